From an optimization exercise on the open Yosys and OpenROAD flow, aimed at small area; shortcuts taken in it are not production practice.
Where RTL was checked, it was by simulation tests only, not by an equivalence proof against the original.
Runs are listed by start time; runs that overlapped did not see each other's results, and the first one shown may already differ from the original design.
Not every run is shown, and edits may drop behaviour that the tests do not exercise.
No functional check of the RTL was part of runs 2 to 9.
Power and IR drop assume default switching activity.

--- run.sh ---
#!/bin/bash
# synth_recipe.tcl (not shown) runs the flow's synth.tcl, then flattens the netlist and writes it again
# the make line also repeats each setting of config.mk as NAME=value (left out here)
make -C /OpenROAD-flow-scripts/flow DESIGN_CONFIG=/design/flow/config.mk WORK_HOME=/design/flow/orfs CLKGATE_MAP_FILE= SYNTH_SCRIPT=/design/flow/synth_recipe.tcl finish
--- config.mk ---
export PLATFORM = sky130hd
export DESIGN_NAME = rv_core
export DESIGN_NICKNAME = rv_core
export VERILOG_FILES = /design/flow/design.v
export SDC_FILE = /design/flow/constraint.sdc
export NUM_CORES = 4
export LEC_CHECK = 0
export CAP_MARGIN = 20
export CORE_MARGIN = 2
export CORE_UTILIZATION = 40
export SLEW_MARGIN = 20
--- constraint.sdc ---
create_clock -name core_clock -period 15.0 [get_ports {clk}]
set_input_delay 3.0000 -clock core_clock [delete_from_list [all_inputs] [get_ports {clk}]]
set_output_delay 3.0000 -clock core_clock [all_outputs]
set_load 0.01 [all_outputs]
--- design.v ---
package rv_pkg;
  localparam int xlen = 32;
  typedef logic [xlen-1:0] word_t;
  typedef logic [4:0]      reg_addr_t;
  typedef logic [3:0]      byte_en_t;
  typedef logic [2:0]      funct3_t;
  typedef enum logic [6:0] {
    op_lui    = 7'b0110111,
    op_auipc  = 7'b0010111,
    op_jal    = 7'b1101111,
    op_jalr   = 7'b1100111,
    op_branch = 7'b1100011,
    op_load   = 7'b0000011,
    op_store  = 7'b0100011,
    op_imm    = 7'b0010011,
    op_reg    = 7'b0110011,
    op_system = 7'b1110011
  } opcode_e;
  localparam funct3_t f3_beq  = 3'b000;
  localparam funct3_t f3_bne  = 3'b001;
  localparam funct3_t f3_blt  = 3'b100;
  localparam funct3_t f3_bge  = 3'b101;
  localparam funct3_t f3_bltu = 3'b110;
  localparam funct3_t f3_bgeu = 3'b111;
  localparam funct3_t f3_byte   = 3'b000;
  localparam funct3_t f3_half   = 3'b001;
  localparam funct3_t f3_word   = 3'b010;
  localparam funct3_t f3_byte_u = 3'b100;
  localparam funct3_t f3_half_u = 3'b101;
  localparam logic [6:0] funct7_alt = 7'd32;
  typedef enum logic [3:0] {
    alu_add, alu_sub, alu_sll, alu_slt, alu_sltu,
    alu_xor, alu_srl, alu_sra, alu_or, alu_and
  } alu_op_e;
  typedef enum logic {a_rs1, a_pc} a_sel_e;
  typedef enum logic {b_rs2, b_imm} b_sel_e;
  typedef enum logic [1:0] {wb_alu, wb_load, wb_pc4, wb_imm} wb_sel_e;
  localparam word_t reset_pc   = '0;
  localparam word_t insn_bytes = 32'd4;
endpackage
`timescale 1ns/10ps
module rv_decoder (
  input  rv_pkg::word_t     insn,
  output rv_pkg::reg_addr_t rs1,
  output rv_pkg::reg_addr_t rs2,
  output rv_pkg::reg_addr_t rd,
  output logic              reg_we,
  output rv_pkg::word_t     imm,
  output rv_pkg::alu_op_e   alu_op,
  output rv_pkg::a_sel_e    a_sel,
  output rv_pkg::b_sel_e    b_sel,
  output rv_pkg::wb_sel_e   wb_sel,
  output logic              is_branch,
  output logic              is_jal,
  output logic              is_jalr,
  output logic              is_load,
  output logic              is_store,
  output rv_pkg::funct3_t   funct3,
  output logic              halt,
  output logic              illegal
);
  rv_pkg::opcode_e opcode;
  logic [6:0]      funct7;
  logic            is_ecall;
  rv_pkg::word_t   imm_i, imm_s, imm_b, imm_j, imm_u;
  function automatic rv_pkg::alu_op_e alu_map(input rv_pkg::funct3_t f3, input logic alt);
    case (f3)
      3'b000:  alu_map = alt ? rv_pkg::alu_sub : rv_pkg::alu_add;
      3'b001:  alu_map = rv_pkg::alu_sll;
      3'b010:  alu_map = rv_pkg::alu_slt;
      3'b011:  alu_map = rv_pkg::alu_sltu;
      3'b100:  alu_map = rv_pkg::alu_xor;
      3'b101:  alu_map = alt ? rv_pkg::alu_sra : rv_pkg::alu_srl;
      3'b110:  alu_map = rv_pkg::alu_or;
      default: alu_map = rv_pkg::alu_and;
    endcase
  endfunction
  assign opcode   = rv_pkg::opcode_e'(insn[6:0]);
  assign rd       = insn[11:7];
  assign funct3   = insn[14:12];
  assign rs1      = insn[19:15];
  assign rs2      = insn[24:20];
  assign funct7   = insn[31:25];
  assign is_ecall = (opcode == rv_pkg::op_system) && (insn[31:7] == '0);
  assign imm_i = {{20{insn[31]}}, insn[31:20]};
  assign imm_s = {{20{insn[31]}}, insn[31:25], insn[11:7]};
  assign imm_b = {{19{insn[31]}}, insn[31], insn[7], insn[30:25], insn[11:8], 1'b0};
  assign imm_j = {{11{insn[31]}}, insn[31], insn[19:12], insn[20], insn[30:21], 1'b0};
  assign imm_u = {insn[31:12], 12'b0};
  always_comb begin
    reg_we    = 1'b0;
    imm       = imm_i;
    alu_op    = rv_pkg::alu_add;
    a_sel     = rv_pkg::a_rs1;
    b_sel     = rv_pkg::b_imm;
    wb_sel    = rv_pkg::wb_alu;
    is_branch = 1'b0;
    is_jal    = 1'b0;
    is_jalr   = 1'b0;
    is_load   = 1'b0;
    is_store  = 1'b0;
    halt      = 1'b0;
    illegal   = 1'b0;
    case (opcode)
      rv_pkg::op_lui: begin
        reg_we = 1'b1;
        imm    = imm_u;
        wb_sel = rv_pkg::wb_imm;
      end
      rv_pkg::op_auipc: begin
        reg_we = 1'b1;
        imm    = imm_u;
        a_sel  = rv_pkg::a_pc;
      end
      rv_pkg::op_jal: begin
        reg_we = 1'b1;
        imm    = imm_j;
        wb_sel = rv_pkg::wb_pc4;
        is_jal = 1'b1;
      end
      rv_pkg::op_jalr: begin
        reg_we  = 1'b1;
        wb_sel  = rv_pkg::wb_pc4;
        is_jalr = 1'b1;
        illegal = (funct3 != 3'b000);
      end
      rv_pkg::op_branch: begin
        imm       = imm_b;
        b_sel     = rv_pkg::b_rs2;
        is_branch = 1'b1;
        illegal   = (funct3 == 3'b010) || (funct3 == 3'b011);
      end
      rv_pkg::op_load: begin
        reg_we  = 1'b1;
        wb_sel  = rv_pkg::wb_load;
        is_load = 1'b1;
        illegal = (funct3 == 3'b011) || (funct3[2:1] == 2'b11);
      end
      rv_pkg::op_store: begin
        imm      = imm_s;
        is_store = 1'b1;
        illegal  = (funct3 > rv_pkg::f3_word);
      end
      rv_pkg::op_imm: begin
        reg_we = 1'b1;
        alu_op = alu_map(funct3, funct3 == 3'b101 && funct7 == rv_pkg::funct7_alt);
        if (funct3 == 3'b001 || funct3 == 3'b101) begin
          illegal = !(funct7 == 7'd0 ||
                      (funct3 == 3'b101 && funct7 == rv_pkg::funct7_alt));
        end
      end
      rv_pkg::op_reg: begin
        reg_we  = 1'b1;
        b_sel   = rv_pkg::b_rs2;
        alu_op  = alu_map(funct3, funct7 == rv_pkg::funct7_alt);
        illegal = !(funct7 == 7'd0 || (funct7 == rv_pkg::funct7_alt &&
                    (funct3 == 3'b000 || funct3 == 3'b101)));
      end
      rv_pkg::op_system: begin
        halt    = is_ecall;
        illegal = !is_ecall;
      end
      default: illegal = 1'b1;
    endcase
    if (illegal) begin
      reg_we    = 1'b0;
      is_branch = 1'b0;
      is_jalr   = 1'b0;
      is_load   = 1'b0;
      is_store  = 1'b0;
    end
  end
endmodule
`timescale 1ns/10ps
module rv_regfile (
  input  logic              clk,
  input  logic              rst,
  input  logic              we,
  input  rv_pkg::reg_addr_t rs1,
  input  rv_pkg::reg_addr_t rs2,
  input  rv_pkg::reg_addr_t rd,
  input  rv_pkg::word_t     rd_data,
  output rv_pkg::word_t     rs1_data,
  output rv_pkg::word_t     rs2_data
);
  localparam int num_regs = 32;
  rv_pkg::word_t regs [1:num_regs-1];
  always_ff @(posedge clk) begin
    if (rst) begin
      for (int i = 1; i < num_regs; i++) begin
        regs[i] <= '0;
      end
    end else if (we && rd != '0) begin
      regs[rd] <= rd_data;
    end
  end
  assign rs1_data = (rs1 == '0) ? '0 : regs[rs1];
  assign rs2_data = (rs2 == '0) ? '0 : regs[rs2];
endmodule
`timescale 1ns/10ps
module rv_alu (
  input  rv_pkg::word_t   a,
  input  rv_pkg::word_t   b,
  input  rv_pkg::alu_op_e op,
  output rv_pkg::word_t   result
);
  logic [4:0] shamt;
  logic       lt_signed;
  logic       lt_unsigned;
  assign shamt = b[4:0];
  assign lt_signed   = $signed(a) < $signed(b);
  assign lt_unsigned = a < b;
  always_comb begin
    case (op)
      rv_pkg::alu_add: begin
        result = a + b;
      end
      rv_pkg::alu_sub: begin
        result = a - b;
      end
      rv_pkg::alu_sll: begin
        result = a << shamt;
      end
      rv_pkg::alu_slt: begin
        result = {{(rv_pkg::xlen-1){1'b0}}, lt_signed};
      end
      rv_pkg::alu_sltu: begin
        result = {{(rv_pkg::xlen-1){1'b0}}, lt_unsigned};
      end
      rv_pkg::alu_xor: begin
        result = a ^ b;
      end
      rv_pkg::alu_srl: begin
        result = a >> shamt;
      end
      rv_pkg::alu_sra: begin
        result = $signed(a) >>> shamt;
      end
      rv_pkg::alu_or: begin
        result = a | b;
      end
      rv_pkg::alu_and: begin
        result = a & b;
      end
      default: begin
        result = a + b;
      end
    endcase
  end
endmodule
`timescale 1ns/10ps
module rv_next_pc (
  input  logic            clk,
  input  logic            rst,
  input  logic            is_branch,
  input  logic            is_jal,
  input  logic            is_jalr,
  input  rv_pkg::funct3_t funct3,
  input  rv_pkg::word_t   rs1_data,
  input  rv_pkg::word_t   rs2_data,
  input  rv_pkg::word_t   imm,
  output rv_pkg::word_t   pc,
  output rv_pkg::word_t   pc_plus4
);
  logic          take;
  rv_pkg::word_t jalr_target;
  rv_pkg::word_t pc_next;
  always_comb begin
    case (funct3)
      rv_pkg::f3_beq:  take = (rs1_data == rs2_data);
      rv_pkg::f3_bne:  take = (rs1_data != rs2_data);
      rv_pkg::f3_blt:  take = ($signed(rs1_data) < $signed(rs2_data));
      rv_pkg::f3_bge:  take = ($signed(rs1_data) >= $signed(rs2_data));
      rv_pkg::f3_bltu: take = (rs1_data < rs2_data);
      rv_pkg::f3_bgeu: take = (rs1_data >= rs2_data);
      default:         take = 1'b0;
    endcase
  end
  assign pc_plus4 = pc + rv_pkg::insn_bytes;
  assign jalr_target = (rs1_data + imm) & ~rv_pkg::word_t'(1);
  always_comb begin
    if (is_jalr) begin
      pc_next = jalr_target;
    end else if (is_jal || (is_branch && take)) begin
      pc_next = pc + imm;
    end else begin
      pc_next = pc_plus4;
    end
  end
  always_ff @(posedge clk) begin
    if (rst) begin
      pc <= rv_pkg::reset_pc;
    end else begin
      pc <= pc_next;
    end
  end
endmodule
`timescale 1ns/10ps
module rv_lsu (
  input  logic             is_load,
  input  logic             is_store,
  input  rv_pkg::funct3_t  funct3,
  input  rv_pkg::word_t    addr,
  input  rv_pkg::word_t    store_src,
  input  rv_pkg::word_t    dmem_rdata,
  output rv_pkg::word_t    dmem_addr,
  output rv_pkg::word_t    dmem_wdata,
  output rv_pkg::byte_en_t dmem_be,
  output rv_pkg::word_t    load_data
);
  logic [1:0]    offset;
  logic [4:0]    bit_shift;
  rv_pkg::word_t rdata_shifted;
  assign offset    = addr[1:0];
  assign bit_shift = {offset, 3'b000};
  assign dmem_addr  = {addr[rv_pkg::xlen-1:2], 2'b00};
  assign dmem_wdata = store_src << bit_shift;
  always_comb begin
    dmem_be = '0;
    if (is_store) begin
      case (funct3)
        rv_pkg::f3_byte: dmem_be = rv_pkg::byte_en_t'(4'b0001 << offset);
        rv_pkg::f3_half: dmem_be = rv_pkg::byte_en_t'(4'b0011 << offset);
        rv_pkg::f3_word: dmem_be = 4'b1111;
        default:         dmem_be = '0;
      endcase
    end
  end
  assign rdata_shifted = dmem_rdata >> bit_shift;
  always_comb begin
    load_data = '0;
    if (is_load) begin
      case (funct3)
        rv_pkg::f3_byte:   load_data = {{24{rdata_shifted[7]}}, rdata_shifted[7:0]};
        rv_pkg::f3_half:   load_data = {{16{rdata_shifted[15]}}, rdata_shifted[15:0]};
        rv_pkg::f3_byte_u: load_data = {24'b0, rdata_shifted[7:0]};
        rv_pkg::f3_half_u: load_data = {16'b0, rdata_shifted[15:0]};
        default:           load_data = rdata_shifted;
      endcase
    end
  end
endmodule
`timescale 1ns/10ps
module rv_core (
  input  logic             clk,
  input  logic             rst,
  input  rv_pkg::word_t    insn,
  input  rv_pkg::word_t    dmem_rdata,
  output rv_pkg::word_t    pc,
  output rv_pkg::word_t    dmem_addr,
  output rv_pkg::word_t    dmem_wdata,
  output rv_pkg::byte_en_t dmem_be,
  output logic             halt
);
  rv_pkg::reg_addr_t rs1, rs2, rd;
  logic              reg_we;
  rv_pkg::word_t     imm;
  rv_pkg::alu_op_e   alu_op;
  rv_pkg::a_sel_e    a_sel;
  rv_pkg::b_sel_e    b_sel;
  rv_pkg::wb_sel_e   wb_sel;
  logic              is_branch, is_jal, is_jalr, is_load, is_store;
  rv_pkg::funct3_t   funct3;
  rv_pkg::word_t     rs1_data, rs2_data, rd_data;
  rv_pkg::word_t     alu_a, alu_b, alu_result;
  rv_pkg::word_t     pc_plus4, load_data;
  rv_decoder decoder0 (
    .insn(insn), .rs1(rs1), .rs2(rs2), .rd(rd), .reg_we(reg_we), .imm(imm),
    .alu_op(alu_op), .a_sel(a_sel), .b_sel(b_sel), .wb_sel(wb_sel),
    .is_branch(is_branch), .is_jal(is_jal), .is_jalr(is_jalr),
    .is_load(is_load), .is_store(is_store), .funct3(funct3),
    .halt(halt), .illegal()
  );
  rv_regfile regfile0 (
    .clk(clk), .rst(rst), .we(reg_we), .rs1(rs1), .rs2(rs2), .rd(rd),
    .rd_data(rd_data), .rs1_data(rs1_data), .rs2_data(rs2_data)
  );
  assign alu_a = (a_sel == rv_pkg::a_pc) ? pc : rs1_data;
  assign alu_b = (b_sel == rv_pkg::b_imm) ? imm : rs2_data;
  rv_alu alu0 (.a(alu_a), .b(alu_b), .op(alu_op), .result(alu_result));
  rv_next_pc next_pc0 (
    .clk(clk), .rst(rst), .is_branch(is_branch), .is_jal(is_jal), .is_jalr(is_jalr),
    .funct3(funct3), .rs1_data(rs1_data), .rs2_data(rs2_data), .imm(imm),
    .pc(pc), .pc_plus4(pc_plus4)
  );
  rv_lsu lsu0 (
    .is_load(is_load), .is_store(is_store && !rst), .funct3(funct3), .addr(alu_result),
    .store_src(rs2_data), .dmem_rdata(dmem_rdata), .dmem_addr(dmem_addr),
    .dmem_wdata(dmem_wdata), .dmem_be(dmem_be), .load_data(load_data)
  );
  always_comb begin
    case (wb_sel)
      rv_pkg::wb_alu:  rd_data = alu_result;
      rv_pkg::wb_load: rd_data = load_data;
      rv_pkg::wb_pc4:  rd_data = pc_plus4;
      default:         rd_data = imm;
    endcase
  end
endmodule
==> summary.md, run 1 <==
| Metric | Value |
|---|---|
| Post-synthesis mux area share | 19.85% |
| Post-synthesis xor/xnor area fraction | 1.108% |
| Ys Warns | 6 |
| # IOs | 167 |
| Post-synthesis sequential area ratio | 42.69% |
| FP Rows | 157 |
| Synth cell types | 122 |
| First-pass GRT wire length | 472.1 mm |
| Starting DRT DRC Count | 10310 |
| Switch Pwr | 3277 uW |
| HPWL after DPL | 228.9 mm |
| Drt pass-1 iters | 9 |
| Total Power | 9018 uW |
| CP Launch Type | primary input |
| Crit path required time | 12.00 ns |
| R2R setup slack | 6.62 ns |
| Sw frac | 36.34% |
| Final non-filler cell area | 81140 um2 |
| CTS Buf Count | 107 |
| Pins over their slew limit | 0 |
| Synth-to-layout area growth | 10.34% |
| Clk latency of the worst-skew pair | 0.78 ns |
| RSZ-0062 raised after global routing | false |
| Status | timing/DRC/antenna clean |
| Footprint of the multi-input gates | 38580 um2 |
| DR WL/cell | 37.71 um |
| Maximum Capacitance Violations | 0 |
| # Post-CTS Setup Buffers | 0 |
| Layout Skew | 0.05730 ns |
| Adder and majority cell fraction of the synthesized area | 3.359% |
| Hold WS | 0.8021 ns |
| Initial Util | 40.21% |
| Vias in the first global route | 60190 |
| Core ar. | 182900 um2 |
| Share of cells above drive strength 1 | 16.90% |
| Largest net degree at the start of global routing | 139 |
| Cell Area, Synth | 73540 um2 |
| Peak Freq | 0.06838 GHz |
| DIE AREA | 187300 um2 |
| Total gr overflow | 0 |
| Post-CTS sizing | 0 |
| Hold Buf Count CTS | 0 |
| Fin nets | 6765 |
| Total GRT Usage | 35.66% |
| Max transition margin | 14.80% |
| WS Path Type | primary input to output pin |
| I/O Buffers | 164 |
| Detailed-route wire length | 341.9 mm |
| Crit Path Max Fanout | 65 |
| Drt via density | 6.993 |
| Crit end category | output pin |
| Clk slew on worst S/H paths | 0.07 ns |
| Number of synthesized flops with an enable pin | 1024 |
| Final ANT Viol Nets | 0 |
| Tmin final | 14.62 ns |
| Main combinational cell family by area after synthesis | multiplexers |
| Final setup violation count | 0 |
| CTS root buf | clkbuf_16 |
| Gp weighted congestion | 1.096 |
| Placed Area | 77670 um2 |
| Data arrival, critical path | 11.62 ns |
| Worst vdd ir | 0.00009137 V |
| Synth async-reset ratio | 0% |
| DRC Markers | 0 |
| Sequential Power Share | 38.0% |
| Flops & latches, synth | 1056 |
| CTS tree | built |
| Initial antenna violation count | 12 |
| Simple-gate area share of the yosys netlist | 9.887% |
| Leakage | 0.02963 uW |
| Mapped Cells | 6576 |
| Crit share post-route | 97.49% |
| Internal Pwr Total | 5740 uW |
| Combinational power share | 31.8% |
| Final Core Density | 44.37% |
| Syn_area_per_cell | 11.18 um2 |
| Final hold violation count | 0 |
| Hold WC Path Type | flop to flop |
| # clock sinks | 1056 |
| Fin Setup TNS | 0 ns |
| Worst-margin pin slew | 1.268 ns |
| Clock share of power | 30.2% |
| Bufs on Longest Clock Path | 3 |
| Via count | 63410 |
| Fillcell total | 16920 |
| Die Wd | 432.8 um |
| PwrDens | 111.1 nW/um2 |
| Die Y | 432.8 um |
| Most used DFF post-synth | edfxtp_1 |
| H-tree depth | 3 |
| Register Area | 31390 um2 |
| Compound-Gate Fraction of Synth Area | 17.24% |
-- cells by family (layout without fill, tap and decap cells) --
family                     after synthesis  count (layout)
AOI/OAI and AO/OA                     1884            1884
and+or+nand+nor                       1549            1549
DFF                                   1056            1056
muxes                                  976             976
buffers and inverters                  822             810
adders and majority gates              195             195
xor gates and xnor gates                93              93
other                                    1              41
-- routing by layer --
metal  vias to the layer above  global-route usage [%]  routed length (um)
met5                         -                       0                  49
met4                         6                   28.68               33680
met1                     31320                   42.90              117200
li1                      25520                       -                   -
met2                      5143                   54.31              150300
met3                      1419                   8.937               40670
-- registers in the layout, summed over array words and instances (netlist names), named ones only --
signal	cells
next_pc0.pc	31
regfile0.regs	1024
-- stage by stage --
stage | instances | setup WS [ns]
2_1_floorplan | 6609 | 2.722
3_3_place_gp | 8856 | 1.164
3_5_place_dp | 8858 | 1.134
4_1_cts | 9060 | 1.094
5_1_grt | 9061 | 0.3059
6_report | 9068 | 0.3767
-- cell type report --
type	count	share of cell area, %
well taps	2464	3.799
diodes	7	0.02159
multi-input cells	4731	47.55
clock inverters	67	0.7756
inverters	152	0.7062
repair buffers	456	5.008
flip-flops and latches	1056	38.69
clock buffers	135	3.456
-- cells in the mapped netlist, types with 27 or more instances --
master / count / area [um2]
nor4_1: 31 / 193.9
a21o_1: 57 / 427.9
nand2b_1: 30 / 187.7
nand3_1: 65 / 325.3
a22oi_1: 217 / 1629
nor3_1: 159 / 795.8
a21oi_1: 634 / 3173
nand2_1: 374 / 1404
inv_1: 138 / 518.0
buf_2: 124 / 620.6
buf_6: 76 / 855.8
nand4_1: 30 / 187.7
o22ai_1: 66 / 412.9
edfxtp_1: 1024 / 30750
o211ai_1: 36 / 270.3
a22oi_2: 27 / 337.8
a31oi_1: 34 / 212.7
mux4_2: 381 / 8581
clkbuf_1: 324 / 1216
mux2i_1: 566 / 5665
ha_1: 191 / 2390
o21ai_0: 138 / 690.7
a211oi_1: 401 / 3010
dfxtp_1: 32 / 640.6
nor2b_1: 48 / 300.3
buf_4: 51 / 382.9
xnor2_1: 56 / 490.5
nor2_1: 597 / 2241
xor2_1: 37 / 324.1
and3_1: 34 / 212.7
buf_1: 51 / 191.4
and2_1: 49 / 306.5
-- power groups by stage --
stage	logic (uW)	clock network (uW)	registers, uW
after detailed placement	2740	0	3480
after global routing	2950	2830	3440
after CTS	2750	2720	3420
after floorplan	1610	0	3460
final	2870	2720	3430
after global placement	2730	0	3480
-- layout by cell type (no fill, tap or decap), types with 33 or more instances in the layout --
cell             synthesis  final
xnor2_1                 56     56
inv_1                  138    137
clkbuf_16                0    108
a31oi_1                 34     33
nand2_1                374    312
mux2i_1                566    565
mux4_2                 381    381
a21o_1                  57     57
nor2b_1                 48     48
a22oi_1                217    214
conb_1                   1     34
nor2_1                 597    579
o21ai_0                138    138
o211ai_1                36     36
buf_4                   51    273
xor2_1                  37     37
o22ai_1                 66     66
and3_1                  34     34
clkdlybuf4s50_1          0    155
ha_1                   191    191
nand3_1                 65     64
edfxtp_1              1024   1024
a21oi_1                634    629
nand2_2                  0     54
and2_1                  49     49
a211oi_1               401    395
nor3_1                 159    156
-- final timing paths --
kind / from / end / cells past startpoint
hold reg to reg: next_pc0.pc[31] / next_pc0.pc[31] / 2
hold / removal: next_pc0.pc[31] / next_pc0.pc[31] / 2
setup / recovery: insn[20] / dmem_wdata[19] / 21
setup reg to reg: regfile0.regs[23][12] / regfile0.regs[1][16] / 21
-- critical path, stage by stage --
cell and delay (ns):
buf_8 0.51, buf_12 0.34, mux4_2 0.54, mux4_2 0.47
mux2i_1 0.72, nor2_1 0.48, inv_1 0.22, a21boi_0 0.21
ha_1 0.50, nor4_1 0.48, nand2_1 0.12, o211ai_1 0.34
nand3b_1 0.16, a21oi_1 0.49, o21ai_1 0.25, nor3_4 0.52
buf_4 0.33, nor2_1 0.06, a21oi_1 0.83, o22ai_1 0.23
clkdlybuf4s50_1 0.55
==> inputs of run 2 (changes only) <==
==> design.v (replaced) <==
package rv_pkg;
  localparam int xlen = 32;
  typedef logic [31:0]     word_t;
  typedef logic [4:0]      reg_addr_t;
  typedef logic [3:0]      byte_en_t;
  typedef logic [2:0]      funct3_t;
  typedef logic [7:0]      byte_t;
endpackage
`timescale 1ns/10ps
module rv_regfile (
  input  logic              clk,
  input  logic              we,
  input  logic              clr,
  input  rv_pkg::reg_addr_t rs1,
  input  rv_pkg::reg_addr_t rs2,
  input  rv_pkg::reg_addr_t rd,
  input  rv_pkg::byte_t     wd,
  output rv_pkg::byte_t     rs1_byte,
  output rv_pkg::byte_t     rs2_byte
);
  logic [31:0] regs [1:31];
  always_ff @(posedge clk) begin
    for (int i = 1; i < 32; i++) begin
      if (clr || (we && rd == i[4:0])) begin
        regs[i] <= {wd, regs[i][31:8]};
      end else begin
        regs[i] <= {regs[i][7:0], regs[i][31:8]};
      end
    end
  end
  rv_pkg::byte_t tails [0:31];
  always_comb begin
    tails[0] = '0;
    for (int i = 1; i < 32; i++) tails[i] = regs[i][7:0];
  end
  assign rs1_byte = tails[rs1];
  assign rs2_byte = tails[rs2];
endmodule
`timescale 1ns/10ps
module rv_core (
  input  logic             clk,
  input  logic             rst,
  input  rv_pkg::word_t    insn,
  input  rv_pkg::word_t    dmem_rdata,
  output rv_pkg::word_t    pc,
  output rv_pkg::word_t    dmem_addr,
  output rv_pkg::word_t    dmem_wdata,
  output rv_pkg::byte_en_t dmem_be,
  output logic             halt
);
  logic [1:0]  ph;        
  logic        pass;      
  logic        clr;       
  logic [31:2] pc_q;
  logic [23:0] s_q;       
  logic [31:0] t_q;       
  logic        c_q;       
  logic        ci_q;      
  logic        z_q;       
  logic        flag_q;    
  logic        sgn_q;     
  logic [4:0]  sh_q;      
  logic [4:0] op;
  logic [2:0] f3;
  logic is_lui, is_auipc, is_jal, is_jalr, is_br, is_ld, is_st, is_alu;
  logic is_reg, is_shift, is_slt, is_logic, two_pass, last;
  assign op       = insn[6:2];
  assign f3       = insn[14:12];
  assign is_lui   = !op[4] && op[0] && op[3];
  assign is_auipc = !op[4] && op[0] && !op[3];
  assign is_jal   = op[1];
  assign is_jalr  = op[4] && op[0] && !op[1];
  assign is_br    = op[4] && !op[2] && !op[0];
  assign is_ld    = !op[4] && !op[3] && !op[2];
  assign is_st    = !op[4] && op[3] && !op[2];
  assign is_alu   = !op[4] && op[2] && !op[0];
  assign is_reg   = is_alu && op[3];
  assign halt     = op[4] && op[2];
  assign is_shift = is_alu && f3[1:0] == 2'b01;
  assign is_slt   = is_alu && f3[2:1] == 2'b01;
  assign is_logic = is_alu && f3[2] && f3 != 3'b101;
  assign two_pass = is_br || is_ld || is_st || is_shift || is_slt;
  assign last     = !two_pass || pass;
  rv_pkg::word_t imm;
  rv_pkg::byte_t imm_b;
  always_comb begin
    if (!op[4] && op[0])
      imm = {insn[31:12], 12'b0};
    else if (is_jal)
      imm = {{12{insn[31]}}, insn[19:12], insn[20], insn[30:21], 1'b0};
    else if (is_br)
      imm = {{20{insn[31]}}, insn[7], insn[30:25], insn[11:8], 1'b0};
    else if (is_st)
      imm = {{21{insn[31]}}, insn[30:25], insn[11:7]};
    else
      imm = {{21{insn[31]}}, insn[30:20]};
    imm_b = imm[8*ph +: 8];
  end
  rv_pkg::byte_t rs1_b, rs2_b, wd;
  logic          we;
  rv_regfile regfile0 (
    .clk(clk), .we(we), .clr(clr), .rs1(insn[19:15]), .rs2(insn[24:20]),
    .rd(insn[11:7]), .wd(wd), .rs1_byte(rs1_b), .rs2_byte(rs2_b)
  );
  rv_pkg::byte_t pc_b, a, b, bx, sum, alu_out;
  logic          sub, cin, cout;
  assign pc_b = {pc_q, 2'b00} >> (8 * ph);
  assign a    = is_lui ? 8'h00 :
                (is_auipc || is_jal || (is_br && pass)) ? pc_b : rs1_b;
  assign b    = (is_reg || (is_br && !pass)) ? rs2_b : imm_b;
  assign sub  = (is_reg && f3 == 3'b000 && insn[30]) || is_slt || (is_br && !pass);
  assign bx   = sub ? ~b : b;
  assign cin  = (ph == 2'd0) ? sub : c_q;
  assign {cout, sum} = {1'b0, a} + {1'b0, bx} + {8'b0, cin};
  always_comb begin
    if (is_logic) begin
      case (f3[1:0])
        2'b00:   alu_out = a ^ b;
        2'b10:   alu_out = a | b;
        default: alu_out = a & b;
      endcase
    end else begin
      alu_out = sum;
    end
  end
  logic eq, lt, ltu, cmp, flag_d;
  assign eq     = (ph == 2'd0 || z_q) && sum == 8'h00;
  assign lt     = (a[7] ^ b[7]) ? a[7] : sum[7];
  assign ltu    = !cout;
  assign cmp    = (is_br ? f3[1] : f3[0]) ? ltu : lt;
  assign flag_d = is_br ? ((f3[2] ? cmp : eq) ^ f3[0]) : cmp;
  rv_pkg::byte_t inc;
  logic          inc_c;
  assign {inc_c, inc} = {1'b0, pc_b} + {6'b0, ph == 2'd0, 2'b00} + {8'b0, ph != 2'd0 && ci_q};
  rv_pkg::byte_t np;
  logic          take;
  assign take = is_jal || is_jalr || (is_br && flag_q) || ((is_ld || is_st) && !pass);
  assign np   = take ? sum : inc;
  logic [1:0]  q;
  logic [2:0]  r;
  logic        right;
  logic [2:0]  qq;        
  logic [1:0]  lo_sel;
  logic        lo_ok, hi_ok;
  logic [2:0]  off;
  rv_pkg::byte_t lo, hi, fill, sh_out;
  logic [15:0] w;
  assign q     = sh_q[4:3];
  assign r     = sh_q[2:0];
  assign right = f3[2] || is_ld;
  assign qq    = {1'b0, q} + {2'b0, r != 3'd0};
  assign fill  = (f3[2] && insn[30] && sgn_q) ? 8'hff : 8'h00;
  always_comb begin
    if (right) begin
      lo_sel = q;
      lo_ok  = {1'b0, ph} + {1'b0, q} <= 3'd3;
      hi_ok  = {1'b0, ph} + {1'b0, q} <= 3'd2;
      off    = r;
    end else begin
      lo_sel = 2'd0 - qq[1:0];
      lo_ok  = {1'b0, ph} >= qq;
      hi_ok  = {1'b0, ph} + 3'd1 >= qq;
      off    = 3'd0 - r;
    end
    lo = lo_ok ? t_q[8*lo_sel +: 8] : fill;
    hi = hi_ok ? t_q[8*(lo_sel + 2'd1) +: 8] : fill;
    w  = {hi, lo};
    sh_out = w[off +: 8];
  end
  logic          ld_in;
  rv_pkg::byte_t ld_fill;
  assign ld_in   = f3[1] || (f3[0] ? !ph[1] : ph == 2'd0);
  assign ld_fill = {8{sgn_q && !f3[2]}};
  always_comb begin
    if (clr) wd = 8'h00;
    else if (is_jal || is_jalr) wd = inc;
    else if (is_ld && !ld_in) wd = ld_fill;
    else if (is_ld || is_shift) wd = sh_out;
    else if (is_slt) wd = {7'b0, ph == 2'd0 && flag_q};
    else wd = alu_out;
  end
  assign we = (is_lui || is_auipc || is_jal || is_jalr || ((is_alu || is_ld) && last))
              && !clr;
  logic [31:2] addr;
  logic [3:0]  be_mask;
  assign addr = {np, s_q[23:2]};
  assign dmem_addr = {addr, 2'b00};
  assign dmem_wdata = {f3[1] ? rs2_b : (f3[0] ? t_q[23:16] : t_q[15:8]),
                       f3[1] ? t_q[31:24] : t_q[15:8],
                       (f3[1:0] == 2'b00) ? t_q[15:8] : t_q[23:16],
                       t_q[15:8]};
  assign be_mask = f3[1] ? 4'b1111 : (f3[0] ? 4'b0011 : 4'b0001);
  assign dmem_be = (is_st && !pass && ph == 2'd3 && !clr && !rst) ? (be_mask << s_q[1:0]) : 4'b0000;
  assign pc = {pc_q, 2'b00};
  always_ff @(posedge clk) begin
    if (rst) begin
      ph   <= 2'd0;
      pass <= 1'b0;
      clr  <= 1'b1;
      pc_q <= '0;
    end else begin
      ph <= ph + 2'd1;
      if (ph == 2'd3) begin
        if (clr) begin
          clr <= 1'b0;
        end else if (last) begin
          pass <= 1'b0;
          pc_q <= addr;
        end else begin
          pass <= 1'b1;
        end
      end
    end
  end
  always_ff @(posedge clk) begin
    c_q  <= cout;
    ci_q <= inc_c;
    z_q  <= eq;
    if (ph == 2'd3 && !pass) flag_q <= flag_d;
    if (ph == 2'd0 && !pass) sh_q <= is_ld ? {sum[1:0], 3'b000} : b[4:0];
    if (is_ld && pass) begin
      if (ld_in) sgn_q <= sh_out[7];
    end else if (ph == 2'd3) begin
      sgn_q <= rs1_b[7];
    end
    s_q <= {np, s_q[23:8]};
    if (is_ld && !pass && ph == 2'd3) begin
      t_q <= dmem_rdata;
    end else begin
      t_q <= {is_st ? rs2_b : (pass ? t_q[7:0] : rs1_b), t_q[31:8]};
    end
  end
endmodule
--- a/config.mk
+++ b/config.mk
@@ -8,4 +8,7 @@
 export CAP_MARGIN = 20
 export CORE_MARGIN = 2
-export CORE_UTILIZATION = 40
+export CORE_UTILIZATION = 60
+export CTS_BUF_LIST = sky130_fd_sc_hd__clkbuf_8
+export CTS_CLUSTER_DIAMETER = 40
+export CTS_CLUSTER_SIZE = 20
 export SLEW_MARGIN = 20
==> run 2 against run 1 <==
  * Still clean on timing, DRC and antenna
  * Sequential cell count is 36 higher
  * Sequential power fell by 14%
  * Non-clock buffer count shrank 223
  * Count of clock-buffer cells in the layout fell by 29
  * Critical path depth decreased by 3
  * Cell area down 52%
  * Wire length is 65% lower
  * Power fell by 41%
  * Critical path type unchanged
  * Largest cell class is now sequential cells
  * Highest routed layer is now met4
==> summary.md, run 2 <==
| Metric | Value |
|---|---|
| Synth top area share | 62.39% (was 41.81%) |
| Largest register FFs | 992 (was 1024) |
| CTS tree | built (unchanged) |
| Drt via density | 6.382 (was 6.993) |
| Synth async-reset ratio | 0% (unchanged) |
| Most common cell after layout, fill and taps aside | dfxtp_1 (was edfxtp_1) |
| Most frequent cells in the layout | 1084 x dfxtp_1, 220 x nand3b_1, 218 x nor2_1, 180 x a22oi_1, 165 x nand2_1 (was 1024 x edfxtp_1, 629 x a21oi_1, 579 x nor2_1, 565 x mux2i_1, 395 x a211oi_1) |
| I/O Buffers | 160 (was 164) |
| Worst path slowest cell | nor2_1 (was a21oi_1) |
| CP Launch Type | primary input (unchanged) |
| Share of cells above drive strength 1 | 10.88% (was 16.90%) |
| Layout Skew | 0.05331 ns (was 0.05730 ns) |
| Crit share post-route | 83.45% (was 97.49%) |
| Final ANT Viol Nets | 0 (unchanged) |
| Via count | 26130 (was 63410) |
| Leakage | 0.01437 uW (was 0.02963 uW) |
| Starting DRT DRC Count | 3210 (was 10310) |
| Largest registers | regfile0.regs: 992 flops, t_q: 32 flops, pc_q: 30 flops (was regfile0.regs: 1024 flops, next_pc0.pc: 31 flops) |
| Final Core Density | 68.12% (was 44.37%) |
| Most common cell in the netlist | dfxtp_1 (was edfxtp_1) |
| H-tree depth | 3 (unchanged) |
| Detailed-route wire length | 121.2 mm (was 341.9 mm) |
| Sw frac | 25.91% (was 36.34%) |
| FP Rows | 88 (was 157) |
| Worst vdd ir | 0.0001293 V (was 0.00009137 V) |
| Final setup violation count | 0 (unchanged) |
| Bufs on Longest Clock Path | 3 (unchanged) |
| Maximum Capacitance Violations | 0 (unchanged) |
| DR WL/cell | 29.59 um (was 37.71 um) |
| Peak Freq | 0.07989 GHz (was 0.06838 GHz) |
| CP max stage delay | 0.85 ns (was 0.83 ns) |
| Status | timing/DRC/antenna clean (unchanged) |
| Clock share of power | 35.8% (was 30.2%) |
| Initial antenna violation count | 2 (was 12) |
| Data arrival, critical path | 9.52 ns (was 11.62 ns) |
| Crit path cell chain | clkdlybuf4s50_1, or3b_2, nor2_1, a22oi_1, nand3_1, or4_1, mux2i_1, nor2_1, inv_1, fa_1, fa_1, nor2b_1, o21a_1, o21ai_0, a211oi_1, nand2_1, o21ai_0, clkdlybuf4s50_1 (was buf_8, buf_12, mux4_2, mux4_2, mux2i_1, nor2_1, inv_1, a21boi_0, ha_1, nor4_1, nand2_1, o211ai_1, nand3b_1, a21oi_1, o21ai_1, nor3_4, buf_4, nor2_1, a21oi_1, o22ai_1, clkdlybuf4s50_1) |
| Flops & latches, synth | 1092 (was 1056) |
| Post-CTS sizing | 0 (unchanged) |
| Leading area contributor after synthesis | dfxtp_1 (was edfxtp_1) |
| CTS Buf Count | 93 (was 107) |
| Number of synthesized flops with an enable pin | 7 (was 1024) |
| Footprint of the multi-input gates | 11840 um2 (was 38580 um2) |
| Crit path required time | 12.00 ns (about the same) |
| # clock sinks | 1092 (was 1056) |
| Worst-margin pin slew | 1.184 ns (was 1.268 ns) |
| Mapped Cells | 3126 (was 6576) |
| Post-synthesis sequential area ratio | 62.99% (was 42.69%) |
| Fin Setup TNS | 0 ns (unchanged) |
| CTS root buf | clkbuf_8 (was clkbuf_16) |
| Sequential Power Share | 55.7% (was 38.0%) |
| Drt pass-1 iters | 10 (was 9) |
| Combinational power share | 8.5% (was 31.8%) |
| Gp weighted congestion | 1.092 (was 1.096) |
| First-pass GRT wire length | 173.3 mm (was 472.1 mm) |
| Final hold violation count | 0 (unchanged) |
| Max transition margin | 20.79% (was 14.80%) |
| Switch Pwr | 1373 uW (was 3277 uW) |
| # IOs | 167 (unchanged) |
| Syn_area_per_cell | 11.14 um2 (was 11.18 um2) |
| Hold Buf Count CTS | 0 (unchanged) |
| Core ar. | 57590 um2 (was 182900 um2) |
| Synth cell types | 84 (was 122) |
| PwrDens | 135.1 nW/um2 (was 111.1 nW/um2) |
| WS Path Type | primary input to output pin (unchanged) |
| Clk slew on worst S/H paths | 0.10 ns (was 0.07 ns) |
| Register Area | 21930 um2 (was 31390 um2) |
| DRC Markers | 0 (unchanged) |
| Most used DFF post-synth | dfxtp_1 (was edfxtp_1) |
| Synth-to-layout area growth | 12.68% (was 10.34%) |
| Initial Util | 60.46% (was 40.21%) |
| Top cells by area, synth | dfxtp_1 62%, nand3b_1 4.7%, a22oi_1 3.9% (was edfxtp_1 42%, mux4_2 12%, mux2i_1 7.7%) |
| Vias in the first global route | 25790 (was 60190) |
| Fillcell total | 4073 (was 16920) |
| Top cells by count, synth | 1085 x dfxtp_1, 220 x nand3b_1, 219 x nor2_1 (was 1024 x edfxtp_1, 634 x a21oi_1, 597 x nor2_1) |
| # Post-CTS Setup Buffers | 0 (unchanged) |
| Largest net degree at the start of global routing | 116 (was 139) |
| Die Wd | 244.9 um (was 432.8 um) |
| Internal Pwr Total | 3928 uW (was 5740 uW) |
| Fin nets | 3362 (was 6765) |
| HPWL after DPL | 84.78 mm (was 228.9 mm) |
| RSZ-0062 raised after global routing | false (unchanged) |
| Total GRT Usage | 39.85% (was 35.66%) |
| Crit Path Max Fanout | 12 (was 65) |
| Tmin final | 12.52 ns (was 14.62 ns) |
| Clk latency of the worst-skew pair | 0.76 ns (was 0.78 ns) |
| Hold WC Path Type | flop to flop (unchanged) |
| Pins over their slew limit | 0 (unchanged) |
| DIE AREA | 59970 um2 (was 187300 um2) |
| Total gr overflow | 0 (unchanged) |
| Crit end category | output pin (unchanged) |
| Ys Warns | 4 (was 6) |
| Cell Area, Synth | 34820 um2 (was 73540 um2) |
| Largest register by flop count | regfile0.regs (unchanged) |
| Die Y | 244.9 um (was 432.8 um) |
[run 2: worst paths after layout]
kind	from	endpoint	slack, ns	depth (start not counted)
worst max-delay path	insn[17]	dmem_addr[30]	2.48	18
worst min-delay path	regfile0.regs[6][20]	regfile0.regs[6][12]	0.31	0
worst max register to register	regfile0.regs[9][3]	regfile0.regs[23][29]	8.99	18
worst min register to register	regfile0.regs[6][20]	regfile0.regs[6][12]	0.31	0
[run 2: cell type report]
class	instances	area share, %
Inverter	37	0.3540
Clock buffer	106	3.719
Antenna cell	3	0.01914
Multi-Input combinational cell	1797	30.19
Clock inverter	61	1.907
Tap cell	765	2.440
Sequential cell	1092	55.91
Timing Repair Buffer	233	5.460
[run 2: routing by layer]
metal	GRT usage (%)	vias up	wire [um]
met4	28.34	0	10070
met2	64.87	1540	55970
met5	0	-	0
li1	-	11410	-
met1	47.00	12670	44850
met3	8.506	506	10270
[run 2: cells by family after synthesis]
group,Yosys count,share of synthesized area [%]
flip-flops,1092,62.99
AND/OR/NAND/NOR,853,13.24
AO/OA/AOI/OAI,773,14.95
buffers and inverters,240,3.184
multiplexers,101,3.450
adder cells (fa/ha/maj),42,1.574
XOR/XNOR,24,0.6037
other,1,0.01077
[run 2: per-stage QoR]
stage	hold slack (ns)	instances	cell area (um2)	setup slack [ns]	total power (uW)
6_report	0.3060	4094	39230	2.483	5301
5_1_grt	0.3035	4092	39220	2.312	5460
4_1_cts	0.2984	4090	39210	2.694	5309
3_5_place_dp	0.3121	3923	37000	2.737	3454
3_3_place_gp	0.3097	3923	37000	2.759	3443
2_1_floorplan	0.3096	3129	34830	5.079	3300
[run 2: critical path, delay by kind of cell]
kind / cells / cell delay (ns)
adder cells (fa/ha/maj): 2 / 0.90
AND/OR/NAND/NOR: 7 / 2.53
buffers and inverters: 3 / 1.49
AO/OA/AOI/OAI: 5 / 1.45
multiplexers: 1 / 0.14
[run 2: power groups by stage]
stage | logic, uW | registers [uW] | clock network [uW]
after floorplan | 295 | 3010 | 0
after global placement | 427 | 3020 | 0
after detailed placement | 435 | 3020 | 0
after CTS | 438 | 2950 | 1920
after global routing | 476 | 2960 | 2030
final | 450 | 2950 | 1900
==> inputs of run 3 (changes only) <==
--- a/config.mk
+++ b/config.mk
@@ -9,6 +9,6 @@
 export CORE_MARGIN = 2
 export CORE_UTILIZATION = 60
-export CTS_BUF_LIST = sky130_fd_sc_hd__clkbuf_8
-export CTS_CLUSTER_DIAMETER = 40
-export CTS_CLUSTER_SIZE = 20
+export CTS_BUF_LIST = sky130_fd_sc_hd__clkbuf_16
+export CTS_CLUSTER_DIAMETER = 50
+export CTS_CLUSTER_SIZE = 30
 export SLEW_MARGIN = 20
==> run 3 against run 2 <==
  * Sequential cell count stayed put
  * Register-to-register slack got worse by 0.18 ns
  * Clock power grew 11%
  * Wire length up 1.8%
  * Sequential share of layout area shrank 0.44 points
  * Cell area rose by 0.79%
  * Worst hold slack lost 0.0060 ns
  * Power increased by 3.9%
  * Cell count decreased by 1.2%
  * Setup slack improved by 0.080 ns
  * Synthesized cell count stayed put
  * Critical path type unchanged
==> summary.md, run 3 <==
| Metric | Value |
|---|---|
| Worst-margin pin slew | 1.220 ns (was 1.184 ns) |
| H-tree depth | 3 (unchanged) |
| Gp weighted congestion | 1.092 (unchanged) |
| Syn_area_per_cell | 11.14 um2 (unchanged) |
| Flops & latches, synth | 1092 (unchanged) |
| Final ANT Viol Nets | 0 (unchanged) |
| Mapped Cells | 3126 (unchanged) |
| Total GRT Usage | 40.56% (was 39.85%) |
| Tmin final | 12.44 ns (was 12.52 ns) |
| # Post-CTS Setup Buffers | 0 (unchanged) |
| Core ar. | 57590 um2 (unchanged) |
| Max transition margin | 18.35% (was 20.79%) |
| CTS root buf | clkbuf_16 (was clkbuf_8) |
| Vias in the first global route | 26010 (was 25790) |
| # IOs | 167 (unchanged) |
| Bufs on Longest Clock Path | 3 (unchanged) |
| Total gr overflow | 0 (unchanged) |
| HPWL after DPL | 84.78 mm (unchanged) |
| Post-CTS sizing | 0 (unchanged) |
| DIE AREA | 59970 um2 (unchanged) |
| RSZ-0062 raised after global routing | false (unchanged) |
| CP Buf/Inv Count | 3 (unchanged) |
| Leading area contributor after synthesis | dfxtp_1 (unchanged) |
| Initial antenna violation count | 1 (was 2) |
| Largest registers | regfile0.regs: 992 flops, t_q: 32 flops, pc_q: 30 flops (unchanged) |
| Most common cell after layout, fill and taps aside | dfxtp_1 (unchanged) |
| DRC Markers | 0 (unchanged) |
| Largest register by flop count | regfile0.regs (unchanged) |
| Layout Skew | 0.05987 ns (was 0.05331 ns) |
| CP Launch Type | primary input (unchanged) |
| Dpl cells | 3923 (unchanged) |
| Number of synthesized flops with an enable pin | 7 (unchanged) |
| CTS tree | built (unchanged) |
| Crit end category | output pin (unchanged) |
| Worst vdd ir | 0.0001440 V (was 0.0001293 V) |
| Cell Area, Synth | 34820 um2 (unchanged) |
| Fillcell total | 4004 (was 4073) |
| Synth async-reset ratio | 0% (unchanged) |
| Peak Freq | 0.08041 GHz (was 0.07989 GHz) |
| Ys Warns | 4 (unchanged) |
| CTS Buf Count | 67 (was 93) |
| Maximum Capacitance Violations | 0 (unchanged) |
| Top cells by area, synth | dfxtp_1 62%, nand3b_1 4.7%, a22oi_1 3.9% (unchanged) |
| # clock sinks | 1092 (unchanged) |
| PwrDens | 139.2 nW/um2 (was 135.1 nW/um2) |
| Most common cell in the netlist | dfxtp_1 (unchanged) |
| Die Wd | 244.9 um (unchanged) |
| DR WL/cell | 30.51 um (was 29.59 um) |
| Pins over their slew limit | 0 (unchanged) |
| Crit path cell chain | clkdlybuf4s50_1, or3b_2, nor2_1, a221oi_1, nand3_1, or4_1, mux2i_1, nor2_1, inv_1, fa_1, fa_1, nor2b_1, o21a_1, o21ai_0, a211oi_1, nand2_1, o21ai_0, clkdlybuf4s50_1 (was clkdlybuf4s50_1, or3b_2, nor2_1, a22oi_1, nand3_1, or4_1, mux2i_1, nor2_1, inv_1, fa_1, fa_1, nor2b_1, o21a_1, o21ai_0, a211oi_1, nand2_1, o21ai_0, clkdlybuf4s50_1) |
| Fin Setup TNS | 0 ns (unchanged) |
| Clk slew on worst S/H paths | 0.09 ns (was 0.10 ns) |
| CP max stage delay | 0.94 ns (was 0.85 ns) |
| CP delay by family, top | simple AND/OR/NAND/NOR gates (unchanged) |
| Crit path required time | 12.00 ns (about the same) |
| Data arrival, critical path | 9.44 ns (was 9.52 ns) |
| Fin nets | 3335 (was 3362) |
| Starting DRT DRC Count | 3262 (was 3210) |
| Drt via density | 6.466 (was 6.382) |
| FP Rows | 88 (unchanged) |
| Fin cells | 4043 (was 4094) |
| Largest register FFs | 992 (unchanged) |
| WS Path Type | primary input to output pin (unchanged) |
| Synth top area share | 62.39% (unchanged) |
| Hold WC Path Type | flop to flop (unchanged) |
| First-pass GRT wire length | 176.2 mm (was 173.3 mm) |
| Die Y | 244.9 um (unchanged) |
| Leakage | 0.01444 uW (was 0.01437 uW) |
| Most used DFF post-synth | dfxtp_1 (unchanged) |
| Hold Buf Count CTS | 0 (unchanged) |
| Via count | 26140 (was 26130) |
| Worst path slowest cell | nor2_1 (unchanged) |
| Status | timing/DRC/antenna clean (unchanged) |
| Final hold violation count | 0 (unchanged) |
| Clk latency of the worst-skew pair | 0.67 ns (was 0.76 ns) |
| I/O Buffers | 160 (unchanged) |
| Initial Util | 60.46% (unchanged) |
| Final setup violation count | 0 (unchanged) |
| Largest net degree at the start of global routing | 116 (unchanged) |
| Post-synthesis sequential area ratio | 62.99% (unchanged) |
| Most frequent cells in the layout | 1084 x dfxtp_1, 220 x nand3b_1, 218 x nor2_1, 180 x a22oi_1, 165 x nand2_1 (unchanged) |
| Synth-to-layout area growth | 13.57% (was 12.68%) |
| Crit share post-route | 82.91% (was 83.45%) |
| Synth cell types | 84 (unchanged) |
| Crit Path Max Fanout | 12 (unchanged) |
| Top cells by count, synth | 1085 x dfxtp_1, 220 x nand3b_1, 219 x nor2_1 (unchanged) |
| Drt pass-1 iters | 9 (was 10) |
| Share of cells above drive strength 1 | 9.554% (was 10.88%) |
| Detailed-route wire length | 123.4 mm (was 121.2 mm) |
[run 3: cell count changes in the layout (fill, tap and decap cells not counted), moves of 5 or more]
cell	change
clkinv_16	+6
clkinv_4	-7
inv_6	-9
inv_16	+9
inv_8	-11
clkinv_8	+12
bufinv_16	-5
clkbuf_8	-106
clkbuf_16	+67
[run 3: kinds of logic (layout without fill, tap and decap cells)]
family / count (synthesis) / count (layout) / share of synthesized area, %
other cells: 1 / 6 / 0.01077
xor+xnor: 24 / 24 / 0.6037
simple gates: 853 / 853 / 13.24
flops: 1092 / 1092 / 62.99
mux: 101 / 101 / 3.450
compound gates: 773 / 773 / 14.95
buf+inv: 240 / 387 / 3.184
fa+ha+maj: 42 / 42 / 1.574
[run 3: final timing paths]
path,slack (ns),end,from,cells past startpoint
min reg2reg,0.30,regfile0.regs[15][23],regfile0.regs[15][31],0
max,2.56,dmem_addr[30],insn[17],18
min,0.30,regfile0.regs[15][23],regfile0.regs[15][31],0
max reg2reg,8.81,regfile0.regs[14][29],regfile0.regs[9][3],18
[run 3: worst register-to-register path, stage by stage, from the launching register on]
cell and delay [ns]:
dfxtp_1 0.42, nor3b_1 0.19, a31oi_1 0.16, nor3b_1 0.10, a21oi_1 0.20, nand4_1 0.11, or4_1 0.71, o21ai_0 0.65
xnor2_1 0.25, ha_1 0.40, and3_1 0.18, a2111oi_0 0.70, xnor2_1 0.32, o211a_1 0.32, o21ai_0 0.18, o2111ai_1 0.20
nor2_2 0.19, buf_4 0.41, o21ai_0 0.34
[run 3: cell type report]
| type | instances | area (um2) | share of cell area (%) |
|---|---|---|---|
| sequential | 1092 | 21930 | 55.48 |
| multi-input combinational | 1797 | 11840 | 29.95 |
| timing repair buffer | 232 | 2137 | 5.405 |
| clock buffer | 67 | 1677 | 4.240 |
| tap | 765 | 957.2 | 2.421 |
| clock inverter | 51 | 847.1 | 2.142 |
| inverter | 37 | 138.9 | 0.3513 |
| antenna | 2 | 5.005 | 0.01266 |
[run 3: routing by layer]
layer | routed length [um] | global-route usage (%) | vias up
met3 | 10050 | 8.069 | 505
met5 | 0 | 0 | -
met1 | 45450 | 47.75 | 12710
met2 | 57100 | 65.78 | 1587
met4 | 10760 | 30.52 | 0
li1 | - | - | 11340
[run 3: through the flow]
| stage | total power (uW) | setup WS (ns) | util, % | hold slack [ns] | instance area [um2] |
|---|---|---|---|---|---|
| 6_report | 5506 | 2.564 | 68.66 | 0.3000 | 39540 |
| 5_1_grt | 5648 | 2.296 | 68.65 | 0.3044 | 39530 |
| 4_1_cts | 5506 | 2.713 | 68.64 | 0.2942 | 39530 |
| 3_5_place_dp | 3454 | 2.737 | 64.26 | 0.3121 | 37000 |
| 3_3_place_gp | 3443 | 2.759 | 64.26 | 0.3097 | 37000 |
| 2_1_floorplan | 3300 | 5.079 | - | 0.3096 | 34830 |
[run 3: power breakdown]
group	internal, uW	total (uW)	leakage (uW)	switching [uW]
combinational	167	451	0.00442	284
clock	958	2100	0.00121	1140
sequential	2930	2950	0.00881	26.5
==> inputs of run 4 (changes only) <==
==> flow/run.sh (new file) <==
#!/bin/bash
# Standard ORFS layout with two changes: ports are buffered with the smallest
# buffer, and clock tree synthesis uses larger sink clusters without dummy loads.
set -euo pipefail
export BUFFER_PORTS_ARGS="-buffer_cell sky130_fd_sc_hd__buf_1"
export CTS_ARGS="-sink_clustering_enable -repair_clock_nets -dont_use_dummy_load -buf_list sky130_fd_sc_hd__clkbuf_16 -sink_clustering_size 25 -sink_clustering_max_diameter 50"
bash standard.sh > orfs_make.log 2>&1
==> standard.sh (new file) <==
#!/bin/bash
# synth_recipe.tcl (not shown) runs the flow's synth.tcl, then flattens the netlist and writes it again
# the make line also repeats each setting of config.mk as NAME=value (left out here)
make -C /OpenROAD-flow-scripts/flow DESIGN_CONFIG=/design/flow/config.mk WORK_HOME=/design/flow/orfs CLKGATE_MAP_FILE= SYNTH_SCRIPT=/design/flow/synth_recipe.tcl "${@:-finish}"
--- a/config.mk
+++ b/config.mk
@@ -9,6 +9,3 @@
 export CORE_MARGIN = 2
 export CORE_UTILIZATION = 60
-export CTS_BUF_LIST = sky130_fd_sc_hd__clkbuf_16
-export CTS_CLUSTER_DIAMETER = 50
-export CTS_CLUSTER_SIZE = 30
 export SLEW_MARGIN = 20
removed: run.sh
==> run 4 against run 3 <==
  * Cell area is 4.4% lower
  * Critical endpoint unchanged
  * Sequential power hardly changed
  * Largest cell class unchanged
  * Maximum frequency is 2.3% higher
  * Clock skew is 0.042 ns higher
  * Via count is 0.94% lower
  * Critical path type unchanged
  * Global-route usage hardly changed
  * Clock power is 18% lower
  * Sequential share of layout area is 2.5 points higher
  * Register-to-register slack better by 0.09 ns
==> summary.md, run 4 <==
| Metric | Value |
|---|---|
| Status | timing/DRC/antenna clean (unchanged) |
| Ys Warns | 4 (unchanged) |
| Initial Util | 60.46% (unchanged) |
| Core ar. | 57590 um2 (unchanged) |
| Via count | 25900 (was 26140) |
| Total GRT Usage | 40.51% (was 40.56%) |
| Crit share post-route | 81.03% (was 82.91%) |
| Detailed-route wire length | 122.9 mm (was 123.4 mm) |
| RSZ-0062 raised after global routing | false (unchanged) |
| CTS tree | built (unchanged) |
| Most frequent cells in the layout | 1084 x dfxtp_1, 220 x nand3b_1, 216 x nor2_1, 180 x a22oi_1, 165 x nand2_1 (was 1084 x dfxtp_1, 220 x nand3b_1, 218 x nor2_1, 180 x a22oi_1, 165 x nand2_1) |
| Hold EP | regfile0.regs[27][18] (was regfile0.regs[15][23]) |
| Share of cells above drive strength 1 | 8.486% (was 9.554%) |
| Tmin final | 12.15 ns (was 12.44 ns) |
| Most common cell after layout, fill and taps aside | dfxtp_1 (unchanged) |
| Place WS | 3.073 ns (was 2.737 ns) |
| Synth async-reset ratio | 0% (unchanged) |
| Vias in the first global route | 25580 (was 26010) |
| Hold WC Path Type | flop to flop (unchanged) |
| Largest register by flop count | regfile0.regs (unchanged) |
| Initial antenna violation count | 1 (unchanged) |
| R2R setup slack | 8.90 ns (was 8.81 ns) |
| Total Power | 5095 uW (was 5506 uW) |
| Max transition margin | 14.65% (was 18.35%) |
| # IOs | 167 (unchanged) |
| Leakage | 0.01371 uW (was 0.01444 uW) |
| GR Util met2 | 65.44% (was 65.78%) |
| Data arrival, critical path | 9.15 ns (was 9.44 ns) |
| Most used DFF post-synth | dfxtp_1 (unchanged) |
| Starting DRT DRC Count | 3080 (was 3262) |
| Flops & latches, synth | 1092 (unchanged) |
| Drt via density | 6.484 (was 6.466) |
| Hold Path Origin | regfile0.regs[27][26] (was regfile0.regs[15][31]) |
| M3 GR Usage | 9.184% (was 8.069%) |
| Synth top area share | 62.39% (unchanged) |
| CP startpoint | insn[22] (was insn[17]) |
| H-tree depth | 3 (unchanged) |
| Final setup violation count | 0 (unchanged) |
| Largest registers | regfile0.regs: 992 flops, t_q: 32 flops, pc_q: 30 flops (unchanged) |
| GR peak layer | met2 (unchanged) |
| # clock sinks | 1092 (unchanged) |
| CTS Buf Count | 70 (was 67) |
| First-pass GRT wire length | 175.0 mm (was 176.2 mm) |
| CTS root buf | clkbuf_16 (unchanged) |
| PwrDens | 134.8 nW/um2 (was 139.2 nW/um2) |
| Worst reg2reg endpoint | flag_q (was regfile0.regs[14][29]) |
| Post-route setup slack | 2.845 ns (was 2.564 ns) |
| WS Path Type | primary input to output pin (unchanged) |
| Met1 GRT Util | 48.20% (was 47.75%) |
| Number of synthesized flops with an enable pin | 7 (unchanged) |
| Mapped Cells | 3126 (unchanged) |
| Worst Hold Depth | 0 (unchanged) |
| Syn_area_per_cell | 11.14 um2 (unchanged) |
| Worst vdd ir | 0.0001272 V (was 0.0001440 V) |
| Crit path required time | 12.00 ns (about the same) |
| # Post-CTS Setup Buffers | 0 (unchanged) |
| Crit Path Max Fanout | 12 (unchanged) |
| CP max stage delay | 0.89 ns (was 0.94 ns) |
| Peak Freq | 0.08227 GHz (was 0.08041 GHz) |
| HPWL after DPL | 86.03 mm (was 84.78 mm) |
| Most common cell in the netlist | dfxtp_1 (unchanged) |
| Hold WS | 0.2745 ns (was 0.3000 ns) |
| Crit end category | output pin (unchanged) |
| Bufs on Longest Clock Path | 3 (unchanged) |
| Die Y | 244.9 um (unchanged) |
| I/O Buffers | 160 (unchanged) |
| Diode count | 0 (was 2) |
| DRC Markers | 0 (unchanged) |
| DR WL/cell | 30.77 um (was 30.51 um) |
| Crit path cell chain | buf_1, or3b_2, nor2_1, a22o_1, a221oi_1, nand4_1, nor2_1, a31oi_1, xnor2_1, fa_1, fa_1, nor2b_1, o21a_1, o21ai_0, a211oi_1, nand2_1, o21ai_0, buf_1 (was clkdlybuf4s50_1, or3b_2, nor2_1, a221oi_1, nand3_1, or4_1, mux2i_1, nor2_1, inv_1, fa_1, fa_1, nor2b_1, o21a_1, o21ai_0, a211oi_1, nand2_1, o21ai_0, clkdlybuf4s50_1) |
| Drt pass-1 iters | 6 (was 9) |
| Worst-margin pin slew | 1.275 ns (was 1.220 ns) |
| FP Rows | 88 (unchanged) |
| Final hold violation count | 0 (unchanged) |
| Top cells by count, synth | 1085 x dfxtp_1, 220 x nand3b_1, 219 x nor2_1 (unchanged) |
| Synth-to-layout area growth | 8.582% (was 13.57%) |
| Pins over their slew limit | 0 (unchanged) |
| Clk slew on worst S/H paths | 0.09 ns (about the same) |
| Fin nets | 3339 (was 3335) |
| Largest register FFs | 992 (unchanged) |
| Post-synthesis sequential area ratio | 62.99% (unchanged) |
| Cell Area, Synth | 34820 um2 (unchanged) |
| CP Launch Type | primary input (unchanged) |
| Worst path slowest cell | nor2_1 (unchanged) |
| Final ANT Viol Nets | 0 (unchanged) |
| Largest net degree at the start of global routing | 125 (was 116) |
| DIE AREA | 59970 um2 (unchanged) |
| Hold Buf Count CTS | 0 (unchanged) |
| Synth cell types | 84 (unchanged) |
| Post-CTS sizing | 0 (unchanged) |
| Register-to-Register Path Depth | 17 (was 18) |
| Clk latency of the worst-skew pair | 0.65 ns (was 0.67 ns) |
| Total gr overflow | 0 (unchanged) |
| Gp weighted congestion | 1.113 (was 1.092) |
| Layout Skew | 0.1021 ns (was 0.05987 ns) |
| Top cells by area, synth | dfxtp_1 62%, nand3b_1 4.7%, a22oi_1 3.9% (unchanged) |
| Die Wd | 244.9 um (unchanged) |
| Leading area contributor after synthesis | dfxtp_1 (unchanged) |
| Critical R2R Launch | regfile0.regs[9][3] (unchanged) |
| Maximum Capacitance Violations | 0 (unchanged) |
| Fin Setup TNS | 0 ns (unchanged) |
==> run 4: cell counts after synthesis <==
No cell type changed its count.
==> run 4: worst max path at each step <==
stage	to	slack, ns	cells after the start
floorplan	dmem_addr[30]	5.08	16
global placement	dmem_addr[30]	3.15	18
detailed placement	dmem_addr[30]	3.07	18
CTS	dmem_addr[30]	3.06	18
global route	dmem_addr[30]	2.74	18
finish	dmem_addr[30]	2.85	18
==> run 4: final cells by class <==
class | count | area, um2
Inverter | 37 | 138.9
Tap cell | 765 | 957.2
Fill cell | 4264 | 19780
Sequential cell | 1092 | 21930
Multi-Input combinational cell | 1797 | 11850
Timing Repair Buffer | 233 | 1175
Clock buffer | 70 | 1752
==> run 4: layer usage <==
layer,wire length [um],vias to the layer above
met3,10400,487
met5,14,-
met1,45440,12650
met4,10320,2
met2,56730,1472
li1,-,11290
==> run 4: per-stage QoR <==
step | instances | util (%) | area, um2
floorplan | 3129 | - | 34830
global placement | 3922 | 62.52 | 36000
detailed placement | 3922 | 62.52 | 36000
CTS | 3992 | 65.56 | 37760
global route | 3994 | 65.65 | 37800
finish | 3994 | 65.65 | 37800
==> run 4: kinds of logic after synthesis <==
| family | count (synthesis) | synth area share (%) |
|---|---|---|
| simple gates | 853 | 13.24 |
| compound gates | 773 | 14.95 |
| flops | 1092 | 62.99 |
| fa+ha+maj | 42 | 1.574 |
| xor+xnor | 24 | 0.6037 |
| other cells | 1 | 0.01077 |
| mux | 101 | 3.450 |
| buf+inv | 240 | 3.184 |
==> run 4: worst max-delay path, delay by kind of cell <==
family,cells,cell delay [ns]
buffers and inverters,2,0.78
xor gates and xnor gates,1,0.17
AOI/OAI and AO/OA,7,1.84
and+or+nand+nor,6,2.37
adders and majority gates,2,0.99
==> run 4: report_power, final <==
part,total (uW),switching [uW],internal (uW)
Clock,1730,900,828
Combinational,415,284,132
Sequential,2950,26.3,2930
Total,5100,1210,3890
==> inputs of run 5 (changes only) <==
==> flow/run.sh (replaced) <==
#!/bin/bash
# Standard ORFS layout with two changes: ports are buffered with the smallest
# buffer, and clock tree synthesis uses larger sink clusters without dummy loads.
set -euo pipefail
export BUFFER_PORTS_ARGS="-buffer_cell sky130_fd_sc_hd__buf_1"
export CTS_ARGS="-sink_clustering_enable -repair_clock_nets -dont_use_dummy_load -buf_list sky130_fd_sc_hd__clkbuf_8 -sink_clustering_size 20 -sink_clustering_max_diameter 40"
bash standard.sh > orfs_make.log 2>&1
--- a/config.mk
+++ b/config.mk
@@ -9,3 +9,4 @@
 export CORE_MARGIN = 2
 export CORE_UTILIZATION = 60
+export GPL_TIMING_DRIVEN = 0
 export SLEW_MARGIN = 20
==> run 5 against run 4 <==
  * Still clean
  * Clock power down 17%
  * Setup slack lost 0.47 ns
  * Cell count rose by 4.0%
  * Via count is 6.9% higher
  * Largest power group unchanged
  * Critical path depth up 2
  * Register-to-register slack lost 1.1 ns
==> summary.md, run 5 <==
| Metric | Value |
|---|---|
| Gp weighted congestion | 1.076 (was 1.113) |
| DR WL/cell | 33.32 um (was 30.77 um) |
| Flops & latches, synth | 1092 (unchanged) |
| Largest register FFs | 992 (unchanged) |
| Die Wd | 244.9 um (unchanged) |
| Pins over their slew limit | 0 (unchanged) |
| PwrDens | 128.3 nW/um2 (was 134.8 nW/um2) |
| Register Area | 21930 um2 (about the same) |
| Hold WS | 0.2807 ns (was 0.2745 ns) |
| RSZ-0062 raised after global routing | false (unchanged) |
| Post-CTS sizing | 0 (unchanged) |
| Post-synthesis xor/xnor area fraction | 0.6038% (unchanged) |
| Clk latency of the worst-skew pair | 0.77 ns (was 0.65 ns) |
| Top cells by count, synth | 1085 x dfxtp_1, 220 x nand3b_1, 219 x nor2_1 (unchanged) |
| Final Core Density | 65.75% (was 65.65%) |
| Leading area contributor after synthesis | dfxtp_1 (unchanged) |
| Tmin final | 12.62 ns (was 12.15 ns) |
| Synth async-reset ratio | 0% (unchanged) |
| Crit Path Max Fanout | 10 (was 12) |
| DRC Markers | 0 (unchanged) |
| Most common cell after layout, fill and taps aside | dfxtp_1 (unchanged) |
| Core ar. | 57590 um2 (unchanged) |
| Vias in the first global route | 26990 (was 25580) |
| CTS root buf | clkbuf_8 (was clkbuf_16) |
| Synth cell types | 84 (unchanged) |
| Initial Util | 60.46% (unchanged) |
| HPWL after DPL | 100.2 mm (was 86.03 mm) |
| Main combinational cell family by area after synthesis | compound AO/OA/AOI/OAI gates (unchanged) |
| H-tree depth | 3 (unchanged) |
| Total GRT Usage | 45.42% (was 40.51%) |
| Die Y | 244.9 um (unchanged) |
| Bufs on Longest Clock Path | 3 (unchanged) |
| WS Path Type | primary input to output pin (unchanged) |
| Via count | 27680 (was 25900) |
| Most common cell in the netlist | dfxtp_1 (unchanged) |
| Post-route setup slack | 2.376 ns (was 2.845 ns) |
| Final hold violation count | 0 (unchanged) |
| Detailed-route wire length | 138.4 mm (was 122.9 mm) |
| Compound-Gate Fraction of Synth Area | 14.95% (unchanged) |
| Footprint of the multi-input gates | 11940 um2 (was 11850 um2) |
| Final ANT Viol Nets | 0 (unchanged) |
| Largest net degree at the start of global routing | 21 (was 125) |
| Share of cells above drive strength 1 | 10.02% (was 8.486%) |
| Hold WC Path Type | flop to flop (unchanged) |
| CP Launch Type | primary input (unchanged) |
| FP Rows | 88 (unchanged) |
| Final setup violation count | 0 (unchanged) |
| Synth-to-layout area growth | 8.758% (was 8.582%) |
| DIE AREA | 59970 um2 (unchanged) |
| Maximum Capacitance Violations | 0 (unchanged) |
| CTS Buf Count | 94 (was 70) |
| Most frequent cells in the layout | 1085 x dfxtp_1, 220 x nand3b_1, 180 x a22oi_1, 165 x nand2_1 (was 1084 x dfxtp_1, 220 x nand3b_1, 216 x nor2_1, 180 x a22oi_1, 165 x nand2_1) |
| Crit share post-route | 84.16% (was 81.03%) |
| CTS tree | built (unchanged) |
| # IOs | 167 (unchanged) |
| First-pass GRT wire length | 192.1 mm (was 175.0 mm) |
| Post-synthesis mux area share | 3.450% (unchanged) |
| Initial antenna violation count | 5 (was 1) |
| Largest register by flop count | regfile0.regs (unchanged) |
| Drt via density | 6.663 (was 6.484) |
| Total gr overflow | 0 (unchanged) |
| Max transition margin | 13.35% (was 14.65%) |
| Place WS | 2.682 ns (was 3.073 ns) |
| Critical R2R Launch | regfile0.regs[9][3] (unchanged) |
| Fillcell total | 4198 (was 4264) |
| Ys Warns | 4 (unchanged) |
| Layout Skew | 0.1248 ns (was 0.1021 ns) |
| I/O Buffers | 156 (was 160) |
| Worst-margin pin slew | 1.295 ns (was 1.275 ns) |
| # Post-CTS Setup Buffers | 0 (unchanged) |
| Cell Area, Synth | 34820 um2 (unchanged) |
| Synth top area share | 62.39% (unchanged) |
| Hold Buf Count CTS | 0 (unchanged) |
| Worst vdd ir | 0.0001206 V (was 0.0001272 V) |
| Data arrival, critical path | 9.62 ns (was 9.15 ns) |
| Starting DRT DRC Count | 3600 (was 3080) |
| Adder and majority cell fraction of the synthesized area | 1.574% (unchanged) |
| Post-synthesis sequential area ratio | 62.99% (unchanged) |
| Top cells by area, synth | dfxtp_1 62%, nand3b_1 4.7%, a22oi_1 3.9% (unchanged) |
| Leakage | 0.01359 uW (was 0.01371 uW) |
| Crit end category | output pin (unchanged) |
| Status | timing/DRC/antenna clean (unchanged) |
| Hold Path Origin | regfile0.regs[4][30] (was regfile0.regs[27][26]) |
| Most used DFF post-synth | dfxtp_1 (unchanged) |
| Simple-gate area share of the yosys netlist | 13.24% (unchanged) |
| Drt pass-1 iters | 9 (was 6) |
| Fin Setup TNS | 0 ns (unchanged) |
| Largest registers | regfile0.regs: 992 flops, t_q: 32 flops, pc_q: 30 flops (unchanged) |
| Fin nets | 3493 (was 3339) |
| CP startpoint | insn[21] (was insn[22]) |
| Clk slew on worst S/H paths | 0.08 ns (was 0.09 ns) |
| # clock sinks | 1092 (unchanged) |
| Peak Freq | 0.07921 GHz (was 0.08227 GHz) |
| Mapped Cells | 3126 (unchanged) |
| Crit path required time | 12.00 ns (about the same) |
| Number of synthesized flops with an enable pin | 7 (unchanged) |
| Syn_area_per_cell | 11.14 um2 (unchanged) |
-- run 5: where the power goes --
| part | internal, uW | switching [uW] |
|---|---|---|
| Combinational | 152 | 319 |
| Sequential | 2930 | 22.8 |
| Clock | 557 | 881 |
| Total | 3640 | 1220 |
-- run 5: critical path, cell delays in order --
cell and delay [ns]:
buf_1 0.10, clkbuf_1 0.60, or3b_2 0.57, nor2_2 0.80, a22oi_1 0.23, nand4_1 0.19, nor2_1 0.07, nand4_1 0.44
nor2_1 0.09, a31oi_1 0.50, xnor2_1 0.18, fa_1 0.47, fa_1 0.50, nor2b_1 0.13, o21a_1 0.13, o21ai_0 0.17
a211oi_1 0.70, nand2_1 0.13, o21ai_0 0.36, buf_1 0.23
-- run 5: layout make-up --
class | instances | share of cell area [%]
Antenna cell | 6 | 0.03965
Tap cell | 765 | 2.528
Inverter | 37 | 0.3668
Buffer | 203 | 2.561
Timing Repair Buffer | 160 | 1.646
Clock buffer | 94 | 3.417
Multi-Input combinational cell | 1797 | 31.52
Sequential cell | 1092 | 57.92
-- run 5: worst paths after layout --
kind	endpoint	slack, ns	cells after the start
setup / recovery	dmem_addr[30]	2.38	20
hold / removal	regfile0.regs[4][22]	0.28	0
setup reg to reg	regfile0.regs[22][29]	7.80	18
hold reg to reg	regfile0.regs[4][22]	0.28	0
-- run 5: metrics by stage --
stage                     power, uW  cells  cell area (um2)
final                          4858   4154            37870
after global routing           4967   4149            37850
after CTS                      4829   4148            37830
after detailed placement       3465   4054            36540
after global placement         3452   4050            36370
after floorplan                3300   3129            34830
-- run 5: cell families after synthesis --
kind of cell / after synthesis
buffers and inverters: 240
xor gates and xnor gates: 24
other: 1
adders and majority gates: 42
muxes: 101
AOI/OAI and AO/OA: 773
and+or+nand+nor: 853
DFF: 1092
-- run 5: metal layers --
metal | wire length [um] | share of wire [%] | track usage [%] | vias up
met5 | 0 | 0 | 0 | -
met4 | 12670 | 9.2 | 34.20 | 0
met3 | 14160 | 10 | 12.39 | 619
met2 | 61530 | 44 | 70.62 | 1971
met1 | 50050 | 36 | 53.90 | 13480
li1 | - | - | - | 11610
==> inputs of run 6 (changes only) <==
==> flow/run.sh (replaced) <==
#!/bin/bash
# Standard ORFS layout with two changes: ports are buffered with the smallest
# buffer, and clock tree synthesis uses larger sink clusters without dummy loads.
set -euo pipefail
export BUFFER_PORTS_ARGS="-buffer_cell sky130_fd_sc_hd__buf_1"
export CTS_ARGS="-sink_clustering_enable -repair_clock_nets -dont_use_dummy_load -buf_list sky130_fd_sc_hd__clkbuf_16 -sink_clustering_size 35 -sink_clustering_max_diameter 60"
bash standard.sh > orfs_make.log 2>&1
==> run 6 against run 5 <==
  * Worst hold slack worse by 0.027 ns
  * Via count is 0.20% lower
  * Count of clock-buffer cells in the layout is 46 lower
  * First-iteration DRC count is 2.6% higher
  * Clock power hardly changed
  * Synthesized cell count stayed put
  * Register-to-register slack worse by 0.03 ns
  * Core utilization is 0.18 points lower
  * Largest cell class unchanged
  * Maximum frequency is 0.24% lower
  * Still clean
==> summary.md, run 6 <==
| Metric | Value |
|---|---|
| Status | timing/DRC/antenna clean (unchanged) |
| Initial antenna violation count | 3 (was 5) |
| # Post-CTS Setup Buffers | 0 (unchanged) |
| DR WL/cell | 33.77 um (was 33.32 um) |
| Tmin final | 12.65 ns (was 12.62 ns) |
| Total GRT Usage | 45.50% (was 45.42%) |
| Final hold violation count | 0 (unchanged) |
| Crit end category | output pin (unchanged) |
| Critical R2R Launch | regfile0.regs[9][3] (unchanged) |
| DRC Markers | 0 (unchanged) |
| Drt via density | 6.733 (was 6.663) |
| Post-CTS sizing | 0 (unchanged) |
| # IOs | 167 (unchanged) |
| Clk slew on worst S/H paths | 0.11 ns (was 0.08 ns) |
| RSZ-0062 raised after global routing | false (unchanged) |
| Leakage | 0.01350 uW (was 0.01359 uW) |
| CTS root buf | clkbuf_16 (was clkbuf_8) |
| Drt pass-1 iters | 7 (was 9) |
| CP Launch Type | primary input (unchanged) |
| Hold Buf Count CTS | 0 (unchanged) |
| Leading area contributor after synthesis | dfxtp_1 (unchanged) |
| Largest register FFs | 992 (unchanged) |
| Most common cell after layout, fill and taps aside | dfxtp_1 (unchanged) |
| Total gr overflow | 0 (unchanged) |
| Die Wd | 244.9 um (unchanged) |
| Ys Warns | 4 (unchanged) |
| Worst-margin pin slew | 1.236 ns (was 1.295 ns) |
| Die Y | 244.9 um (unchanged) |
| CTS tree | built (unchanged) |
| Synth-to-layout area growth | 8.467% (was 8.758%) |
| HPWL after DPL | 100.2 mm (unchanged) |
| CTS Buf Count | 48 (was 94) |
| Data arrival, critical path | 9.65 ns (was 9.62 ns) |
| Max transition margin | 17.28% (was 13.35%) |
| Mapped Cells | 3126 (unchanged) |
| Dpl cells | 4054 (unchanged) |
| Starting DRT DRC Count | 3694 (was 3600) |
| Largest registers | regfile0.regs: 992 flops, t_q: 32 flops, pc_q: 30 flops (unchanged) |
| First-pass GRT wire length | 192.6 mm (was 192.1 mm) |
| PwrDens | 128.2 nW/um2 (was 128.3 nW/um2) |
| Syn_area_per_cell | 11.14 um2 (unchanged) |
| GR peak layer | met2 (unchanged) |
| Bufs on Longest Clock Path | 3 (unchanged) |
| Top cells by count, synth | 1085 x dfxtp_1, 220 x nand3b_1, 219 x nor2_1 (unchanged) |
| Crit share post-route | 84.36% (was 84.16%) |
| R2R setup slack | 7.77 ns (was 7.80 ns) |
| Clk latency of the worst-skew pair | 0.67 ns (was 0.77 ns) |
| Synth async-reset ratio | 0% (unchanged) |
| Detailed-route wire length | 138.5 mm (was 138.4 mm) |
| Final ANT Viol Nets | 0 (unchanged) |
| Gp weighted congestion | 1.076 (unchanged) |
| I/O Buffers | 156 (unchanged) |
| Synth cell types | 84 (unchanged) |
| Initial Util | 60.46% (unchanged) |
| Fin Setup TNS | 0 ns (unchanged) |
| Most frequent cells in the layout | 1085 x dfxtp_1, 220 x nand3b_1, 180 x a22oi_1, 165 x nand2_1 (unchanged) |
| DIE AREA | 59970 um2 (unchanged) |
| Most used DFF post-synth | dfxtp_1 (unchanged) |
| Crit Path Max Fanout | 10 (unchanged) |
| Number of synthesized flops with an enable pin | 7 (unchanged) |
| Maximum Capacitance Violations | 0 (unchanged) |
| H-tree depth | 2 (was 3) |
| WS Path Type | primary input to output pin (unchanged) |
| Pins over their slew limit | 0 (unchanged) |
| Layout Skew | 0.1165 ns (was 0.1248 ns) |
| Hold Path Origin | regfile0.regs[16][30] (was regfile0.regs[4][30]) |
| Vias in the first global route | 26750 (was 26990) |
| Largest net degree at the start of global routing | 36 (was 21) |
| CP startpoint | insn[21] (unchanged) |
| Most common cell in the netlist | dfxtp_1 (unchanged) |
| Met1 GRT Util | 54.69% (was 53.90%) |
| Fin nets | 3447 (was 3493) |
| Largest register by flop count | regfile0.regs (unchanged) |
| Worst vdd ir | 0.0001345 V (was 0.0001206 V) |
| Fin cells | 4103 (was 4154) |
| Peak Freq | 0.07903 GHz (was 0.07921 GHz) |
| Post-synthesis sequential area ratio | 62.99% (unchanged) |
| M3 GR Usage | 10.82% (was 12.39%) |
| Top cells by area, synth | dfxtp_1 62%, nand3b_1 4.7%, a22oi_1 3.9% (unchanged) |
| GR Util met2 | 71.50% (was 70.62%) |
| FP Rows | 88 (unchanged) |
| Hold WC Path Type | flop to flop (unchanged) |
| Cell Area, Synth | 34820 um2 (unchanged) |
| Share of cells above drive strength 1 | 8.810% (was 10.02%) |
| Final setup violation count | 0 (unchanged) |
| Crit path required time | 12.00 ns (about the same) |
| Via count | 27630 (was 27680) |
| Core ar. | 57590 um2 (unchanged) |
| Flops & latches, synth | 1092 (unchanged) |
| # clock sinks | 1092 (unchanged) |
| Synth top area share | 62.39% (unchanged) |
-- run 6: cell counts after synthesis --
No cell type changed its count.
-- run 6: worst max-delay path, cell delays in order --
cell and delay [ns]:
buf_1 0.10, clkbuf_1 0.59, or3b_2 0.57, nor2_2 0.83, a22oi_1 0.23, nand4_1 0.20
nor2_1 0.08, nand4_1 0.42, nor2_1 0.10, a31oi_1 0.51, xnor2_1 0.18, fa_1 0.47
fa_1 0.49, nor2b_1 0.13, o21a_1 0.13, o21ai_0 0.17, a211oi_1 0.69, nand2_1 0.12
o21ai_0 0.36, buf_1 0.23
-- run 6: metrics by stage --
step | cell area (um2) | util (%) | hold slack [ns] | power (uW) | worst slack (ns)
3_5_place_dp | 36540 | 63.45 | 0.3121 | 3465 | 2.682
2_1_floorplan | 34830 | - | 0.3096 | 3300 | 5.079
4_1_cts | 37740 | 65.54 | 0.2605 | 4811 | 2.661
3_3_place_gp | 36370 | 63.16 | 0.3096 | 3452 | 2.429
5_1_grt | 37760 | 65.57 | 0.2541 | 4946 | 2.374
6_report | 37760 | 65.58 | 0.2536 | 4841 | 2.346
-- run 6: routing by layer --
layer  wire length (um)  vias up
met1              50140    13450
met5                 62        -
met3              13840      637
li1                   -    11530
met4              12800        4
met2              61700     1998
-- run 6: path summary, 6_finish.rpt --
path | end | cells past startpoint
worst max-delay path | dmem_addr[30] | 20
worst max register to register | regfile0.regs[11][29] | 18
worst min register to register | regfile0.regs[16][22] | 0
worst min-delay path | regfile0.regs[16][22] | 0
-- run 6: area by class of cell --
type,count,area (um2)
Sequential cell,1092,21930
Fill cell,4215,19820
Multi-Input combinational cell,1797,11940
Clock buffer,48,1201
Buffer,203,969.7
Tap cell,765,957.2
Timing Repair Buffer,160,623.1
Inverter,37,138.9
Antenna cell,1,2.502
-- run 6: kinds of logic after synthesis --
kind of cell	after synthesis	synth area share, %
AOI/OAI and AO/OA	773	14.95
DFF	1092	62.99
xor gates and xnor gates	24	0.6037
muxes	101	3.450
buffers and inverters	240	3.184
adders and majority gates	42	1.574
other	1	0.01077
and+or+nand+nor	853	13.24
-- run 6: power breakdown --
group	switching (uW)	leakage (uW)	internal [uW]	total, uW
clock	846	0.000592	573	1420
sequential	23.0	0.00881	2930	2950
combinational	319	0.00410	152	471
==> inputs of run 7 (changes only) <==
==> flow/run.sh (replaced) <==
#!/bin/bash
# Standard ORFS layout with these changes: the buffers synthesis put in are
# removed at floorplan (placement is not timing driven, so it would keep them),
# ports are buffered with the smallest buffer, and clock tree synthesis uses
# larger sink clusters without dummy loads.
set -euo pipefail
export REMOVE_ABC_BUFFERS=1
export BUFFER_PORTS_ARGS="-buffer_cell sky130_fd_sc_hd__buf_1"
export CTS_ARGS="-sink_clustering_enable -repair_clock_nets -dont_use_dummy_load -buf_list sky130_fd_sc_hd__clkbuf_16 -sink_clustering_size 30 -sink_clustering_max_diameter 50"
bash standard.sh > orfs_make.log 2>&1
==> run 7 against run 6 <==
  * Cell area up 0.38%
  * Sequential power about the same
  * Global-route usage down 6.1 points
  * Worst hold slack better by 0.024 ns
  * Clock power up 23%
  * Count of clock-buffer cells in the layout up 24
  * Wire length down 14%
  * Core utilization up 0.25 points
  * Largest cell class unchanged
  * Via count down 7.0%
==> summary.md, run 7 <==
| Metric | Value |
|---|---|
| Leakage | 0.01361 uW (was 0.01350 uW) |
| Total Power | 5120 uW (was 4841 uW) |
| Via count | 25690 (was 27630) |
| H-tree depth | 3 (was 2) |
| Most common cell after layout, fill and taps aside | dfxtp_1 (unchanged) |
| Clk slew on worst S/H paths | 0.11 ns (about the same) |
| # Post-CTS Setup Buffers | 0 (unchanged) |
| Clk latency of the worst-skew pair | 0.66 ns (was 0.67 ns) |
| Ys Warns | 4 (unchanged) |
| RSZ-0062 raised after global routing | false (unchanged) |
| Core ar. | 57590 um2 (unchanged) |
| Critical R2R Launch | ph[0] (was regfile0.regs[9][3]) |
| Synth-to-layout area growth | 8.877% (was 8.467%) |
| # IOs | 167 (unchanged) |
| Initial Util | 60.46% (unchanged) |
| Fin nets | 3295 (was 3447) |
| CTS tree | built (unchanged) |
| CTS Buf Count | 72 (was 48) |
| Cell Area, Synth | 34820 um2 (unchanged) |
| Detail Route met2 WL | 54.76 mm (was 61.70 mm) |
| Crit path required time | 12.00 ns (about the same) |
| Pins over their slew limit | 0 (unchanged) |
| R2R setup slack | 8.80 ns (was 7.77 ns) |
| Leading area contributor after synthesis | dfxtp_1 (unchanged) |
| Initial antenna violation count | 7 (was 3) |
| Total GRT Usage | 39.39% (was 45.50%) |
| Final setup violation count | 0 (unchanged) |
| Total gr overflow | 0 (unchanged) |
| Top cells by area, synth | dfxtp_1 62%, nand3b_1 4.7%, a22oi_1 3.9% (unchanged) |
| Vias in the first global route | 25230 (was 26750) |
| CP endpoint | dmem_addr[30] (unchanged) |
| Bufs on Longest Clock Path | 3 (unchanged) |
| Share of cells above drive strength 1 | 8.603% (was 8.810%) |
| Largest register by flop count | regfile0.regs (unchanged) |
| Final ANT Viol Nets | 0 (unchanged) |
| Number of synthesized flops with an enable pin | 7 (unchanged) |
| DRC Markers | 0 (unchanged) |
| Worst reg2reg endpoint | regfile0.regs[6][30] (was regfile0.regs[11][29]) |
| Peak Freq | 0.08138 GHz (was 0.07903 GHz) |
| Hold WC Path Type | flop to flop (unchanged) |
| Worst vdd ir | 0.0001089 V (was 0.0001345 V) |
| Gp weighted congestion | 1.012 (was 1.076) |
| HPWL after DPL | 84.32 mm (was 100.2 mm) |
| Layout Skew | 0.1200 ns (was 0.1165 ns) |
| Crit Path Max Fanout | 12 (was 10) |
| DIE AREA | 59970 um2 (unchanged) |
| Crit end category | output pin (unchanged) |
| Hold WS | 0.2781 ns (was 0.2536 ns) |
| Syn_area_per_cell | 11.14 um2 (unchanged) |
| Synth top area share | 62.39% (unchanged) |
| Synth async-reset ratio | 0% (unchanged) |
| Most common cell in the netlist | dfxtp_1 (unchanged) |
| I/O Buffers | 160 (was 156) |
| Hold Buf Count CTS | 0 (unchanged) |
| Fin Setup TNS | 0 ns (unchanged) |
| Mapped Cells | 3126 (unchanged) |
| Die Wd | 244.9 um (unchanged) |
| DR top layer | met5 (unchanged) |
| Largest register FFs | 992 (unchanged) |
| DR WL/cell | 30.17 um (was 33.77 um) |
| CTS root buf | clkbuf_16 (unchanged) |
| Worst-margin pin slew | 1.261 ns (was 1.236 ns) |
| Largest net degree at the start of global routing | 76 (was 36) |
| # clock sinks | 1092 (unchanged) |
| Crit share post-route | 81.92% (was 84.36%) |
| CP Launch Type | primary input (unchanged) |
| Final hold violation count | 0 (unchanged) |
| PwrDens | 135.1 nW/um2 (was 128.2 nW/um2) |
| Data arrival, critical path | 9.29 ns (was 9.65 ns) |
| Most frequent cells in the layout | 1082 x dfxtp_1, 220 x nand3b_1, 180 x nor2_1, 180 x a22oi_1, 164 x nand2_1 (was 1085 x dfxtp_1, 220 x nand3b_1, 180 x a22oi_1, 165 x nand2_1) |
| Maximum Capacitance Violations | 0 (unchanged) |
| First-pass GRT wire length | 171.1 mm (was 192.6 mm) |
| Synth cell types | 84 (unchanged) |
| Largest registers | regfile0.regs: 992 flops, t_q: 32 flops, pc_q: 30 flops (unchanged) |
| Met3 routed WL | 9.389 mm (was 13.84 mm) |
| Starting DRT DRC Count | 3040 (was 3694) |
| Top cells by count, synth | 1085 x dfxtp_1, 220 x nand3b_1, 219 x nor2_1 (unchanged) |
| Drt pass-1 iters | 7 (unchanged) |
| Drt via density | 6.497 (was 6.733) |
| Most used DFF post-synth | dfxtp_1 (unchanged) |
| FP Rows | 88 (unchanged) |
| Status | timing/DRC/antenna clean (unchanged) |
| Max transition margin | 15.60% (was 17.28%) |
| Register-to-Register Path Depth | 18 (unchanged) |
| CP startpoint | insn[22] (was insn[21]) |
| Post-CTS sizing | 0 (unchanged) |
| Post-synthesis sequential area ratio | 62.99% (unchanged) |
| Detailed-route wire length | 119.3 mm (was 138.5 mm) |
| Wire length on met1 | 44.93 mm (was 50.14 mm) |
| WS Path Type | primary input to output pin (unchanged) |
| Die Y | 244.9 um (unchanged) |
| Flops & latches, synth | 1092 (unchanged) |
| Tmin final | 12.29 ns (was 12.65 ns) |
## run 7: cell counts after synthesis
No cell type changed its count.
## run 7: cell type report
type | instances | area, um2
flip-flops and latches | 1092 | 21940
fillers | 4275 | 19680
multi-input cells | 1797 | 11980
clock buffers | 72 | 1802
repair buffers | 187 | 1086
well taps | 765 | 957.2
inverters | 37 | 138.9
diodes | 4 | 10.01
## run 7: how the worst min path moves through the flow
| stage | slack, ns | endpoint | startpoint | cells after the start |
|---|---|---|---|---|
| global placement | 0.31 | regfile0.regs[23][9] | regfile0.regs[23][17] | 0 |
| CTS | 0.28 | regfile0.regs[19][15] | regfile0.regs[19][23] | 0 |
| finish | 0.28 | regfile0.regs[8][8] | regfile0.regs[8][16] | 0 |
| floorplan | 0.31 | regfile0.regs[10][0] | regfile0.regs[10][8] | 0 |
| detailed placement | 0.31 | regfile0.regs[20][5] | regfile0.regs[20][13] | 0 |
| global route | 0.28 | regfile0.regs[4][12] | regfile0.regs[4][20] | 0 |
## run 7: power by group
group / switching [uW] / total [uW] / internal [uW]
registers: 28.9 / 2960 / 2930
logic: 286 / 420 / 134
clock network: 895 / 1740 / 850
## run 7: critical path, stage by stage
cell	delay [ns]
buf_1	0.48
or3b_2	0.57
nor2_2	0.86
a22o_1	0.37
a221oi_1	0.07
nand4_1	0.50
nor2_1	0.09
a31oi_1	0.44
xnor2_1	0.16
fa_1	0.51
fa_1	0.48
nor2b_1	0.14
o21a_1	0.13
o21ai_0	0.15
a211oi_1	0.67
nand2_1	0.11
o21ai_0	0.31
buf_1	0.22
## run 7: kinds of logic (layout without fill, tap and decap cells)
family                   count (synthesis)  in the layout  synth area share [%]
XOR/XNOR                                24             24                0.6037
multiplexers                           101            101                 3.450
AND/OR/NAND/NOR                        853            853                 13.24
adder cells (fa/ha/maj)                 42             42                 1.574
AO/OA/AOI/OAI                          773            773                 14.95
other                                    1              8               0.01077
buffers and inverters                  240            296                 3.184
flip-flops                            1092           1092                 62.99
## run 7: metrics by stage
step / worst slack (ns) / utilization (%) / instances / area [um2]
2_1_floorplan: 5.369 / - / 2926 / 33860
3_3_place_gp: 2.668 / 61.50 / 3851 / 35420
3_5_place_dp: 2.954 / 62.62 / 3877 / 36060
4_1_cts: 2.908 / 65.75 / 3949 / 37860
5_1_grt: 2.615 / 65.83 / 3954 / 37910
6_report: 2.712 / 65.83 / 3954 / 37910
## run 7: metal layers
metal | track usage (%) | vias up
li1 | - | 11230
met1 | 47.20 | 12560
met2 | 63.33 | 1403
met3 | 8.353 | 500
met4 | 27.92 | 4
met5 | 0 | -
==> inputs of run 8 (changes only) <==
==> flow/run.sh (replaced) <==
#!/bin/bash
# Standard ORFS layout with two changes: ports are buffered with the smallest
# buffer, and clock tree synthesis uses larger sink clusters without dummy loads.
set -euo pipefail
export BUFFER_PORTS_ARGS="-buffer_cell sky130_fd_sc_hd__buf_1"
export CTS_ARGS='-sink_clustering_enable -repair_clock_nets -dont_use_dummy_load -buf_list {sky130_fd_sc_hd__clkbuf_4 sky130_fd_sc_hd__clkbuf_8 sky130_fd_sc_hd__clkbuf_16} -sink_clustering_size 12 -sink_clustering_max_diameter 30'
bash standard.sh > orfs_make.log 2>&1
--- a/config.mk
+++ b/config.mk
@@ -9,4 +9,3 @@
 export CORE_MARGIN = 2
 export CORE_UTILIZATION = 60
-export GPL_TIMING_DRIVEN = 0
 export SLEW_MARGIN = 20
==> run 8 against run 7 <==
  * Cell count is 2.7% higher
  * Clock skew is 0.020 ns lower
  * Clock power is 55% higher
  * Global-route usage is 3.4 points higher
  * Setup slack better by 0.14 ns
  * Critical path type unchanged
==> summary.md, run 8 <==
| Metric | Value |
|---|---|
| Status | timing/DRC/antenna clean (unchanged) |
| Starting DRT DRC Count | 3368 (was 3040) |
| FP Rows | 88 (unchanged) |
| Final Core Density | 68.61% (was 65.83%) |
| Worst-margin pin slew | 1.353 ns (was 1.261 ns) |
| Final hold violation count | 0 (unchanged) |
| Worst vdd ir | 0.0001368 V (was 0.0001089 V) |
| Flops & latches, synth | 1092 (unchanged) |
| Most frequent cells in the layout | 1084 x dfxtp_1, 220 x nand3b_1, 215 x nor2_1, 180 x a22oi_1, 165 x nand2_1 (was 1082 x dfxtp_1, 220 x nand3b_1, 180 x nor2_1, 180 x a22oi_1, 164 x nand2_1) |
| Crit share post-route | 80.96% (was 81.92%) |
| Worst path slowest cell | nor2_1 (was nor2_2) |
| Crit Path Max Fanout | 12 (unchanged) |
| Hold WC Path Type | flop to flop (unchanged) |
| WS Path Type | primary input to output pin (unchanged) |
| Die Wd | 244.9 um (unchanged) |
| Tmin final | 12.14 ns (was 12.29 ns) |
| Largest net degree at the start of global routing | 125 (was 76) |
| Top cells by count, synth | 1085 x dfxtp_1, 220 x nand3b_1, 219 x nor2_1 (unchanged) |
| Leakage | 0.01455 uW (was 0.01361 uW) |
| Die Y | 244.9 um (unchanged) |
| Initial Util | 60.46% (unchanged) |
| Total gr overflow | 0 (unchanged) |
| PwrDens | 153.7 nW/um2 (was 135.1 nW/um2) |
| Clk latency of the worst-skew pair | 0.74 ns (was 0.66 ns) |
| CP Launch Type | primary input (unchanged) |
| Crit end category | output pin (unchanged) |
| Footprint of the multi-input gates | 11850 um2 (was 11980 um2) |
| Total GRT Usage | 42.75% (was 39.39%) |
| Synth cell types | 84 (unchanged) |
| Final setup violation count | 0 (unchanged) |
| Layout Skew | 0.1000 ns (was 0.1200 ns) |
| Drt via density | 6.625 (was 6.497) |
| Main combinational cell family by area after synthesis | compound AO/OA/AOI/OAI gates (unchanged) |
| Peak Freq | 0.08235 GHz (was 0.08138 GHz) |
| Largest register by flop count | regfile0.regs (unchanged) |
| RSZ-0062 raised after global routing | false (unchanged) |
| CTS Buf Count | 139 (was 72) |
| CTS root buf | clkbuf_16 (unchanged) |
| Synth top area share | 62.39% (unchanged) |
| Clk slew on worst S/H paths | 0.04 ns (was 0.11 ns) |
| Syn_area_per_cell | 11.14 um2 (unchanged) |
| Share of cells above drive strength 1 | 10.40% (was 8.603%) |
| Post-synthesis mux area share | 3.450% (unchanged) |
| Maximum Capacitance Violations | 0 (unchanged) |
| HPWL after DPL | 86.03 mm (was 84.32 mm) |
| DR WL/cell | 31.81 um (was 30.17 um) |
| First-pass GRT wire length | 184.4 mm (was 171.1 mm) |
| Post-CTS sizing | 0 (unchanged) |
| CP max stage delay | 0.97 ns (was 0.86 ns) |
| Most common cell after layout, fill and taps aside | dfxtp_1 (unchanged) |
| Data arrival, critical path | 9.14 ns (was 9.29 ns) |
| DRC Markers | 0 (unchanged) |
| Via count | 26910 (was 25690) |
| Post-synthesis sequential area ratio | 62.99% (unchanged) |
| Hold WS | 0.2809 ns (was 0.2781 ns) |
| Fin Setup TNS | 0 ns (unchanged) |
| Fin nets | 3407 (was 3295) |
| Top cells by area, synth | dfxtp_1 62%, nand3b_1 4.7%, a22oi_1 3.9% (unchanged) |
| Crit path required time | 12.00 ns (about the same) |
| Vias in the first global route | 27310 (was 25230) |
| CP delay by family, top | simple AND/OR/NAND/NOR gates (unchanged) |
| Adder and majority cell fraction of the synthesized area | 1.574% (unchanged) |
| Leading area contributor after synthesis | dfxtp_1 (unchanged) |
| Core ar. | 57590 um2 (unchanged) |
| Simple-gate area share of the yosys netlist | 13.24% (unchanged) |
| Max transition margin | 9.460% (was 15.60%) |
| Number of synthesized flops with an enable pin | 7 (unchanged) |
| Most used DFF post-synth | dfxtp_1 (unchanged) |
| H-tree depth | 4 (was 3) |
| CTS tree | built (unchanged) |
| CP Buf/Inv Count | 2 (unchanged) |
| Mapped Cells | 3126 (unchanged) |
| Largest register FFs | 992 (unchanged) |
| Bufs on Longest Clock Path | 3 (unchanged) |
| # clock sinks | 1092 (unchanged) |
| Ys Warns | 4 (unchanged) |
| Crit path cell chain | buf_1, or3b_2, nor2_1, a22oi_1, and3_1, nand4_1, nor2_1, a31oi_1, xnor2_1, fa_1, fa_1, nor2b_1, o21a_1, o21ai_0, a211oi_1, nand2_1, o21ai_0, buf_1 (was buf_1, or3b_2, nor2_2, a22o_1, a221oi_1, nand4_1, nor2_1, a31oi_1, xnor2_1, fa_1, fa_1, nor2b_1, o21a_1, o21ai_0, a211oi_1, nand2_1, o21ai_0, buf_1) |
| DIE AREA | 59970 um2 (unchanged) |
| Largest registers | regfile0.regs: 992 flops, t_q: 32 flops, pc_q: 30 flops (unchanged) |
| Fillcell total | 3980 (was 4275) |
| Detailed-route wire length | 129.2 mm (was 119.3 mm) |
| Hold Buf Count CTS | 0 (unchanged) |
| Synth-to-layout area growth | 13.48% (was 8.877%) |
| Register Area | 21930 um2 (was 21940 um2) |
| # IOs | 167 (unchanged) |
| Initial antenna violation count | 2 (was 7) |
| Final ANT Viol Nets | 0 (unchanged) |
| Cell Area, Synth | 34820 um2 (unchanged) |
| Diode count | 0 (was 4) |
| Gp weighted congestion | 1.113 (was 1.012) |
| Post-synthesis xor/xnor area fraction | 0.6038% (unchanged) |
| Pins over their slew limit | 0 (unchanged) |
| # Post-CTS Setup Buffers | 0 (unchanged) |
| Synth async-reset ratio | 0% (unchanged) |
| I/O Buffers | 160 (unchanged) |
| Drt pass-1 iters | 9 (was 7) |
| Compound-Gate Fraction of Synth Area | 14.95% (unchanged) |
| Most common cell in the netlist | dfxtp_1 (unchanged) |
-- run 8: cell counts after synthesis --
Identical to the previous run, type by type.
-- run 8: stage by stage --
step / std cells / power [uW] / area, um2 / setup WS (ns)
5_1_grt: 4062 / 6219 / 39510 / 2.700
2_1_floorplan: 3129 / 3300 / 34830 / 5.079
3_3_place_gp: 3922 / 3408 / 36000 / 3.154
4_1_cts: 4061 / 6070 / 39480 / 3.057
3_5_place_dp: 3922 / 3419 / 36000 / 3.073
6_report: 4062 / 6073 / 39510 / 2.856
-- run 8: worst paths after layout --
check	from	to	slack [ns]	cells past startpoint
hold reg to reg	regfile0.regs[31][30]	regfile0.regs[31][22]	0.28	0
setup / recovery	insn[20]	dmem_addr[30]	2.86	18
setup reg to reg	regfile0.regs[9][3]	flag_q	8.80	17
hold / removal	regfile0.regs[31][30]	regfile0.regs[31][22]	0.28	0
-- run 8: cell type report --
cell class                 count  area share, %
timing repair buffer         232          2.914
inverter                      37         0.3515
multi-input combinational   1797          29.99
clock buffer                 139          8.804
sequential                  1092          55.52
tap                          765          2.423
-- run 8: report_power, final --
part / switching, uW / total (uW) / internal, uW
combinational: 285 / 417 / 131
clock: 1090 / 2700 / 1610
sequential: 26.6 / 2960 / 2930
-- run 8: kinds of logic after synthesis --
group                    count (synthesis)
AO/OA/AOI/OAI                          773
XOR/XNOR                                24
adder cells (fa/ha/maj)                 42
buffers and inverters                  240
flip-flops                            1092
multiplexers                           101
other                                    1
AND/OR/NAND/NOR                        853
-- run 8: metal layers --
layer / global-route usage, % / vias up / share of wire [%]
li1: - / 11450 / -
met1: 48.70 / 13230 / 36
met2: 68.78 / 1670 / 46
met3: 11.73 / 565 / 8.9
met4: 32.10 / 2 / 8.8
met5: 0 / - / 0.010
==> inputs of run 9 (changes only) <==
==> flow/run.sh (replaced) <==
#!/bin/bash
# Standard ORFS layout with two changes: ports are buffered with the smallest
# buffer, and clock tree synthesis uses larger sink clusters without dummy loads.
set -euo pipefail
export BUFFER_PORTS_ARGS="-buffer_cell sky130_fd_sc_hd__buf_1"
export CTS_ARGS="-sink_clustering_enable -repair_clock_nets -dont_use_dummy_load -buf_list sky130_fd_sc_hd__clkbuf_8 -sink_clustering_size 20 -sink_clustering_max_diameter 40"
bash standard.sh > orfs_make.log 2>&1
==> run 9 against run 8 <==
  * Register-to-register slack gained 0.09 ns
  * Count of clock-buffer cells in the layout shrank 44
  * Largest power group unchanged
  * Setup slack gained 0.0030 ns
  * Wire length shrank 6.5%
  * Die area is the same
  * Synthesized area is the same
  * Still clean on timing, DRC and antenna
  * Clock skew grew 0.040 ns
  * Maximum frequency is essentially flat
  * Clock power shrank 48%
  * Non-clock buffer count grew 1
  * Critical endpoint unchanged
  * Global-route usage shrank 2.7 points
==> summary.md, run 9 <==
| Metric | Value |
|---|---|
| Total gr overflow | 0 (unchanged) |
| Crit share post-route | 80.94% (was 80.96%) |
| Synth async-reset ratio | 0% (unchanged) |
| Final hold violation count | 0 (unchanged) |
| Starting DRT DRC Count | 3001 (was 3368) |
| Data arrival, critical path | 9.14 ns (about the same) |
| Maximum Capacitance Violations | 0 (unchanged) |
| Simple-gate area share of the yosys netlist | 13.24% (unchanged) |
| Most frequent cells in the layout | 1084 x dfxtp_1, 220 x nand3b_1, 216 x nor2_1, 180 x a22oi_1, 165 x nand2_1 (was 1084 x dfxtp_1, 220 x nand3b_1, 215 x nor2_1, 180 x a22oi_1, 165 x nand2_1) |
| Most common cell after layout, fill and taps aside | dfxtp_1 (unchanged) |
| Compound-Gate Fraction of Synth Area | 14.95% (unchanged) |
| CTS Buf Count | 95 (was 139) |
| Synth cell types | 84 (unchanged) |
| RSZ-0062 raised after global routing | false (unchanged) |
| Crit end category | output pin (unchanged) |
| Clk slew on worst S/H paths | 0.10 ns (was 0.04 ns) |
| Die Wd | 244.9 um (unchanged) |
| Fillcell total | 4376 (was 3980) |
| Via count | 25940 (was 26910) |
| Max transition margin | 12.13% (was 9.460%) |
| Peak Freq | 0.08237 GHz (was 0.08235 GHz) |
| FP Rows | 88 (unchanged) |
| DR WL/cell | 30.06 um (was 31.81 um) |
| Clk latency of the worst-skew pair | 0.74 ns (about the same) |
| Drt pass-1 iters | 8 (was 9) |
| Most common cell in the netlist | dfxtp_1 (unchanged) |
| Largest register FFs | 992 (unchanged) |
| Hold WC Path Type | flop to flop (unchanged) |
| CP max stage delay | 0.99 ns (was 0.97 ns) |
| Syn_area_per_cell | 11.14 um2 (unchanged) |
| PwrDens | 128.0 nW/um2 (was 153.7 nW/um2) |
| Vias in the first global route | 25640 (was 27310) |
| Initial antenna violation count | 4 (was 2) |
| Bufs on Longest Clock Path | 3 (unchanged) |
| Crit path cell chain | buf_1, or3b_2, nor2_1, a22oi_1, and3_1, nand4_1, nor2_1, a31oi_1, xnor2_1, fa_1, fa_1, nor2b_1, o21a_1, o21ai_0, a211oi_1, nand2_1, o21ai_0, buf_1 (unchanged) |
| Worst vdd ir | 0.0001324 V (was 0.0001368 V) |
| # clock sinks | 1092 (unchanged) |
| CTS root buf | clkbuf_8 (was clkbuf_16) |
| Worst path slowest cell | nor2_1 (unchanged) |
| Most used DFF post-synth | dfxtp_1 (unchanged) |
| CTS tree | built (unchanged) |
| Largest net degree at the start of global routing | 125 (unchanged) |
| Crit Path Max Fanout | 12 (unchanged) |
| Status | timing/DRC/antenna clean (unchanged) |
| # IOs | 167 (unchanged) |
| Fin Setup TNS | 0 ns (unchanged) |
| # Post-CTS Setup Buffers | 0 (unchanged) |
| Post-synthesis mux area share | 3.450% (unchanged) |
| Detailed-route wire length | 120.8 mm (was 129.2 mm) |
| Die Y | 244.9 um (unchanged) |
| Post-CTS sizing | 0 (unchanged) |
| Ys Warns | 4 (unchanged) |
| Top cells by count, synth | 1085 x dfxtp_1, 220 x nand3b_1, 219 x nor2_1 (unchanged) |
| Largest register by flop count | regfile0.regs (unchanged) |
| Initial Util | 60.46% (unchanged) |
| Adder and majority cell fraction of the synthesized area | 1.574% (unchanged) |
| H-tree depth | 3 (was 4) |
| Post-synthesis sequential area ratio | 62.99% (unchanged) |
| Largest registers | regfile0.regs: 992 flops, t_q: 32 flops, pc_q: 30 flops (unchanged) |
| Pins over their slew limit | 0 (unchanged) |
| Core ar. | 57590 um2 (unchanged) |
| Cell Area, Synth | 34820 um2 (unchanged) |
| Hold WS | 0.2793 ns (was 0.2809 ns) |
| Post-synthesis xor/xnor area fraction | 0.6038% (unchanged) |
| Final setup violation count | 0 (unchanged) |
| I/O Buffers | 160 (unchanged) |
| Leading area contributor after synthesis | dfxtp_1 (unchanged) |
| Top cells by area, synth | dfxtp_1 62%, nand3b_1 4.7%, a22oi_1 3.9% (unchanged) |
| Tmin final | 12.14 ns (about the same) |
| Main combinational cell family by area after synthesis | compound AO/OA/AOI/OAI gates (unchanged) |
| Synth-to-layout area growth | 7.313% (was 13.48%) |
| Crit path required time | 12.00 ns (about the same) |
| Fin nets | 3364 (was 3407) |
| Hold Buf Count CTS | 0 (unchanged) |
| DIE AREA | 59970 um2 (unchanged) |
| First-pass GRT wire length | 173.8 mm (was 184.4 mm) |
| Leakage | 0.01353 uW (was 0.01455 uW) |
| Gp weighted congestion | 1.113 (unchanged) |
| Total GRT Usage | 40.08% (was 42.75%) |
| WS Path Type | primary input to output pin (unchanged) |
| Layout Skew | 0.1396 ns (was 0.1000 ns) |
| Flops & latches, synth | 1092 (unchanged) |
| Final ANT Viol Nets | 0 (unchanged) |
| Worst-margin pin slew | 1.313 ns (was 1.353 ns) |
| CP Launch Type | primary input (unchanged) |
| Number of synthesized flops with an enable pin | 7 (unchanged) |
| Share of cells above drive strength 1 | 9.189% (was 10.40%) |
| DRC Markers | 0 (unchanged) |
| Synth top area share | 62.39% (unchanged) |
| Drt via density | 6.453 (was 6.625) |
| HPWL after DPL | 86.03 mm (unchanged) |
| Mapped Cells | 3126 (unchanged) |
==> run 9: metal layers <==
metal / vias to the layer above / part of all wire, % / GRT usage (%)
li1: 11340 / - / -
met1: 12600 / 37 / 47.82
met2: 1537 / 46 / 64.59
met3: 464 / 9.0 / 9.141
met4: 2 / 8.3 / 27.51
met5: - / 0.024 / 0.2451
==> run 9: critical path: cells and delay by family <==
family                   cells  cell delay, ns
AND/OR/NAND/NOR              7            2.53
AO/OA/AOI/OAI                6            1.71
adder cells (fa/ha/maj)      2            0.99
buffers and inverters        2            0.75
XOR/XNOR                     1            0.16
==> run 9: per-stage QoR <==
step	cells	instance area [um2]	power (uW)	utilization (%)	worst slack, ns
3_5_place_dp	3922	36000	3419	62.52	3.073
5_1_grt	4020	37360	4935	64.88	2.743
2_1_floorplan	3129	34830	3300	-	5.079
6_report	4020	37360	4781	64.88	2.859
3_3_place_gp	3922	36000	3408	62.52	3.154
4_1_cts	4017	37310	4784	64.79	3.057
==> run 9: cells by family (layout without fill, tap and decap cells) <==
family	after synthesis	in the layout
mux	101	101
buf+inv	240	365
xor+xnor	24	24
other cells	1	5
simple gates	853	853
flops	1092	1092
compound gates	773	773
fa+ha+maj	42	42
==> run 9: power breakdown <==
part | total (uW) | switching (uW) | internal (uW)
logic | 414 | 282 | 131
clock network | 1410 | 852 | 562
registers | 2950 | 26.0 | 2930
==> run 9: final timing paths <==
path                        startpoint              endpoint  slack, ns  cells past startpoint
setup / recovery              insn[20]         dmem_addr[30]       2.86                     18
hold / removal    regfile0.regs[8][19]  regfile0.regs[8][11]       0.28                      0
setup reg to reg   regfile0.regs[9][3]                flag_q       8.89                     17
hold reg to reg   regfile0.regs[8][19]  regfile0.regs[8][11]       0.28                      0
==> run 9: cell type report <==
class	instances	area [um2]	share of cell area (%)
Antenna cell	1	2.502	0.006698
Clock buffer	95	1308	3.500
Inverter	37	138.9	0.3717
Multi-Input combinational cell	1797	11850	31.71
Sequential cell	1092	21930	58.71
Tap cell	765	957.2	2.562
Timing Repair Buffer	233	1175	3.145
==> inputs of run 10 (changes only) <==
--- a/design.v
+++ b/design.v
@@ -141,14 +141,16 @@
   logic        right;
   logic [2:0]  qq;        
-  logic [1:0]  lo_sel;
+  logic [1:0]  lo_sel, hi_sel;
   logic        lo_ok, hi_ok;
   logic [2:0]  off;
   rv_pkg::byte_t lo, hi, fill, sh_out;
   logic [15:0] w;
+  logic        ld_in;     
+  assign ld_in = f3[1] || (f3[0] ? !ph[1] : ph == 2'd0);
   assign q     = sh_q[4:3];
   assign r     = sh_q[2:0];
   assign right = f3[2] || is_ld;
   assign qq    = {1'b0, q} + {2'b0, r != 3'd0};
-  assign fill  = (f3[2] && insn[30] && sgn_q) ? 8'hff : 8'h00;
+  assign fill  = {8{sgn_q && (is_ld ? !f3[2] : f3[2] && insn[30])}};
   always_comb begin
     if (right) begin
@@ -163,17 +165,14 @@
       off    = 3'd0 - r;
     end
+    if (is_ld) lo_ok = ld_in;
+    hi_sel = lo_sel + 2'd1;
     lo = lo_ok ? t_q[8*lo_sel +: 8] : fill;
-    hi = hi_ok ? t_q[8*(lo_sel + 2'd1) +: 8] : fill;
+    hi = hi_ok ? t_q[8*hi_sel +: 8] : fill;
     w  = {hi, lo};
     sh_out = w[off +: 8];
   end
-  logic          ld_in;
-  rv_pkg::byte_t ld_fill;
-  assign ld_in   = f3[1] || (f3[0] ? !ph[1] : ph == 2'd0);
-  assign ld_fill = {8{sgn_q && !f3[2]}};
   always_comb begin
     if (clr) wd = 8'h00;
     else if (is_jal || is_jalr) wd = inc;
-    else if (is_ld && !ld_in) wd = ld_fill;
     else if (is_ld || is_shift) wd = sh_out;
     else if (is_slt) wd = {7'b0, ph == 2'd0 && flag_q};
==> run 10 against run 9 <==
  * Still clean on timing, DRC and antenna
  * Setup slack improved by 0.89 ns
  * Synthesized area fell by 1.7%
  * Clock skew rose by 0.0039 ns
  * Largest power group unchanged
  * Highest routed layer is now met4
==> summary.md, run 10 <==
| Metric | Value |
|---|---|
| Tmin final | 11.26 ns (was 12.14 ns) |
| # Post-CTS Setup Buffers | 0 (unchanged) |
| Ys Warns | 4 (unchanged) |
| Sequential Power Share | 61.4% (was 61.8%) |
| # IOs | 167 (unchanged) |
| Flops & latches, synth | 1092 (unchanged) |
| Clock share of power | 30.4% (was 29.6%) |
| Bufs on Longest Clock Path | 3 (unchanged) |
| Vias in the first global route | 25780 (was 25640) |
| Synth cell types | 87 (was 84) |
| Worst-margin pin slew | 1.302 ns (was 1.313 ns) |
| Internal Pwr Total | 3621 uW (was 3620 uW) |
| Fin nets | 3405 (was 3364) |
| Drt via density | 6.520 (was 6.453) |
| Syn_area_per_cell | 10.81 um2 (was 11.14 um2) |
| Max transition margin | 12.91% (was 12.13%) |
| Number of synthesized flops with an enable pin | 7 (unchanged) |
| H-tree depth | 3 (unchanged) |
| WS Path Type | primary input to output pin (unchanged) |
| Sw frac | 24.65% (was 24.27%) |
| Via count | 26450 (was 25940) |
| M3 GR Usage | 8.260% (was 9.141%) |
| FP Rows | 87 (was 88) |
| CTS Buf Count | 98 (was 95) |
| Combinational power share | 8.2% (was 8.7%) |
| Total GRT Usage | 42.04% (was 40.08%) |
| Layout Skew | 0.1435 ns (was 0.1396 ns) |
| Peak Freq | 0.08885 GHz (was 0.08237 GHz) |
| Crit Path Max Fanout | 12 (unchanged) |
| Switch Pwr | 1185 uW (was 1160 uW) |
| DRC Markers | 0 (unchanged) |
| Die Wd | 242.8 um (was 244.9 um) |
| Fillcell total | 4316 (was 4376) |
| Status | timing/DRC/antenna clean (unchanged) |
| Leading area contributor after synthesis | dfxtp_1 (unchanged) |
| First-pass GRT wire length | 178.4 mm (was 173.8 mm) |
| Crit path cell chain | buf_1, nand2_1, nor2_1, buf_4, a22oi_1, nand4_1, nor2_1, nand2_1, mux2i_1, nor2_1, inv_1, fa_1, inv_1, fa_1, and3_1, o21ai_0, a21oi_1, nand3_1, o21ai_0, buf_1 (was buf_1, or3b_2, nor2_1, a22oi_1, and3_1, nand4_1, nor2_1, a31oi_1, xnor2_1, fa_1, fa_1, nor2b_1, o21a_1, o21ai_0, a211oi_1, nand2_1, o21ai_0, buf_1) |
| CP delay by family, top | simple AND/OR/NAND/NOR gates (unchanged) |
| GR peak layer | met2 (unchanged) |
| Initial antenna violation count | 7 (was 4) |
| Core ar. | 56390 um2 (was 57590 um2) |
| DR WL/cell | 31.18 um (was 30.06 um) |
| # clock sinks | 1092 (unchanged) |
| DIE AREA | 58940 um2 (was 59970 um2) |
| Place WS | 3.935 ns (was 3.073 ns) |
| Most common cell in the netlist | dfxtp_1 (unchanged) |
| I/O Buffers | 160 (unchanged) |
| Gp weighted congestion | 1.043 (was 1.113) |
| RSZ-0062 raised after global routing | false (unchanged) |
| Post-synthesis xor/xnor area fraction | 0.6108% (was 0.6038%) |
| Synth-to-layout area growth | 7.721% (was 7.313%) |
| Post-route setup slack | 3.745 ns (was 2.859 ns) |
| Post-synthesis mux area share | 3.646% (was 3.450%) |
| Data arrival, critical path | 8.26 ns (was 9.14 ns) |
| Most common cell after layout, fill and taps aside | dfxtp_1 (unchanged) |
| Final non-filler cell area | 36850 um2 (was 37360 um2) |
| Most frequent cells in the layout | 1085 x dfxtp_1, 293 x nand3_1, 219 x a22oi_1, 213 x nand2_1, 205 x o21ai_0 (was 1084 x dfxtp_1, 220 x nand3b_1, 216 x nor2_1, 180 x a22oi_1, 165 x nand2_1) |
| Largest net degree at the start of global routing | 115 (was 125) |
| Cell Area, Synth | 34210 um2 (was 34820 um2) |
| Largest register by flop count | regfile0.regs (unchanged) |
| Leakage | 0.01367 uW (was 0.01353 uW) |
| Starting DRT DRC Count | 3902 (was 3001) |
| Crit path top cell by count | nor2_1 |
| Pins over their slew limit | 0 (unchanged) |
| Clk slew on worst S/H paths | 0.11 ns (was 0.10 ns) |
| Compound-Gate Fraction of Synth Area | 14.24% (was 14.95%) |
| Largest registers | regfile0.regs: 992 flops, t_q: 32 flops, pc_q: 30 flops (unchanged) |
| Main combinational cell family by area after synthesis | compound AO/OA/AOI/OAI gates (unchanged) |
| Crit share post-route | 75.04% (was 80.94%) |
| Most used DFF post-synth | dfxtp_1 (unchanged) |
| Top cells by area, synth | dfxtp_1 63%, a22oi_1 4.8%, nand3_1 4.3% (was dfxtp_1 62%, nand3b_1 4.7%, a22oi_1 3.9%) |
| Maximum Capacitance Violations | 0 (unchanged) |
| CP Launch Type | primary input (unchanged) |
| CTS root buf | clkbuf_8 (unchanged) |
| CP Buf/Inv Count | 5 (was 2) |
| Drt pass-1 iters | 18 (was 8) |
| Crit end category | output pin (unchanged) |
| Clk latency of the worst-skew pair | 0.80 ns (was 0.74 ns) |
| Adder and majority cell fraction of the synthesized area | 1.602% (was 1.574%) |
| Final Core Density | 65.36% (was 64.88%) |
| Top cells by count, synth | 1085 x dfxtp_1, 296 x nand3_1, 219 x a22oi_1 (was 1085 x dfxtp_1, 220 x nand3b_1, 219 x nor2_1) |
| Simple-gate area share of the yosys netlist | 12.39% (was 13.24%) |
| Placed Area | 35470 um2 (was 36000 um2) |
| Crit path required time | 12.00 ns (about the same) |
| Final ANT Viol Nets | 0 (unchanged) |
| GR Util met2 | 67.16% (was 64.59%) |
| Mapped Cells | 3164 (was 3126) |
| Hold WC Path Type | flop to flop (unchanged) |
| Met1 GRT Util | 51.77% (was 47.82%) |
| Synth top area share | 63.49% (was 62.39%) |
| Largest register FFs | 992 (unchanged) |
| Final hold violation count | 0 (unchanged) |
| Die Y | 242.8 um (was 244.9 um) |
| Fin Setup TNS | 0 ns (unchanged) |
| Post-CTS sizing | 0 (unchanged) |
| CTS tree | built (unchanged) |
| Hold Buf Count CTS | 0 (unchanged) |
| Detailed-route wire length | 126.5 mm (was 120.8 mm) |
| HPWL after DPL | 89.04 mm (was 86.03 mm) |
| PwrDens | 130.4 nW/um2 (was 128.0 nW/um2) |
| Total gr overflow | 0 (unchanged) |
| Share of cells above drive strength 1 | 8.558% (was 9.189%) |
| CP max stage delay | 0.97 ns (was 0.99 ns) |
| Post-synthesis sequential area ratio | 64.11% (was 62.99%) |
| Initial Util | 60.67% (was 60.46%) |
| Final setup violation count | 0 (unchanged) |
| Worst vdd ir | 0.0001299 V (was 0.0001324 V) |
| Synth async-reset ratio | 0% (unchanged) |
| Worst path slowest cell | nor2_1 (unchanged) |
## run 10: changes by cell type after synthesis, moves of 39 or more
cell	change
nor2_1	-77
nand2_1	+48
a22oi_1	+39
nand3b_1	-209
o21ai_1	-55
o21ai_0	+73
nand3_1	+225
## run 10: worst register-to-register path, cell delays in order (launching register included)
cell and delay, ns:
edfxtp_1 0.81, inv_2 0.25, ha_1 0.25, ha_1 0.18
inv_1 0.05, ha_1 0.13, ha_1 0.29, xnor2_2 0.46
nand3_2 0.21, and2_1 0.45, a2111oi_0 0.50, a221oi_1 0.13
a221o_1 0.42, a211oi_1 0.29, o41a_2 0.83, o21ai_0 0.34
## run 10: per-layer routing
metal  part of all wire (%)  routed length (um)
met4                    8.4               10650
met5                      0                   0
met3                    8.7               11070
met2                     45               57530
met1                     37               47250
## run 10: power by group through the flow
stage	clock, uW	combinational, uW	sequential, uW
after floorplan	0	275	3000
after global placement	0	377	3010
after detailed placement	0	382	3010
after CTS	1460	384	2950
after global routing	1560	418	2950
final	1460	395	2950
## run 10: final cells by class
cell class                 count  area [um2]  area share (%)
sequential                  1092       21930           59.51
multi-input combinational   1816       11210           30.41
clock buffer                  98        1349           3.660
timing repair buffer         240        1215           3.297
tap                          756       945.9           2.567
inverter                      49       188.9          0.5127
antenna                        6       15.01         0.04074
## run 10: kinds of logic after synthesis
family | count (synthesis)
compound gates | 769
xor+xnor | 23
fa+ha+maj | 42
buf+inv | 259
flops | 1092
mux | 107
other cells | 1
simple gates | 871
## run 10: stage by stage
| step | std cells | hold WS [ns] | total power [uW] |
|---|---|---|---|
| finish | 4057 | 0.2623 | 4805 |
| global route | 4056 | 0.2799 | 4934 |
| detailed placement | 3953 | 0.3121 | 3397 |
| CTS | 4051 | 0.2667 | 4796 |
| floorplan | 3167 | 0.3096 | 3278 |
| global placement | 3950 | 0.3097 | 3390 |
## run 10: final timing paths
path                         startpoint                     to  slack [ns]  cells after the start
hold / removal    regfile0.regs[17][22]  regfile0.regs[17][14]        0.26                      0
setup reg to reg                sh_q[0]   regfile0.regs[1][24]        9.32                     15
hold reg to reg   regfile0.regs[17][22]  regfile0.regs[17][14]        0.26                      0
setup / recovery               insn[19]          dmem_addr[30]        3.74                     20
==> inputs of run 11 (changes only) <==
==> run.sh (new file) <==
#!/bin/bash
# synth_recipe.tcl (not shown) runs the flow's synth.tcl, then flattens the netlist and writes it again
# the make line also repeats each setting of config.mk as NAME=value (left out here)
make -C /OpenROAD-flow-scripts/flow DESIGN_CONFIG=/design/flow/config.mk WORK_HOME=/design/flow/orfs CLKGATE_MAP_FILE= SYNTH_SCRIPT=/design/flow/synth_recipe.tcl finish
--- a/config.mk
+++ b/config.mk
@@ -8,4 +8,4 @@
 export CAP_MARGIN = 20
 export CORE_MARGIN = 2
-export CORE_UTILIZATION = 60
+export CORE_UTILIZATION = 40
 export SLEW_MARGIN = 20
removed: flow/run.sh
removed: standard.sh
==> run 11 against run 10 <==
  * Still clean on timing, DRC and antenna
  * Maximum frequency decreased by 8.0%
  * Core utilization decreased by 18 points
  * Synthesized area unchanged
  * Critical path depth decreased by 3
  * Clock skew decreased by 0.096 ns
  * First-iteration DRC count decreased by 40%
  * Clock power increased by 86%
  * Sequential share of layout area decreased by 5.3 points
  * Critical path type unchanged
==> summary.md, run 11 <==
| Metric | Value |
|---|---|
| Clk slew on worst S/H paths | 0.06 ns (was 0.11 ns) |
| Final hold violation count | 0 (unchanged) |
| Mapped Cells | 3164 (unchanged) |
| Hold Path Origin | regfile0.regs[17][21] (was regfile0.regs[17][22]) |
| Hold WS | 0.3037 ns (was 0.2623 ns) |
| Flops & latches, synth | 1092 (unchanged) |
| Most used DFF post-synth | dfxtp_1 (unchanged) |
| First-pass GRT wire length | 176.2 mm (was 178.4 mm) |
| CP max stage delay | 0.91 ns (was 0.97 ns) |
| Drt pass-1 iters | 8 (was 18) |
| Most frequent cells in the layout | 1085 x dfxtp_1, 295 x nand3_1, 219 x a22oi_1, 212 x nand2_1, 205 x o21ai_0 (was 1085 x dfxtp_1, 293 x nand3_1, 219 x a22oi_1, 213 x nand2_1, 205 x o21ai_0) |
| Largest net degree at the start of global routing | 105 (was 115) |
| Tmin final | 12.23 ns (was 11.26 ns) |
| Crit share post-route | 81.53% (was 75.04%) |
| Ys Warns | 4 (unchanged) |
| Gp weighted congestion | 1.017 (was 1.043) |
| Most common cell in the netlist | dfxtp_1 (unchanged) |
| RSZ-0062 raised after global routing | false (unchanged) |
| Critical R2R Launch | sh_q[0] (unchanged) |
| WS Path Type | primary input to output pin (unchanged) |
| Data arrival, critical path | 9.23 ns (was 8.26 ns) |
| Leakage | 0.01508 uW (was 0.01367 uW) |
| Crit path cell chain | clkdlybuf4s50_1, or3b_2, nor2_1, a22oi_1, nand3_1, nor2_1, nand2_1, nor2_1, a31oi_1, xnor2_1, fa_1, and3_1, o21ai_0, a21o_1, nand3_1, o21ai_0, clkdlybuf4s50_1 (was buf_1, nand2_1, nor2_1, buf_4, a22oi_1, nand4_1, nor2_1, nand2_1, mux2i_1, nor2_1, inv_1, fa_1, inv_1, fa_1, and3_1, o21ai_0, a21oi_1, nand3_1, o21ai_0, buf_1) |
| # IOs | 167 (unchanged) |
| Synth top area share | 63.49% (unchanged) |
| DR WL/cell | 27.80 um (was 31.18 um) |
| Worst vdd ir | 0.0001087 V (was 0.0001299 V) |
| CTS tree | built (unchanged) |
| Crit path required time | 12.00 ns (about the same) |
| Final setup violation count | 0 (unchanged) |
| Layout Skew | 0.04799 ns (was 0.1435 ns) |
| Number of synthesized flops with an enable pin | 7 (unchanged) |
| Peak Freq | 0.08177 GHz (was 0.08885 GHz) |
| Final ANT Viol Nets | 0 (unchanged) |
| Cell Area, Synth | 34210 um2 (unchanged) |
| CP delay by family, top | simple AND/OR/NAND/NOR gates (unchanged) |
| Detailed-route wire length | 125.8 mm (was 126.5 mm) |
| Crit path top cell by count | nor2_1 (unchanged) |
| CP Launch Type | primary input (unchanged) |
| Pins over their slew limit | 0 (unchanged) |
| Post-synthesis sequential area ratio | 64.11% (unchanged) |
| Total GRT Usage | 28.27% (was 42.04%) |
| PwrDens | 150.5 nW/um2 (was 130.4 nW/um2) |
| Largest register FFs | 992 (unchanged) |
| Clk latency of the worst-skew pair | 0.69 ns (was 0.80 ns) |
| H-tree depth | 3 (unchanged) |
| Leading area contributor after synthesis | dfxtp_1 (unchanged) |
| Fillcell total | 7918 (was 4316) |
| DIE AREA | 87880 um2 (was 58940 um2) |
| DRC Markers | 0 (unchanged) |
| CP startpoint | insn[20] (was insn[19]) |
| Hold WC Path Type | flop to flop (unchanged) |
| Hold Buf Count CTS | 0 (unchanged) |
| Die Y | 296.4 um (was 242.8 um) |
| Synth cell types | 87 (unchanged) |
| Max transition margin | 22.23% (was 12.91%) |
| Core ar. | 85010 um2 (was 56390 um2) |
| Drt via density | 5.541 (was 6.520) |
| Vias in the first global route | 23900 (was 25780) |
| # Post-CTS Setup Buffers | 0 (unchanged) |
| Worst path slowest cell | clkdlybuf4s50_1 (was nor2_1) |
| Fin Setup TNS | 0 ns (unchanged) |
| Worst-margin pin slew | 1.162 ns (was 1.302 ns) |
| Top cells by count, synth | 1085 x dfxtp_1, 296 x nand3_1, 219 x a22oi_1 (unchanged) |
| Crit Path Max Fanout | 11 (was 12) |
| Most common cell after layout, fill and taps aside | dfxtp_1 (unchanged) |
| # clock sinks | 1092 (unchanged) |
| Die Wd | 296.4 um (was 242.8 um) |
| Crit end category | output pin (unchanged) |
| Synth-to-layout area growth | 18.36% (was 7.721%) |
| Starting DRT DRC Count | 2332 (was 3902) |
| Largest registers | regfile0.regs: 992 flops, t_q: 32 flops, pc_q: 30 flops (unchanged) |
| HPWL after DPL | 89.69 mm (was 89.04 mm) |
| Fin nets | 3399 (was 3405) |
| CTS Buf Count | 103 (was 98) |
| Initial antenna violation count | 1 (was 7) |
| Total gr overflow | 0 (unchanged) |
| Largest register by flop count | regfile0.regs (unchanged) |
| Via count | 25070 (was 26450) |
| Syn_area_per_cell | 10.81 um2 (unchanged) |
| CP Buf/Inv Count | 2 (was 5) |
| Status | timing/DRC/antenna clean (unchanged) |
| CTS root buf | clkbuf_16 (was clkbuf_8) |
| Share of cells above drive strength 1 | 10.04% (was 8.558%) |
| Post-CTS sizing | 0 (unchanged) |
| Synth async-reset ratio | 0% (unchanged) |
| Bufs on Longest Clock Path | 3 (unchanged) |
| Top cells by area, synth | dfxtp_1 63%, a22oi_1 4.8%, nand3_1 4.3% (unchanged) |
| Initial Util | 40.24% (was 60.67%) |
| Maximum Capacitance Violations | 0 (unchanged) |
| I/O Buffers | 160 (unchanged) |
| FP Rows | 107 (was 87) |
run 11: changes by cell type in the layout (fill, tap and decap cells not counted), sizes merged, moves of 5 or more:
cell / change
buf: -167
clkdlybuf4s50: +158
clkbuf: +41
clkinv: +24
bufinv: +12
inv: +7
clkinvlp: +5
run 11: cell families (layout without fill, tap and decap cells):
group,after synthesis,count (layout),synth area share [%]
flops,1092,1092,64.11
simple gates,871,871,12.39
compound gates,769,769,14.24
buf+inv,259,467,3.394
mux,107,107,3.646
fa+ha+maj,42,42,1.602
xor+xnor,23,23,0.6108
other cells,1,9,0.01096
run 11: per-layer routing:
layer	track usage [%]	up-vias	part of all wire [%]
li1	-	11540	-
met1	35.92	12250	42
met2	46.71	1003	47
met3	4.662	276	6.3
met4	13.91	2	5.0
met5	0	-	0.0087
run 11: metrics by stage:
step / instance area (um2) / cells / utilization, % / worst slack (ns) / power, uW
6_report: 40490 / 4524 / 47.63 / 2.771 / 6093
5_1_grt: 40480 / 4519 / 47.62 / 2.639 / 6291
4_1_cts: 40460 / 4518 / 47.59 / 2.897 / 6130
3_5_place_dp: 36850 / 4329 / 43.34 / 2.945 / 3433
3_3_place_gp: 36830 / 4328 / 43.32 / 2.934 / 3432
2_1_floorplan: 34220 / 3167 / - / 5.406 / 3278
run 11: layout make-up:
| type | instances | area, um2 | share of cell area (%) |
|---|---|---|---|
| clock buffers | 141 | 2942 | 7.265 |
| repair buffers | 229 | 2125 | 5.247 |
| multi-input cells | 1816 | 11190 | 27.63 |
| diodes | 5 | 12.51 | 0.03090 |
| well taps | 1144 | 1431 | 3.535 |
| clock inverters | 48 | 671.9 | 1.659 |
| flip-flops and latches | 1092 | 21930 | 54.16 |
| inverters | 49 | 188.9 | 0.4666 |
run 11: path summary, 6_finish.rpt:
kind | to | cells after the start | slack, ns
worst min register to register | regfile0.regs[17][13] | 0 | 0.30
worst min-delay path | regfile0.regs[17][13] | 0 | 0.30
worst max-delay path | dmem_addr[30] | 17 | 2.77
worst max register to register | regfile0.regs[1][25] | 18 | 9.29
run 11: worst register-to-register path: cells and delay by family, from the launching register on:
| family | cells | cell delay, ns |
|---|---|---|
| flops | 1 | 0.85 |
| buf+inv | 4 | 1.01 |
| simple gates | 3 | 0.39 |
| compound gates | 5 | 1.63 |
| mux | 1 | 0.62 |
| fa+ha+maj | 5 | 1.07 |
run 11: power breakdown:
part	internal, uW	switching, uW	total (uW)	leakage, uW
Sequential	2930	24.3	2950	0.00881
Clock	1590	1130	2720	0.00177
Combinational	150	275	426	0.00450
==> inputs of run 12 (changes only) <==
==> flow/run.sh (new file) <==
#!/bin/bash
# Standard ORFS layout with two changes: ports are buffered with the smallest
# buffer, and clock tree synthesis uses larger sink clusters without dummy loads.
set -euo pipefail
export BUFFER_PORTS_ARGS="-buffer_cell sky130_fd_sc_hd__buf_1"
export CTS_ARGS="-sink_clustering_enable -repair_clock_nets -dont_use_dummy_load -buf_list sky130_fd_sc_hd__clkbuf_8 -sink_clustering_size 20 -sink_clustering_max_diameter 40"
export GPL_KEEP_OVERFLOW=0
bash standard.sh > orfs_make.log 2>&1
==> standard.sh (new file) <==
#!/bin/bash
# synth_recipe.tcl (not shown) runs the flow's synth.tcl, then flattens the netlist and writes it again
# the make line also repeats each setting of config.mk as NAME=value (left out here)
make -C /OpenROAD-flow-scripts/flow DESIGN_CONFIG=/design/flow/config.mk WORK_HOME=/design/flow/orfs CLKGATE_MAP_FILE= SYNTH_SCRIPT=/design/flow/synth_recipe.tcl "${@:-finish}"
--- a/config.mk
+++ b/config.mk
@@ -8,4 +8,4 @@
 export CAP_MARGIN = 20
 export CORE_MARGIN = 2
-export CORE_UTILIZATION = 40
+export CORE_UTILIZATION = 60
 export SLEW_MARGIN = 20
removed: run.sh
==> run 12 against run 11 <==
  * Maximum frequency is 4.7% higher
  * Synthesized area is the same
  * Synthesized cell count is the same
  * Critical endpoint unchanged
  * Critical path depth rose by 2
  * Die area is 33% lower
  * Setup slack improved by 0.54 ns
  * Core utilization rose by 18 points
  * Count of clock-buffer cells in the layout decreased by 42
  * Cell count shrank 12%
  * Sequential share of layout area increased by 5.5 points
  * First-iteration DRC count rose by 41%
  * Clock skew rose by 0.089 ns
==> summary.md, run 12 <==
| Metric | Value |
|---|---|
| Status | timing/DRC/antenna clean (unchanged) |
| Top cells by area, synth | dfxtp_1 63%, a22oi_1 4.8%, nand3_1 4.3% (unchanged) |
| Fin Setup TNS | 0 ns (unchanged) |
| Mapped Cells | 3164 (unchanged) |
| Worst path slowest cell | nor2_1 (was clkdlybuf4s50_1) |
| PwrDens | 130.7 nW/um2 (was 150.5 nW/um2) |
| H-tree depth | 3 (unchanged) |
| Layout Skew | 0.1370 ns (was 0.04799 ns) |
| Total gr overflow | 0 (unchanged) |
| CTS root buf | clkbuf_8 (was clkbuf_16) |
| Hold WC Path Type | flop to flop (unchanged) |
| Initial Util | 60.67% (was 40.24%) |
| Tmin final | 11.68 ns (was 12.23 ns) |
| Crit end category | output pin (unchanged) |
| Leakage | 0.01350 uW (was 0.01508 uW) |
| First-pass GRT wire length | 176.7 mm (was 176.2 mm) |
| Crit Path Max Fanout | 10 (was 11) |
| Most common cell in the netlist | dfxtp_1 (unchanged) |
| RSZ-0062 raised after global routing | false (unchanged) |
| Drt via density | 6.569 (was 5.541) |
| DR WL/cell | 31.09 um (was 27.80 um) |
| Clk slew on worst S/H paths | 0.11 ns (was 0.06 ns) |
| Post-CTS sizing | 0 (unchanged) |
| Met3 routed WL | 11.09 mm (was 7.970 mm) |
| Fillcell total | 4198 (was 7918) |
| Core ar. | 56390 um2 (was 85010 um2) |
| Combinational power share | 8.2% (was 7.0%) |
| Data arrival, critical path | 8.68 ns (was 9.23 ns) |
| CP Buf/Inv Count | 3 (was 2) |
| Gp weighted congestion | 1.054 (was 1.017) |
| Starting DRT DRC Count | 3284 (was 2332) |
| Sequential Power Share | 61.5% (was 48.4%) |
| Hold WS | 0.2429 ns (was 0.3037 ns) |
| Synth top area share | 63.49% (unchanged) |
| Crit share post-route | 77.89% (was 81.53%) |
| Worst vdd ir | 0.0001655 V (was 0.0001087 V) |
| Top cells by count, synth | 1085 x dfxtp_1, 296 x nand3_1, 219 x a22oi_1 (unchanged) |
| Most used DFF post-synth | dfxtp_1 (unchanged) |
| Clock share of power | 30.4% (was 44.6%) |
| Drt pass-1 iters | 9 (was 8) |
| Internal Pwr Total | 3628 uW (was 4668 uW) |
| Total GRT Usage | 41.30% (was 28.27%) |
| Bufs on Longest Clock Path | 3 (unchanged) |
| Flops & latches, synth | 1092 (unchanged) |
| Peak Freq | 0.08559 GHz (was 0.08177 GHz) |
| DRC Markers | 0 (unchanged) |
| I/O Buffers | 160 (unchanged) |
| Wire length on met1 | 46.20 mm (was 52.74 mm) |
| Initial antenna violation count | 4 (was 1) |
| Synth async-reset ratio | 0% (unchanged) |
| Fin nets | 3354 (was 3399) |
| CTS Buf Count | 99 (was 103) |
| Final hold violation count | 0 (unchanged) |
| Largest net degree at the start of global routing | 109 (was 105) |
| Crit path cell chain | buf_1, or3b_2, nor2_1, a22oi_1, nand4_1, nor3_1, nand2_1, nor2_1, a21oi_1, xor2_1, fa_1, inv_1, fa_1, and3_1, o21ai_0, a21o_1, nand3_1, o21ai_0, buf_1 (was clkdlybuf4s50_1, or3b_2, nor2_1, a22oi_1, nand3_1, nor2_1, nand2_1, nor2_1, a31oi_1, xnor2_1, fa_1, and3_1, o21ai_0, a21o_1, nand3_1, o21ai_0, clkdlybuf4s50_1) |
| Worst-margin pin slew | 1.337 ns (was 1.162 ns) |
| Switch Pwr | 1179 uW (was 1426 uW) |
| Final setup violation count | 0 (unchanged) |
| HPWL after DPL | 88.73 mm (was 89.69 mm) |
| Syn_area_per_cell | 10.81 um2 (unchanged) |
| Crit path required time | 12.00 ns (about the same) |
| Max transition margin | 10.57% (was 22.23%) |
| Maximum Capacitance Violations | 0 (unchanged) |
| CP Launch Type | primary input (unchanged) |
| Synth cell types | 87 (unchanged) |
| Hold Buf Count CTS | 0 (unchanged) |
| Most common cell after layout, fill and taps aside | dfxtp_1 (unchanged) |
| Leading area contributor after synthesis | dfxtp_1 (unchanged) |
| WS Path Type | primary input to output pin (unchanged) |
| FP Rows | 87 (was 107) |
| Detailed-route wire length | 124.5 mm (was 125.8 mm) |
| Largest registers | regfile0.regs: 992 flops, t_q: 32 flops, pc_q: 30 flops (unchanged) |
| Final ANT Viol Nets | 0 (unchanged) |
| Detail Route met2 WL | 57.41 mm (was 58.80 mm) |
| Most frequent cells in the layout | 1084 x dfxtp_1, 295 x nand3_1, 219 x a22oi_1, 212 x nand2_1, 205 x o21ai_0 (was 1085 x dfxtp_1, 295 x nand3_1, 219 x a22oi_1, 212 x nand2_1, 205 x o21ai_0) |
| Post-route setup slack | 3.316 ns (was 2.771 ns) |
| Via count | 26300 (was 25070) |
| Largest register FFs | 992 (unchanged) |
| Cell Area, Synth | 34210 um2 (unchanged) |
| Ys Warns | 4 (unchanged) |
| Post-synthesis sequential area ratio | 64.11% (unchanged) |
| Largest register by flop count | regfile0.regs (unchanged) |
| Share of cells above drive strength 1 | 7.861% (was 10.04%) |
| Number of synthesized flops with an enable pin | 7 (unchanged) |
| Clk latency of the worst-skew pair | 0.75 ns (was 0.69 ns) |
| Synth-to-layout area growth | 7.468% (was 18.36%) |
| DR top layer | met5 (unchanged) |
| DIE AREA | 58940 um2 (was 87880 um2) |
| Total Power | 4807 uW (was 6093 uW) |
| Die Y | 242.8 um (was 296.4 um) |
| # IOs | 167 (unchanged) |
| CP max stage delay | 0.90 ns (was 0.91 ns) |
| # clock sinks | 1092 (unchanged) |
| # Post-CTS Setup Buffers | 0 (unchanged) |
| CTS tree | built (unchanged) |
| Die Wd | 242.8 um (was 296.4 um) |
| CP delay by family, top | simple AND/OR/NAND/NOR gates (unchanged) |
| Sw frac | 24.53% (was 23.40%) |
| Vias in the first global route | 25840 (was 23900) |
| Place WS | 3.506 ns (was 2.945 ns) |
| Pins over their slew limit | 0 (unchanged) |
## run 12: area by class of cell
class                      count  area (um2)  area share [%]
antenna                        3       7.507         0.02042
clock buffer                  99        1363           3.706
inverter                      49       191.4          0.5207
multi-input combinational   1816       11290           30.70
sequential                  1092       21930           59.65
tap                          756       945.9           2.573
timing repair buffer         188        1039           2.825
## run 12: worst paths after layout
kind | start | slack (ns) | cells after the start | to
worst max-delay path | insn[21] | 3.32 | 19 | dmem_addr[30]
worst min register to register | regfile0.regs[30][23] | 0.24 | 0 | regfile0.regs[30][15]
worst min-delay path | regfile0.regs[30][23] | 0.24 | 0 | regfile0.regs[30][15]
worst max register to register | ph[1] | 9.10 | 19 | regfile0.regs[10][30]
## run 12: power groups by stage
stage / Sequential [uW] / Clock, uW / Combinational (uW)
6_report: 2950 / 1460 / 392
4_1_cts: 2950 / 1460 / 380
2_1_floorplan: 3000 / 0 / 275
5_1_grt: 2960 / 1560 / 416
3_3_place_gp: 3020 / 0 / 362
3_5_place_dp: 3020 / 0 / 378
## run 12: metrics by stage
step	cell area, um2	instances	utilization, %
floorplan	34220	3167	-
global placement	34790	3873	61.70
detailed placement	35350	3898	62.68
CTS	36710	3997	65.10
global route	36770	4003	65.20
finish	36770	4003	65.20
## run 12: cells by family after synthesis
kind of cell / Yosys count / synth area share, %
flip-flops: 1092 / 64.11
XOR/XNOR: 23 / 0.6108
AND/OR/NAND/NOR: 871 / 12.39
other: 1 / 0.01096
buffers and inverters: 259 / 3.394
adder cells (fa/ha/maj): 42 / 1.602
multiplexers: 107 / 3.646
AO/OA/AOI/OAI: 769 / 14.24
## run 12: metal layers
layer  vias to the layer above  global-route usage (%)
met5                         -                       0
met4                         2                   27.52
met3                       468                   9.962
met2                      1640                   66.39
met1                     12840                   49.44
li1                      11340                       -
==> inputs of run 13 (changes only) <==
==> flow/run.sh (replaced) <==
#!/bin/bash
# Standard ORFS layout with these changes: after floorplan the combinational
# logic is remapped for area (flow/restructure.tcl), ports are buffered with the
# smallest buffer, and clock tree synthesis uses larger sink clusters without
# dummy loads.
set -euo pipefail
WORK=$(pwd)
mkdir -p "$WORK/rmp"
python3 "$WORK/flow/filter_lib.py" "$FLOW_HOME/platforms/sky130hd/lib/sky130_fd_sc_hd__tt_025C_1v80.lib" \
  "$WORK/rmp/restructure.lib" lpflow probe > "$WORK/filter_lib.log" 2>&1
export RMP_LIB="$WORK/rmp/restructure.lib"
export RMP_DIR="$WORK/rmp"
export POST_FLOORPLAN_TCL="$WORK/flow/restructure.tcl"
export BUFFER_PORTS_ARGS="-buffer_cell sky130_fd_sc_hd__buf_1"
export CTS_ARGS="-sink_clustering_enable -repair_clock_nets -dont_use_dummy_load -buf_list sky130_fd_sc_hd__clkbuf_8 -sink_clustering_size 20 -sink_clustering_max_diameter 40"
bash standard.sh > orfs_make.log 2>&1
==> flow/filter_lib.py (new file) <==
"""Write a copy of a Liberty file without the cells whose names match any of the
given substrings (the platform's don't-use cells), for logic restructuring."""
import re
import sys

src, dst = sys.argv[1], sys.argv[2]
drop = sys.argv[3:]
text = open(src).read()
out = []
pos = 0
for m in re.finditer(r'\n\s*cell\s*\(\s*"?([\w]+)"?\s*\)\s*\{', text):
    if m.start() < pos:
        continue
    name = m.group(1)
    if not any(d in name for d in drop):
        continue
    # find the matching close brace of this cell group
    depth = 0
    i = m.end() - 1
    while True:
        c = text[i]
        if c == '{':
            depth += 1
        elif c == '}':
            depth -= 1
            if depth == 0:
                break
        i += 1
    out.append(text[pos:m.start()])
    pos = i + 1
out.append(text[pos:])
open(dst, 'w').write(''.join(out))
==> flow/restructure.tcl (new file) <==
# Sourced after floorplan (POST_FLOORPLAN_TCL): drop the buffers synthesis
# inserted and remap the combinational logic for area. Registers are left as
# synthesis made them. The liberty given to the remapper has the platform's
# don't-use cells removed.
remove_buffers
restructure -target area -liberty_file $::env(RMP_LIB) \
  -tielo_port sky130_fd_sc_hd__conb_1/LO -tiehi_port sky130_fd_sc_hd__conb_1/HI \
  -work_dir $::env(RMP_DIR) -abc_logfile $::env(RMP_DIR)/abc.log
report_design_area
==> run 13 against run 12 <==
  * Power fell by 1.4%
  * Non-clock buffer count rose by 11
  * Count of clock-buffer cells in the layout is 7 lower
  * Core utilization decreased by 3.2 points
  * Cell area fell by 4.9%
  * Die area unchanged
  * Maximum frequency is 10% lower
  * Global-route usage increased by 1.3 points
  * Still clean
  * Register-to-register slack got worse by 1.8 ns
  * Sequential share of layout area grew 3.1 points
  * Clock power fell by 3%
  * Wire length increased by 4.1%
  * Critical path type unchanged
==> summary.md, run 13 <==
| Metric | Value |
|---|---|
| Sw frac | 24.49% (was 24.53%) |
| Synth async-reset ratio | 0% (unchanged) |
| Mapped Cells | 3164 (unchanged) |
| CTS root buf | clkbuf_8 (unchanged) |
| Ys Warns | 4 (unchanged) |
| Fin Setup TNS | 0 ns (unchanged) |
| Via count | 26000 (was 26300) |
| Crit path required time | 12.00 ns (about the same) |
| Worst reg2reg endpoint | regfile0.regs[28][31] (was regfile0.regs[10][30]) |
| Post-synthesis sequential area ratio | 64.11% (unchanged) |
| Pins over their slew limit | 0 (unchanged) |
| Dpl cells | 3747 (was 3898) |
| Most used DFF post-synth | dfxtp_1 (unchanged) |
| PwrDens | 135.5 nW/um2 (was 130.7 nW/um2) |
| Top cells by count, synth | 1085 x dfxtp_1, 296 x nand3_1, 219 x a22oi_1 (unchanged) |
| Vias in the first global route | 24390 (was 25840) |
| Max transition margin | 13.14% (was 10.57%) |
| Hold WC Path Type | flop to flop (unchanged) |
| CP delay by family, top | compound AO/OA/AOI/OAI gates (was simple AND/OR/NAND/NOR gates) |
| Gp weighted congestion | 1.177 (was 1.054) |
| Initial Util | 60.67% (unchanged) |
| Clock share of power | 29.8% (was 30.4%) |
| Crit path cell chain | buf_1, clkinv_1, nand3_1, o22ai_1, a2111oi_1, nand4_1, o221ai_1, clkinv_1, or2_0, a22oi_1, nor3_1, nor3_1, o221a_1, or3b_1, o21a_1, a2bb2oi_1, o22ai_1, buf_1 (was buf_1, or3b_2, nor2_1, a22oi_1, nand4_1, nor3_1, nand2_1, nor2_1, a21oi_1, xor2_1, fa_1, inv_1, fa_1, and3_1, o21ai_0, a21o_1, nand3_1, o21ai_0, buf_1) |
| Clk latency of the worst-skew pair | 0.77 ns (was 0.75 ns) |
| Internal Pwr Total | 3577 uW (was 3628 uW) |
| Combinational power share | 7.9% (was 8.2%) |
| # Post-CTS Setup Buffers | 0 (unchanged) |
| Largest register FFs | 992 (unchanged) |
| CP max stage delay | 1.03 ns (was 0.90 ns) |
| Maximum Capacitance Violations | 0 (unchanged) |
| Critical R2R Launch | pass (was ph[1]) |
| Hold Buf Count CTS | 0 (unchanged) |
| Post-CTS sizing | 0 (unchanged) |
| Crit Path Max Fanout | 21 (was 10) |
| Fillcell total | 4312 (was 4198) |
| I/O Buffers | 160 (unchanged) |
| Drt pass-1 iters | 6 (was 9) |
| DR WL/cell | 33.68 um (was 31.09 um) |
| Synth top area share | 63.49% (unchanged) |
| Crit share post-route | 86.88% (was 77.89%) |
| Synth-to-layout area growth | 2.231% (was 7.468%) |
| # clock sinks | 1092 (unchanged) |
| Final setup violation count | 0 (unchanged) |
| RSZ-0062 raised after global routing | false (unchanged) |
| Switch Pwr | 1160 uW (was 1179 uW) |
| Hold EP | regfile0.regs[9][10] (was regfile0.regs[30][15]) |
| Worst vdd ir | 0.0001297 V (was 0.0001655 V) |
| Sequential Power Share | 62.3% (was 61.5%) |
| Core ar. | 56390 um2 (unchanged) |
| Drt via density | 6.759 (was 6.569) |
| CTS tree | built (unchanged) |
| Top cells by area, synth | dfxtp_1 63%, a22oi_1 4.8%, nand3_1 4.3% (unchanged) |
| Register-to-Register Path Depth | 23 (was 19) |
| CTS Buf Count | 92 (was 99) |
| Worst Hold Depth | 0 (unchanged) |
| Total GRT Usage | 42.63% (was 41.30%) |
| Bufs on Longest Clock Path | 3 (unchanged) |
| Largest net degree at the start of global routing | 40 (was 109) |
| Flops & latches, synth | 1092 (unchanged) |
| Total gr overflow | 0 (unchanged) |
| Worst-margin pin slew | 1.270 ns (was 1.337 ns) |
| Levels on crit path | 18 (was 19) |
| Leakage | 0.01175 uW (was 0.01350 uW) |
| Final hold violation count | 0 (unchanged) |
| Clk slew on worst S/H paths | 0.11 ns (about the same) |
| Worst path slowest cell | a2111oi_1 (was nor2_1) |
| Initial antenna violation count | 11 (was 4) |
| FP Rows | 87 (unchanged) |
| Largest register by flop count | regfile0.regs (unchanged) |
| Share of cells above drive strength 1 | 4.573% (was 7.861%) |
| Number of synthesized flops with an enable pin | 7 (unchanged) |
| Peak Freq | 0.07673 GHz (was 0.08559 GHz) |
| Leading area contributor after synthesis | dfxtp_1 (unchanged) |
| Layout Skew | 0.1300 ns (was 0.1370 ns) |
| Die Wd | 242.8 um (unchanged) |
| WS Path Type | primary input to output pin (unchanged) |
| CP Launch Type | primary input (unchanged) |
| Syn_area_per_cell | 10.81 um2 (unchanged) |
| Data arrival, critical path | 10.03 ns (was 8.68 ns) |
| Detailed-route wire length | 129.6 mm (was 124.5 mm) |
| H-tree depth | 3 (unchanged) |
| Tmin final | 13.03 ns (was 11.68 ns) |
| Status | timing/DRC/antenna clean (unchanged) |
| CP Buf/Inv Count | 4 (was 3) |
| Largest registers | regfile0.regs: 992 flops, t_q: 32 flops, pc_q: 30 flops (unchanged) |
| Hold Path Origin | regfile0.regs[9][18] (was regfile0.regs[30][23]) |
| Most common cell after layout, fill and taps aside | dfxtp_1 (unchanged) |
| Crit end category | output pin (unchanged) |
| DIE AREA | 58940 um2 (unchanged) |
| Fin nets | 3151 (was 3354) |
| Fin cells | 3847 (was 4003) |
| DRC Markers | 0 (unchanged) |
| Synth cell types | 87 (unchanged) |
| Most common cell in the netlist | dfxtp_1 (unchanged) |
| Cell Area, Synth | 34210 um2 (unchanged) |
| Most frequent cells in the layout | 1085 x dfxtp_1, 546 x o22ai_1, 385 x clkinv_1, 160 x buf_1, 103 x nor2_1 (was 1084 x dfxtp_1, 295 x nand3_1, 219 x a22oi_1, 212 x nand2_1, 205 x o21ai_0) |
| # IOs | 167 (unchanged) |
| Starting DRT DRC Count | 3643 (was 3284) |
| Final ANT Viol Nets | 0 (unchanged) |
| First-pass GRT wire length | 178.4 mm (was 176.7 mm) |
| Die Y | 242.8 um (unchanged) |
| R2R setup slack | 7.33 ns (was 9.10 ns) |
| HPWL after DPL | 94.43 mm (was 88.73 mm) |
-- run 13: cell counts after synthesis --
Identical to the previous run, type by type.
-- run 13: cells by family (layout without fill, tap and decap cells) --
family / count (synthesis) / after routing / synth area share [%]
xor gates and xnor gates: 23 / 2 / 0.6108
muxes: 107 / 0 / 3.646
other: 1 / 12 / 0.01096
AOI/OAI and AO/OA: 769 / 906 / 14.24
DFF: 1092 / 1092 / 64.11
adders and majority gates: 42 / 0 / 1.602
and+or+nand+nor: 871 / 402 / 12.39
buffers and inverters: 259 / 677 / 3.394
-- run 13: worst max path at each step --
stage	end	slack (ns)	startpoint
after floorplan	dmem_addr[30]	5.41	insn[12]
after global placement	dmem_addr[31]	2.45	insn[19]
after detailed placement	dmem_addr[31]	2.51	insn[19]
after CTS	dmem_addr[31]	2.49	insn[19]
after global routing	dmem_addr[31]	1.78	insn[19]
final	dmem_addr[31]	1.97	insn[19]
-- run 13: power by group through the flow --
stage | Combinational, uW | Clock (uW) | Sequential [uW]
2_1_floorplan | 275 | 0 | 3000
3_3_place_gp | 349 | 0 | 3020
3_5_place_dp | 356 | 0 | 3020
4_1_cts | 358 | 1410 | 2950
5_1_grt | 390 | 1520 | 2960
6_report | 374 | 1410 | 2950
-- run 13: layer usage --
metal	up-vias	part of all wire, %	wire, um	global-route usage (%)
li1	10860	-	-	-
met4	6	7.6	9903	27.43
met3	515	12	14950	13.17
met1	12600	38	48930	53.02
met2	2015	43	55670	64.34
met5	-	0.081	105	1.144
-- run 13: final cells by class --
| cell class | instances | area (um2) | area share, % |
|---|---|---|---|
| multi-input combinational | 1314 | 8468 | 24.21 |
| sequential | 1092 | 21930 | 62.71 |
| antenna | 8 | 20.02 | 0.05724 |
| timing repair buffer | 199 | 893.4 | 2.554 |
| clock buffer | 92 | 1266 | 3.620 |
| tap | 756 | 945.9 | 2.705 |
| inverter | 386 | 1449 | 4.143 |
-- run 13: metrics by stage --
stage               instance area, um2  power [uW]  setup slack, ns  hold slack [ns]  utilization, %
finish                           34970        4738            1.967           0.2295           62.02
global route                     34960        4865            1.784           0.2409           61.99
CTS                              34950        4723            2.493           0.2286           61.99
detailed placement               33690        3375            2.511           0.3121           59.74
global placement                 33690        3364            2.453           0.3096           59.74
floorplan                        34220        3278            5.406           0.3096               -
==> inputs of run 14 (changes only) <==
--- a/design.v
+++ b/design.v
@@ -10,4 +10,5 @@
 module rv_regfile (
   input  logic              clk,
+  input  logic              pol,
   input  logic              we,
   input  logic              clr,
@@ -19,11 +20,13 @@
   output rv_pkg::byte_t     rs2_byte
 );
-  logic [31:0] regs [1:31];
+  logic [31:0]   regs [1:31];
+  rv_pkg::byte_t wd_s;
+  assign wd_s = wd ^ {8{pol}};
   always_ff @(posedge clk) begin
     for (int i = 1; i < 32; i++) begin
       if (clr || (we && rd == i[4:0])) begin
-        regs[i] <= {wd, regs[i][31:8]};
+        regs[i] <= {~wd_s, regs[i][31:8]};
       end else begin
-        regs[i] <= {regs[i][7:0], regs[i][31:8]};
+        regs[i] <= {~regs[i][7:0], regs[i][31:8]};
       end
     end
@@ -31,9 +34,9 @@
   rv_pkg::byte_t tails [0:31];
   always_comb begin
-    tails[0] = '0;
+    tails[0] = {8{pol}};
     for (int i = 1; i < 32; i++) tails[i] = regs[i][7:0];
   end
-  assign rs1_byte = tails[rs1];
-  assign rs2_byte = tails[rs2];
+  assign rs1_byte = tails[rs1] ^ {8{pol}};
+  assign rs2_byte = tails[rs2] ^ {8{pol}};
 endmodule
 `timescale 1ns/10ps
@@ -52,4 +55,5 @@
   logic        pass;      
   logic        clr;       
+  logic        pol;       
   logic [31:2] pc_q;
   logic [23:0] s_q;       
@@ -100,5 +104,5 @@
   logic          we;
   rv_regfile regfile0 (
-    .clk(clk), .we(we), .clr(clr), .rs1(insn[19:15]), .rs2(insn[24:20]),
+    .clk(clk), .pol(pol), .we(we), .clr(clr), .rs1(insn[19:15]), .rs2(insn[24:20]),
     .rd(insn[11:7]), .wd(wd), .rs1_byte(rs1_b), .rs2_byte(rs2_b)
   );
@@ -190,5 +194,5 @@
                        t_q[15:8]};
   assign be_mask = f3[1] ? 4'b1111 : (f3[0] ? 4'b0011 : 4'b0001);
-  assign dmem_be = (is_st && !pass && ph == 2'd3 && !clr && !rst) ? (be_mask << s_q[1:0]) : 4'b0000;
+  assign dmem_be = (is_st && !pass && ph == 2'd3 && !clr && !rst) ? (be_mask << sh_q[4:3]) : 4'b0000;
   assign pc = {pc_q, 2'b00};
   always_ff @(posedge clk) begin
@@ -213,9 +217,10 @@
   end
   always_ff @(posedge clk) begin
+    if (ph == 2'd3) pol <= !pol;
     c_q  <= cout;
     ci_q <= inc_c;
     z_q  <= eq;
     if (ph == 2'd3 && !pass) flag_q <= flag_d;
-    if (ph == 2'd0 && !pass) sh_q <= is_ld ? {sum[1:0], 3'b000} : b[4:0];
+    if (ph == 2'd0 && !pass) sh_q <= (is_ld || is_st) ? {sum[1:0], 3'b000} : b[4:0];
     if (is_ld && pass) begin
       if (ld_in) sgn_q <= sh_out[7];
--- a/flow/run.sh
+++ b/flow/run.sh
@@ -3,5 +3,5 @@
 # logic is remapped for area (flow/restructure.tcl), ports are buffered with the
 # smallest buffer, and clock tree synthesis uses larger sink clusters without
-# dummy loads.
+# dummy loads. Timing-driven placement keeps none of its resizing.
 set -euo pipefail
 WORK=$(pwd)
@@ -14,3 +14,4 @@
 export BUFFER_PORTS_ARGS="-buffer_cell sky130_fd_sc_hd__buf_1"
 export CTS_ARGS="-sink_clustering_enable -repair_clock_nets -dont_use_dummy_load -buf_list sky130_fd_sc_hd__clkbuf_8 -sink_clustering_size 20 -sink_clustering_max_diameter 40"
+export GPL_KEEP_OVERFLOW=0
 bash standard.sh > orfs_make.log 2>&1
==> run 14 against run 13 <==
  * Combinational power grew 84%
  * First-iteration DRC count shrank 3.1%
  * Setup slack lost 0.93 ns
  * Clock skew grew 0.026 ns
  * Clock power shrank 3%
  * Global-route usage shrank 4.7 points
==> summary.md, run 14 <==
| Metric | Value |
|---|---|
| Peak Freq | 0.07160 GHz (was 0.07673 GHz) |
| Share of cells above drive strength 1 | 6.648% (was 4.573%) |
| Drt pass-1 iters | 10 (was 6) |
| Number of synthesized flops with an enable pin | 8 (was 7) |
| # IOs | 167 (unchanged) |
| Worst vdd ir | 0.0001351 V (was 0.0001297 V) |
| Fin nets | 2986 (was 3151) |
| Place WS | 1.481 ns (was 2.511 ns) |
| Max transition margin | 16.69% (was 13.14%) |
| Hold Buf Count CTS | 0 (unchanged) |
| Drt via density | 6.610 (was 6.759) |
| Die Y | 255.1 um (was 242.8 um) |
| Top cells by area, synth | dfxtp_1 57%, nand2_1 3.7%, mux2i_1 3.3% (was dfxtp_1 63%, a22oi_1 4.8%, nand3_1 4.3%) |
| PwrDens | 154.9 nW/um2 (was 135.5 nW/um2) |
| HPWL after DPL | 96.33 mm (was 94.43 mm) |
| Most common cell after layout, fill and taps aside | dfxtp_1 (unchanged) |
| WS Path Type | primary input to output pin (unchanged) |
| Most used DFF post-synth | dfxtp_1 (unchanged) |
| RSZ-0062 raised after global routing | false (unchanged) |
| Bufs on Longest Clock Path | 3 (unchanged) |
| Total GRT Usage | 37.93% (was 42.63%) |
| Hold Path Origin | regfile0.regs[29][14] (was regfile0.regs[9][18]) |
| DR WL/cell | 33.62 um (was 33.68 um) |
| Synth top area share | 57.31% (was 63.49%) |
| R2R setup slack | 7.12 ns (was 7.33 ns) |
| Mapped Cells | 3643 (was 3164) |
| FP Rows | 92 (was 87) |
| Synth async-reset ratio | 0% (unchanged) |
| Maximum Capacitance Violations | 0 (unchanged) |
| Detailed-route wire length | 126.7 mm (was 129.6 mm) |
| Top cells by count, synth | 1083 x dfxtp_1, 375 x nand2_1, 204 x clkbuf_1 (was 1085 x dfxtp_1, 296 x nand3_1, 219 x a22oi_1) |
| # Post-CTS Setup Buffers | 0 (unchanged) |
| Leakage | 0.01299 uW (was 0.01175 uW) |
| CTS root buf | clkbuf_8 (unchanged) |
| CP startpoint | insn[24] (was insn[19]) |
| Synth-to-layout area growth | -6.945% (was 2.231%) |
| Clk latency of the worst-skew pair | 0.77 ns (about the same) |
| Largest net degree at the start of global routing | 36 (was 40) |
| Worst reg2reg endpoint | regfile0.regs[25][31] (was regfile0.regs[28][31]) |
| Most frequent cells in the layout | 1083 x dfxtp_1, 381 x o22ai_1, 195 x clkinv_1, 158 x buf_1, 142 x nor2_1 (was 1085 x dfxtp_1, 546 x o22ai_1, 385 x clkinv_1, 160 x buf_1, 103 x nor2_1) |
| CP Launch Type | primary input (unchanged) |
| Post-synthesis sequential area ratio | 57.94% (was 64.11%) |
| Crit path required time | 12.00 ns (about the same) |
| CTS Buf Count | 89 (was 92) |
| First-pass GRT wire length | 172.2 mm (was 178.4 mm) |
| DIE AREA | 65080 um2 (was 58940 um2) |
| H-tree depth | 3 (unchanged) |
| Die Wd | 255.1 um (was 242.8 um) |
| Fillcell total | 5186 (was 4312) |
| Largest register by flop count | regfile0.regs (unchanged) |
| Synth cell types | 107 (was 87) |
| Critical R2R Launch | pass (unchanged) |
| Hold WC Path Type | flop to flop (unchanged) |
| Most common cell in the netlist | dfxtp_1 (unchanged) |
| Leading area contributor after synthesis | dfxtp_1 (unchanged) |
| Gp weighted congestion | 1.024 (was 1.177) |
| Footprint of the multi-input gates | 8885 um2 (was 8468 um2) |
| CTS tree | built (unchanged) |
| Flops & latches, synth | 1091 (was 1092) |
| Crit Path Max Fanout | 22 (was 21) |
| Final non-filler cell area | 35200 um2 (was 34970 um2) |
| Via count | 24910 (was 26000) |
| Total gr overflow | 0 (unchanged) |
| Vias in the first global route | 22950 (was 24390) |
| Tmin final | 13.97 ns (was 13.03 ns) |
| Clk slew on worst S/H paths | 0.10 ns (was 0.11 ns) |
| Starting DRT DRC Count | 3529 (was 3643) |
| Post-route setup slack | 1.034 ns (was 1.967 ns) |
| Register Area | 21920 um2 (was 21930 um2) |
| Largest registers | regfile0.regs: 992 flops, t_q: 32 flops, pc_q: 30 flops (unchanged) |
| Core ar. | 62740 um2 (was 56390 um2) |
| Hold EP | regfile0.regs[29][6] (was regfile0.regs[9][10]) |
| # clock sinks | 1091 (was 1092) |
| Worst-margin pin slew | 1.248 ns (was 1.270 ns) |
| Register-to-Register Path Depth | 26 (was 23) |
| Final setup violation count | 0 (unchanged) |
| Largest register FFs | 992 (unchanged) |
| Cell Area, Synth | 37830 um2 (was 34210 um2) |
| Data arrival, critical path | 10.97 ns (was 10.03 ns) |
| I/O Buffers | 160 (unchanged) |
| Ys Warns | 4 (unchanged) |
| Worst Hold Depth | 0 (unchanged) |
| Final ANT Viol Nets | 0 (unchanged) |
| Post-CTS sizing | 0 (unchanged) |
| Status | timing/DRC/antenna clean (unchanged) |
| Pins over their slew limit | 0 (unchanged) |
| Placed Area | 33960 um2 (was 33690 um2) |
| Layout Skew | 0.1565 ns (was 0.1300 ns) |
| DRC Markers | 0 (unchanged) |
| Initial Util | 60.30% (was 60.67%) |
| Final hold violation count | 0 (unchanged) |
| Crit end category | output pin (unchanged) |
| Syn_area_per_cell | 10.38 um2 (was 10.81 um2) |
| Initial antenna violation count | 7 (was 11) |
| Crit share post-route | 93.11% (was 86.88%) |
run 14: cell types whose count changed in the layout (fill, tap and decap cells not counted), moves of 38 or more:
cell / before / now
a222oi_1: 2 / 76
o22ai_1: 546 / 381
o21ai_0: 45 / 92
clkinv_1: 385 / 195
nor4_1: 52 / 14
nor2_1: 103 / 142
a22oi_1: 21 / 83
or3_1: 67 / 10
o221a_1: 44 / 2
run 14: final cells by class:
type | instances | share of cell area (%)
Tap cell | 846 | 3.007
Timing Repair Buffer | 219 | 3.870
Antenna cell | 4 | 0.02843
Multi-Input combinational cell | 1322 | 25.24
Inverter | 197 | 2.108
Sequential cell | 1091 | 62.27
Clock buffer | 89 | 3.480
run 14: how the worst max path moves through the flow:
stage,endpoint,cells after the start
4_1_cts,dmem_addr[31],25
6_report,dmem_addr[31],26
3_3_place_gp,regfile0.regs[8][28],24
3_5_place_dp,dmem_addr[31],26
5_1_grt,dmem_addr[31],26
2_1_floorplan,dmem_addr[30],20
run 14: metal layers:
metal | routed length (um) | part of all wire (%) | vias to the layer above | GRT usage (%)
met3 | 11580 | 9.1 | 414 | 8.329
met4 | 9400 | 7.4 | 4 | 23.99
li1 | - | - | 10660 | -
met5 | 31 | 0.024 | - | 0
met1 | 51220 | 40 | 12190 | 49.35
met2 | 54430 | 43 | 1641 | 57.48
run 14: worst max-delay path: stages:
cell,delay (ns)
buf_1,0.26
clkinv_1,0.25
nor2_4,0.69
clkinv_1,0.61
nor2_1,0.92
a222oi_1,0.26
o21ai_0,0.12
nor4_1,0.14
o21ai_0,0.58
clkinv_1,0.25
o22ai_1,0.55
clkinv_1,0.23
o22ai_1,0.19
nor2_1,0.08
a21o_1,0.18
nor2_1,0.14
nor2_1,0.09
o22a_1,0.26
o22a_1,0.24
o22a_1,0.22
o22a_1,0.23
o22ai_1,0.28
clkinv_1,0.18
o22ai_1,0.40
a22o_1,0.35
buf_1,0.18
run 14: kinds of logic (layout without fill, tap and decap cells):
group,Yosys count,in the layout,share of synthesized area [%]
and+or+nand+nor,1129,304,14.95
other,1,8,0.009912
buffers and inverters,337,505,3.969
adders and majority gates,42,0,1.449
muxes,153,0,4.498
AOI/OAI and AO/OA,855,1009,16.33
DFF,1091,1091,57.94
xor gates and xnor gates,35,5,0.8500
run 14: per-stage QoR:
stage | total power (uW) | std cells | hold slack [ns] | TNS (ns) | util (%)
floorplan | 4043 | 3646 | 0.3096 | 0 | -
global placement | 4069 | 3616 | 0.3095 | -321.43 | 52.46
detailed placement | 4112 | 3674 | 0.3121 | 0 | 54.13
CTS | 5447 | 3763 | 0.2441 | 0 | 56.08
global route | 5619 | 3765 | 0.2438 | 0 | 56.10
finish | 5452 | 3768 | 0.2558 | 0 | 56.11
run 14: where the power goes:
part / internal (uW) / switching [uW] / total (uW)
clock: 528 / 839 / 1370
sequential: 3180 / 218 / 3400
combinational: 229 / 458 / 687
==> inputs of run 15 (changes only) <==
--- a/flow/run.sh
+++ b/flow/run.sh
@@ -3,5 +3,5 @@
 # logic is remapped for area (flow/restructure.tcl), ports are buffered with the
 # smallest buffer, and clock tree synthesis uses larger sink clusters without
-# dummy loads. Timing-driven placement keeps none of its resizing.
+# dummy loads.
 set -euo pipefail
 WORK=$(pwd)
@@ -14,4 +14,3 @@
 export BUFFER_PORTS_ARGS="-buffer_cell sky130_fd_sc_hd__buf_1"
 export CTS_ARGS="-sink_clustering_enable -repair_clock_nets -dont_use_dummy_load -buf_list sky130_fd_sc_hd__clkbuf_8 -sink_clustering_size 20 -sink_clustering_max_diameter 40"
-export GPL_KEEP_OVERFLOW=0
 bash standard.sh > orfs_make.log 2>&1
==> run 15 against run 14 <==
  * Via count decreased by 0.31%
  * Critical path type unchanged
  * Largest cell class unchanged
  * Count of clock-buffer cells in the layout increased by 3
  * Worst hold slack better by 0.021 ns
  * Clock skew fell by 0.042 ns
==> summary.md, run 15 <==
| Metric | Value |
|---|---|
| Final hold violation count | 0 (unchanged) |
| Initial antenna violation count | 10 (was 7) |
| H-tree depth | 3 (unchanged) |
| Data arrival, critical path | 10.68 ns (was 10.97 ns) |
| Hold EP | regfile0.regs[9][22] (was regfile0.regs[29][6]) |
| Mapped Cells | 3643 (unchanged) |
| Maximum Capacitance Violations | 0 (unchanged) |
| RSZ-0062 raised after global routing | false (unchanged) |
| Clk latency of the worst-skew pair | 0.76 ns (was 0.77 ns) |
| Fin Setup TNS | 0 ns (unchanged) |
| Die Y | 255.1 um (unchanged) |
| Synth top area share | 57.31% (unchanged) |
| Layout Skew | 0.1143 ns (was 0.1565 ns) |
| Via count | 24830 (was 24910) |
| Tmin final | 13.68 ns (was 13.97 ns) |
| Synth cell types | 107 (unchanged) |
| I/O Buffers | 160 (unchanged) |
| Largest register FFs | 992 (unchanged) |
| Top cells by area, synth | dfxtp_1 57%, nand2_1 3.7%, mux2i_1 3.3% (unchanged) |
| Cell Area, Synth | 37830 um2 (unchanged) |
| Drt pass-1 iters | 8 (was 10) |
| Register-to-Register Path Depth | 25 (was 26) |
| Flops & latches, synth | 1091 (unchanged) |
| Leakage | 0.01299 uW (about the same) |
| Hold WC Path Type | flop to flop (unchanged) |
| CTS root buf | clkbuf_8 (unchanged) |
| Ys Warns | 4 (unchanged) |
| Hold Path Origin | regfile0.regs[9][30] (was regfile0.regs[29][14]) |
| CTS Buf Count | 92 (was 89) |
| Top cells by count, synth | 1083 x dfxtp_1, 375 x nand2_1, 204 x clkbuf_1 (unchanged) |
| R2R setup slack | 7.07 ns (was 7.12 ns) |
| Total GRT Usage | 37.69% (was 37.93%) |
| Crit path required time | 12.00 ns (about the same) |
| Drt via density | 6.527 (was 6.610) |
| Crit Path Max Fanout | 10 (was 22) |
| Worst vdd ir | 0.0001365 V (was 0.0001351 V) |
| Dpl cells | 3702 (was 3674) |
| CP startpoint | insn[20] (was insn[24]) |
| Die Wd | 255.1 um (unchanged) |
| Syn_area_per_cell | 10.38 um2 (unchanged) |
| Clk slew on worst S/H paths | 0.10 ns (about the same) |
| Max transition margin | 19.55% (was 16.69%) |
| Largest net degree at the start of global routing | 36 (unchanged) |
| Post-CTS sizing | 0 (unchanged) |
| Largest registers | regfile0.regs: 992 flops, t_q: 32 flops, pc_q: 30 flops (unchanged) |
| DR WL/cell | 33.02 um (was 33.62 um) |
| Share of cells above drive strength 1 | 7.082% (was 6.648%) |
| FP Rows | 92 (unchanged) |
| Fin nets | 3019 (was 2986) |
| Most frequent cells in the layout | 1083 x dfxtp_1, 383 x o22ai_1, 197 x clkinv_1, 160 x buf_1, 144 x nor2_1 (was 1083 x dfxtp_1, 381 x o22ai_1, 195 x clkinv_1, 158 x buf_1, 142 x nor2_1) |
| HPWL after DPL | 91.98 mm (was 96.33 mm) |
| Worst-margin pin slew | 1.190 ns (was 1.248 ns) |
| Synth async-reset ratio | 0% (unchanged) |
| Most used DFF post-synth | dfxtp_1 (unchanged) |
| Vias in the first global route | 22980 (was 22950) |
| Hold Buf Count CTS | 0 (unchanged) |
| Total gr overflow | 0 (unchanged) |
| Critical R2R Launch | regfile0.regs[2][0] (was pass) |
| # IOs | 167 (unchanged) |
| Status | timing/DRC/antenna clean (unchanged) |
| Gp weighted congestion | 1.056 (was 1.024) |
| Crit share post-route | 91.17% (was 93.11%) |
| Leading area contributor after synthesis | dfxtp_1 (unchanged) |
| Worst reg2reg endpoint | regfile0.regs[9][30] (was regfile0.regs[25][31]) |
| Most common cell after layout, fill and taps aside | dfxtp_1 (unchanged) |
| Crit end category | output pin (unchanged) |
| Final setup violation count | 0 (unchanged) |
| Number of synthesized flops with an enable pin | 8 (unchanged) |
| Pins over their slew limit | 0 (unchanged) |
| Peak Freq | 0.07312 GHz (was 0.07160 GHz) |
| Core ar. | 62740 um2 (unchanged) |
| Post-synthesis sequential area ratio | 57.94% (unchanged) |
| Worst Hold Depth | 0 (unchanged) |
| Most common cell in the netlist | dfxtp_1 (unchanged) |
| WS Path Type | primary input to output pin (unchanged) |
| Final ANT Viol Nets | 0 (unchanged) |
| Initial Util | 60.30% (unchanged) |
| Starting DRT DRC Count | 3534 (was 3529) |
| # clock sinks | 1091 (unchanged) |
| # Post-CTS Setup Buffers | 0 (unchanged) |
| Bufs on Longest Clock Path | 3 (unchanged) |
| Fillcell total | 5294 (was 5186) |
| DRC Markers | 0 (unchanged) |
| Synth-to-layout area growth | -7.382% (was -6.945%) |
| Largest register by flop count | regfile0.regs (unchanged) |
| CP Launch Type | primary input (unchanged) |
| PwrDens | 156.2 nW/um2 (was 154.9 nW/um2) |
| CTS tree | built (unchanged) |
| Detailed-route wire length | 125.6 mm (was 126.7 mm) |
| DIE AREA | 65080 um2 (unchanged) |
| Fin cells | 3804 (was 3768) |
| First-pass GRT wire length | 171.0 mm (was 172.2 mm) |
-- run 15: cell counts after synthesis --
Identical to the previous run, type by type.
-- run 15: metrics by stage --
step / hold WS, ns / power, uW / worst slack, ns / utilization (%) / cell area (um2)
after floorplan: 0.3096 / 4043 / 5.032 / - / 37840
after global placement: 0.3095 / 4087 / 1.845 / 53.77 / 33730
after detailed placement: 0.3121 / 4103 / 1.796 / 53.78 / 33740
after global routing: 0.2709 / 5642 / 1.242 / 55.83 / 35020
after CTS: 0.2609 / 5457 / 1.765 / 55.80 / 35000
final: 0.2766 / 5472 / 1.325 / 55.85 / 35040
-- run 15: where the power goes --
| group | internal (uW) | switching [uW] |
|---|---|---|
| sequential | 3180 | 214 |
| clock | 545 | 851 |
| combinational | 226 | 457 |
-- run 15: routing by layer --
| layer | GRT usage, % | up-vias | routed length (um) |
|---|---|---|---|
| met1 | 49.10 | 12210 | 51190 |
| li1 | - | 10700 | - |
| met4 | 21.69 | 8 | 8461 |
| met5 | 0 | - | 50 |
| met3 | 8.777 | 390 | 11400 |
| met2 | 57.61 | 1529 | 54500 |
-- run 15: worst max path at each step --
stage	endpoint
2_1_floorplan	dmem_addr[30]
3_3_place_gp	dmem_addr[31]
3_5_place_dp	dmem_addr[31]
4_1_cts	dmem_addr[31]
5_1_grt	dmem_addr[31]
6_report	dmem_addr[31]
-- run 15: logic make-up after synthesis --
| kind of cell | count (synthesis) | synth area share (%) |
|---|---|---|
| adders and majority gates | 42 | 1.449 |
| AOI/OAI and AO/OA | 855 | 16.33 |
| DFF | 1091 | 57.94 |
| other | 1 | 0.009912 |
| muxes | 153 | 4.498 |
| and+or+nand+nor | 1129 | 14.95 |
| xor gates and xnor gates | 35 | 0.8500 |
| buffers and inverters | 337 | 3.969 |
-- run 15: cell type report --
| class | count | area (um2) | area share (%) |
|---|---|---|---|
| antenna | 7 | 17.52 | 0.04999 |
| clock buffer | 92 | 1266 | 3.614 |
| inverter | 197 | 739.5 | 2.110 |
| multi-input combinational | 1322 | 8775 | 25.04 |
| sequential | 1091 | 21920 | 62.56 |
| tap | 846 | 1059 | 3.021 |
| timing repair buffer | 249 | 1261 | 3.599 |
-- run 15: worst max-delay path: stages --
cell       delay, ns
buf_1           0.47
clkinv_1        0.35
nor3_1          0.90
clkinv_1        0.58
nor2_1          0.54
nand2_1         0.23
o2111ai_1       0.22
nor4_1          0.17
o21ai_0         0.55
clkinv_1        0.26
o22ai_1         0.52
clkinv_1        0.23
o22ai_1         0.23
o21ai_0         0.17
o22a_1          0.27
o22a_1          0.24
o22a_1          0.23
o22a_1          0.22
o22ai_1         0.24
clkinv_1        0.16
o22ai_1         0.37
a22o_1          0.33
buf_1           0.18
==> inputs of run 16 (changes only) <==
--- a/config.mk
+++ b/config.mk
@@ -8,4 +8,4 @@
 export CAP_MARGIN = 20
 export CORE_MARGIN = 2
-export CORE_UTILIZATION = 60
+export CORE_UTILIZATION = 70
 export SLEW_MARGIN = 20
==> run 16 against run 15 <==
  * Synthesized cell count did not move
  * Register-to-register slack about the same
  * Count of clock-buffer cells in the layout decreased by 5
  * Synthesized area is the same
  * Core utilization is 8.9 points higher
  * Highest routed layer unchanged
==> summary.md, run 16 <==
| Metric | Value |
|---|---|
| Status | timing/DRC/antenna clean (unchanged) |
| Hold WS | 0.2172 ns (was 0.2766 ns) |
| Drt pass-1 iters | 13 (was 8) |
| Leading area contributor after synthesis | dfxtp_1 (unchanged) |
| Register-to-Register Path Depth | 27 (was 25) |
| Starting DRT DRC Count | 4478 (was 3534) |
| Compound-Gate Fraction of Synth Area | 16.33% (unchanged) |
| Fin cells | 3645 (was 3804) |
| Most common cell after layout, fill and taps aside | dfxtp_1 (unchanged) |
| CTS tree | built (unchanged) |
| Clk slew on worst S/H paths | 0.11 ns (was 0.10 ns) |
| Initial Util | 70.58% (was 60.30%) |
| Most common cell in the netlist | dfxtp_1 (unchanged) |
| Worst Hold Depth | 0 (unchanged) |
| Data arrival, critical path | 10.35 ns (was 10.68 ns) |
| Pins over their slew limit | 0 (unchanged) |
| Crit path required time | 12.00 ns (about the same) |
| # IOs | 167 (unchanged) |
| Hold WC Path Type | flop to flop (unchanged) |
| Final setup violation count | 0 (unchanged) |
| Fin Setup TNS | 0 ns (unchanged) |
| First-pass GRT wire length | 168.7 mm (was 171.0 mm) |
| Most frequent cells in the layout | 1083 x dfxtp_1, 383 x o22ai_1, 197 x clkinv_1, 160 x buf_1, 144 x nor2_1 (unchanged) |
| Synth async-reset ratio | 0% (unchanged) |
| Ys Warns | 4 (unchanged) |
| Adder and majority cell fraction of the synthesized area | 1.449% (unchanged) |
| Clk latency of the worst-skew pair | 0.75 ns (was 0.76 ns) |
| WS Path Type | primary input to output pin (unchanged) |
| CTS Buf Count | 87 (was 92) |
| Via count | 25470 (was 24830) |
| Cell Area, Synth | 37830 um2 (unchanged) |
| Footprint of the multi-input gates | 8761 um2 (was 8775 um2) |
| Crit share post-route | 88.98% (was 91.17%) |
| Fillcell total | 4054 (was 5294) |
| Simple-gate area share of the yosys netlist | 14.95% (unchanged) |
| Share of cells above drive strength 1 | 6.635% (was 7.082%) |
| Die Y | 236.5 um (was 255.1 um) |
| Worst-margin pin slew | 1.257 ns (was 1.190 ns) |
| Synth cell types | 107 (unchanged) |
| # clock sinks | 1091 (unchanged) |
| Detailed-route wire length | 121.1 mm (was 125.6 mm) |
| Crit Path Max Fanout | 24 (was 10) |
| Post-synthesis mux area share | 4.498% (unchanged) |
| Synth-to-layout area growth | -8.196% (was -7.382%) |
| Gp weighted congestion | 1.109 (was 1.056) |
| R2R setup slack | 7.07 ns (about the same) |
| Top cells by count, synth | 1083 x dfxtp_1, 375 x nand2_1, 204 x clkbuf_1 (unchanged) |
| CP startpoint | insn[22] (was insn[20]) |
| Worst reg2reg endpoint | regfile0.regs[12][30] (was regfile0.regs[9][30]) |
| Fin nets | 3007 (was 3019) |
| Post-CTS sizing | 0 (unchanged) |
| HPWL after DPL | 87.63 mm (was 91.98 mm) |
| CTS root buf | clkbuf_8 (unchanged) |
| H-tree depth | 3 (unchanged) |
| PwrDens | 156.2 nW/um2 (about the same) |
| Largest registers | regfile0.regs: 992 flops, t_q: 32 flops, pc_q: 30 flops (unchanged) |
| Critical R2R Launch | regfile0.regs[7][1] (was regfile0.regs[2][0]) |
| DR WL/cell | 33.22 um (was 33.02 um) |
| Tmin final | 13.35 ns (was 13.68 ns) |
| Most used DFF post-synth | dfxtp_1 (unchanged) |
| Number of synthesized flops with an enable pin | 8 (unchanged) |
| Peak Freq | 0.07492 GHz (was 0.07312 GHz) |
| Post-synthesis xor/xnor area fraction | 0.8500% (unchanged) |
| Bufs on Longest Clock Path | 3 (unchanged) |
| Leakage | 0.01292 uW (was 0.01299 uW) |
| RSZ-0062 raised after global routing | false (unchanged) |
| Worst vdd ir | 0.0001597 V (was 0.0001365 V) |
| Synth top area share | 57.31% (unchanged) |
| Total GRT Usage | 42.28% (was 37.69%) |
| Largest net degree at the start of global routing | 35 (was 36) |
| # Post-CTS Setup Buffers | 0 (unchanged) |
| Largest register FFs | 992 (unchanged) |
| CP endpoint | dmem_addr[31] (unchanged) |
| Core ar. | 53600 um2 (was 62740 um2) |
| Post-synthesis sequential area ratio | 57.94% (unchanged) |
| I/O Buffers | 160 (unchanged) |
| Syn_area_per_cell | 10.38 um2 (unchanged) |
| Hold Buf Count CTS | 0 (unchanged) |
| Crit end category | output pin (unchanged) |
| Layout Skew | 0.1318 ns (was 0.1143 ns) |
| Die Wd | 236.5 um (was 255.1 um) |
| Drt via density | 6.989 (was 6.527) |
| Initial antenna violation count | 14 (was 10) |
| FP Rows | 85 (was 92) |
| Total gr overflow | 0 (unchanged) |
| Largest register by flop count | regfile0.regs (unchanged) |
| Main combinational cell family by area after synthesis | compound AO/OA/AOI/OAI gates (unchanged) |
| Final ANT Viol Nets | 0 (unchanged) |
| Max transition margin | 15.44% (was 19.55%) |
| CP Launch Type | primary input (unchanged) |
| Flops & latches, synth | 1091 (unchanged) |
| DIE AREA | 55920 um2 (was 65080 um2) |
| Register Area | 21920 um2 (unchanged) |
| Dpl cells | 3548 (was 3702) |
| Top cells by area, synth | dfxtp_1 57%, nand2_1 3.7%, mux2i_1 3.3% (unchanged) |
| Mapped Cells | 3643 (unchanged) |
| DRC Markers | 0 (unchanged) |
| Maximum Capacitance Violations | 0 (unchanged) |
| Final hold violation count | 0 (unchanged) |
| Vias in the first global route | 23520 (was 22980) |
[run 16: cell types whose count changed in the layout (fill, tap and decap cells not counted), moves of 3 or more]
cell,change
o21ai_0,-7
buf_4,-4
clkbuf_8,-5
diode_2,+3
o21ai_1,+7
[run 16: worst min path at each step]
| stage | from | end | slack (ns) |
|---|---|---|---|
| final | regfile0.regs[23][30] | regfile0.regs[23][22] | 0.22 |
| after global routing | regfile0.regs[23][30] | regfile0.regs[23][22] | 0.23 |
| after CTS | regfile0.regs[23][30] | regfile0.regs[23][22] | 0.21 |
| after detailed placement | regfile0.regs[25][10] | regfile0.regs[25][2] | 0.31 |
| after global placement | regfile0.regs[1][20] | regfile0.regs[1][12] | 0.31 |
| after floorplan | regfile0.regs[10][8] | regfile0.regs[10][0] | 0.31 |
[run 16: through the flow]
stage	util [%]	worst slack (ns)	instance area [um2]	total power [uW]
detailed placement	62.51	2.108	33510	4086
global route	64.78	1.555	34720	5571
finish	64.79	1.652	34730	5426
CTS	64.75	2.090	34710	5389
floorplan	-	5.032	37840	4043
global placement	62.51	2.046	33510	4061
[run 16: routing by layer]
| layer | vias up | GRT usage [%] | wire length (um) |
|---|---|---|---|
| li1 | 10690 | - | - |
| met1 | 12290 | 54.20 | 46390 |
| met2 | 1940 | 61.90 | 50290 |
| met3 | 555 | 12.51 | 14280 |
| met4 | 8 | 28.67 | 10080 |
| met5 | - | 0.1732 | 53 |
[run 16: power by group]
group	switching [uW]	internal, uW	leakage (uW)	total [uW]
sequential	219	3180	0.00920	3400
clock	834	517	0.000626	1350
combinational	452	224	0.00309	676
total	1500	3920	0.0129	5430
[run 16: layout make-up]
class                           count  area share (%)
Inverter                          197           2.129
Antenna cell                       10         0.07205
Sequential cell                  1091           63.12
Timing Repair Buffer              242           3.502
Clock buffer                       87           3.448
Tap cell                          696           2.507
Multi-Input combinational cell   1322           25.23
[run 16: cells by family after synthesis]
kind of cell	after synthesis
AOI/OAI and AO/OA	855
xor gates and xnor gates	35
adders and majority gates	42
buffers and inverters	337
DFF	1091
muxes	153
other	1
and+or+nand+nor	1129
[run 16: critical path, cell delays in order]
cell and delay, ns:
buf_1 0.25, clkinv_1 0.18, nor2_2 0.13, buf_4 0.37, clkinv_1 0.57, nor2_1 0.75, a222oi_1 0.25, o2111ai_1 0.12
nor4_1 0.16, o21ai_0 0.53, clkinv_1 0.24, o22ai_1 0.52, clkinv_1 0.22, o22ai_1 0.22, nor2_1 0.10, a21o_1 0.19
nor2_1 0.13, nor2_1 0.09, o22a_1 0.24, o22a_1 0.27, o22a_1 0.24, o22a_1 0.22, o22ai_1 0.28, clkinv_1 0.18
o22ai_1 0.35, a22o_1 0.35, buf_1 0.18
==> inputs of run 17 (changes only) <==
--- a/config.mk
+++ b/config.mk
@@ -8,4 +8,4 @@
 export CAP_MARGIN = 20
 export CORE_MARGIN = 2
-export CORE_UTILIZATION = 70
+export CORE_UTILIZATION = 75
 export SLEW_MARGIN = 20
==> run 17 against run 16 <==
  * Clock skew grew 0.022 ns
  * Non-clock buffer count grew 1
  * Die area shrank 6.6%
  * Maximum frequency fell by 0.34%
  * Largest power group unchanged
  * Register-to-register slack better by 0.39 ns
  * Count of clock-buffer cells in the layout up 5
  * Largest cell class unchanged
  * Still clean on timing, DRC and antenna
==> summary.md, run 17 <==
| Metric | Value |
|---|---|
| Crit share post-route | 89.29% (was 88.98%) |
| Final setup violation count | 0 (unchanged) |
| WS Path Type | primary input to output pin (unchanged) |
| RSZ-0062 raised after global routing | false (unchanged) |
| Fin cells | 3626 (was 3645) |
| Status | timing/DRC/antenna clean (unchanged) |
| Initial Util | 75.71% (was 70.58%) |
| Main combinational cell family by area after synthesis | compound AO/OA/AOI/OAI gates (unchanged) |
| Leading area contributor after synthesis | dfxtp_1 (unchanged) |
| Largest net degree at the start of global routing | 35 (unchanged) |
| Die Y | 228.6 um (was 236.5 um) |
| FP Rows | 82 (was 85) |
| Layout Skew | 0.1536 ns (was 0.1318 ns) |
| # Post-CTS Setup Buffers | 0 (unchanged) |
| Most common cell after layout, fill and taps aside | dfxtp_1 (unchanged) |
| Via count | 25940 (was 25470) |
| Clk latency of the worst-skew pair | 0.78 ns (was 0.75 ns) |
| Detailed-route wire length | 124.4 mm (was 121.1 mm) |
| First-pass GRT wire length | 174.9 mm (was 168.7 mm) |
| Post-synthesis xor/xnor area fraction | 0.8500% (unchanged) |
| Bufs on Longest Clock Path | 3 (unchanged) |
| CP Launch Type | primary input (unchanged) |
| Most common cell in the netlist | dfxtp_1 (unchanged) |
| Starting DRT DRC Count | 5396 (was 4478) |
| Most frequent cells in the layout | 1083 x dfxtp_1, 383 x o22ai_1, 197 x clkinv_1, 160 x buf_1, 145 x nor2_1 (was 1083 x dfxtp_1, 383 x o22ai_1, 197 x clkinv_1, 160 x buf_1, 144 x nor2_1) |
| Top cells by area, synth | dfxtp_1 57%, nand2_1 3.7%, mux2i_1 3.3% (unchanged) |
| Compound-Gate Fraction of Synth Area | 16.33% (unchanged) |
| Maximum Capacitance Violations | 0 (unchanged) |
| Vias in the first global route | 24430 (was 23520) |
| Tmin final | 13.39 ns (was 13.35 ns) |
| Hold WC Path Type | flop to flop (unchanged) |
| Synth cell types | 107 (unchanged) |
| Largest register FFs | 992 (unchanged) |
| Post-CTS sizing | 0 (unchanged) |
| Synth-to-layout area growth | -8.067% (was -8.196%) |
| Total gr overflow | 0 (unchanged) |
| Most used DFF post-synth | dfxtp_1 (unchanged) |
| HPWL after DPL | 90.35 mm (was 87.63 mm) |
| # clock sinks | 1091 (unchanged) |
| Crit end category | output pin (unchanged) |
| Max transition margin | 20.42% (was 15.44%) |
| DR WL/cell | 34.32 um (was 33.22 um) |
| Mapped Cells | 3643 (unchanged) |
| Die Wd | 228.6 um (was 236.5 um) |
| Worst-margin pin slew | 1.164 ns (was 1.257 ns) |
| Adder and majority cell fraction of the synthesized area | 1.449% (unchanged) |
| I/O Buffers | 160 (unchanged) |
| Total GRT Usage | 46.70% (was 42.28%) |
| Final Core Density | 69.61% (was 64.79%) |
| Post-synthesis mux area share | 4.498% (unchanged) |
| Data arrival, critical path | 10.39 ns (was 10.35 ns) |
| Final hold violation count | 0 (unchanged) |
| # IOs | 167 (unchanged) |
| Clk slew on worst S/H paths | 0.11 ns (about the same) |
| Worst vdd ir | 0.0001561 V (was 0.0001597 V) |
| Syn_area_per_cell | 10.38 um2 (unchanged) |
| R2R setup slack | 7.46 ns (was 7.07 ns) |
| PwrDens | 157.9 nW/um2 (was 156.2 nW/um2) |
| Largest register by flop count | regfile0.regs (unchanged) |
| Flops & latches, synth | 1091 (unchanged) |
| Dpl cells | 3524 (was 3548) |
| Simple-gate area share of the yosys netlist | 14.95% (unchanged) |
| Drt pass-1 iters | 20 (was 13) |
| CTS Buf Count | 92 (was 87) |
| Largest registers | regfile0.regs: 992 flops, t_q: 32 flops, pc_q: 30 flops (unchanged) |
| Number of synthesized flops with an enable pin | 8 (unchanged) |
| Top cells by count, synth | 1083 x dfxtp_1, 375 x nand2_1, 204 x clkbuf_1 (unchanged) |
| Post-synthesis sequential area ratio | 57.94% (unchanged) |
| Synth top area share | 57.31% (unchanged) |
| CTS root buf | clkbuf_8 (unchanged) |
| Share of cells above drive strength 1 | 6.825% (was 6.635%) |
| H-tree depth | 3 (unchanged) |
| Crit Path Max Fanout | 27 (was 24) |
| Peak Freq | 0.07466 GHz (was 0.07492 GHz) |
| DIE AREA | 52250 um2 (was 55920 um2) |
| Final ANT Viol Nets | 0 (unchanged) |
| Fin Setup TNS | 0 ns (unchanged) |
| Crit path required time | 12.00 ns (about the same) |
| Core ar. | 49970 um2 (was 53600 um2) |
| Drt via density | 7.153 (was 6.989) |
| Initial antenna violation count | 10 (was 14) |
| Synth async-reset ratio | 0% (unchanged) |
| Hold WS | 0.2711 ns (was 0.2172 ns) |
| Hold Buf Count CTS | 0 (unchanged) |
| Cell Area, Synth | 37830 um2 (unchanged) |
| Ys Warns | 4 (unchanged) |
| Gp weighted congestion | 1.128 (was 1.109) |
| Fin nets | 3013 (was 3007) |
| Leakage | 0.01296 uW (was 0.01292 uW) |
| Pins over their slew limit | 0 (unchanged) |
| CTS tree | built (unchanged) |
| DRC Markers | 0 (unchanged) |
==> run 17: cell counts after synthesis <==
Identical to the previous run, type by type.
==> run 17: layout make-up <==
class	count	area, um2
diodes	9	22.52
multi-input cells	1322	8765
clock buffers	92	1266
inverters	197	739.5
flip-flops and latches	1091	21920
well taps	672	840.8
repair buffers	243	1225
fillers	3437	15190
==> run 17: worst max-delay path, cell delays in order <==
cell	delay, ns
buf_1	0.38
clkinv_1	0.32
nor2_2	0.14
buf_4	0.38
clkinv_1	0.55
nor2_1	0.86
a22oi_1	0.21
o2111ai_1	0.36
a2111oi_0	0.20
a221oi_1	0.93
o221ai_1	0.44
nand2_1	0.13
o21ai_0	0.14
o22a_1	0.24
o22a_1	0.28
o22a_1	0.25
o22a_1	0.23
o22ai_1	0.30
clkinv_1	0.18
o22ai_1	0.30
a22o_1	0.36
buf_1	0.19
==> run 17: logic make-up after synthesis <==
family          Yosys count
mux                     153
other cells               1
xor+xnor                 35
fa+ha+maj                42
simple gates           1129
compound gates          855
buf+inv                 337
flops                  1091
==> run 17: worst paths after layout <==
path,from,end,depth (start not counted)
max,insn[19],dmem_addr[31],22
min,regfile0.regs[18][27],regfile0.regs[18][19],0
max reg2reg,regfile0.regs[24][0],regfile0.regs[12][30],25
min reg2reg,regfile0.regs[18][27],regfile0.regs[18][19],0
==> run 17: power by group <==
part,internal [uW],switching [uW]
logic,224,464
clock network,546,853
registers,3180,225
total,3950,1540
==> run 17: metal layers <==
layer	GRT usage (%)	part of all wire, %	routed length (um)
met3	16.37	13	15780
met1	57.05	36	45030
met2	68.99	42	52070
met4	33.31	9.2	11480
met5	0	0.076	95
==> run 17: stage by stage <==
stage | worst slack [ns] | power, uW | area (um2)
after detailed placement | 2.180 | 4094 | 33480
after global placement | 2.203 | 4057 | 33470
final | 1.606 | 5492 | 34780
after global routing | 1.689 | 5626 | 34760
after CTS | 2.181 | 5431 | 34750
after floorplan | 5.032 | 4043 | 37840

[re-timing with driven ports]
The results above use ideal ports. As a check the final layouts listed here were re-extracted and re-timed, cells and wires unchanged. Step 1 assumes that a clkbuf_16 drives the clock port and a buf_2 every other input. Step 2 times the ports against the registers' clock, not the clock port: input delays grow and output delays shrink by t, the midpoint of the rising clock arrivals with the driver on. Slacks: no drivers / after step 1 / after step 2; pairs: no drivers / after step 1.
run	shift t [ns]	slack for setup (ns)	worst register clock-pin slew, ns	cell pins on the clock port's net
run 1	0.826	0.377 / 0.326 / 0.326	0.07 / 0.07	1
run 2	0.788	2.483 / 2.457 / 2.457	0.11 / 0.11	1
run 3	0.706	2.564 / 2.535 / 2.535	0.11 / 0.11	1
run 4	0.671	2.845 / 2.818 / 2.818	0.09 / 0.09	1
run 5	0.774	2.376 / 2.345 / 2.345	0.12 / 0.12	1
run 6	0.681	2.346 / 2.315 / 2.315	0.12 / 0.12	1
run 7	0.666	2.712 / 2.683 / 2.683	0.11 / 0.11	1
run 8	0.750	2.856 / 2.831 / 2.831	0.07 / 0.07	1
run 9	0.731	2.859 / 2.834 / 2.834	0.11 / 0.11	1
run 10	0.784	3.745 / 3.716 / 3.716	0.11 / 0.11	1
run 11	0.736	2.771 / 2.748 / 2.748	0.07 / 0.07	1
run 12	0.742	3.316 / 3.291 / 3.291	0.11 / 0.11	1
run 13	0.767	1.967 / 1.890 / 1.890	0.12 / 0.12	1
run 14	0.752	1.034 / 0.943 / 0.943	0.11 / 0.11	1
run 15	0.760	1.325 / 1.228 / 1.228	0.11 / 0.11	1
run 16	0.745	1.652 / 1.568 / 1.568	0.11 / 0.11	1
run 17	0.760	1.606 / 1.500 / 1.500	0.11 / 0.11	1
After both steps every run listed still meets setup and hold. The setup slack of run 17, which loses most, moves by -0.106 ns with the drivers and by -0.106 ns with both steps.
